Background: an optimization exercise with open tools, aiming at small area. Do not read the settings as production practice.
RTL that was checked went through simulation tests only; none was proved equivalent to the original.
Runs are listed by start time; runs that overlapped did not see each other's results, and the first one shown may already differ from the original design.
Some runs may be left out. An edit can pass the tests and still lose a function that they never use.
The RTL of run 12 was laid out without a check of its function. The clock port is modelled as an ideal driver; clocking choices that lean on that would not hold on a real chip.

<file path="flow/config.mk">
export PLATFORM = sky130hd
export DESIGN_NAME = int_moderator
export DESIGN_NICKNAME = int_moderator
export VERILOG_FILES = /design/flow/design.v
export SDC_FILE = /design/flow/constraint.sdc
export NUM_CORES = 4
export LEC_CHECK = 0
export CAP_MARGIN = 20
export CORE_MARGIN = 2
export CORE_UTILIZATION = 45
export PLACE_DENSITY = 0.6
export SLEW_MARGIN = 20
</file>
<file path="flow/constraint.sdc">
create_clock -name core_clock -period 5.0 [get_ports {clk}]
set_input_delay 1.0000 -clock core_clock [delete_from_list [all_inputs] [get_ports {clk}]]
set_output_delay 1.0000 -clock core_clock [all_outputs]
set_load 0.01 [all_outputs]
</file>
<file path="flow/design.v">
module int_moderator #(
  parameter int unsigned COUNT = 16,
  parameter int unsigned CNT_W = 8,
  parameter int unsigned TMR_W = 16
) (
  input  logic               clk,
  input  logic               reset,
  input  logic [COUNT-1:0]   ev_pulse,
  output logic [COUNT-1:0]   int_valid,
  input  logic [COUNT-1:0]   int_ready,
  input  logic               cfg_valid,
  output logic               cfg_ready,
  input  logic [4:0]         cfg_sel,
  input  logic [CNT_W-1:0]   cfg_threshold,
  input  logic [TMR_W-1:0]   cfg_timeout,
  input  logic [TMR_W-1:0]   cfg_holdoff,
  output logic [COUNT-1:0]   ev_overflow,
  input  logic [COUNT-1:0]   ovf_clear
);
  typedef enum logic [1:0] {
    S_IDLE    = 2'd0,
    S_ACCUM   = 2'd1,
    S_ASSERT  = 2'd2,
    S_HOLDOFF = 2'd3
  } state_t;
  state_t           r_state   [COUNT];
  logic [CNT_W-1:0] r_cnt     [COUNT];
  logic [TMR_W-1:0] r_tmr     [COUNT];
  logic [CNT_W-1:0] r_thr     [COUNT];
  logic [TMR_W-1:0] r_timeout [COUNT];
  logic [TMR_W-1:0] r_holdoff [COUNT];
  logic [COUNT-1:0] r_valid;
  logic [COUNT-1:0] r_ovf;
  state_t           w_state_nxt [COUNT];
  logic [CNT_W-1:0] w_cnt_nxt   [COUNT];
  logic [TMR_W-1:0] w_tmr_nxt   [COUNT];
  logic [CNT_W-1:0] w_thr       [COUNT];
  logic [CNT_W-1:0] w_inc       [COUNT];
  logic [CNT_W-1:0] w_new       [COUNT];
  logic [COUNT-1:0] w_sat;
  logic [COUNT-1:0] w_ovf_set;
  logic [COUNT-1:0] w_valid_nxt;
  assign cfg_ready   = 1'b1;
  assign int_valid   = r_valid;
  assign ev_overflow = r_ovf;
  always_comb begin
    w_sat       = '0;
    w_ovf_set   = '0;
    w_valid_nxt = '0;
    for (int unsigned i = 0; i < COUNT; i++) begin
      w_thr[i]       = (r_thr[i] == '0) ? CNT_W'(1) : r_thr[i];
      w_sat[i]       = (r_cnt[i] == '1);
      w_inc[i]       = (ev_pulse[i] && !w_sat[i]) ? r_cnt[i] + CNT_W'(1) : r_cnt[i];
      w_new[i]       = ev_pulse[i] ? CNT_W'(1) : '0;
      w_state_nxt[i] = r_state[i];
      w_cnt_nxt[i]   = r_cnt[i];
      w_tmr_nxt[i]   = r_tmr[i];
      unique case (r_state[i])
        S_IDLE: begin
          if (ev_pulse[i]) begin
            w_cnt_nxt[i] = CNT_W'(1);
            if (w_thr[i] == CNT_W'(1)) begin
              w_state_nxt[i] = S_ASSERT;
            end else begin
              w_tmr_nxt[i]   = r_timeout[i];
              w_state_nxt[i] = S_ACCUM;
            end
          end
        end
        S_ACCUM: begin
          w_cnt_nxt[i] = w_inc[i];
          w_ovf_set[i] = ev_pulse[i] & w_sat[i];
          if (r_timeout[i] != '0 && r_tmr[i] != '0) begin
            w_tmr_nxt[i] = r_tmr[i] - TMR_W'(1);
          end
          if (w_inc[i] >= w_thr[i] ||
              (r_timeout[i] != '0 && r_tmr[i] == TMR_W'(1))) begin
            w_state_nxt[i] = S_ASSERT;
          end
        end
        S_ASSERT: begin
          if (int_ready[i]) begin
            w_cnt_nxt[i] = w_new[i];
            if (r_holdoff[i] == '0) begin
              if (w_new[i] >= w_thr[i]) begin
                w_state_nxt[i] = S_ASSERT;
              end else if (w_new[i] != '0) begin
                w_tmr_nxt[i]   = r_timeout[i];
                w_state_nxt[i] = S_ACCUM;
              end else begin
                w_state_nxt[i] = S_IDLE;
              end
            end else begin
              w_tmr_nxt[i]   = r_holdoff[i];
              w_state_nxt[i] = S_HOLDOFF;
            end
          end else begin
            w_cnt_nxt[i] = w_inc[i];
            w_ovf_set[i] = ev_pulse[i] & w_sat[i];
          end
        end
        S_HOLDOFF: begin
          w_cnt_nxt[i] = w_inc[i];
          w_ovf_set[i] = ev_pulse[i] & w_sat[i];
          if (r_tmr[i] <= TMR_W'(1)) begin
            w_tmr_nxt[i] = '0;
            if (w_inc[i] >= w_thr[i]) begin
              w_state_nxt[i] = S_ASSERT;
            end else if (w_inc[i] != '0) begin
              w_tmr_nxt[i]   = r_timeout[i];
              w_state_nxt[i] = S_ACCUM;
            end else begin
              w_state_nxt[i] = S_IDLE;
            end
          end else begin
            w_tmr_nxt[i] = r_tmr[i] - TMR_W'(1);
          end
        end
        default: w_state_nxt[i] = S_IDLE;
      endcase
      w_valid_nxt[i] = (w_state_nxt[i] == S_ASSERT);
    end
  end
  always_ff @(posedge clk) begin
    if (reset) begin
      r_valid <= '0;
      r_ovf   <= '0;
      for (int unsigned i = 0; i < COUNT; i++) begin
        r_state[i]   <= S_IDLE;
        r_cnt[i]     <= '0;
        r_tmr[i]     <= '0;
        r_thr[i]     <= CNT_W'(1);
        r_timeout[i] <= '0;
        r_holdoff[i] <= '0;
      end
    end else begin
      r_valid <= w_valid_nxt;
      r_ovf   <= (r_ovf & ~ovf_clear) | w_ovf_set;
      for (int unsigned i = 0; i < COUNT; i++) begin
        r_state[i] <= w_state_nxt[i];
        r_cnt[i]   <= w_cnt_nxt[i];
        r_tmr[i]   <= w_tmr_nxt[i];
        if (cfg_valid && (32'(cfg_sel) == i)) begin
          r_thr[i]     <= cfg_threshold;
          r_timeout[i] <= cfg_timeout;
          r_holdoff[i] <= cfg_holdoff;
        end
      end
    end
  end
endmodule
</file>
<file path="flow/run.sh">
#!/bin/bash
# synth_recipe.tcl (not shown) runs the flow's synth.tcl, then flattens the netlist and writes it again
# the make line also repeats each setting of config.mk as NAME=value (left out here)
make -C /OpenROAD-flow-scripts/flow DESIGN_CONFIG=/design/flow/config.mk WORK_HOME=/design/flow/orfs CLKGATE_MAP_FILE= SYNTH_SCRIPT=/design/flow/synth_recipe.tcl finish
</file>
==> results of run 1 <==
layer usage:
metal  routed length, µm  up-vias  part of all wire  global-route usage
li1                    -    30900                 -                   -
met1               97500    30800              0.44               0.401
met2               97800     2521              0.44               0.450
met3               17500      455             0.079              0.0485
met4                8890        6             0.040               0.130
met5                  38        -           0.00017                   0
path summary, 6_finish.rpt:
| path | startpoint | endpoint | slack, ns | cells past startpoint |
|---|---|---|---|---|
| max | r_cnt[5][0]$_SDFFE_PP0N_ | r_tmr[5][8]$_SDFFE_PP0P_ | 0.86 | 13 |
| min | r_thr[11][1]$_SDFFE_PP0P_ | r_thr[11][1]$_SDFFE_PP0P_ | 0.46 | 2 |
| max reg2reg | r_cnt[5][0]$_SDFFE_PP0N_ | r_tmr[5][8]$_SDFFE_PP0P_ | 0.86 | 13 |
| min reg2reg | r_thr[11][1]$_SDFFE_PP0P_ | r_thr[11][1]$_SDFFE_PP0P_ | 0.46 | 2 |
tightest hold or removal path, stage by stage, from the launching register on:
cell and delay (ns):
dfxtp_1 0.31, nand2_1 0.05, a21oi_1 0.05
cells in the mapped netlist, drive strengths merged, types with 22 or more instances:
cell type / count
or4: 43
nor2: 564
a211o: 25
mux2i: 77
xor2: 111
clkbuf: 621
nand4: 91
o31ai: 22
o21ai: 398
or3: 42
a22oi: 259
buf: 46
xnor2: 146
ha: 192
a221oi: 33
dfxtp: 1088
and3: 56
and4: 39
a211oi: 119
nand2: 1736
inv: 268
o211ai: 39
a21oi: 1200
and2: 48
nor3: 214
a21o: 79
mux2: 25
nand3: 151
a311oi: 25
o22ai: 167
a31oi: 77
nand2b: 78
nor2b: 53
nor4: 208
o221ai: 88
o21a: 31
area by class of cell:
type	instances	area [µm²]	area share
antenna	6	15.0	0.000213
clock buffer	178	3810	0.0542
clock inverter	58	728	0.0103
inverter	272	1020	0.0145
multi-input combinational	6735	38500	0.546
sequential	1088	21800	0.309
tap	1890	2360	0.0336
timing repair buffer	271	2220	0.0315
through the flow:
stage / worst slack [ns] / area (µm²) / hold WS (ns) / util
after floorplan: 1.06 / 63700 / 0.432 / -
after detailed placement: 0.347 / 65800 / 0.449 / 0.467
after global routing: 0.593 / 70400 / 0.479 / 0.499
after CTS: 0.880 / 70400 / 0.458 / 0.499
after global placement: 0.383 / 65800 / 0.442 / 0.467
final: 0.855 / 70400 / 0.458 / 0.499
flip-flops by register name, summed over array words and instances, names as in the netlist:
name and cells:
r_thr 128, r_tmr 256, r_ovf 16, r_state 32, r_valid 16, r_timeout 256
r_cnt 128, r_holdoff 256
cell families (layout without fill, tap and decap cells):
group                    count (synthesis)  in the layout
AND/OR/NAND/NOR                       3396           3396
multiplexers                           102            102
adder cells (fa/ha/maj)                192            192
buffers and inverters                  939            779
other                                    1              7
flip-flops                            1088           1088
XOR/XNOR                               257            257
AO/OA/AOI/OAI                         2787           2787
==> results.sh, run 1 <==
export IMPL_outcome="timing/DRC/antenna clean"
export IMPL_critPathRequiredTime_ns=5.64
export IMPL_drive_gt1_frac=0.0599
export IMPL_syn_nets=9050
export IMPL_drt_wl_total_um=222000
export IMPL_critPathBufInv=1
export IMPL_end_kind="flip-flop"
export IMPL_wire_per_inst_um=21.1
export IMPL_gp_congestion=0.887
export IMPL_fin_crit_ns=4.14
export IMPL_ys_warn_count=13
export IMPL_synth_top_area_cell="dfxtp_1"
export IMPL_grt_ovfl_total=0
export IMPL_ys_seq_area_frac=0.342
export IMPL_grt_max_degree=192
export IMPL_muxShareOfSynthArea=0.0165
export IMPL_insertion_delay_ns=0.79
export IMPL_yosysUniqueCellTypes=97
export IMPL_grt_pass1_wl_um=343000
export IMPL_die_y_um=380
export IMPL_track_usage=0.292
export IMPL_area_delta_synth_final_pct=10.5
export IMPL_dieWidth_um=380
export IMPL_postCtsSetupRepairBufs=0
export IMPL_numCtsBuffers=133
export IMPL_cts_tree="done"
export IMPL_max_slew_margin=0.208
export IMPL_synthTopCellsByArea="dfxtp_1, nand2_1, a21oi_1, ha_1, clkbuf_1"
export IMPL_ys_seq_elements=1088
export IMPL_antenna_left=0
export IMPL_drv_cap=0
export IMPL_finalNonFillerCells=10500
export IMPL_antenna_found_initial=13
export IMPL_port_buffers=127
export IMPL_start_kind="flip-flop"
export IMPL_final_common_cell="nand2_1"
export IMPL_cts_sinks=1088
export IMPL_synth_edf_count=0
export IMPL_root_buffer="clkbuf_16"
export IMPL_max_freq_mhz=241
export IMPL_final_setup_viol_count=0
export IMPL_fp_coreArea_um2=141000
export IMPL_routed_via_density=6.17
export IMPL_cp_arrival_ns=4.79
export IMPL_place_hpwl_um=139000
export IMPL_drt_initial_drc_count=6707
export IMPL_worst_slew_pin_slew_ns=1.19
export IMPL_rsz0062_at_grt="false"
export IMPL_dieArea_um2=145000
export IMPL_ys_flop_type="dfxtp_1"
export IMPL_grt_pass1_vias=59000
export IMPL_crit_fanout=15
export IMPL_synth_compound_area_frac=0.271
export IMPL_nets=8789
export IMPL_n_fill_cell=13800
export IMPL_slowest_stage="a2111o_1"
export IMPL_cp_top_family="compound AO/OA/AOI/OAI gates"
export IMPL_final_cell_mix="nand2_1, a21oi_1, dfxtp_1, nor2_1, o21ai_0"
export IMPL_synth_area_um2=63700
export IMPL_holdBufCountCts=0
export IMPL_place_inst=10300
export IMPL_hold_viol=0
export IMPL_synth_xor_area_frac=0.0353
export IMPL_ctsResizeCount=0
export IMPL_boundaryPins=129
export IMPL_setup_tns_ns=0
export IMPL_hp_class="flip-flop to flip-flop"
export IMPL_async_flop_share=0
export IMPL_synth_cells=8762
export IMPL_synth_comb_area_leader="compound AO/OA/AOI/OAI gates"
export IMPL_drc=0
export IMPL_cts_max_level=4
export IMPL_path_cells="ha_1 -> nand2_1 -> o31ai_2 -> mux2_2 -> ha_1 -> nand2_1 -> o21ai_0 -> a41oi_1 -> o21ai_0 -> a2111o_1 -> inv_1 -> a221oi_1 -> a21oi_1"
export IMPL_netlist_area_leader_share=0.342
export IMPL_slew_violations=0
export IMPL_critical_path_class="flip-flop to flip-flop"
export IMPL_rows=138
export IMPL_synth_fa_ha_area_frac=0.0377
export IMPL_drt_pass1_iterations=6
export IMPL_clk_pin_slew_ns=0.06
export IMPL_vias=64700
export IMPL_yosys_area_share_simple=0.242
export IMPL_clock_skew_final_ns=0.0249
export IMPL_start_util=0.452
export IMPL_cts_path_max_buffers=3
export IMPL_avgSynthCellArea_um2=7.28
export IMPL_period_share=0.829
export IMPL_max_stage_delay_ns=0.60
Power of run 1 is not shown: the default activity estimate is doubtful for this run.
==> run 2: changes to the inputs <==
==> flow/design.v (replaced) <==
module int_moderator #(
  parameter int unsigned COUNT = 16,
  parameter int unsigned CNT_W = 8,
  parameter int unsigned TMR_W = 16
) (
  input  logic               clk,
  input  logic               reset,
  input  logic [COUNT-1:0]   ev_pulse,
  output logic [COUNT-1:0]   int_valid,
  input  logic [COUNT-1:0]   int_ready,
  input  logic               cfg_valid,
  output logic               cfg_ready,
  input  logic [4:0]         cfg_sel,
  input  logic [CNT_W-1:0]   cfg_threshold,
  input  logic [TMR_W-1:0]   cfg_timeout,
  input  logic [TMR_W-1:0]   cfg_holdoff,
  output logic [COUNT-1:0]   ev_overflow,
  input  logic [COUNT-1:0]   ovf_clear
);
  logic [COUNT-1:0] r_valid;
  logic [COUNT-1:0] r_acc;
  logic [COUNT-1:0] r_hold;
  logic [COUNT-1:0] r_ovf;
  logic [CNT_W-1:0] r_cnt     [COUNT];
  logic [TMR_W-1:0] r_tmrn    [COUNT];    
  logic [CNT_W-1:0] r_nthr    [COUNT];    
  logic [TMR_W-1:0] r_timeout [COUNT];
  logic [TMR_W-1:0] r_holdoff [COUNT];
  assign cfg_ready   = 1'b1;
  assign int_valid   = r_valid;
  assign ev_overflow = r_ovf;
  logic [CNT_W-1:0] w_cfg_nthr;
  logic [TMR_W-1:0] w_cfg_timeout;
  logic [TMR_W-1:0] w_cfg_holdoff;
  always_comb begin
    if (reset) begin
      w_cfg_nthr    = '1;
      w_cfg_timeout = '0;
      w_cfg_holdoff = '0;
    end else begin
      w_cfg_nthr    = (cfg_threshold == '0) ? '1 : CNT_W'(-cfg_threshold);
      w_cfg_timeout = cfg_timeout;
      w_cfg_holdoff = cfg_holdoff;
    end
  end
  for (genvar i = 0; i < COUNT; i++) begin : g_src
    logic             ev, idle, ack, zbase, sat, ge, tnz, hnz, tle1, t_is1, tnzero;
    logic             dec_sel, dec_en, go_assert, go_acc, go_hold;
    logic             s_t, s_h, s_d;
    logic [CNT_W-1:0] base, inc;
    logic [CNT_W:0]   cy;
    logic [TMR_W:0]   tog;
    logic [TMR_W-1:0] tmr, dec;
    logic             cfg_we;
    assign ev    = ev_pulse[i];
    assign idle  = ~r_valid[i] & ~r_acc[i] & ~r_hold[i];
    assign ack   = r_valid[i] & int_ready[i];
    assign zbase = idle | ack;
    assign base  = zbase ? '0 : r_cnt[i];
    assign sat   = (base == '1);
    assign inc   = base + CNT_W'(ev & ~sat);
    always_comb begin
      cy[0] = ev;
      for (int k = 0; k < CNT_W; k++)
        cy[k+1] = (base[k] & r_nthr[i][k]) | ((base[k] | r_nthr[i][k]) & cy[k]);
    end
    assign ge = cy[CNT_W];
    assign tmr    = ~r_tmrn[i];
    assign tnz    = (r_timeout[i] != '0);
    assign hnz    = (r_holdoff[i] != '0);
    assign tle1   = (tmr[TMR_W-1:1] == '0);
    assign t_is1  = tle1 & tmr[0];
    assign tnzero = ~tle1 | tmr[0];
    assign dec_sel = idle | (r_hold[i] & tle1) | (ack & ~hnz);
    assign dec_en = (r_acc[i] & tnz & tnzero) | r_hold[i];
    always_comb begin
      tog[0] = dec_en;
      for (int k = 0; k < TMR_W; k++)
        tog[k+1] = tog[k] & ~tmr[k];
    end
    assign dec = tmr ^ tog[TMR_W-1:0];
    assign s_t = dec_sel;
    assign s_h = ack & hnz;
    assign s_d = ~dec_sel & ~ack;
    always_comb begin
      go_assert = 1'b0;
      go_acc    = 1'b0;
      go_hold   = 1'b0;
      if (dec_sel) begin
        go_assert = ge;
        go_acc    = ~ge & (inc != '0);
      end else if (r_valid[i]) begin
        go_assert = ~ack;
        go_hold   = ack;
      end else if (r_acc[i]) begin
        go_assert = ge | (tnz & t_is1);
        go_acc    = ~go_assert;
      end else begin
        go_hold   = 1'b1;
      end
    end
    assign cfg_we = reset | (cfg_valid & (cfg_sel == 5'(i)));
    always_ff @(posedge clk) begin
      r_tmrn[i] <= ~(({TMR_W{s_t}} & r_timeout[i]) |
                     ({TMR_W{s_h}} & r_holdoff[i]) |
                     ({TMR_W{s_d}} & dec));
      r_cnt[i]  <= inc;
      if (reset) begin
        r_valid[i] <= 1'b0;
        r_acc[i]   <= 1'b0;
        r_hold[i]  <= 1'b0;
        r_ovf[i]   <= 1'b0;
      end else begin
        r_valid[i] <= go_assert;
        r_acc[i]   <= go_acc;
        r_hold[i]  <= go_hold;
        r_ovf[i]   <= (r_ovf[i] & ~ovf_clear[i]) | (ev & sat);
      end
      if (cfg_we) begin
        r_nthr[i]    <= w_cfg_nthr;
        r_timeout[i] <= w_cfg_timeout;
        r_holdoff[i] <= w_cfg_holdoff;
      end
    end
  end
endmodule
==> results.sh, run 2 <==
export IMPL_cts_max_level=3
export IMPL_grt_pass1_wl_um=183000
export IMPL_fp_coreArea_um2=100000
export IMPL_start_util=0.455
export IMPL_rows=116
export IMPL_cp_arrival_ns=5.31
export IMPL_drc=0
export IMPL_start_kind="flip-flop"
export IMPL_hp_start="r_holdoff[3][9]$_DFFE_PP_"
export IMPL_avgSynthCellArea_um2=12.2
export IMPL_clk_pin_slew_ns=0.06
export IMPL_netlist_area_leader_share=0.422
export IMPL_rsz0062_at_grt="false"
export IMPL_met2WireLength_um=54600
export IMPL_synth_cells=3740
export IMPL_crit_fanout=2
export IMPL_drt_wl_total_um=122000
export IMPL_clock_skew_final_ns=0.0244
export IMPL_gp_congestion=0.862
export IMPL_routed_via_density=5.96
export IMPL_worst_slack_ns=0.277
export IMPL_top_regs="r_holdoff (256), r_timeout (256), r_tmrn (256)"
export IMPL_critical_path_class="flip-flop to flip-flop"
export IMPL_wire_per_inst_um=22.8
export IMPL_drt_initial_drc_count=3312
export IMPL_nets=4311
export IMPL_die_y_um=322
export IMPL_boundaryPins=129
export IMPL_drv_cap=0
export IMPL_root_buffer="clkbuf_16"
export IMPL_synthTopCellsByArea="edfxtp_1, dfxtp_1, ha_1, a221oi_1, nor2_1"
export IMPL_top_layer="met5"
export IMPL_hold_viol=0
export IMPL_synth_area_um2=45500
export IMPL_holdBufCountCts=0
export IMPL_antenna_left=0
export IMPL_synthTopCellsByCount="edfxtp_1, dfxtp_1, nor2_1"
export IMPL_cts_path_max_buffers=3
export IMPL_place_hpwl_um=76400
export IMPL_dieArea_um2=104000
export IMPL_dieWidth_um=322
export IMPL_final_common_cell="edfxtp_1"
export IMPL_async_flop_share=0
export IMPL_vias=31800
export IMPL_critPathRequiredTime_ns=5.59
export IMPL_slew_violations=0
export IMPL_syn_nets=4109
export IMPL_yosysUniqueCellTypes=89
export IMPL_end_kind="flip-flop"
export IMPL_final_setup_viol_count=0
export IMPL_holdPathEnd="r_tmrn[3][9]$_DFF_P_"
export IMPL_reg2reg_depth=21
export IMPL_period_share=0.945
export IMPL_dr_wl_met3_um=8970
export IMPL_outcome="timing/DRC/antenna clean"
export IMPL_insertion_delay_ns=0.70
export IMPL_r2r_start="r_timeout[13][10]$_DFFE_PP_"
export IMPL_grt_pass1_vias=30500
export IMPL_grt_max_degree=72
export IMPL_synth_most_common_cell="edfxtp_1"
export IMPL_hp_class="flip-flop to flip-flop"
export IMPL_r2r_end="r_tmrn[13][15]$_DFF_P_"
export IMPL_track_usage=0.233
export IMPL_setup_tns_ns=0
export IMPL_fin_crit_ns=4.72
export IMPL_cts_sinks=1088
export IMPL_area_delta_synth_final_pct=15.1
export IMPL_worst_slew_pin_slew_ns=1.07
export IMPL_drive_gt1_frac=0.0884
export IMPL_r2r_slack_ns=0.28
export IMPL_antenna_found_initial=23
export IMPL_final_cell_mix="edfxtp_1, dfxtp_1, nor2_1, ha_1, a221oi_1"
export IMPL_postCtsSetupRepairBufs=0
export IMPL_cts_tree="done"
export IMPL_ys_seq_area_frac=0.619
export IMPL_ys_flop_type="edfxtp_1"
export IMPL_ys_seq_elements=1088
export IMPL_synth_top_area_cell="edfxtp_1"
export IMPL_ys_warn_count=6
export IMPL_n_fill_cell=8615
export IMPL_ctsResizeCount=0
export IMPL_port_buffers=127
export IMPL_dpl_worst_slack_ns=0.335
export IMPL_grt_ovfl_total=0
export IMPL_synth_edf_count=640
export IMPL_wl_met1_um=54200
export IMPL_max_slew_margin=0.287
export IMPL_numCtsBuffers=111
export IMPL_hold_path_cell_count=1
export IMPL_drt_pass1_iterations=8
export IMPL_max_freq_mhz=212
[run 2: routing by layer]
| layer | track usage | vias up |
|---|---|---|
| li1 | - | 15000 |
| met4 | 0.0837 | 4 |
| met2 | 0.363 | 1121 |
| met1 | 0.325 | 15500 |
| met5 | 0 | - |
| met3 | 0.0426 | 222 |
[run 2: how the worst max path moves through the flow]
stage,startpoint,to,slack [ns],cells past startpoint
4_1_cts,r_tmrn[4][3]$_DFF_P_,r_tmrn[4][15]$_DFF_P_,0.31,22
6_report,r_timeout[13][10]$_DFFE_PP_,r_tmrn[13][15]$_DFF_P_,0.28,21
5_1_grt,r_tmrn[2][7]$_DFF_P_,r_tmrn[2][15]$_DFF_P_,0.02,22
3_5_place_dp,r_tmrn[4][3]$_DFF_P_,r_tmrn[4][15]$_DFF_P_,0.33,22
3_3_place_gp,int_ready[4],r_acc[4]$_SDFF_PP0_,0.31,16
2_1_floorplan,r_tmrn[2][7]$_DFF_P_,r_tmrn[2][15]$_DFF_P_,0.88,22
[run 2: through the flow]
step / hold slack (ns) / instance area (µm²) / util / cells
2_1_floorplan: 0.424 / 45500 / - / 3740
5_1_grt: 0.473 / 52400 / 0.523 / 5340
3_3_place_gp: 0.444 / 48600 / 0.485 / 5125
6_report: 0.458 / 52400 / 0.523 / 5343
3_5_place_dp: 0.453 / 48600 / 0.485 / 5126
4_1_cts: 0.449 / 52300 / 0.522 / 5337
[run 2: layout make-up]
| class | instances | area, µm² | share of cell area |
|---|---|---|---|
| inverters | 76 | 285 | 0.00544 |
| multi-input cells | 2466 | 16800 | 0.321 |
| clock inverters | 65 | 687 | 0.0131 |
| diodes | 5 | 12.5 | 0.000239 |
| well taps | 1298 | 1620 | 0.0310 |
| clock buffers | 146 | 2990 | 0.0571 |
| repair buffers | 199 | 1830 | 0.0348 |
| flip-flops and latches | 1088 | 28200 | 0.538 |
[run 2: kinds of logic (layout without fill, tap and decap cells)]
logic type / Yosys count / after routing / share of synthesized area
compound gates: 759 / 759 / 0.122
xor+xnor: 90 / 90 / 0.0173
fa+ha+maj: 308 / 308 / 0.0830
buf+inv: 186 / 486 / 0.0158
flops: 1088 / 1088 / 0.619
other cells: 1 / 6 / 0.0000824
simple gates: 1308 / 1308 / 0.143
[run 2: worst max-delay path: stages (launching register included)]
cell	delay (ns)
edfxtp_1	0.40
nor4_1	0.49
nand4_1	0.21
a31o_2	0.30
ha_1	0.18
ha_1	0.18
ha_1	0.20
ha_1	0.19
ha_1	0.18
ha_1	0.18
ha_1	0.18
ha_1	0.18
ha_1	0.19
ha_1	0.20
ha_1	0.19
ha_1	0.20
ha_1	0.19
ha_1	0.18
ha_1	0.19
xor2_1	0.14
nor2_1	0.05
a221oi_1	0.23
Power of run 2 is not shown: the default activity estimate is doubtful for this run.
==> run 3: changes to the inputs <==
--- a/flow/config.mk
+++ b/flow/config.mk
@@ -9,4 +9,5 @@
 export CORE_MARGIN = 2
 export CORE_UTILIZATION = 45
+export CTS_BUF_LIST = sky130_fd_sc_hd__clkbuf_4
 export PLACE_DENSITY = 0.6
 export SLEW_MARGIN = 20
==> results.sh, run 3 <==
export IMPL_dieWidth_um=322
export IMPL_synth_comb_area_leader="simple AND/OR/NAND/NOR gates"
export IMPL_root_buffer="clkbuf_4"
export IMPL_routed_via_density=5.82
export IMPL_async_flop_share=0
export IMPL_holdBufCountCts=0
export IMPL_numCtsBuffers=305
export IMPL_synth_most_common_cell="edfxtp_1"
export IMPL_nets=4505
export IMPL_final_setup_viol_count=0
export IMPL_crit_fanout=2
export IMPL_synth_xor_area_frac=0.0173
export IMPL_outcome="timing/DRC/antenna clean"
export IMPL_r2r_start="r_timeout[13][10]$_DFFE_PP_"
export IMPL_muxShareOfSynthArea=0
export IMPL_place_hpwl_um=76400
export IMPL_boundaryPins=129
export IMPL_cts_sinks=1088
export IMPL_dpl_worst_slack_ns=0.335
export IMPL_antenna_found_initial=26
export IMPL_fin_crit_ns=4.75
export IMPL_synth_compound_area_frac=0.122
export IMPL_ys_flop_type="edfxtp_1"
export IMPL_worst_slack_ns=0.249
export IMPL_critPathCapture="r_tmrn[13][15]$_DFF_P_"
export IMPL_grt_pass1_wl_um=186000
export IMPL_syn_nets=4109
export IMPL_drt_pass1_iterations=5
export IMPL_synth_edf_count=640
export IMPL_vias=33000
export IMPL_fin_hold_ws_ns=0.424
export IMPL_setup_worst_path_start="r_timeout[13][10]$_DFFE_PP_"
export IMPL_netlist_area_leader_share=0.422
export IMPL_insertion_delay_ns=1.15
export IMPL_r2r_end="r_tmrn[13][15]$_DFF_P_"
export IMPL_hp_start="r_holdoff[8][4]$_DFFE_PP_"
export IMPL_ys_seq_elements=1088
export IMPL_final_cell_mix="edfxtp_1, dfxtp_1, clkbuf_4, nor2_1, ha_1"
export IMPL_drt_wl_total_um=124000
export IMPL_die_y_um=322
export IMPL_ctsResizeCount=0
export IMPL_placed_area_um2=48600
export IMPL_yosysUniqueCellTypes=89
export IMPL_final_common_cell="edfxtp_1"
export IMPL_cts_max_level=5
export IMPL_ys_seq_area_frac=0.619
export IMPL_synth_fa_ha_area_frac=0.0830
export IMPL_gp_congestion=0.862
export IMPL_avgSynthCellArea_um2=12.2
export IMPL_period_share=0.950
export IMPL_cts_path_max_buffers=4
export IMPL_grt_pass1_vias=32300
export IMPL_wire_per_inst_um=21.9
export IMPL_worst_slew_pin_slew_ns=1.08
export IMPL_port_buffers=127
export IMPL_ys_warn_count=6
export IMPL_grt_ovfl_total=0
export IMPL_critPathRequiredTime_ns=6.01
export IMPL_drc=0
export IMPL_start_kind="flip-flop"
export IMPL_synthTopCellsByCount="edfxtp_1, dfxtp_1, nor2_1"
export IMPL_reg2reg_depth=21
export IMPL_track_usage=0.238
export IMPL_clk_pin_slew_ns=0.07
export IMPL_synthTopCellsByArea="edfxtp_1, dfxtp_1, ha_1, a221oi_1, nor2_1"
export IMPL_drv_cap=0
export IMPL_top_regs="r_holdoff (256), r_timeout (256), r_tmrn (256)"
export IMPL_clock_skew_final_ns=0.0742
export IMPL_synth_area_um2=45500
export IMPL_end_kind="flip-flop"
export IMPL_max_freq_mhz=210
export IMPL_area_delta_synth_final_pct=15.3
export IMPL_cp_arrival_ns=5.76
export IMPL_slew_violations=0
export IMPL_max_stage_delay_ns=0.56
export IMPL_max_slew_margin=0.276
export IMPL_synth_top_area_cell="edfxtp_1"
export IMPL_antenna_left=0
export IMPL_rsz0062_at_grt="false"
export IMPL_synth_cells=3740
export IMPL_final_area_um2=52500
export IMPL_hold_viol=0
export IMPL_start_util=0.455
export IMPL_postCtsSetupRepairBufs=0
export IMPL_drive_gt1_frac=0.148
export IMPL_yosys_area_share_simple=0.143
export IMPL_critPathMostFrequentCell="ha_1"
export IMPL_slowest_stage="nor4_1"
export IMPL_r2r_slack_ns=0.25
export IMPL_critical_path_class="flip-flop to flip-flop"
export IMPL_setup_tns_ns=0
export IMPL_rows=116
export IMPL_grt_max_degree=72
export IMPL_cts_tree="done"
export IMPL_path_cells="nor4_1 -> nand4_1 -> a31o_2 -> ha_1 -> ha_1 -> ha_1 -> ha_1 -> ha_1 -> ha_1 -> ha_1 -> ha_1 -> ha_1 -> ha_1 -> ha_1 -> ha_1 -> ha_1 -> ha_1 -> ha_1 -> xor2_1 -> nor2_1 -> a221oi_1"
export IMPL_hp_class="flip-flop to flip-flop"
export IMPL_drt_initial_drc_count=3509
export IMPL_fp_coreArea_um2=100000
export IMPL_dieArea_um2=104000
run 3: cell type report:
| cell class | instances | area [µm²] |
|---|---|---|
| Clock inverter | 100 | 468 |
| Sequential cell | 1088 | 28200 |
| Antenna cell | 4 | 10.0 |
| Clock buffer | 438 | 3290 |
| Multi-Input combinational cell | 2466 | 16800 |
| Tap cell | 1298 | 1620 |
| Inverter | 76 | 285 |
| Timing Repair Buffer | 199 | 1810 |
| Fill cell | 8857 | 47700 |
run 3: critical path, delay by kind of cell (launching register included):
family,cells,cell delay [ns]
adder cells (fa/ha/maj),15,2.75
AND/OR/NAND/NOR,3,0.86
AO/OA/AOI/OAI,2,0.54
flip-flops,1,0.40
XOR/XNOR,1,0.15
run 3: layer usage:
metal	track usage	wire length, µm
met3	0.0542	10300
met5	0	35
met4	0.107	4450
met2	0.363	55100
met1	0.324	54000
run 3: cells by family (layout without fill, tap and decap cells):
kind of cell / Yosys count / in the layout
AO/OA/AOI/OAI: 759 / 759
XOR/XNOR: 90 / 90
AND/OR/NAND/NOR: 1308 / 1308
adder cells (fa/ha/maj): 308 / 308
buffers and inverters: 186 / 813
flip-flops: 1088 / 1088
other: 1 / 5
run 3: worst min path at each step:
stage	end	slack, ns	cells after the start
2_1_floorplan	r_tmrn[15][3]$_DFF_P_	0.42	1
3_3_place_gp	r_tmrn[1][3]$_DFF_P_	0.44	1
3_5_place_dp	r_tmrn[1][3]$_DFF_P_	0.45	1
4_1_cts	r_ovf[4]$_SDFF_PP0_	0.30	2
5_1_grt	r_ovf[9]$_SDFF_PP0_	0.39	2
6_report	r_tmrn[8][4]$_DFF_P_	0.42	1
run 3: stage by stage:
step	cells	utilization
final	5669	0.524
after global routing	5668	0.524
after CTS	5664	0.523
after detailed placement	5126	0.485
after global placement	5125	0.485
after floorplan	3740	-
Power of run 3 is not shown: the default activity estimate is doubtful for this run.
==> run 4: changes to the inputs <==
==> flow/flow/run.sh (new file) <==
#!/bin/bash
set -e
cp standard.sh standard_sh_copy.txt
rm -rf scripts_area
cp -r "$FLOW_HOME/scripts" scripts_area
cp flow/abc_area.script scripts_area/abc_speed.script
export SCRIPTS_DIR="$PWD/scripts_area"
bash standard.sh > standard.log 2>&1
==> flow/flow/abc_area.script (new file) <==
&get -n
&st
&dch -f
&nf -a -F 4 -A 4
&put
topo
stime -c
dnsize -c
==> flow/standard.sh (new file) <==
#!/bin/bash
# synth_recipe.tcl (not shown) runs the flow's synth.tcl, then flattens the netlist and writes it again
# the make line also repeats each setting of config.mk as NAME=value (left out here)
make -C /OpenROAD-flow-scripts/flow DESIGN_CONFIG=/design/flow/config.mk WORK_HOME=/design/flow/orfs CLKGATE_MAP_FILE= SYNTH_SCRIPT=/design/flow/synth_recipe.tcl "${@:-finish}"
--- a/flow/config.mk
+++ b/flow/config.mk
@@ -9,5 +9,4 @@
 export CORE_MARGIN = 2
 export CORE_UTILIZATION = 45
-export CTS_BUF_LIST = sky130_fd_sc_hd__clkbuf_4
 export PLACE_DENSITY = 0.6
 export SLEW_MARGIN = 20
removed: flow/run.sh
==> results.sh, run 4 <==
export IMPL_outcome="timing/DRC/antenna clean"
export IMPL_diodes=0
export IMPL_cp_top_family="adder cells"
export IMPL_dieWidth_um=316
export IMPL_post_route_util=0.532
export IMPL_top_regs="r_holdoff (256), r_timeout (256), r_tmrn (256)"
export IMPL_boundaryPins=129
export IMPL_nets=4061
export IMPL_worst_slew_pin_slew_ns=1.15
export IMPL_drt_initial_drc_count=2514
export IMPL_synth_edf_count=640
export IMPL_setup_worst_path_start="r_timeout[6][12]$_DFFE_PP_"
export IMPL_wire_per_inst_um=22.7
export IMPL_end_kind="flip-flop"
export IMPL_clock_skew_final_ns=0.0137
export IMPL_root_buffer="clkbuf_16"
export IMPL_start_util=0.453
export IMPL_grt_pass1_wl_um=173000
export IMPL_hp_start="r_holdoff[10][1]$_DFFE_PP_"
export IMPL_synthTopCellsByArea="edfxtp_1, dfxtp_1, ha_1, a221oi_1, nor2_1"
export IMPL_ys_flop_type="edfxtp_1"
export IMPL_drt_pass1_iterations=5
export IMPL_rows=114
export IMPL_final_setup_viol_count=0
export IMPL_critPathRequiredTime_ns=5.58
export IMPL_r2r_slack_ns=0.19
export IMPL_ys_warn_count=6
export IMPL_ys_seq_elements=1088
export IMPL_netlist_area_leader_share=0.440
export IMPL_grt_max_degree=55
export IMPL_reg2reg_depth=22
export IMPL_grt_pass1_vias=28900
export IMPL_antenna_found_initial=11
export IMPL_r2r_end="r_tmrn[6][15]$_DFF_P_"
export IMPL_synth_top_area_cell="edfxtp_1"
export IMPL_yosysUniqueCellTypes=52
export IMPL_r2r_start="r_timeout[6][12]$_DFFE_PP_"
export IMPL_rsz0062_at_grt="true"
export IMPL_synth_area_um2=43700
export IMPL_path_cells="or4_4 -> nor3_4 -> nand4_1 -> a31o_1 -> ha_1 -> ha_2 -> ha_2 -> ha_1 -> ha_1 -> ha_1 -> ha_1 -> ha_1 -> ha_2 -> ha_2 -> ha_1 -> ha_1 -> ha_2 -> ha_1 -> ha_1 -> xor2_1 -> nor2_1 -> a221oi_1"
export IMPL_synth_cells=3350
export IMPL_slowest_stage="or4_4"
export IMPL_final_common_cell="edfxtp_1"
export IMPL_syn_nets=3719
export IMPL_final_cell_mix="edfxtp_1, dfxtp_1, nor2_1, a221oi_1, ha_1"
export IMPL_fp_coreArea_um2=96400
export IMPL_clk_pin_slew_ns=0.06
export IMPL_start_kind="flip-flop"
export IMPL_drv_cap=0
export IMPL_grt_ovfl_total=0
export IMPL_area_delta_synth_final_pct=17.5
export IMPL_antenna_left=0
export IMPL_critical_path_class="flip-flop to flip-flop"
export IMPL_drc=0
export IMPL_hold_viol=0
export IMPL_hp_class="flip-flop to flip-flop"
export IMPL_cp_arrival_ns=5.40
export IMPL_insertion_delay_ns=0.68
export IMPL_cts_sinks=1088
export IMPL_synth_most_common_cell="edfxtp_1"
export IMPL_port_buffers=127
export IMPL_die_y_um=316
export IMPL_place_hpwl_um=71000
export IMPL_critPathCapture="r_tmrn[6][15]$_DFF_P_"
export IMPL_slew_violations=0
export IMPL_drt_wl_total_um=115000
export IMPL_synthTopCellsByCount="edfxtp_1, dfxtp_1, nor2_1"
export IMPL_max_freq_mhz=208
export IMPL_async_flop_share=0
export IMPL_setup_tns_ns=0
export IMPL_crit_fanout=2
export IMPL_max_stage_delay_ns=0.57
export IMPL_period_share=0.963
export IMPL_fin_crit_ns=4.81
export IMPL_routed_via_density=5.87
export IMPL_max_slew_margin=0.234
export IMPL_vias=29700
export IMPL_cts_path_max_buffers=3
export IMPL_ys_seq_area_frac=0.645
export IMPL_dieArea_um2=99600
export IMPL_avgSynthCellArea_um2=13.0
export IMPL_gp_congestion=0.841
export IMPL_cp_depth=22
export IMPL_track_usage=0.229
export IMPL_drive_gt1_frac=0.0931
export IMPL_fin_hold_ws_ns=0.450
export IMPL_critPathMostFrequentCell="ha_1"
export IMPL_critPathBufInv=0
export IMPL_cts_tree="done"
export IMPL_numCtsBuffers=111
export IMPL_cts_max_level=3
[run 4: worst min-delay path by stage]
stage	end	slack (ns)	cells after the start
CTS	r_tmrn[3][11]$_DFF_P_	0.45	1
detailed placement	r_tmrn[4][12]$_DFF_P_	0.45	1
global placement	r_tmrn[6][11]$_DFF_P_	0.45	1
floorplan	r_tmrn[11][2]$_DFF_P_	0.43	1
finish	r_tmrn[10][1]$_DFF_P_	0.45	1
global route	r_tmrn[10][1]$_DFF_P_	0.47	1
[run 4: through the flow]
stage | instances | instance area, µm² | setup WS (ns)
floorplan | 3350 | 43700 | 0.594
global placement | 4842 | 47400 | 0.232
detailed placement | 4842 | 47400 | 0.202
CTS | 5053 | 51000 | 0.168
global route | 5066 | 51300 | -0.0559
finish | 5066 | 51300 | 0.186
[run 4: cells by family (layout without fill, tap and decap cells)]
group	Yosys count	after routing	synth area share
other cells	1	1	0.0000859
mux	1	1	0.000229
buf+inv	41	481	0.00361
compound gates	604	604	0.107
fa+ha+maj	274	274	0.0784
xor+xnor	116	116	0.0233
flops	1088	1088	0.645
simple gates	1225	1225	0.142
[run 4: layer usage]
metal,track usage,up-vias,share of wire
met5,0,-,0.00038
met4,0.0670,8,0.028
met3,0.0399,199,0.070
met2,0.363,916,0.45
met1,0.323,14500,0.45
li1,-,14100,-
[run 4: area by class of cell]
cell class,count,area [µm²]
tap,1276,1600
clock inverter,69,598
sequential,1088,28200
fill,8296,45100
clock buffer,142,2980
timing repair buffer,230,2100
multi-input combinational,2221,15700
inverter,40,150
[run 4: repair_timing]
action                                  CTS  global route
hold buffers                              0             0
gates resized for setup                   0            25
setup buffers                             0            10
endpoints found under the setup margin    0            14
Power of run 4 is not shown: the default activity estimate is doubtful for this run.
==> run 5: changes to the inputs <==
==> flow/flow/run.sh (replaced) <==
#!/bin/bash
# The standard layout (standard.sh), with these changes:
#  * Yosys's ABC technology mapping uses an area-oriented script
#    (flow/abc_area.script) in place of ORFS's speed script; the rest of
#    synthesis, including register mapping, is unchanged.
#  * the port buffers that global placement inserts are buf_1 cells.
#  * CTS clusters more sinks per leaf buffer and inserts no dummy loads.
# standard.sh writes every tool's log under orfs/logs; its own output goes
# to standard.log here.
set -e
cp standard.sh standard_sh_copy.txt
rm -rf scripts_area
cp -r "$FLOW_HOME/scripts" scripts_area
cp flow/abc_area.script scripts_area/abc_speed.script
export SCRIPTS_DIR="$PWD/scripts_area"
export BUFFER_PORTS_ARGS="-buffer_cell sky130_fd_sc_hd__buf_1"
export CTS_ARGS="-sink_clustering_enable -repair_clock_nets -dont_use_dummy_load -sink_clustering_size 22 -sink_clustering_max_diameter 80"
bash standard.sh > standard.log 2>&1
--- a/flow/config.mk
+++ b/flow/config.mk
@@ -8,5 +8,5 @@
 export CAP_MARGIN = 20
 export CORE_MARGIN = 2
-export CORE_UTILIZATION = 45
-export PLACE_DENSITY = 0.6
+export CORE_UTILIZATION = 65
+export PLACE_DENSITY = 0.8
 export SLEW_MARGIN = 20
==> results.sh, run 5 <==
export IMPL_hp_class="flip-flop to flip-flop"
export IMPL_start_util=0.654
export IMPL_final_common_cell="edfxtp_1"
export IMPL_async_flop_share=0
export IMPL_drt_pass1_iterations=6
export IMPL_outcome="timing/DRC/antenna clean"
export IMPL_ys_warn_count=6
export IMPL_antenna_left=0
export IMPL_max_stage_delay_ns=0.56
export IMPL_max_freq_mhz=203
export IMPL_boundaryPins=129
export IMPL_start_kind="flip-flop"
export IMPL_drv_cap=0
export IMPL_dieArea_um2=69300
export IMPL_critical_path_class="flip-flop to flip-flop"
export IMPL_drt_wl_total_um=114000
export IMPL_dieWidth_um=263
export IMPL_slew_violations=0
export IMPL_track_usage=0.320
export IMPL_fp_coreArea_um2=66800
export IMPL_rows=95
export IMPL_synth_area_um2=43700
export IMPL_critPathMostFrequentCell="ha_1"
export IMPL_synthTopCellsByArea="edfxtp_1, dfxtp_1, ha_1, a221oi_1, nor2_1"
export IMPL_synth_cells=3350
export IMPL_reg2reg_depth=22
export IMPL_path_cells="or4_4 -> nor4_4 -> nand4_1 -> a31o_1 -> ha_2 -> ha_2 -> ha_2 -> ha_2 -> ha_2 -> ha_2 -> ha_1 -> ha_1 -> ha_1 -> ha_1 -> ha_1 -> ha_1 -> ha_1 -> ha_1 -> ha_1 -> xor2_1 -> nor2_1 -> a221oi_2"
export IMPL_ys_flop_type="edfxtp_1"
export IMPL_ys_seq_area_frac=0.645
export IMPL_root_buffer="clkbuf_16"
export IMPL_hold_viol=0
export IMPL_holdBufCountCts=0
export IMPL_numCtsBuffers=56
export IMPL_dpl_worst_slack_ns=0.113
export IMPL_slowest_stage="or4_4"
export IMPL_hold_path_cell_count=1
export IMPL_final_cell_mix="edfxtp_1, dfxtp_1, nor2_1, a221oi_1, ha_1"
export IMPL_insertion_delay_ns=0.64
export IMPL_yosysUniqueCellTypes=52
export IMPL_syn_nets=3719
export IMPL_end_kind="flip-flop"
export IMPL_area_delta_synth_final_pct=9.54
export IMPL_wire_per_inst_um=25.5
export IMPL_max_slew_margin=0.210
export IMPL_cts_tree="done"
export IMPL_ys_seq_elements=1088
export IMPL_place_hpwl_um=69500
export IMPL_vias=30900
export IMPL_gp_congestion=0.902
export IMPL_critPathRequiredTime_ns=5.55
export IMPL_drt_initial_drc_count=3584
export IMPL_cp_top_family="adder cells"
export IMPL_port_buffers=127
export IMPL_n_fill_cell=4258
export IMPL_synth_edf_count=640
export IMPL_cts_sinks=1088
export IMPL_synth_top_area_cell="edfxtp_1"
export IMPL_top_regs="r_holdoff (256), r_timeout (256), r_tmrn (256)"
export IMPL_synth_most_common_cell="edfxtp_1"
export IMPL_worst_slew_pin_slew_ns=1.18
export IMPL_netlist_area_leader_share=0.440
export IMPL_critPathBufInv=0
export IMPL_drive_gt1_frac=0.0626
export IMPL_cts_max_level=2
export IMPL_worst_slack_ns=0.0843
export IMPL_met2WireLength_um=54000
export IMPL_cp_arrival_ns=5.47
export IMPL_grt_max_degree=41
export IMPL_place_inst=4390
export IMPL_die_y_um=263
export IMPL_nets=3964
export IMPL_synthTopCellsByCount="edfxtp_1, dfxtp_1, nor2_1"
export IMPL_wl_met1_um=42700
export IMPL_grt_pass1_vias=29800
export IMPL_period_share=0.983
export IMPL_finalNonFillerCells=4472
export IMPL_grt_ovfl_total=0
export IMPL_grt_pass1_wl_um=170000
export IMPL_cp_depth=22
export IMPL_cts_path_max_buffers=3
export IMPL_top_layer="met5"
export IMPL_avgSynthCellArea_um2=13.0
export IMPL_dr_wl_met3_um=12000
export IMPL_final_setup_viol_count=0
export IMPL_crit_fanout=2
export IMPL_drc=0
export IMPL_final_area_um2=47800
export IMPL_clk_pin_slew_ns=0.09
export IMPL_routed_via_density=6.91
export IMPL_clock_skew_final_ns=0.0264
export IMPL_placed_area_um2=45900
export IMPL_fin_crit_ns=4.92
export IMPL_antenna_found_initial=12
-- run 5: timing repair --
item                       in CTS  in global routing
gates resized for setup         0                 56
setup endpoints to repair       0                 22
setup buffers                   0                 11
-- run 5: final cells by class --
class | count | area (µm²) | area share
tap | 873 | 1090 | 0.0228
clock buffer | 56 | 1400 | 0.0293
multi-input combinational | 2221 | 15900 | 0.333
inverter | 40 | 150 | 0.00314
antenna | 6 | 15.0 | 0.000314
timing repair buffer | 188 | 1080 | 0.0226
sequential | 1088 | 28200 | 0.589
-- run 5: final timing paths --
check	startpoint	to	slack, ns
max	r_timeout[10][12]$_DFFE_PP_	r_tmrn[10][15]$_DFF_P_	0.08
min	r_timeout[11][4]$_DFFE_PP_	r_tmrn[11][4]$_DFF_P_	0.46
max reg2reg	r_timeout[10][12]$_DFFE_PP_	r_tmrn[10][15]$_DFF_P_	0.08
min reg2reg	r_timeout[11][4]$_DFFE_PP_	r_tmrn[11][4]$_DFF_P_	0.46
-- run 5: layer usage --
layer,GRT usage,vias to the layer above
li1,-,13800
met1,0.419,15100
met2,0.526,1709
met3,0.0583,336
met4,0.139,2
met5,0,-
-- run 5: worst register-to-register path: stages, from the launching register on --
cell and delay, ns:
edfxtp_1 0.40, or4_4 0.57, nor4_4 0.21, nand4_1 0.20, a31o_1 0.29, ha_2 0.17, ha_2 0.19, ha_2 0.19
ha_2 0.18, ha_2 0.18, ha_2 0.18, ha_1 0.19, ha_1 0.18, ha_1 0.18, ha_1 0.18, ha_1 0.19
ha_1 0.20, ha_1 0.20, ha_1 0.18, ha_1 0.18, xor2_1 0.14, nor2_1 0.07, a221oi_2 0.20
-- run 5: logic make-up (layout without fill, tap and decap cells) --
family                     Yosys count  count (layout)  synth area share
AOI/OAI and AO/OA                  604             604             0.107
muxes                                1               1          0.000229
adders and majority gates          274             274            0.0784
other                                1               7         0.0000859
DFF                               1088            1088             0.645
xor gates and xnor gates           116             116            0.0233
buffers and inverters               41             284           0.00361
and+or+nand+nor                   1225            1225             0.142
-- run 5: metrics by stage --
stage	hold slack (ns)	setup TNS, ns	util
after detailed placement	0.448	0	0.687
after floorplan	0.433	0	-
after global placement	0.444	0	0.687
after global routing	0.470	-0.306	0.716
final	0.458	0	0.716
after CTS	0.455	0	0.708
Power of run 5 is not shown: the default activity estimate is doubtful for this run.
==> run 6: changes to the inputs <==
--- a/flow/config.mk
+++ b/flow/config.mk
@@ -8,5 +8,5 @@
 export CAP_MARGIN = 20
 export CORE_MARGIN = 2
-export CORE_UTILIZATION = 65
-export PLACE_DENSITY = 0.8
+export CORE_UTILIZATION = 45
+export PLACE_DENSITY = 0.6
 export SLEW_MARGIN = 20
==> results.sh, run 6 <==
export IMPL_outcome="timing/DRC/antenna clean"
export IMPL_synth_top_area_cell="edfxtp_1"
export IMPL_async_flop_share=0
export IMPL_die_y_um=316
export IMPL_start_kind="flip-flop"
export IMPL_critPathBufInv=0
export IMPL_wire_per_inst_um=22.9
export IMPL_cts_path_max_buffers=3
export IMPL_drive_gt1_frac=0.0651
export IMPL_netlist_area_leader_share=0.440
export IMPL_dieWidth_um=316
export IMPL_worst_slack_ns=0.194
export IMPL_worst_slew_pin_slew_ns=1.19
export IMPL_track_usage=0.223
export IMPL_grt_pass1_wl_um=169000
export IMPL_clk_pin_slew_ns=0.09
export IMPL_final_area_um2=48300
export IMPL_synth_most_common_cell="edfxtp_1"
export IMPL_fp_coreArea_um2=96400
export IMPL_cts_sinks=1088
export IMPL_synthTopCellsByCount="edfxtp_1, dfxtp_1, nor2_1"
export IMPL_grt_max_degree=44
export IMPL_max_stage_delay_ns=0.57
export IMPL_place_inst=4832
export IMPL_synth_area_um2=43700
export IMPL_ys_flop_type="edfxtp_1"
export IMPL_ys_seq_elements=1088
export IMPL_top_regs="r_holdoff (256), r_timeout (256), r_tmrn (256)"
export IMPL_ff_latch_area_um2=28200
export IMPL_multiInputGateArea_um2=15700
export IMPL_drt_pass1_iterations=5
export IMPL_place_hpwl_um=70400
export IMPL_drt_initial_drc_count=2737
export IMPL_final_setup_viol_count=0
export IMPL_insertion_delay_ns=0.68
export IMPL_fin_crit_ns=4.81
export IMPL_grt_ovfl_total=0
export IMPL_routed_via_density=5.95
export IMPL_period_share=0.961
export IMPL_syn_nets=3719
export IMPL_final_common_cell="edfxtp_1"
export IMPL_n_fill_cell=8462
export IMPL_clock_skew_final_ns=0.0384
export IMPL_avgSynthCellArea_um2=13.0
export IMPL_antenna_left=0
export IMPL_hp_start="r_holdoff[4][2]$_DFFE_PP_"
export IMPL_finalNonFillerCells=4909
export IMPL_gp_congestion=0.836
export IMPL_drc=0
export IMPL_ys_warn_count=6
export IMPL_slew_violations=0
export IMPL_synthTopCellsByArea="edfxtp_1, dfxtp_1, ha_1, a221oi_1, nor2_1"
export IMPL_yosysUniqueCellTypes=52
export IMPL_vias=29200
export IMPL_cts_max_level=2
export IMPL_start_util=0.453
export IMPL_rows=114
export IMPL_dieArea_um2=99600
export IMPL_post_route_util=0.501
export IMPL_synth_edf_count=640
export IMPL_critPathMostFrequentCell="ha_1"
export IMPL_drt_wl_total_um=113000
export IMPL_ys_seq_area_frac=0.645
export IMPL_max_slew_margin=0.205
export IMPL_port_buffers=127
export IMPL_end_kind="flip-flop"
export IMPL_max_freq_mhz=208
export IMPL_drv_cap=0
export IMPL_slowest_stage="or4_4"
export IMPL_critPathRequiredTime_ns=5.56
export IMPL_boundaryPins=129
export IMPL_synth_cells=3350
export IMPL_cts_tree="done"
export IMPL_r2r_start="r_timeout[13][15]$_DFFE_PP_"
export IMPL_crit_fanout=2
export IMPL_numCtsBuffers=59
export IMPL_critical_path_class="flip-flop to flip-flop"
export IMPL_grt_pass1_vias=28100
export IMPL_setup_worst_path_start="r_timeout[13][15]$_DFFE_PP_"
export IMPL_hold_viol=0
export IMPL_placed_area_um2=46600
export IMPL_dpl_worst_slack_ns=0.198
export IMPL_path_cells="or4_4 -> nor3_4 -> nand4_1 -> a31o_1 -> ha_1 -> ha_1 -> ha_1 -> ha_1 -> ha_1 -> ha_1 -> ha_1 -> ha_1 -> ha_1 -> ha_1 -> ha_1 -> ha_1 -> ha_1 -> ha_1 -> ha_2 -> xnor2_1 -> a222oi_1"
export IMPL_hp_class="flip-flop to flip-flop"
export IMPL_nets=3997
export IMPL_cp_top_family="adder cells"
export IMPL_final_cell_mix="edfxtp_1, dfxtp_1, nor2_1, ha_1, a221oi_1"
export IMPL_root_buffer="clkbuf_16"
export IMPL_rsz0062_at_grt="true"
export IMPL_antenna_found_initial=19
export IMPL_area_delta_synth_final_pct=10.7
export IMPL_cp_arrival_ns=5.36
==> run 6: layer usage <==
metal,routed length (µm),track usage,part of all wire
met1,51700,0.322,0.46
met4,2860,0.0588,0.025
met2,51300,0.357,0.46
met3,6680,0.0274,0.059
met5,45,0,0.00040
==> run 6: metrics by stage <==
step | hold slack, ns | TNS [ns]
2_1_floorplan | 0.433 | 0
3_3_place_gp | 0.447 | 0
3_5_place_dp | 0.449 | 0
4_1_cts | 0.439 | 0
5_1_grt | 0.469 | -0.133
6_report | 0.433 | 0
==> run 6: cell families after synthesis <==
group,count (synthesis),synth area share
other,1,0.0000859
and+or+nand+nor,1225,0.142
buffers and inverters,41,0.00361
DFF,1088,0.645
xor gates and xnor gates,116,0.0233
AOI/OAI and AO/OA,604,0.107
muxes,1,0.000229
adders and majority gates,274,0.0784
==> run 6: final timing paths <==
check                                         endpoint  slack [ns]  cells past startpoint
worst min register to register    r_tmrn[4][2]$_DFF_P_        0.43                      1
worst min-delay path              r_tmrn[4][2]$_DFF_P_        0.43                      1
worst max register to register  r_tmrn[13][15]$_DFF_P_        0.19                     21
worst max-delay path            r_tmrn[13][15]$_DFF_P_        0.19                     21
==> run 6: repair_timing <==
item	CTS	global route
resized for setup	0	28
endpoints found under the setup margin	0	20
hold buffers	0	0
hold endpoints to repair	0	0
setup buffers	0	8
==> run 6: area by class of cell <==
type | count | share of cell area
Tap cell | 1276 | 0.0330
Clock buffer | 59 | 0.0305
Antenna cell | 7 | 0.000362
Sequential cell | 1088 | 0.583
Inverter | 40 | 0.00311
Timing Repair Buffer | 218 | 0.0251
Multi-Input combinational cell | 2221 | 0.325
Power of run 6 is not shown: the default activity estimate is doubtful for this run.
==> run 7: changes to the inputs <==
--- a/flow/design.v
+++ b/flow/design.v
@@ -27,4 +27,6 @@
   logic [TMR_W-1:0] r_timeout [COUNT];
   logic [TMR_W-1:0] r_holdoff [COUNT];
+  logic [COUNT-1:0] r_tnz;                  
+  logic [COUNT-1:0] r_hnz;                  
   assign cfg_ready   = 1'b1;
   assign int_valid   = r_valid;
@@ -33,4 +35,7 @@
   logic [TMR_W-1:0] w_cfg_timeout;
   logic [TMR_W-1:0] w_cfg_holdoff;
+  logic             w_cfg_tnz, w_cfg_hnz;
+  assign w_cfg_tnz = (w_cfg_timeout != '0);
+  assign w_cfg_hnz = (w_cfg_holdoff != '0);
   always_comb begin
     if (reset) begin
@@ -67,6 +72,6 @@
     assign ge = cy[CNT_W];
     assign tmr    = ~r_tmrn[i];
-    assign tnz    = (r_timeout[i] != '0);
-    assign hnz    = (r_holdoff[i] != '0);
+    assign tnz    = r_tnz[i];
+    assign hnz    = r_hnz[i];
     assign tle1   = (tmr[TMR_W-1:1] == '0);
     assign t_is1  = tle1 & tmr[0];
@@ -121,4 +126,6 @@
         r_timeout[i] <= w_cfg_timeout;
         r_holdoff[i] <= w_cfg_holdoff;
+        r_tnz[i]     <= w_cfg_tnz;
+        r_hnz[i]     <= w_cfg_hnz;
       end
     end
--- a/flow/flow/run.sh
+++ b/flow/flow/run.sh
@@ -15,4 +15,4 @@
 export SCRIPTS_DIR="$PWD/scripts_area"
 export BUFFER_PORTS_ARGS="-buffer_cell sky130_fd_sc_hd__buf_1"
-export CTS_ARGS="-sink_clustering_enable -repair_clock_nets -dont_use_dummy_load -sink_clustering_size 22 -sink_clustering_max_diameter 80"
+export CTS_ARGS="-sink_clustering_enable -repair_clock_nets -dont_use_dummy_load -sink_clustering_size 26 -sink_clustering_max_diameter 80"
 bash standard.sh > standard.log 2>&1
==> flow/flow/abc_area.script (replaced) <==
&get -n
&st
&dch -f
&nf -a -F 8 -A 8 -R 1000
&put
topo
stime -c
dnsize -c
==> results.sh, run 7 <==
export IMPL_critPathMostFrequentCell="ha_1"
export IMPL_end_kind="flip-flop"
export IMPL_hp_start="r_holdoff[7][4]$_DFFE_PP_"
export IMPL_avgSynthCellArea_um2=13.6
export IMPL_rows=113
export IMPL_routed_via_density=5.71
export IMPL_hold_path_cell_count=1
export IMPL_ys_seq_elements=1120
export IMPL_yosysUniqueCellTypes=39
export IMPL_outcome="timing/DRC/antenna clean"
export IMPL_path_cells="nand4_1 -> nor4_2 -> buf_4 -> nand2_1 -> a31o_1 -> ha_1 -> ha_1 -> ha_1 -> ha_1 -> ha_1 -> ha_1 -> ha_1 -> ha_1 -> ha_1 -> ha_1 -> ha_1 -> ha_1 -> ha_1 -> ha_1 -> ha_1 -> xor2_1 -> nor2_1 -> a221oi_1"
export IMPL_synthTopCellsByArea="edfxtp_1, dfxtp_1, ha_1, a221oi_1, nor2_1"
export IMPL_cts_path_max_buffers=3
export IMPL_ys_flop_type="edfxtp_1"
export IMPL_hold_viol=0
export IMPL_ys_warn_count=6
export IMPL_drt_pass1_iterations=5
export IMPL_rsz0062_at_grt="false"
export IMPL_ys_seq_area_frac=0.677
export IMPL_final_common_cell="edfxtp_1"
export IMPL_post_route_util=0.500
export IMPL_drive_gt1_frac=0.0588
export IMPL_grt_max_degree=43
export IMPL_grt_ovfl_total=0
export IMPL_root_buffer="clkbuf_16"
export IMPL_async_flop_share=0
export IMPL_cts_max_level=2
export IMPL_slowest_stage="dfxtp_1"
export IMPL_max_stage_delay_ns=0.35
export IMPL_grt_pass1_vias=25700
export IMPL_clock_skew_final_ns=0.0570
export IMPL_fin_crit_ns=4.63
export IMPL_synth_most_common_cell="edfxtp_1"
export IMPL_placed_area_um2=46000
export IMPL_antenna_left=0
export IMPL_synthTopCellsByCount="edfxtp_1, dfxtp_1, nor2_1"
export IMPL_insertion_delay_ns=0.65
export IMPL_synth_area_um2=43100
export IMPL_r2r_slack_ns=0.37
export IMPL_boundaryPins=129
export IMPL_worst_slew_pin_slew_ns=1.04
export IMPL_holdPathEnd="r_tmrn[7][4]$_DFF_P_"
export IMPL_reg2reg_depth=23
export IMPL_vias=26800
export IMPL_multiInputGateArea_um2=14000
export IMPL_max_slew_margin=0.303
export IMPL_start_kind="flip-flop"
export IMPL_drv_cap=0
export IMPL_grt_pass1_wl_um=154000
export IMPL_r2r_start="r_tmrn[15][11]$_DFF_P_"
export IMPL_final_setup_viol_count=0
export IMPL_critPathRequiredTime_ns=5.56
export IMPL_antenna_found_initial=14
export IMPL_max_freq_mhz=216
export IMPL_crit_fanout=3
export IMPL_place_hpwl_um=62400
export IMPL_synth_edf_count=672
export IMPL_wire_per_inst_um=21.7
export IMPL_cp_top_family="adder cells"
export IMPL_cts_tree="done"
export IMPL_synth_cells=3162
export IMPL_area_delta_synth_final_pct=10.1
export IMPL_netlist_area_leader_share=0.469
export IMPL_gp_congestion=0.821
export IMPL_final_cell_mix="edfxtp_1, dfxtp_1, nor2_1, ha_1, a221oi_1"
export IMPL_top_regs="r_holdoff (256), r_timeout (256), r_tmrn (256)"
export IMPL_ff_latch_area_um2=29100
export IMPL_track_usage=0.206
export IMPL_drt_initial_drc_count=2338
export IMPL_cts_sinks=1120
export IMPL_numCtsBuffers=54
export IMPL_fp_coreArea_um2=94900
export IMPL_cp_arrival_ns=5.19
export IMPL_port_buffers=127
export IMPL_critical_path_class="flip-flop to flip-flop"
export IMPL_dieArea_um2=98200
export IMPL_period_share=0.926
export IMPL_nets=3806
export IMPL_drt_wl_total_um=102000
export IMPL_r2r_end="r_tmrn[15][15]$_DFF_P_"
export IMPL_clk_pin_slew_ns=0.10
export IMPL_die_y_um=313
export IMPL_drc=0
export IMPL_synth_top_area_cell="edfxtp_1"
export IMPL_start_util=0.454
export IMPL_dieWidth_um=313
export IMPL_n_fill_cell=8238
export IMPL_critPathBufInv=1
export IMPL_slew_violations=0
export IMPL_final_area_um2=47400
export IMPL_syn_nets=3530
export IMPL_hp_class="flip-flop to flip-flop"
==> run 7: changes by cell type after synthesis, sizes merged, moves of 16 or more <==
cell	delta
maj3	+59
and3	-46
a41oi	-16
nand3	-63
or3	-19
or4	-30
nor4	-79
and2	+30
o22a	-16
edfxtp	+32
a21oi	+38
o311a	-30
nor3	+38
a31oi	+16
==> run 7: stage by stage <==
| stage | cells | hold slack (ns) | worst slack (ns) | TNS [ns] |
|---|---|---|---|---|
| 4_1_cts | 4701 | 0.398 | 0.335 | 0 |
| 2_1_floorplan | 3162 | 0.416 | -0.0101 | -1.69 |
| 6_report | 4702 | 0.396 | 0.371 | 0 |
| 3_3_place_gp | 4645 | 0.419 | -0.306 | -4.31 |
| 5_1_grt | 4701 | 0.417 | 0.0387 | 0 |
| 3_5_place_dp | 4647 | 0.423 | 0.357 | 0 |
==> run 7: layout make-up <==
cell class / instances / area share
Clock buffer: 54 / 0.0285
Sequential cell: 1120 / 0.615
Tap cell: 1265 / 0.0334
Inverter: 40 / 0.00317
Antenna cell: 1 / 0.0000528
Timing Repair Buffer: 221 / 0.0253
Multi-Input combinational cell: 2001 / 0.295
==> run 7: worst max path at each step <==
stage / start / slack, ns / depth (start not counted) / endpoint
2_1_floorplan: cfg_sel[4] / -0.01 / 3 / r_hnz[12]$_DFFE_PP_
3_3_place_gp: reset / -0.31 / 6 / r_tnz[2]$_DFFE_PP_
3_5_place_dp: r_tmrn[11][4]$_DFF_P_ / 0.36 / 22 / r_tmrn[11][15]$_DFF_P_
4_1_cts: r_tmrn[11][4]$_DFF_P_ / 0.34 / 22 / r_tmrn[11][15]$_DFF_P_
5_1_grt: r_tmrn[15][15]$_DFF_P_ / 0.04 / 23 / r_tmrn[15][15]$_DFF_P_
6_report: r_tmrn[15][11]$_DFF_P_ / 0.37 / 23 / r_tmrn[15][15]$_DFF_P_
==> run 7: worst register-to-register path: stages (launching register included) <==
cell      delay (ns)
dfxtp_1         0.35
nand4_1         0.20
nor4_2          0.31
buf_4           0.17
nand2_1         0.05
a31o_1          0.21
ha_1            0.18
ha_1            0.18
ha_1            0.20
ha_1            0.18
ha_1            0.19
ha_1            0.19
ha_1            0.20
ha_1            0.18
ha_1            0.19
ha_1            0.19
ha_1            0.20
ha_1            0.18
ha_1            0.18
ha_1            0.19
ha_1            0.19
xor2_1          0.14
nor2_1          0.06
a221oi_1        0.23
==> run 7: what timing repair did <==
action,4_1_cts,5_1_grt
hold buffers,0,0
endpoints found under the setup margin,0,1
gates resized for setup,0,1
endpoints found under the hold margin,0,0
setup buffers,0,0
==> run 7: logic make-up (layout without fill, tap and decap cells) <==
kind of cell / count (synthesis) / in the layout / share of synthesized area
flops: 1120 / 1120 / 0.677
mux: 1 / 1 / 0.000232
xor+xnor: 114 / 114 / 0.0232
compound gates: 533 / 533 / 0.0901
other cells: 1 / 2 / 0.0000871
buf+inv: 41 / 315 / 0.00366
simple gates: 1020 / 1020 / 0.113
fa+ha+maj: 332 / 332 / 0.0930
==> run 7: layer usage <==
layer  global-route usage  routed length (µm)
met3               0.0247                5180
met2                0.326               46000
met1                0.304               48300
met4               0.0453                2320
met5                    0                  27
Power of run 7 is not shown: the default activity estimate is doubtful for this run.
==> run 8: changes to the inputs <==
--- a/flow/config.mk
+++ b/flow/config.mk
@@ -6,7 +6,7 @@
 export NUM_CORES = 4
 export LEC_CHECK = 0
-export CAP_MARGIN = 20
+export CAP_MARGIN = 0
 export CORE_MARGIN = 2
 export CORE_UTILIZATION = 45
 export PLACE_DENSITY = 0.6
-export SLEW_MARGIN = 20
+export SLEW_MARGIN = 0
==> results.sh, run 8 <==
export IMPL_dpl_worst_slack_ns=0.352
export IMPL_port_buffers=127
export IMPL_start_kind="flip-flop"
export IMPL_ys_warn_count=6
export IMPL_final_area_um2=47400
export IMPL_setup_tns_ns=0
export IMPL_outcome="timing/DRC/antenna clean"
export IMPL_routed_via_density=5.67
export IMPL_drive_gt1_frac=0.0594
export IMPL_synth_most_common_cell="edfxtp_1"
export IMPL_fp_coreArea_um2=94900
export IMPL_drt_wl_total_um=102000
export IMPL_nets=3807
export IMPL_reg2reg_depth=23
export IMPL_wire_per_inst_um=21.7
export IMPL_critical_path_class="flip-flop to flip-flop"
export IMPL_grt_pass1_wl_um=154000
export IMPL_numCtsBuffers=55
export IMPL_synth_comb_area_leader="simple AND/OR/NAND/NOR gates"
export IMPL_fin_crit_ns=4.64
export IMPL_r2r_slack_ns=0.36
export IMPL_placed_area_um2=46000
export IMPL_syn_nets=3530
export IMPL_drc=0
export IMPL_place_hpwl_um=62500
export IMPL_track_usage=0.206
export IMPL_worst_slack_ns=0.356
export IMPL_grt_pass1_vias=25600
export IMPL_synth_fa_ha_area_frac=0.0930
export IMPL_crit_fanout=3
export IMPL_synth_xor_area_frac=0.0232
export IMPL_ys_flop_type="edfxtp_1"
export IMPL_synth_area_um2=43100
export IMPL_clk_pin_slew_ns=0.09
export IMPL_grt_max_degree=43
export IMPL_hp_class="flip-flop to flip-flop"
export IMPL_synth_cells=3162
export IMPL_n_fill_cell=8218
export IMPL_drt_pass1_iterations=7
export IMPL_gp_congestion=0.821
export IMPL_cts_tree="done"
export IMPL_avgSynthCellArea_um2=13.6
export IMPL_area_delta_synth_final_pct=10.2
export IMPL_synthTopCellsByArea="edfxtp_1, dfxtp_1, ha_1, a221oi_1, nor2_1"
export IMPL_insertion_delay_ns=0.63
export IMPL_hold_path_cell_count=1
export IMPL_ys_seq_area_frac=0.677
export IMPL_root_buffer="clkbuf_16"
export IMPL_wl_met1_um=47100
export IMPL_final_setup_viol_count=0
export IMPL_dr_wl_met3_um=6230
export IMPL_fin_hold_ws_ns=0.399
export IMPL_muxShareOfSynthArea=0.000232
export IMPL_vias=26700
export IMPL_synth_compound_area_frac=0.0901
export IMPL_cts_sinks=1120
export IMPL_grt_ovfl_total=0
export IMPL_cp_arrival_ns=5.19
export IMPL_hold_viol=0
export IMPL_yosysUniqueCellTypes=39
export IMPL_top_layer="met5"
export IMPL_die_y_um=313
export IMPL_start_util=0.454
export IMPL_drv_cap=0
export IMPL_dieArea_um2=98200
export IMPL_netlist_area_leader_share=0.469
export IMPL_top_regs="r_holdoff (256), r_timeout (256), r_tmrn (256)"
export IMPL_max_slew_margin=0.242
export IMPL_async_flop_share=0
export IMPL_rows=113
export IMPL_antenna_left=0
export IMPL_synth_edf_count=672
export IMPL_cts_max_level=2
export IMPL_critPathRequiredTime_ns=5.55
export IMPL_postCtsSetupRepairBufs=0
export IMPL_met2WireLength_um=46500
export IMPL_boundaryPins=129
export IMPL_synth_top_area_cell="edfxtp_1"
export IMPL_clock_skew_final_ns=0.0474
export IMPL_antenna_found_initial=15
export IMPL_final_common_cell="edfxtp_1"
export IMPL_final_cell_mix="edfxtp_1, dfxtp_1, nor2_1, ha_1, a221oi_1"
export IMPL_max_freq_mhz=215
export IMPL_cts_path_max_buffers=3
export IMPL_worst_slew_pin_slew_ns=1.14
export IMPL_slew_violations=0
export IMPL_end_kind="flip-flop"
export IMPL_ys_seq_elements=1120
export IMPL_period_share=0.929
export IMPL_rsz0062_at_grt="false"
export IMPL_yosys_area_share_simple=0.113
export IMPL_dieWidth_um=313
export IMPL_synthTopCellsByCount="edfxtp_1, dfxtp_1, nor2_1"
export IMPL_drt_initial_drc_count=2232
-- run 8: path summary, 6_finish.rpt --
path                                                start                endpoint
worst max-delay path               r_tmrn[15][14]$_DFF_P_  r_tmrn[15][15]$_DFF_P_
worst min register to register  r_holdoff[7][4]$_DFFE_PP_    r_tmrn[7][4]$_DFF_P_
worst min-delay path            r_holdoff[7][4]$_DFFE_PP_    r_tmrn[7][4]$_DFF_P_
worst max register to register     r_tmrn[15][14]$_DFF_P_  r_tmrn[15][15]$_DFF_P_
-- run 8: cells by family after synthesis --
| family | after synthesis |
|---|---|
| flip-flops | 1120 |
| AND/OR/NAND/NOR | 1020 |
| AO/OA/AOI/OAI | 533 |
| adder cells (fa/ha/maj) | 332 |
| XOR/XNOR | 114 |
| buffers and inverters | 41 |
| other | 1 |
| multiplexers | 1 |
-- run 8: final cells by class --
type	instances	area [µm²]	share of cell area
sequential	1120	29100	0.614
tap	1265	1580	0.0334
antenna	7	17.5	0.000369
inverter	40	150	0.00316
timing repair buffer	221	1200	0.0253
multi-input combinational	2001	14000	0.294
clock buffer	55	1380	0.0290
-- run 8: critical path, cell delays in order (launching register included) --
cell and delay, ns:
dfxtp_1 0.36, nand4_1 0.19, nor4_2 0.31, buf_4 0.17
nand2_1 0.05, a31o_1 0.21, ha_1 0.19, ha_1 0.18
ha_1 0.20, ha_1 0.18, ha_1 0.19, ha_1 0.18
ha_1 0.20, ha_1 0.18, ha_1 0.18, ha_1 0.19
ha_1 0.20, ha_1 0.18, ha_1 0.18, ha_1 0.18
ha_1 0.19, xor2_1 0.16, nor2_1 0.06, a221oi_1 0.23
-- run 8: per-stage QoR --
| stage | util | std cells |
|---|---|---|
| 2_1_floorplan | - | 3162 |
| 3_3_place_gp | 0.485 | 4645 |
| 3_5_place_dp | 0.485 | 4647 |
| 4_1_cts | 0.500 | 4702 |
| 5_1_grt | 0.500 | 4702 |
| 6_report | 0.500 | 4709 |
-- run 8: what timing repair did --
item	4_1_cts	5_1_grt
setup endpoints to repair	0	2
resized for setup	0	2
hold buffers	0	0
-- run 8: routing by layer --
layer,up-vias,GRT usage
met5,-,0
met4,4,0.0463
met3,110,0.0332
met2,607,0.328
met1,13200,0.299
li1,12800,-
Power of run 8 is not shown: the default activity estimate is doubtful for this run.
==> run 9: changes to the inputs <==
--- a/flow/flow/run.sh
+++ b/flow/flow/run.sh
@@ -15,4 +15,4 @@
 export SCRIPTS_DIR="$PWD/scripts_area"
 export BUFFER_PORTS_ARGS="-buffer_cell sky130_fd_sc_hd__buf_1"
-export CTS_ARGS="-sink_clustering_enable -repair_clock_nets -dont_use_dummy_load -sink_clustering_size 26 -sink_clustering_max_diameter 80"
+export CTS_ARGS="-sink_clustering_enable -repair_clock_nets -dont_use_dummy_load -sink_clustering_size 32 -sink_clustering_max_diameter 100"
 bash standard.sh > standard.log 2>&1
--- a/flow/config.mk
+++ b/flow/config.mk
@@ -6,7 +6,7 @@
 export NUM_CORES = 4
 export LEC_CHECK = 0
-export CAP_MARGIN = 0
+export CAP_MARGIN = 20
 export CORE_MARGIN = 2
 export CORE_UTILIZATION = 45
 export PLACE_DENSITY = 0.6
-export SLEW_MARGIN = 0
+export SLEW_MARGIN = 20
==> results.sh, run 9 <==
export IMPL_outcome="timing/DRC/antenna clean"
export IMPL_async_flop_share=0
export IMPL_setup_worst_path_start="r_tmrn[15][14]$_DFF_P_"
export IMPL_crit_fanout=3
export IMPL_reg2reg_depth=23
export IMPL_ys_warn_count=6
export IMPL_synthTopCellsByCount="edfxtp_1, dfxtp_1, nor2_1"
export IMPL_r2r_end="r_tmrn[15][15]$_DFF_P_"
export IMPL_hp_class="flip-flop to flip-flop"
export IMPL_avgSynthCellArea_um2=13.6
export IMPL_ys_seq_elements=1120
export IMPL_synth_most_common_cell="edfxtp_1"
export IMPL_cp_arrival_ns=5.21
export IMPL_ff_latch_area_um2=29100
export IMPL_end_kind="flip-flop"
export IMPL_ctsResizeCount=0
export IMPL_critical_path_class="flip-flop to flip-flop"
export IMPL_rows=113
export IMPL_yosysUniqueCellTypes=39
export IMPL_drc=0
export IMPL_critPathBufInv=1
export IMPL_worst_slew_pin_slew_ns=1.02
export IMPL_synth_cells=3162
export IMPL_critPathRequiredTime_ns=5.53
export IMPL_cp_top_family="adder cells"
export IMPL_fin_crit_ns=4.68
export IMPL_synth_top_area_cell="edfxtp_1"
export IMPL_boundaryPins=129
export IMPL_finalNonFillerCells=4694
export IMPL_cts_max_level=2
export IMPL_n_fill_cell=8275
export IMPL_max_slew_margin=0.317
export IMPL_grt_max_degree=43
export IMPL_critPathMostFrequentCell="ha_1"
export IMPL_routed_via_density=5.69
export IMPL_root_buffer="clkbuf_16"
export IMPL_dieArea_um2=98200
export IMPL_insertion_delay_ns=0.62
export IMPL_place_inst=4647
export IMPL_slew_violations=0
export IMPL_holdBufCountCts=0
export IMPL_period_share=0.937
export IMPL_drt_wl_total_um=101000
export IMPL_critPathCapture="r_tmrn[15][15]$_DFF_P_"
export IMPL_synth_area_um2=43100
export IMPL_path_cells="nand4_1 -> nor4_2 -> buf_4 -> nand2_1 -> a31o_1 -> ha_1 -> ha_1 -> ha_1 -> ha_1 -> ha_1 -> ha_1 -> ha_1 -> ha_1 -> ha_1 -> ha_1 -> ha_1 -> ha_1 -> ha_1 -> ha_1 -> ha_1 -> xor2_1 -> nor2_1 -> a221oi_1"
export IMPL_drt_initial_drc_count=2193
export IMPL_grt_ovfl_total=0
export IMPL_max_freq_mhz=213
export IMPL_r2r_slack_ns=0.32
export IMPL_cts_tree="done"
export IMPL_clk_pin_slew_ns=0.12
export IMPL_ys_flop_type="edfxtp_1"
export IMPL_antenna_found_initial=14
export IMPL_track_usage=0.204
export IMPL_netlist_area_leader_share=0.469
export IMPL_slowest_stage="dfxtp_1"
export IMPL_start_util=0.454
export IMPL_rsz0062_at_grt="false"
export IMPL_die_y_um=313
export IMPL_drive_gt1_frac=0.0558
export IMPL_vias=26700
export IMPL_place_hpwl_um=62400
export IMPL_max_stage_delay_ns=0.37
export IMPL_grt_pass1_vias=25600
export IMPL_dieWidth_um=313
export IMPL_cts_path_max_buffers=3
export IMPL_numCtsBuffers=43
export IMPL_ys_seq_area_frac=0.677
export IMPL_hold_viol=0
export IMPL_gp_congestion=0.821
export IMPL_cp_depth=23
export IMPL_fp_coreArea_um2=94900
export IMPL_start_kind="flip-flop"
export IMPL_syn_nets=3530
export IMPL_final_cell_mix="edfxtp_1, dfxtp_1, nor2_1, ha_1, a221oi_1"
export IMPL_clock_skew_final_ns=0.0455
export IMPL_multiInputGateArea_um2=14000
export IMPL_drt_pass1_iterations=8
export IMPL_antenna_left=0
export IMPL_wire_per_inst_um=21.6
export IMPL_postCtsSetupRepairBufs=0
export IMPL_nets=3795
export IMPL_synth_edf_count=672
export IMPL_r2r_start="r_tmrn[15][14]$_DFF_P_"
export IMPL_final_common_cell="edfxtp_1"
export IMPL_drv_cap=0
export IMPL_top_regs="r_holdoff (256), r_timeout (256), r_tmrn (256)"
export IMPL_port_buffers=127
export IMPL_area_delta_synth_final_pct=9.47
export IMPL_grt_pass1_wl_um=153000
export IMPL_cts_sinks=1120
export IMPL_synthTopCellsByArea="edfxtp_1, dfxtp_1, ha_1, a221oi_1, nor2_1"
export IMPL_final_setup_viol_count=0
run 9: cell counts after synthesis:
No cell type changed its count.
run 9: worst min path at each step:
stage                           startpoint                     end  slack [ns]  depth (start not counted)
2_1_floorplan   r_timeout[0][15]$_DFFE_PP_   r_tmrn[0][15]$_DFF_P_        0.42                          1
3_3_place_gp    r_timeout[14][7]$_DFFE_PP_   r_tmrn[14][7]$_DFF_P_        0.42                          1
3_5_place_dp   r_holdoff[10][12]$_DFFE_PP_  r_tmrn[10][12]$_DFF_P_        0.42                          1
4_1_cts         r_holdoff[4][15]$_DFFE_PP_   r_tmrn[4][15]$_DFF_P_        0.40                          1
5_1_grt         r_holdoff[4][15]$_DFFE_PP_   r_tmrn[4][15]$_DFF_P_        0.42                          1
6_report        r_holdoff[4][15]$_DFFE_PP_   r_tmrn[4][15]$_DFF_P_        0.40                          1
run 9: layer usage:
metal,up-vias,track usage,wire [µm]
li1,12800,-,-
met1,13200,0.304,47800
met2,642,0.326,46100
met3,93,0.0215,5410
met4,4,0.0409,1990
met5,-,0,27
run 9: worst register-to-register path, cell delays in order (launching register included):
cell and delay [ns]:
dfxtp_1 0.37, nand4_1 0.20, nor4_2 0.31, buf_4 0.17
nand2_1 0.06, a31o_1 0.23, ha_1 0.18, ha_1 0.18
ha_1 0.20, ha_1 0.18, ha_1 0.19, ha_1 0.19
ha_1 0.20, ha_1 0.18, ha_1 0.19, ha_1 0.19
ha_1 0.21, ha_1 0.19, ha_1 0.18, ha_1 0.18
ha_1 0.19, xor2_1 0.15, nor2_1 0.06, a221oi_1 0.23
run 9: per-stage QoR:
stage	setup WS (ns)	hold slack, ns	setup TNS (ns)	cell area (µm²)	utilization
6_report	0.315	0.402	0	47100	0.497
5_1_grt	0.0363	0.419	0	47100	0.497
4_1_cts	0.304	0.405	0	47100	0.497
3_5_place_dp	0.357	0.423	0	46000	0.485
3_3_place_gp	-0.306	0.419	-4.31	46000	0.485
2_1_floorplan	-0.0101	0.416	-1.69	43100	-
run 9: final cells by class:
class                   instances  share of cell area
flip-flops and latches       1120               0.618
clock buffers                  43              0.0228
diodes                          4            0.000212
well taps                    1265              0.0336
multi-input cells            2001               0.297
repair buffers                221              0.0254
inverters                      40             0.00318
run 9: kinds of logic after synthesis:
group / synth area share
and+or+nand+nor: 0.113
xor gates and xnor gates: 0.0232
adders and majority gates: 0.0930
AOI/OAI and AO/OA: 0.0901
buffers and inverters: 0.00366
muxes: 0.000232
DFF: 0.677
other: 0.0000871
Power of run 9 is not shown: the default activity estimate is doubtful for this run.
==> run 10: changes to the inputs <==
--- a/flow/flow/run.sh
+++ b/flow/flow/run.sh
@@ -15,4 +15,4 @@
 export SCRIPTS_DIR="$PWD/scripts_area"
 export BUFFER_PORTS_ARGS="-buffer_cell sky130_fd_sc_hd__buf_1"
-export CTS_ARGS="-sink_clustering_enable -repair_clock_nets -dont_use_dummy_load -sink_clustering_size 32 -sink_clustering_max_diameter 100"
+export CTS_ARGS="-sink_clustering_enable -repair_clock_nets -dont_use_dummy_load -sink_clustering_size 29 -sink_clustering_max_diameter 90"
 bash standard.sh > standard.log 2>&1
--- a/flow/config.mk
+++ b/flow/config.mk
@@ -9,4 +9,5 @@
 export CORE_MARGIN = 2
 export CORE_UTILIZATION = 45
+export GPL_TIMING_DRIVEN = 0
 export PLACE_DENSITY = 0.6
 export SLEW_MARGIN = 20
==> results.sh, run 10 <==
export IMPL_critPathBufInv=0
export IMPL_ys_seq_area_frac=0.677
export IMPL_avgSynthCellArea_um2=13.6
export IMPL_cts_max_level=2
export IMPL_worst_slew_pin_slew_ns=0.898
export IMPL_cts_sinks=1120
export IMPL_grt_max_degree=36
export IMPL_antenna_found_initial=8
export IMPL_netlist_area_leader_share=0.469
export IMPL_ys_seq_elements=1120
export IMPL_crit_fanout=3
export IMPL_critical_path_class="flip-flop to flip-flop"
export IMPL_hp_class="flip-flop to flip-flop"
export IMPL_start_kind="flip-flop"
export IMPL_root_buffer="clkbuf_16"
export IMPL_synth_most_common_cell="edfxtp_1"
export IMPL_syn_nets=3530
export IMPL_place_hpwl_um=69900
export IMPL_synth_edf_count=672
export IMPL_numCtsBuffers=48
export IMPL_die_y_um=313
export IMPL_clk_pin_slew_ns=0.10
export IMPL_fin_hold_ws_ns=0.398
export IMPL_period_share=0.949
export IMPL_gp_congestion=0.791
export IMPL_drv_cap=0
export IMPL_postCtsSetupRepairBufs=0
export IMPL_synth_area_um2=43100
export IMPL_vias=26500
export IMPL_wire_per_inst_um=21.4
export IMPL_slowest_stage="nor4_1"
export IMPL_top_regs="r_holdoff (256), r_timeout (256), r_tmrn (256)"
export IMPL_fp_coreArea_um2=94900
export IMPL_max_freq_mhz=211
export IMPL_n_fill_cell=8068
export IMPL_final_common_cell="edfxtp_1"
export IMPL_rows=113
export IMPL_track_usage=0.204
export IMPL_final_setup_viol_count=0
export IMPL_fin_crit_ns=4.75
export IMPL_final_cell_mix="edfxtp_1, dfxtp_1, nor2_1, ha_1, a221oi_1"
export IMPL_drive_gt1_frac=0.0635
export IMPL_outcome="timing/DRC/antenna clean"
export IMPL_nets=3787
export IMPL_drt_initial_drc_count=2284
export IMPL_port_buffers=127
export IMPL_cp_arrival_ns=5.26
export IMPL_grt_ovfl_total=0
export IMPL_cp_top_family="adder cells"
export IMPL_antenna_left=0
export IMPL_holdBufCountCts=0
export IMPL_hold_viol=0
export IMPL_synthTopCellsByArea="edfxtp_1, dfxtp_1, ha_1, a221oi_1, nor2_1"
export IMPL_cts_tree="done"
export IMPL_boundaryPins=129
export IMPL_drt_wl_total_um=100000
export IMPL_dieWidth_um=313
export IMPL_ctsResizeCount=0
export IMPL_grt_pass1_vias=25200
export IMPL_clock_skew_final_ns=0.0422
export IMPL_synth_top_area_cell="edfxtp_1"
export IMPL_drc=0
export IMPL_dieArea_um2=98200
export IMPL_ys_warn_count=6
export IMPL_cts_path_max_buffers=3
export IMPL_area_delta_synth_final_pct=12.9
export IMPL_max_slew_margin=0.401
export IMPL_drt_pass1_iterations=5
export IMPL_ys_flop_type="edfxtp_1"
export IMPL_slew_violations=0
export IMPL_synth_cells=3162
export IMPL_async_flop_share=0
export IMPL_start_util=0.454
export IMPL_max_stage_delay_ns=0.54
export IMPL_critPathRequiredTime_ns=5.52
export IMPL_grt_pass1_wl_um=152000
export IMPL_path_cells="nand4_1 -> nor4_1 -> nand2_1 -> a31o_1 -> ha_1 -> ha_1 -> ha_1 -> ha_1 -> ha_1 -> ha_1 -> ha_1 -> ha_1 -> ha_1 -> ha_1 -> ha_1 -> ha_1 -> ha_1 -> ha_1 -> ha_1 -> xor2_1 -> nor2_1 -> a221oi_1"
export IMPL_yosysUniqueCellTypes=39
export IMPL_end_kind="flip-flop"
export IMPL_critPathMostFrequentCell="ha_1"
export IMPL_synthTopCellsByCount="edfxtp_1, dfxtp_1, nor2_1"
export IMPL_insertion_delay_ns=0.64
export IMPL_routed_via_density=5.66
export IMPL_rsz0062_at_grt="false"
==> run 10: cell count changes in the layout (fill, tap and decap cells not counted), moves of 8 or more <==
cell     previous run  this run
a21oi_2             0        15
nor2b_2            30         0
buf_4              93         1
o21ai_2             2        10
a21oi_1           157       142
o21ai_1             8         0
buf_16              0        46
buf_6               0        14
buf_12              1        18
nor2b_4             2        32
==> run 10: cells by family (layout without fill, tap and decap cells) <==
logic type	after synthesis	count (layout)	share of synthesized area
AO/OA/AOI/OAI	533	533	0.0901
multiplexers	1	1	0.000232
other	1	3	0.0000871
buffers and inverters	41	296	0.00366
AND/OR/NAND/NOR	1020	1020	0.113
XOR/XNOR	114	114	0.0232
flip-flops	1120	1120	0.677
adder cells (fa/ha/maj)	332	332	0.0930
==> run 10: per-layer routing <==
layer  vias up  GRT usage  part of all wire
met5         -          0           0.00028
met3       110     0.0260             0.054
li1      12800          -                 -
met1     13100      0.304              0.48
met2       554      0.321              0.45
met4         6     0.0420             0.020
==> run 10: final cells by class <==
type	count	area [µm²]	area share
inverters	40	150	0.00309
diodes	2	5.00	0.000103
flip-flops and latches	1120	29100	0.599
clock buffers	48	1200	0.0247
repair buffers	207	2290	0.0471
plain buffers	1	7.51	0.000154
multi-input cells	2001	14200	0.293
well taps	1265	1580	0.0326
==> run 10: per-stage QoR <==
stage / setup TNS (ns) / instance area, µm² / utilization / setup slack, ns / std cells
3_3_place_gp: -7218.63 / 45100 / 0.476 / -8.79 / 4554
4_1_cts: 0 / 48600 / 0.512 / 0.103 / 4682
6_report: 0 / 48600 / 0.513 / 0.253 / 4684
3_5_place_dp: -0.102 / 47400 / 0.499 / -0.102 / 4634
5_1_grt: 0 / 48600 / 0.512 / 0.00970 / 4682
2_1_floorplan: -1.69 / 43100 / - / -0.0101 / 3162
==> run 10: worst paths after layout <==
check / end / cells past startpoint / from / slack (ns)
max: r_tmrn[13][15]$_DFF_P_ / 22 / r_tmrn[13][3]$_DFF_P_ / 0.25
min: r_tmrn[9][5]$_DFF_P_ / 1 / r_holdoff[9][5]$_DFFE_PP_ / 0.40
max reg2reg: r_tmrn[13][15]$_DFF_P_ / 22 / r_tmrn[13][3]$_DFF_P_ / 0.25
min reg2reg: r_tmrn[9][5]$_DFF_P_ / 1 / r_holdoff[9][5]$_DFFE_PP_ / 0.40
Power of run 10 is not shown: the default activity estimate is doubtful for this run.
==> run 11: changes to the inputs <==
--- a/flow/config.mk
+++ b/flow/config.mk
@@ -9,5 +9,4 @@
 export CORE_MARGIN = 2
 export CORE_UTILIZATION = 45
-export GPL_TIMING_DRIVEN = 0
 export PLACE_DENSITY = 0.6
 export SLEW_MARGIN = 20
==> results.sh, run 11 <==
export IMPL_rows=113
export IMPL_synth_cells=3162
export IMPL_clock_skew_final_ns=0.0552
export IMPL_critical_path_class="flip-flop to flip-flop"
export IMPL_final_cell_mix="edfxtp_1, dfxtp_1, nor2_1, ha_1, a221oi_1"
export IMPL_antenna_left=0
export IMPL_cp_arrival_ns=5.19
export IMPL_critPathRequiredTime_ns=5.54
export IMPL_start_kind="flip-flop"
export IMPL_period_share=0.929
export IMPL_grt_ovfl_total=0
export IMPL_avgSynthCellArea_um2=13.6
export IMPL_max_slew_margin=0.310
export IMPL_yosysUniqueCellTypes=39
export IMPL_outcome="timing/DRC/antenna clean"
export IMPL_nets=3802
export IMPL_synth_most_common_cell="edfxtp_1"
export IMPL_top_regs="r_holdoff (256), r_timeout (256), r_tmrn (256)"
export IMPL_synth_edf_count=672
export IMPL_drt_wl_total_um=102000
export IMPL_final_setup_viol_count=0
export IMPL_drt_initial_drc_count=2366
export IMPL_drc=0
export IMPL_vias=26800
export IMPL_insertion_delay_ns=0.64
export IMPL_rsz0062_at_grt="false"
export IMPL_drive_gt1_frac=0.0577
export IMPL_holdBufCountCts=0
export IMPL_wire_per_inst_um=21.6
export IMPL_boundaryPins=129
export IMPL_netlist_area_leader_share=0.469
export IMPL_syn_nets=3530
export IMPL_setup_tns_ns=0
export IMPL_port_buffers=127
export IMPL_cts_tree="done"
export IMPL_start_util=0.454
export IMPL_postCtsSetupRepairBufs=0
export IMPL_die_y_um=313
export IMPL_dieWidth_um=313
export IMPL_ys_warn_count=6
export IMPL_ys_flop_type="edfxtp_1"
export IMPL_worst_slew_pin_slew_ns=1.03
export IMPL_place_hpwl_um=62400
export IMPL_max_freq_mhz=215
export IMPL_crit_fanout=3
export IMPL_drv_cap=0
export IMPL_grt_pass1_vias=25700
export IMPL_async_flop_share=0
export IMPL_root_buffer="clkbuf_16"
export IMPL_grt_max_degree=43
export IMPL_gp_congestion=0.821
export IMPL_routed_via_density=5.71
export IMPL_hp_class="flip-flop to flip-flop"
export IMPL_clk_pin_slew_ns=0.10
export IMPL_slew_violations=0
export IMPL_dieArea_um2=98200
export IMPL_area_delta_synth_final_pct=9.87
export IMPL_track_usage=0.205
export IMPL_fp_coreArea_um2=94900
export IMPL_final_common_cell="edfxtp_1"
export IMPL_grt_pass1_wl_um=154000
export IMPL_cts_max_level=2
export IMPL_drt_pass1_iterations=5
export IMPL_ctsResizeCount=0
export IMPL_ys_seq_area_frac=0.677
export IMPL_ys_seq_elements=1120
export IMPL_synth_area_um2=43100
export IMPL_fin_crit_ns=4.65
export IMPL_antenna_found_initial=13
export IMPL_end_kind="flip-flop"
export IMPL_synthTopCellsByArea="edfxtp_1, dfxtp_1, ha_1, a221oi_1, nor2_1"
export IMPL_hold_viol=0
export IMPL_cts_sinks=1120
export IMPL_synth_top_area_cell="edfxtp_1"
export IMPL_cts_path_max_buffers=3
export IMPL_synthTopCellsByCount="edfxtp_1, dfxtp_1, nor2_1"
export IMPL_numCtsBuffers=50
run 11: cell counts after synthesis:
Identical to the previous run, type by type.
run 11: per-layer routing:
metal / global-route usage / share of wire / up-vias
met2: 0.326 / 0.45 / 641
li1: - / - / 12800
met4: 0.0469 / 0.022 / 4
met3: 0.0221 / 0.050 / 112
met5: 0 / 0.00027 / -
met1: 0.304 / 0.47 / 13300
run 11: area by class of cell:
| cell class | count | area (µm²) |
|---|---|---|
| Tap cell | 1265 | 1580 |
| Sequential cell | 1120 | 29100 |
| Inverter | 40 | 150 |
| Fill cell | 8253 | 47600 |
| Multi-Input combinational cell | 2001 | 14000 |
| Clock buffer | 50 | 1250 |
| Antenna cell | 2 | 5.00 |
| Timing Repair Buffer | 221 | 1200 |
run 11: logic make-up after synthesis:
kind of cell	Yosys count	synth area share
XOR/XNOR	114	0.0232
other	1	0.0000871
AO/OA/AOI/OAI	533	0.0901
buffers and inverters	41	0.00366
AND/OR/NAND/NOR	1020	0.113
multiplexers	1	0.000232
adder cells (fa/ha/maj)	332	0.0930
flip-flops	1120	0.677
run 11: metrics by stage:
stage | hold WS, ns | cell area, µm² | cells | util | setup slack, ns
after CTS | 0.410 | 47300 | 4697 | 0.498 | 0.316
after detailed placement | 0.423 | 46000 | 4647 | 0.485 | 0.357
after global placement | 0.419 | 46000 | 4645 | 0.485 | -0.306
after global routing | 0.422 | 47300 | 4697 | 0.499 | 0.0209
final | 0.407 | 47300 | 4699 | 0.499 | 0.353
after floorplan | 0.416 | 43100 | 3162 | - | -0.0101
run 11: final timing paths:
| check | from | end | slack (ns) | depth (start not counted) |
|---|---|---|---|---|
| setup / recovery | r_tmrn[15][15]$_DFF_P_ | r_tmrn[15][15]$_DFF_P_ | 0.35 | 23 |
| hold / removal | r_holdoff[7][4]$_DFFE_PP_ | r_tmrn[7][4]$_DFF_P_ | 0.41 | 1 |
| setup reg to reg | r_tmrn[15][15]$_DFF_P_ | r_tmrn[15][15]$_DFF_P_ | 0.35 | 23 |
| hold reg to reg | r_holdoff[7][4]$_DFFE_PP_ | r_tmrn[7][4]$_DFF_P_ | 0.41 | 1 |
run 11: critical path, stage by stage (launching register included):
cell	delay, ns
dfxtp_1	0.36
nand4_1	0.18
nor4_2	0.30
buf_4	0.17
nand2_1	0.06
a31o_1	0.23
ha_1	0.18
ha_1	0.18
ha_1	0.20
ha_1	0.18
ha_1	0.18
ha_1	0.19
ha_1	0.20
ha_1	0.18
ha_1	0.19
ha_1	0.19
ha_1	0.20
ha_1	0.18
ha_1	0.18
ha_1	0.18
ha_1	0.19
xor2_1	0.15
nor2_1	0.06
a221oi_1	0.23
Power of run 11 is not shown: the default activity estimate is doubtful for this run.
==> run 12: changes to the inputs <==
--- a/flow/design.v
+++ b/flow/design.v
@@ -19,5 +19,4 @@
 );
   logic [COUNT-1:0] r_valid;
-  logic [COUNT-1:0] r_acc;
   logic [COUNT-1:0] r_hold;
   logic [COUNT-1:0] r_ovf;
@@ -27,6 +26,6 @@
   logic [TMR_W-1:0] r_timeout [COUNT];
   logic [TMR_W-1:0] r_holdoff [COUNT];
-  logic [COUNT-1:0] r_tnz;                  
-  logic [COUNT-1:0] r_hnz;                  
+  logic [COUNT-1:0] r_tnz;                
+  logic [COUNT-1:0] r_hnz;                
   assign cfg_ready   = 1'b1;
   assign int_valid   = r_valid;
@@ -36,6 +35,4 @@
   logic [TMR_W-1:0] w_cfg_holdoff;
   logic             w_cfg_tnz, w_cfg_hnz;
-  assign w_cfg_tnz = (w_cfg_timeout != '0);
-  assign w_cfg_hnz = (w_cfg_holdoff != '0);
   always_comb begin
     if (reset) begin
@@ -49,7 +46,9 @@
     end
   end
+  assign w_cfg_tnz = (w_cfg_timeout != '0);
+  assign w_cfg_hnz = (w_cfg_holdoff != '0);
   for (genvar i = 0; i < COUNT; i++) begin : g_src
-    logic             ev, idle, ack, zbase, sat, ge, tnz, hnz, tle1, t_is1, tnzero;
-    logic             dec_sel, dec_en, go_assert, go_acc, go_hold;
+    logic             ev, nz, idle, accum, ack, zbase, sat, ge, tnz, hnz;
+    logic             tle1, t_is1, tnzero, dec_sel, dec_en, go_assert, go_hold;
     logic             s_t, s_h, s_d;
     logic [CNT_W-1:0] base, inc;
@@ -58,8 +57,10 @@
     logic [TMR_W-1:0] tmr, dec;
     logic             cfg_we;
-    assign ev    = ev_pulse[i];
-    assign idle  = ~r_valid[i] & ~r_acc[i] & ~r_hold[i];
+    assign ev    = ev_pulse[i] & ~reset;
+    assign nz    = (r_cnt[i] != '0);
+    assign idle  = ~r_valid[i] & ~r_hold[i] & ~nz;
+    assign accum = ~r_valid[i] & ~r_hold[i] & nz;
     assign ack   = r_valid[i] & int_ready[i];
-    assign zbase = idle | ack;
+    assign zbase = idle | ack | reset;
     assign base  = zbase ? '0 : r_cnt[i];
     assign sat   = (base == '1);
@@ -78,5 +79,5 @@
     assign tnzero = ~tle1 | tmr[0];
     assign dec_sel = idle | (r_hold[i] & tle1) | (ack & ~hnz);
-    assign dec_en = (r_acc[i] & tnz & tnzero) | r_hold[i];
+    assign dec_en = (accum & tnz & tnzero) | r_hold[i];
     always_comb begin
       tog[0] = dec_en;
@@ -90,17 +91,14 @@
     always_comb begin
       go_assert = 1'b0;
-      go_acc    = 1'b0;
       go_hold   = 1'b0;
       if (dec_sel) begin
         go_assert = ge;
-        go_acc    = ~ge & (inc != '0);
       end else if (r_valid[i]) begin
         go_assert = ~ack;
         go_hold   = ack;
-      end else if (r_acc[i]) begin
+      end else if (r_hold[i]) begin
+        go_hold   = 1'b1;
+      end else begin
         go_assert = ge | (tnz & t_is1);
-        go_acc    = ~go_assert;
-      end else begin
-        go_hold   = 1'b1;
       end
     end
@@ -113,10 +111,8 @@
       if (reset) begin
         r_valid[i] <= 1'b0;
-        r_acc[i]   <= 1'b0;
         r_hold[i]  <= 1'b0;
         r_ovf[i]   <= 1'b0;
       end else begin
         r_valid[i] <= go_assert;
-        r_acc[i]   <= go_acc;
         r_hold[i]  <= go_hold;
         r_ovf[i]   <= (r_ovf[i] & ~ovf_clear[i]) | (ev & sat);
==> results.sh, run 12 <==
export IMPL_final_setup_viol_count=0
export IMPL_rsz0062_at_grt="false"
export IMPL_slew_violations=0
export IMPL_start_util=0.455
export IMPL_post_route_util=0.500
export IMPL_hp_start="r_holdoff[14][13]$_DFFE_PP_"
export IMPL_insertion_delay_ns=0.64
export IMPL_place_inst=4600
export IMPL_drt_wl_total_um=103000
export IMPL_grt_ovfl_total=0
export IMPL_ys_seq_elements=1104
export IMPL_hold_viol=0
export IMPL_final_cell_mix="edfxtp_1, dfxtp_1, nor2_1, ha_1, a221oi_1"
export IMPL_synthTopCellsByArea="edfxtp_1, dfxtp_1, ha_1, a221oi_1, nor2_1"
export IMPL_boundaryPins=129
export IMPL_ys_seq_area_frac=0.677
export IMPL_start_kind="flip-flop"
export IMPL_synth_most_common_cell="edfxtp_1"
export IMPL_period_share=0.928
export IMPL_cts_max_level=2
export IMPL_drt_initial_drc_count=2511
export IMPL_cts_path_max_buffers=3
export IMPL_fp_coreArea_um2=93600
export IMPL_die_y_um=312
export IMPL_cts_tree="done"
export IMPL_cp_arrival_ns=5.17
export IMPL_drive_gt1_frac=0.0598
export IMPL_synth_area_um2=42600
export IMPL_syn_nets=3498
export IMPL_r2r_slack_ns=0.36
export IMPL_final_common_cell="edfxtp_1"
export IMPL_dieWidth_um=312
export IMPL_r2r_start="r_tmrn[14][7]$_DFF_P_"
export IMPL_drc=0
export IMPL_grt_max_degree=51
export IMPL_cts_sinks=1104
export IMPL_yosysUniqueCellTypes=42
export IMPL_top_regs="r_holdoff (256), r_timeout (256), r_tmrn (256)"
export IMPL_dieArea_um2=97100
export IMPL_n_fill_cell=8044
export IMPL_critPathMostFrequentCell="ha_1"
export IMPL_slowest_stage="nor4_1"
export IMPL_outcome="timing/DRC/antenna clean"
export IMPL_fin_hold_ws_ns=0.417
export IMPL_drv_cap=0
export IMPL_numCtsBuffers=47
export IMPL_synth_edf_count=672
export IMPL_max_slew_margin=0.228
export IMPL_vias=27200
export IMPL_worst_slew_pin_slew_ns=1.16
export IMPL_critPathRequiredTime_ns=5.53
export IMPL_track_usage=0.208
export IMPL_synth_cells=3131
export IMPL_clk_pin_slew_ns=0.11
export IMPL_grt_pass1_vias=26400
export IMPL_netlist_area_leader_share=0.474
export IMPL_end_kind="flip-flop"
export IMPL_reg2reg_depth=23
export IMPL_ys_warn_count=6
export IMPL_drt_pass1_iterations=5
export IMPL_wire_per_inst_um=22.1
export IMPL_grt_pass1_wl_um=155000
export IMPL_hold_path_cell_count=1
export IMPL_hp_class="flip-flop to flip-flop"
export IMPL_port_buffers=127
export IMPL_area_delta_synth_final_pct=9.97
export IMPL_r2r_end="r_tmrn[14][15]$_DFF_P_"
export IMPL_async_flop_share=0
export IMPL_synthTopCellsByCount="edfxtp_1, dfxtp_1, nor2_1"
export IMPL_synth_top_area_cell="edfxtp_1"
export IMPL_routed_via_density=5.84
export IMPL_gp_congestion=0.845
export IMPL_max_stage_delay_ns=0.42
export IMPL_rows=112
export IMPL_fin_crit_ns=4.64
export IMPL_critical_path_class="flip-flop to flip-flop"
export IMPL_antenna_found_initial=10
export IMPL_place_hpwl_um=64200
export IMPL_crit_fanout=3
export IMPL_max_freq_mhz=215
export IMPL_nets=3762
export IMPL_antenna_left=0
export IMPL_clock_skew_final_ns=0.0570
export IMPL_holdPathEnd="r_tmrn[14][13]$_DFF_P_"
export IMPL_finalNonFillerCells=4650
export IMPL_avgSynthCellArea_um2=13.6
export IMPL_root_buffer="clkbuf_16"
export IMPL_ys_flop_type="edfxtp_1"
export IMPL_path_cells="nand4_1 -> nor4_1 -> buf_4 -> nand2_1 -> a41o_1 -> ha_1 -> ha_1 -> ha_1 -> ha_1 -> ha_1 -> ha_1 -> ha_1 -> ha_1 -> ha_1 -> ha_1 -> ha_1 -> ha_1 -> ha_1 -> ha_1 -> ha_1 -> xor2_1 -> nor2_1 -> a221oi_1"
-- run 12: changes by cell type in the layout (fill, tap and decap cells not counted), moves of 10 or more --
cell and change:
a31o_1 -15, a31oi_1 +12, a41o_1 +15, clkinv_1 -12
dfxtp_1 -16, maj3_1 -26, nand2b_1 +12, nand3_1 -20
nand4_1 +18, o21ai_0 +19, o311a_1 +10, xor2_1 -27
-- run 12: cell type report --
class,instances,area (µm²),area share
timing repair buffer,216,1210,0.0259
sequential,1104,28800,0.615
tap,1254,1570,0.0335
multi-input combinational,1997,13900,0.298
inverter,29,109,0.00232
antenna,3,7.51,0.000160
clock buffer,47,1180,0.0251
-- run 12: per-layer routing --
| metal | up-vias | global-route usage | share of wire |
|---|---|---|---|
| li1 | 12800 | - | - |
| met1 | 13500 | 0.304 | 0.47 |
| met2 | 747 | 0.331 | 0.45 |
| met3 | 130 | 0.0266 | 0.055 |
| met4 | 8 | 0.0521 | 0.023 |
| met5 | - | 0 | 0.00045 |
-- run 12: logic make-up (layout without fill, tap and decap cells) --
group	after synthesis	after routing	share of synthesized area
buf+inv	30	292	0.00273
simple gates	1012	1012	0.114
fa+ha+maj	305	305	0.0876
flops	1104	1104	0.677
xor+xnor	92	92	0.0189
other cells	1	4	0.0000880
compound gates	587	587	0.0997
-- run 12: timing repair --
action / CTS / global route
hold buffers: 0 / 0
gates resized for setup: 0 / 1
endpoints found under the setup margin: 0 / 2
setup buffers: 0 / 0
-- run 12: worst max-delay path by stage --
stage	from	endpoint	cells after the start
floorplan	cfg_sel[4]	r_hnz[12]$_DFFE_PP_	3
global placement	r_tmrn[9][4]$_DFF_P_	r_tmrn[9][15]$_DFF_P_	23
detailed placement	r_tmrn[9][2]$_DFF_P_	r_tmrn[9][15]$_DFF_P_	23
CTS	r_tmrn[4][3]$_DFF_P_	r_tmrn[4][15]$_DFF_P_	23
global route	r_tmrn[14][7]$_DFF_P_	r_tmrn[14][15]$_DFF_P_	23
finish	r_tmrn[14][7]$_DFF_P_	r_tmrn[14][15]$_DFF_P_	23
-- run 12: worst max-delay path: cells and delay by family (launching register included) --
kind | cells | cell delay (ns)
buf+inv | 1 | 0.19
simple gates | 4 | 0.64
xor+xnor | 1 | 0.13
flops | 1 | 0.36
fa+ha+maj | 15 | 2.76
compound gates | 2 | 0.45
-- run 12: through the flow --
step	TNS, ns	worst slack, ns	instance area, µm²
floorplan	-1.69	-0.0101	42600
global placement	0	0.417	45600
detailed placement	0	0.329	45600
CTS	0	0.320	46800
global route	0	0.0132	46800
finish	0	0.358	46800
Power of run 12 is not shown: the default activity estimate is doubtful for this run.
==> run 13: changes to the inputs <==
--- a/flow/design.v
+++ b/flow/design.v
@@ -21,5 +21,5 @@
   logic [COUNT-1:0] r_hold;
   logic [COUNT-1:0] r_ovf;
-  logic [CNT_W-1:0] r_cnt     [COUNT];
+  logic [CNT_W-1:0] r_cntn    [COUNT];    
   logic [TMR_W-1:0] r_tmrn    [COUNT];    
   logic [CNT_W-1:0] r_nthr    [COUNT];    
@@ -58,10 +58,12 @@
     logic             cfg_we;
     assign ev    = ev_pulse[i] & ~reset;
-    assign nz    = (r_cnt[i] != '0);
+    logic [CNT_W-1:0] cnt;
+    assign cnt   = ~r_cntn[i];
+    assign nz    = (cnt != '0);
     assign idle  = ~r_valid[i] & ~r_hold[i] & ~nz;
     assign accum = ~r_valid[i] & ~r_hold[i] & nz;
     assign ack   = r_valid[i] & int_ready[i];
     assign zbase = idle | ack | reset;
-    assign base  = zbase ? '0 : r_cnt[i];
+    assign base  = zbase ? '0 : cnt;
     assign sat   = (base == '1);
     assign inc   = base + CNT_W'(ev & ~sat);
@@ -108,5 +110,5 @@
                      ({TMR_W{s_h}} & r_holdoff[i]) |
                      ({TMR_W{s_d}} & dec));
-      r_cnt[i]  <= inc;
+      r_cntn[i] <= ~inc;
       if (reset) begin
         r_valid[i] <= 1'b0;
==> results.sh, run 13 <==
export IMPL_outcome="timing/DRC/antenna clean"
export IMPL_avgSynthCellArea_um2=13.6
export IMPL_drv_cap=0
export IMPL_gp_congestion=0.834
export IMPL_grtUsageMet1=0.294
export IMPL_slew_violations=0
export IMPL_rsz0062_at_grt="false"
export IMPL_root_buffer="clkbuf_16"
export IMPL_boundaryPins=129
export IMPL_hold_path_cell_count=1
export IMPL_dieArea_um2=96800
export IMPL_synth_top_area_cell="edfxtp_1"
export IMPL_reg2reg_depth=22
export IMPL_cts_sinks=1104
export IMPL_drc=0
export IMPL_synth_area_um2=42500
export IMPL_fin_crit_ns=4.68
export IMPL_rows=112
export IMPL_worst_slew_pin_slew_ns=1.07
export IMPL_drt_pass1_iterations=5
export IMPL_r2r_slack_ns=0.32
export IMPL_drive_gt1_frac=0.0539
export IMPL_met3_usage=0.0331
export IMPL_yosysUniqueCellTypes=36
export IMPL_grt_pass1_wl_um=154000
export IMPL_cts_path_max_buffers=3
export IMPL_fin_hold_ws_ns=0.405
export IMPL_grt_pass1_vias=26100
export IMPL_hp_start="r_holdoff[3][0]$_DFFE_PP_"
export IMPL_top_regs="r_holdoff (256), r_timeout (256), r_tmrn (256)"
export IMPL_async_flop_share=0
export IMPL_max_freq_mhz=214
export IMPL_clk_pin_slew_ns=0.11
export IMPL_routed_via_density=5.73
export IMPL_port_buffers=127
export IMPL_cts_max_level=2
export IMPL_hold_viol=0
export IMPL_synthTopCellsByCount="edfxtp_1, nor2_1, dfxtp_1"
export IMPL_insertion_delay_ns=0.65
export IMPL_n_fill_cell=7925
export IMPL_synthTopCellsByArea="edfxtp_1, dfxtp_1, ha_1, a221oi_1, nor2_1"
export IMPL_dieWidth_um=311
export IMPL_synth_edf_count=672
export IMPL_track_usage=0.207
export IMPL_wire_per_inst_um=22.1
export IMPL_fp_coreArea_um2=93500
export IMPL_cts_tree="done"
export IMPL_ys_seq_area_frac=0.679
export IMPL_cp_arrival_ns=5.20
export IMPL_die_y_um=311
export IMPL_setup_worst_path_start="r_tmrn[2][7]$_DFF_P_"
export IMPL_max_slew_margin=0.287
export IMPL_top_usage_layer="met2"
export IMPL_numCtsBuffers=48
export IMPL_hp_class="flip-flop to flip-flop"
export IMPL_start_util=0.454
export IMPL_place_hpwl_um=62600
export IMPL_netlist_area_leader_share=0.475
export IMPL_nets=3731
export IMPL_antenna_found_initial=9
export IMPL_antenna_left=0
export IMPL_start_kind="flip-flop"
export IMPL_clock_skew_final_ns=0.0555
export IMPL_vias=26500
export IMPL_holdPathEnd="r_tmrn[3][0]$_DFF_P_"
export IMPL_final_common_cell="edfxtp_1"
export IMPL_syn_nets=3484
export IMPL_grt_ovfl_total=0
export IMPL_ys_warn_count=6
export IMPL_final_cell_mix="edfxtp_1, nor2_1, dfxtp_1, ha_1, a221oi_1"
export IMPL_grt_use_met2=0.332
export IMPL_area_delta_synth_final_pct=9.57
export IMPL_grt_max_degree=56
export IMPL_ys_flop_type="edfxtp_1"
export IMPL_synth_most_common_cell="edfxtp_1"
export IMPL_critical_path_class="flip-flop to flip-flop"
export IMPL_period_share=0.936
export IMPL_synth_cells=3115
export IMPL_ys_seq_elements=1104
export IMPL_drt_initial_drc_count=2203
export IMPL_crit_fanout=3
export IMPL_end_kind="flip-flop"
export IMPL_drt_wl_total_um=102000
export IMPL_critPathRequiredTime_ns=5.52
export IMPL_r2r_start="r_tmrn[2][7]$_DFF_P_"
export IMPL_final_setup_viol_count=0
export IMPL_postCtsSetupRepairBufs=0
export IMPL_r2r_end="r_tmrn[2][15]$_DFF_P_"
==> run 13: cell types whose count changed after synthesis, moves of 32 or more <==
cell,previous run,this run
a21oi_1,153,101
a31oi_1,63,12
and2_0,41,0
maj3_1,34,66
nand2_1,182,117
nor2_1,332,448
o21ai_0,40,73
==> run 13: metrics by stage <==
stage                     TNS (ns)   util  cell area [µm²]  instances  worst slack (ns)
after detailed placement         0  0.484            45200       4566             0.231
final                            0  0.498            46500       4618             0.321
after CTS                        0  0.497            46500       4614             0.184
after global routing             0  0.498            46500       4614            0.0121
after global placement           0  0.484            45200       4566             0.337
after floorplan              -1.69      -            42500       3115           -0.0101
==> run 13: worst max-delay path: stages, from the launching register on <==
cell and delay [ns]:
dfxtp_1 0.36, nand4_1 0.10, nor4_1 0.62, a21oi_1 0.15, or2_0 0.23, ha_1 0.19
ha_1 0.18, ha_1 0.19, ha_1 0.18, ha_1 0.18, ha_1 0.19, ha_1 0.18
ha_1 0.18, ha_1 0.17, ha_1 0.18, ha_1 0.18, ha_1 0.17, ha_1 0.19
ha_1 0.19, ha_1 0.19, xor2_1 0.13, nor2_1 0.05, a221oi_1 0.22
==> run 13: kinds of logic after synthesis <==
group	share of synthesized area
flip-flops	0.679
AND/OR/NAND/NOR	0.111
AO/OA/AOI/OAI	0.0859
adder cells (fa/ha/maj)	0.0960
XOR/XNOR	0.0227
buffers and inverters	0.00451
multiplexers	0.000707
other	0.0000883
==> run 13: final cells by class <==
| cell class | count | area (µm²) | area share |
|---|---|---|---|
| sequential | 1104 | 28800 | 0.620 |
| multi-input combinational | 1961 | 13700 | 0.294 |
| tap | 1254 | 1570 | 0.0337 |
| clock buffer | 48 | 1200 | 0.0258 |
| timing repair buffer | 198 | 1050 | 0.0226 |
| inverter | 49 | 184 | 0.00395 |
| antenna | 4 | 10.0 | 0.000215 |
==> run 13: how the worst max path moves through the flow <==
stage	end	slack (ns)	cells past startpoint
after global placement	r_tmrn[14][15]$_DFF_P_	0.34	22
final	r_tmrn[2][15]$_DFF_P_	0.32	22
after CTS	r_tmrn[14][15]$_DFF_P_	0.18	22
after global routing	r_tmrn[6][15]$_DFF_P_	0.01	22
after floorplan	r_hnz[12]$_DFFE_PP_	-0.01	3
after detailed placement	r_tmrn[14][15]$_DFF_P_	0.23	22
==> run 13: timing repair <==
item | 4_1_cts | 5_1_grt
hold buffers | 0 | 0
resized for setup | 0 | 5
setup endpoints to repair | 0 | 5
==> run 13: layer usage <==
metal | part of all wire | vias to the layer above
met3 | 0.060 | 127
met4 | 0.023 | 8
met2 | 0.45 | 678
met5 | 0.00046 | -
met1 | 0.46 | 13200
li1 | - | 12500
Power of run 13 is not shown: the default activity estimate is doubtful for this run.
==> run 14: changes to the inputs <==
--- a/flow/flow/run.sh
+++ b/flow/flow/run.sh
@@ -15,4 +15,4 @@
 export SCRIPTS_DIR="$PWD/scripts_area"
 export BUFFER_PORTS_ARGS="-buffer_cell sky130_fd_sc_hd__buf_1"
-export CTS_ARGS="-sink_clustering_enable -repair_clock_nets -dont_use_dummy_load -sink_clustering_size 29 -sink_clustering_max_diameter 90"
+export CTS_ARGS="-sink_clustering_enable -repair_clock_nets -dont_use_dummy_load -sink_clustering_size 29 -sink_clustering_max_diameter 130"
 bash standard.sh > standard.log 2>&1
==> results.sh, run 14 <==
export IMPL_outcome="timing/DRC/antenna clean"
export IMPL_reg2reg_depth=22
export IMPL_insertion_delay_ns=0.62
export IMPL_synth_compound_area_frac=0.0859
export IMPL_numCtsBuffers=44
export IMPL_start_kind="flip-flop"
export IMPL_wire_per_inst_um=22.1
export IMPL_syn_nets=3484
export IMPL_grt_max_degree=56
export IMPL_max_freq_mhz=213
export IMPL_area_delta_synth_final_pct=9.32
export IMPL_hp_start="r_holdoff[1][2]$_DFFE_PP_"
export IMPL_synth_fa_ha_area_frac=0.0960
export IMPL_drt_wl_total_um=102000
export IMPL_synth_edf_count=672
export IMPL_hold_path_cell_count=1
export IMPL_die_y_um=311
export IMPL_dieWidth_um=311
export IMPL_cts_path_max_buffers=3
export IMPL_r2r_start="r_tmrn[2][3]$_DFF_P_"
export IMPL_hold_viol=0
export IMPL_top_regs="r_holdoff (256), r_timeout (256), r_tmrn (256)"
export IMPL_final_cell_mix="edfxtp_1, nor2_1, dfxtp_1, ha_1, a221oi_1"
export IMPL_vias=26500
export IMPL_grt_pass1_vias=26000
export IMPL_holdPathEnd="r_tmrn[1][2]$_DFF_P_"
export IMPL_synthTopCellsByCount="edfxtp_1, nor2_1, dfxtp_1"
export IMPL_avgSynthCellArea_um2=13.6
export IMPL_critical_path_class="flip-flop to flip-flop"
export IMPL_grt_pass1_wl_um=154000
export IMPL_slew_violations=0
export IMPL_clk_pin_slew_ns=0.11
export IMPL_ys_flop_type="edfxtp_1"
export IMPL_rows=112
export IMPL_track_usage=0.207
export IMPL_root_buffer="clkbuf_16"
export IMPL_grt_ovfl_total=0
export IMPL_synth_xor_area_frac=0.0227
export IMPL_clock_skew_final_ns=0.0772
export IMPL_muxShareOfSynthArea=0.000707
export IMPL_routed_via_density=5.74
export IMPL_fin_crit_ns=4.70
export IMPL_start_util=0.454
export IMPL_max_slew_margin=0.289
export IMPL_critPathRequiredTime_ns=5.51
export IMPL_crit_fanout=3
export IMPL_synth_top_area_cell="edfxtp_1"
export IMPL_worst_slew_pin_slew_ns=1.06
export IMPL_final_setup_viol_count=0
export IMPL_rsz0062_at_grt="false"
export IMPL_cp_arrival_ns=5.21
export IMPL_yosysUniqueCellTypes=36
export IMPL_netlist_area_leader_share=0.475
export IMPL_r2r_slack_ns=0.30
export IMPL_postCtsSetupRepairBufs=0
export IMPL_antenna_left=0
export IMPL_fp_coreArea_um2=93500
export IMPL_drc=0
export IMPL_antenna_found_initial=11
export IMPL_ys_seq_area_frac=0.679
export IMPL_cts_tree="done"
export IMPL_gp_congestion=0.834
export IMPL_async_flop_share=0
export IMPL_yosys_area_share_simple=0.111
export IMPL_post_route_util=0.497
export IMPL_drt_pass1_iterations=5
export IMPL_place_hpwl_um=62600
export IMPL_final_common_cell="edfxtp_1"
export IMPL_drt_initial_drc_count=2281
export IMPL_dieArea_um2=96800
export IMPL_hp_class="flip-flop to flip-flop"
export IMPL_ys_seq_elements=1104
export IMPL_synth_most_common_cell="edfxtp_1"
export IMPL_drv_cap=0
export IMPL_drive_gt1_frac=0.0527
export IMPL_synth_area_um2=42500
export IMPL_cts_sinks=1104
export IMPL_r2r_end="r_tmrn[2][15]$_DFF_P_"
export IMPL_port_buffers=127
export IMPL_cts_max_level=2
export IMPL_synth_comb_area_leader="simple AND/OR/NAND/NOR gates"
export IMPL_boundaryPins=129
export IMPL_synthTopCellsByArea="edfxtp_1, dfxtp_1, ha_1, a221oi_1, nor2_1"
export IMPL_period_share=0.940
export IMPL_synth_cells=3115
export IMPL_end_kind="flip-flop"
export IMPL_ys_warn_count=6
export IMPL_nets=3727
run 14: cell counts after synthesis:
No cell type changed its count.
run 14: worst max-delay path by stage:
| stage | startpoint | endpoint | slack, ns | cells after the start |
|---|---|---|---|---|
| 2_1_floorplan | cfg_sel[4] | r_hnz[12]$_DFFE_PP_ | -0.01 | 3 |
| 3_3_place_gp | r_tmrn[14][4]$_DFF_P_ | r_tmrn[14][15]$_DFF_P_ | 0.34 | 22 |
| 3_5_place_dp | r_tmrn[14][4]$_DFF_P_ | r_tmrn[14][15]$_DFF_P_ | 0.23 | 22 |
| 4_1_cts | r_tmrn[14][4]$_DFF_P_ | r_tmrn[14][15]$_DFF_P_ | 0.18 | 22 |
| 5_1_grt | r_tmrn[15][10]$_DFF_P_ | r_tmrn[15][15]$_DFF_P_ | 0.01 | 22 |
| 6_report | r_tmrn[2][3]$_DFF_P_ | r_tmrn[2][15]$_DFF_P_ | 0.30 | 22 |
run 14: area by class of cell:
class	count	area (µm²)
sequential	1104	28800
fill	7933	47100
timing repair buffer	198	1050
tap	1254	1570
clock buffer	44	1100
antenna	2	5.00
multi-input combinational	1961	13700
inverter	49	184
run 14: kinds of logic (layout without fill, tap and decap cells):
logic type	Yosys count	count (layout)
other cells	1	3
fa+ha+maj	339	339
buf+inv	50	291
compound gates	505	505
xor+xnor	110	110
simple gates	1003	1003
mux	3	3
flops	1104	1104
run 14: what timing repair did:
item | 4_1_cts | 5_1_grt
endpoints found under the setup margin | 0 | 6
hold buffers | 0 | 0
hold endpoints to repair | 0 | 0
resized for setup | 0 | 5
run 14: critical path: stages (launching register included):
cell and delay [ns]:
dfxtp_1 0.36, nand4_1 0.11, nor4_1 0.61, a21oi_1 0.15, or2_0 0.23, ha_1 0.19
ha_1 0.18, ha_1 0.19, ha_1 0.18, ha_1 0.18, ha_1 0.18, ha_1 0.18
ha_1 0.18, ha_1 0.17, ha_1 0.18, ha_1 0.18, ha_1 0.18, ha_1 0.19
ha_1 0.19, ha_1 0.19, xor2_1 0.13, nor2_1 0.05, a221oi_1 0.23
run 14: routing by layer:
metal | GRT usage | vias to the layer above | part of all wire
met1 | 0.294 | 13200 | 0.46
met3 | 0.0343 | 135 | 0.059
met5 | 0 | - | 0.00046
met4 | 0.0473 | 8 | 0.022
li1 | - | 12500 | -
met2 | 0.332 | 692 | 0.45
run 14: through the flow:
| step | instance area [µm²] | worst slack (ns) | std cells | hold slack (ns) | setup TNS, ns |
|---|---|---|---|---|---|
| after floorplan | 42500 | -0.0101 | 3115 | 0.416 | -1.69 |
| after global placement | 45200 | 0.337 | 4566 | 0.419 | 0 |
| after detailed placement | 45200 | 0.231 | 4566 | 0.424 | 0 |
| after CTS | 46400 | 0.179 | 4610 | 0.345 | 0 |
| after global routing | 46400 | 0.0133 | 4610 | 0.374 | 0 |
| final | 46400 | 0.300 | 4612 | 0.344 | 0 |
Power of run 14 is not shown: the default activity estimate is doubtful for this run.
==> run 15: changes to the inputs <==
--- a/flow/design.v
+++ b/flow/design.v
@@ -49,5 +49,5 @@
   assign w_cfg_hnz = (w_cfg_holdoff != '0);
   for (genvar i = 0; i < COUNT; i++) begin : g_src
-    logic             ev, nz, idle, accum, ack, zbase, sat, ge, tnz, hnz;
+    logic             ev, nz, idle, ack, zbase, sat, inc_en, ge, tnz, hnz;
     logic             tle1, t_is1, tnzero, dec_sel, dec_en, go_assert, go_hold;
     logic             s_t, s_h, s_d;
@@ -62,10 +62,10 @@
     assign nz    = (cnt != '0);
     assign idle  = ~r_valid[i] & ~r_hold[i] & ~nz;
-    assign accum = ~r_valid[i] & ~r_hold[i] & nz;
     assign ack   = r_valid[i] & int_ready[i];
-    assign zbase = idle | ack | reset;
+    assign zbase = ack | reset;             
     assign base  = zbase ? '0 : cnt;
     assign sat   = (base == '1);
-    assign inc   = base + CNT_W'(ev & ~sat);
+    assign inc_en = ev & ~sat;
+    assign inc   = base + CNT_W'(inc_en);
     always_comb begin
       cy[0] = ev;
@@ -81,5 +81,5 @@
     assign tnzero = ~tle1 | tmr[0];
     assign dec_sel = idle | (r_hold[i] & tle1) | (ack & ~hnz);
-    assign dec_en = (accum & tnz & tnzero) | r_hold[i];
+    assign dec_en = ~r_valid[i] & ((tnz & tnzero) | r_hold[i]);
     always_comb begin
       tog[0] = dec_en;
==> results.sh, run 15 <==
export IMPL_grt_pass1_vias=25500
export IMPL_numCtsBuffers=44
export IMPL_drt_wl_total_um=100000
export IMPL_cp_top_family="adder cells"
export IMPL_r2r_start="r_tmrn[14][2]$_DFF_P_"
export IMPL_clk_pin_slew_ns=0.11
export IMPL_outcome="timing/DRC/antenna clean"
export IMPL_dieArea_um2=96400
export IMPL_slew_violations=0
export IMPL_hold_viol=0
export IMPL_clock_skew_final_ns=0.0721
export IMPL_antenna_left=0
export IMPL_fin_crit_ns=4.68
export IMPL_wire_per_inst_um=21.7
export IMPL_synth_top_area_cell="edfxtp_1"
export IMPL_crit_fanout=3
export IMPL_start_util=0.454
export IMPL_top_layer="met5"
export IMPL_place_inst=4548
export IMPL_ys_seq_area_frac=0.682
export IMPL_hp_start="r_timeout[1][3]$_DFFE_PP_"
export IMPL_avgSynthCellArea_um2=13.7
export IMPL_wl_met1_um=46800
export IMPL_async_flop_share=0
export IMPL_drive_gt1_frac=0.0539
export IMPL_synth_area_um2=42300
export IMPL_die_y_um=311
export IMPL_grt_pass1_wl_um=151000
export IMPL_drc=0
export IMPL_slowest_stage="nor4_1"
export IMPL_ys_warn_count=6
export IMPL_vias=26200
export IMPL_final_cell_mix="edfxtp_1, nor2_1, dfxtp_1, ha_1, a221oi_1"
export IMPL_cts_path_max_buffers=3
export IMPL_critPathRequiredTime_ns=5.54
export IMPL_placed_area_um2=45100
export IMPL_drt_initial_drc_count=2444
export IMPL_grt_max_degree=43
export IMPL_place_hpwl_um=61100
export IMPL_reg2reg_depth=23
export IMPL_critPathBufInv=0
export IMPL_yosysUniqueCellTypes=34
export IMPL_synth_most_common_cell="edfxtp_1"
export IMPL_boundaryPins=129
export IMPL_period_share=0.936
export IMPL_top_regs="r_holdoff (256), r_timeout (256), r_tmrn (256)"
export IMPL_cts_sinks=1104
export IMPL_critPathMostFrequentCell="ha_1"
export IMPL_track_usage=0.203
export IMPL_holdPathEnd="r_tmrn[1][3]$_DFF_P_"
export IMPL_hold_path_cell_count=1
export IMPL_worst_slew_pin_slew_ns=1.05
export IMPL_grt_ovfl_total=0
export IMPL_synth_cells=3093
export IMPL_hp_class="flip-flop to flip-flop"
export IMPL_end_kind="flip-flop"
export IMPL_cp_arrival_ns=5.22
export IMPL_start_kind="flip-flop"
export IMPL_rsz0062_at_grt="false"
export IMPL_met2WireLength_um=44600
export IMPL_insertion_delay_ns=0.64
export IMPL_dr_wl_met3_um=6400
export IMPL_gp_congestion=0.831
export IMPL_area_delta_synth_final_pct=9.58
export IMPL_rows=112
export IMPL_final_common_cell="edfxtp_1"
export IMPL_finalNonFillerCells=4603
export IMPL_netlist_area_leader_share=0.477
export IMPL_nets=3712
export IMPL_root_buffer="clkbuf_16"
export IMPL_port_buffers=127
export IMPL_fp_coreArea_um2=93200
export IMPL_ys_flop_type="edfxtp_1"
export IMPL_holdBufCountCts=0
export IMPL_r2r_end="r_tmrn[14][15]$_DFF_P_"
export IMPL_synth_edf_count=672
export IMPL_path_cells="nand4_1 -> nor4_1 -> nand2_1 -> a21oi_1 -> nor2_1 -> ha_1 -> ha_1 -> ha_1 -> ha_1 -> ha_1 -> ha_1 -> ha_1 -> ha_1 -> ha_1 -> ha_1 -> ha_1 -> ha_1 -> ha_1 -> ha_1 -> ha_1 -> xor2_1 -> nor2_1 -> a221oi_1"
export IMPL_final_area_um2=46300
export IMPL_max_freq_mhz=214
export IMPL_cts_max_level=2
export IMPL_routed_via_density=5.69
export IMPL_antenna_found_initial=13
export IMPL_cts_tree="done"
export IMPL_final_setup_viol_count=0
export IMPL_ys_seq_elements=1104
export IMPL_critical_path_class="flip-flop to flip-flop"
export IMPL_synthTopCellsByCount="edfxtp_1, nor2_1, dfxtp_1"
export IMPL_dieWidth_um=311
export IMPL_synthTopCellsByArea="edfxtp_1, dfxtp_1, ha_1, a221oi_1, nor2_1"
export IMPL_drv_cap=0
export IMPL_drt_pass1_iterations=7
export IMPL_max_slew_margin=0.295
export IMPL_syn_nets=3462
export IMPL_r2r_slack_ns=0.32
export IMPL_max_stage_delay_ns=0.61
## run 15: cell types whose count changed after synthesis, sizes merged, moves of 10 or more
cell	delta
a21oi	-14
nor3	+11
o211ai	-12
or2	-12
xnor2	+10
## run 15: kinds of logic after synthesis
family,Yosys count,share of synthesized area
buffers and inverters,49,0.00444
adder cells (fa/ha/maj),336,0.0957
multiplexers,3,0.000710
AND/OR/NAND/NOR,1007,0.111
other,1,0.0000887
AO/OA/AOI/OAI,482,0.0827
flip-flops,1104,0.682
XOR/XNOR,111,0.0230
## run 15: worst reg2reg max path: cells and delay by family, from the launching register on
family | cells | cell delay (ns)
XOR/XNOR | 1 | 0.12
flip-flops | 1 | 0.36
adder cells (fa/ha/maj) | 15 | 2.74
AO/OA/AOI/OAI | 2 | 0.39
AND/OR/NAND/NOR | 5 | 0.99
## run 15: cell type report
class / instances / area [µm²]
multi-input combinational: 1940 / 13500
clock buffer: 44 / 1100
timing repair buffer: 205 / 1120
antenna: 8 / 20.0
tap: 1254 / 1570
fill: 7856 / 46900
sequential: 1104 / 28800
inverter: 48 / 180
## run 15: worst max path at each step
stage	startpoint	to	slack, ns	depth (start not counted)
after floorplan	cfg_sel[4]	r_hnz[12]$_DFFE_PP_	-0.01	3
after global placement	r_tmrn[4][8]$_DFF_P_	r_tmrn[4][15]$_DFF_P_	0.43	24
after detailed placement	r_tmrn[13][1]$_DFF_P_	r_tmrn[13][15]$_DFF_P_	0.31	23
after CTS	r_tmrn[13][1]$_DFF_P_	r_tmrn[13][15]$_DFF_P_	0.25	23
after global routing	r_tmrn[14][4]$_DFF_P_	r_tmrn[14][15]$_DFF_P_	0.00008	23
final	r_tmrn[14][2]$_DFF_P_	r_tmrn[14][15]$_DFF_P_	0.32	23
## run 15: through the flow
stage	TNS, ns	utilization	setup WS (ns)	hold WS [ns]
floorplan	-1.69	-	-0.0101	0.416
detailed placement	0	0.484	0.313	0.423
CTS	0	0.495	0.253	0.343
global route	0	0.497	0.0000764	0.356
global placement	0	0.484	0.434	0.420
finish	0	0.497	0.320	0.343
## run 15: per-layer routing
layer | GRT usage | up-vias
met5 | 0 | -
met4 | 0.0511 | 2
met3 | 0.0239 | 98
met2 | 0.317 | 791
met1 | 0.303 | 12900
li1 | - | 12400
## run 15: what timing repair did
item                                    4_1_cts  5_1_grt
endpoints found under the setup margin        0        7
setup buffers                                 0        0
gates resized for setup                       0        7
Power of run 15 is not shown: the default activity estimate is doubtful for this run.
==> run 16: changes to the inputs <==
--- a/flow/design.v
+++ b/flow/design.v
@@ -48,4 +48,12 @@
   assign w_cfg_tnz = (w_cfg_timeout != '0);
   assign w_cfg_hnz = (w_cfg_holdoff != '0);
+  logic [7:0] w_sel_hi;
+  logic [3:0] w_sel_lo;
+  always_comb begin
+    for (int j = 0; j < 8; j++)
+      w_sel_hi[j] = reset | (cfg_valid & (cfg_sel[4:2] == 3'(j)));
+    for (int j = 0; j < 4; j++)
+      w_sel_lo[j] = reset | (cfg_sel[1:0] == 2'(j));
+  end
   for (genvar i = 0; i < COUNT; i++) begin : g_src
     logic             ev, nz, idle, ack, zbase, sat, inc_en, ge, tnz, hnz;
@@ -105,5 +113,5 @@
       end
     end
-    assign cfg_we = reset | (cfg_valid & (cfg_sel == 5'(i)));
+    assign cfg_we = w_sel_hi[i/4] & w_sel_lo[i%4];
     always_ff @(posedge clk) begin
       r_tmrn[i] <= ~(({TMR_W{s_t}} & r_timeout[i]) |
==> results.sh, run 16 <==
export IMPL_drive_gt1_frac=0.0551
export IMPL_insertion_delay_ns=0.63
export IMPL_dieWidth_um=310
export IMPL_crit_fanout=3
export IMPL_final_common_cell="edfxtp_1"
export IMPL_routed_via_density=5.70
export IMPL_multiInputGateArea_um2=13400
export IMPL_wire_per_inst_um=21.6
export IMPL_drc=0
export IMPL_fin_hold_ws_ns=0.351
export IMPL_worst_slew_pin_slew_ns=1.02
export IMPL_start_kind="flip-flop"
export IMPL_period_share=0.945
export IMPL_clock_skew_final_ns=0.0702
export IMPL_grtUsageMet1=0.291
export IMPL_grt_pass1_wl_um=148000
export IMPL_avgSynthCellArea_um2=13.7
export IMPL_synthTopCellsByCount="edfxtp_1, nor2_1, dfxtp_1"
export IMPL_hp_class="flip-flop to flip-flop"
export IMPL_ff_latch_area_um2=28800
export IMPL_drt_pass1_iterations=5
export IMPL_synthTopCellsByArea="edfxtp_1, dfxtp_1, ha_1, a221oi_1, nor2_1"
export IMPL_max_stage_delay_ns=0.56
export IMPL_synth_most_common_cell="edfxtp_1"
export IMPL_nets=3708
export IMPL_rows=112
export IMPL_vias=26200
export IMPL_outcome="timing/DRC/antenna clean"
export IMPL_synth_area_um2=42200
export IMPL_track_usage=0.204
export IMPL_antenna_found_initial=10
export IMPL_path_cells="nand3_1 -> nor4_1 -> nand2_1 -> a21oi_1 -> nor2_1 -> ha_1 -> ha_1 -> ha_1 -> ha_1 -> ha_1 -> ha_1 -> ha_1 -> ha_1 -> ha_1 -> ha_1 -> ha_1 -> ha_1 -> ha_1 -> ha_1 -> ha_1 -> xor2_1 -> nor2_1 -> a221oi_1"
export IMPL_cp_top_family="adder cells"
export IMPL_yosysUniqueCellTypes=35
export IMPL_ys_flop_type="edfxtp_1"
export IMPL_synth_cells=3084
export IMPL_fp_coreArea_um2=93000
export IMPL_gp_congestion=0.824
export IMPL_ctsResizeCount=0
export IMPL_n_fill_cell=7992
export IMPL_root_buffer="clkbuf_16"
export IMPL_final_setup_viol_count=0
export IMPL_postCtsSetupRepairBufs=0
export IMPL_place_hpwl_um=62000
export IMPL_cts_max_level=2
export IMPL_grt_use_met2=0.324
export IMPL_drv_cap=0
export IMPL_slowest_stage="nor4_1"
export IMPL_cts_sinks=1104
export IMPL_ys_warn_count=6
export IMPL_ys_seq_area_frac=0.683
export IMPL_cts_tree="done"
export IMPL_grt_pass1_vias=25400
export IMPL_dieArea_um2=96200
export IMPL_max_freq_mhz=212
export IMPL_numCtsBuffers=44
export IMPL_end_kind="flip-flop"
export IMPL_max_slew_margin=0.314
export IMPL_clk_pin_slew_ns=0.11
export IMPL_setup_tns_ns=0
export IMPL_area_delta_synth_final_pct=9.59
export IMPL_die_y_um=310
export IMPL_fin_crit_ns=4.73
export IMPL_drt_initial_drc_count=2041
export IMPL_top_usage_layer="met2"
export IMPL_syn_nets=3453
export IMPL_ys_seq_elements=1104
export IMPL_grt_max_degree=43
export IMPL_async_flop_share=0
export IMPL_slew_violations=0
export IMPL_start_util=0.453
export IMPL_cp_arrival_ns=5.27
export IMPL_critPathRequiredTime_ns=5.54
export IMPL_boundaryPins=129
export IMPL_met3_usage=0.0280
export IMPL_antenna_left=0
export IMPL_synth_top_area_cell="edfxtp_1"
export IMPL_netlist_area_leader_share=0.478
export IMPL_port_buffers=127
export IMPL_rsz0062_at_grt="false"
export IMPL_grt_ovfl_total=0
export IMPL_critical_path_class="flip-flop to flip-flop"
export IMPL_drt_wl_total_um=99200
export IMPL_top_regs="r_holdoff (256), r_timeout (256), r_tmrn (256)"
export IMPL_final_cell_mix="edfxtp_1, nor2_1, dfxtp_1, ha_1, a221oi_1"
export IMPL_synth_edf_count=672
export IMPL_critPathMostFrequentCell="ha_1"
export IMPL_cts_path_max_buffers=3
export IMPL_holdBufCountCts=0
export IMPL_hold_viol=0
export IMPL_critPathBufInv=0
## run 16: changes by cell type in the layout (fill, tap and decap cells not counted), moves of 4 or more
cell,change
a31oi_1,+4
buf_4,+8
nand2_1,-7
nor2_4,+16
nor3_1,-4
o21ai_0,+4
o21ai_4,-6
## run 16: cell families (layout without fill, tap and decap cells)
logic type / after synthesis / in the layout / share of synthesized area
compound gates: 487 / 487 / 0.0835
fa+ha+maj: 333 / 333 / 0.0952
simple gates: 996 / 996 / 0.110
other cells: 1 / 10 / 0.0000889
xor+xnor: 109 / 109 / 0.0226
buf+inv: 50 / 303 / 0.00454
mux: 4 / 4 / 0.000949
flops: 1104 / 1104 / 0.683
## run 16: worst paths after layout
path                             startpoint               endpoint  slack, ns  cells after the start
setup / recovery      r_tmrn[4][15]$_DFF_P_  r_tmrn[4][15]$_DFF_P_       0.27                     23
hold / removal    r_holdoff[4][0]$_DFFE_PP_   r_tmrn[4][0]$_DFF_P_       0.35                      1
setup reg to reg      r_tmrn[4][15]$_DFF_P_  r_tmrn[4][15]$_DFF_P_       0.27                     23
hold reg to reg   r_holdoff[4][0]$_DFFE_PP_   r_tmrn[4][0]$_DFF_P_       0.35                      1
## run 16: per-layer routing
| metal | part of all wire | up-vias |
|---|---|---|
| met2 | 0.45 | 689 |
| met1 | 0.46 | 13000 |
| li1 | - | 12300 |
| met4 | 0.031 | 4 |
| met3 | 0.054 | 157 |
| met5 | 0.00023 | - |
## run 16: per-stage QoR
stage	std cells	utilization	setup slack (ns)	instance area (µm²)
after floorplan	3084	-	0.899	42200
after global placement	4547	0.484	0.335	45100
after detailed placement	4547	0.485	0.267	45100
after CTS	4591	0.496	0.152	46200
after global routing	4591	0.497	0.0105	46200
final	4600	0.497	0.274	46200
## run 16: cell type report
type / instances / share of cell area
multi-input combinational: 1930 / 0.290
inverter: 49 / 0.00398
sequential: 1104 / 0.624
antenna: 9 / 0.000487
clock buffer: 44 / 0.0238
timing repair buffer: 210 / 0.0241
tap: 1254 / 0.0339
## run 16: worst reg2reg max path, cell delays in order, from the launching register on
cell and delay, ns:
dfxtp_1 0.38, nand3_1 0.15, nor4_1 0.56, nand2_1 0.13
a21oi_1 0.17, nor2_1 0.06, ha_1 0.19, ha_1 0.18
ha_1 0.21, ha_1 0.20, ha_1 0.18, ha_1 0.18
ha_1 0.18, ha_1 0.18, ha_1 0.18, ha_1 0.18
ha_1 0.19, ha_1 0.18, ha_1 0.18, ha_1 0.19
ha_1 0.19, xor2_1 0.15, nor2_1 0.05, a221oi_1 0.20
Power of run 16 is not shown: the default activity estimate is doubtful for this run.
==> run 17: changes to the inputs <==
--- a/flow/flow/run.sh
+++ b/flow/flow/run.sh
@@ -15,4 +15,4 @@
 export SCRIPTS_DIR="$PWD/scripts_area"
 export BUFFER_PORTS_ARGS="-buffer_cell sky130_fd_sc_hd__buf_1"
-export CTS_ARGS="-sink_clustering_enable -repair_clock_nets -dont_use_dummy_load -sink_clustering_size 29 -sink_clustering_max_diameter 130"
+export CTS_ARGS="-sink_clustering_enable -repair_clock_nets -dont_use_dummy_load -sink_clustering_size 31 -sink_clustering_max_diameter 130"
 bash standard.sh > standard.log 2>&1
==> results.sh, run 17 <==
export IMPL_hp_class="flip-flop to flip-flop"
export IMPL_dieWidth_um=310
export IMPL_port_buffers=127
export IMPL_fin_hold_ws_ns=0.430
export IMPL_ys_seq_area_frac=0.683
export IMPL_holdBufCountCts=0
export IMPL_top_regs="r_holdoff (256), r_timeout (256), r_tmrn (256)"
export IMPL_hold_viol=0
export IMPL_root_buffer="clkbuf_16"
export IMPL_worst_slew_pin_slew_ns=1.02
export IMPL_drt_pass1_iterations=5
export IMPL_vias=26300
export IMPL_ys_warn_count=6
export IMPL_hp_start="r_holdoff[13][5]$_DFFE_PP_"
export IMPL_nets=3705
export IMPL_critPathBufInv=0
export IMPL_outcome="timing/DRC/antenna clean"
export IMPL_drc=0
export IMPL_track_usage=0.205
export IMPL_r2r_start="r_tmrn[14][15]$_DFF_P_"
export IMPL_drt_initial_drc_count=2325
export IMPL_synth_most_common_cell="edfxtp_1"
export IMPL_multiInputGateArea_um2=13400
export IMPL_max_slew_margin=0.316
export IMPL_final_cell_mix="edfxtp_1, nor2_1, dfxtp_1, ha_1, a221oi_1"
export IMPL_final_setup_viol_count=0
export IMPL_drv_cap=0
export IMPL_gp_congestion=0.824
export IMPL_synth_edf_count=672
export IMPL_clock_skew_final_ns=0.0330
export IMPL_end_kind="flip-flop"
export IMPL_start_kind="flip-flop"
export IMPL_final_common_cell="edfxtp_1"
export IMPL_cts_path_max_buffers=3
export IMPL_grt_pass1_vias=25400
export IMPL_async_flop_share=0
export IMPL_grt_ovfl_total=0
export IMPL_critPathMostFrequentCell="ha_1"
export IMPL_path_cells="nand3_1 -> nor4_1 -> nand2_1 -> a21oi_1 -> nor2_1 -> ha_1 -> ha_1 -> ha_1 -> ha_1 -> ha_1 -> ha_1 -> ha_1 -> ha_1 -> ha_1 -> ha_1 -> ha_1 -> ha_1 -> ha_1 -> ha_1 -> ha_1 -> xor2_1 -> nor2_1 -> a221oi_1"
export IMPL_slew_violations=0
export IMPL_netlist_area_leader_share=0.478
export IMPL_synthTopCellsByCount="edfxtp_1, nor2_1, dfxtp_1"
export IMPL_dieArea_um2=96200
export IMPL_grt_pass1_wl_um=149000
export IMPL_rows=112
export IMPL_grt_max_degree=43
export IMPL_synthTopCellsByArea="edfxtp_1, dfxtp_1, ha_1, a221oi_1, nor2_1"
export IMPL_clk_pin_slew_ns=0.12
export IMPL_die_y_um=310
export IMPL_max_freq_mhz=214
export IMPL_fp_coreArea_um2=93000
export IMPL_setup_tns_ns=0
export IMPL_fin_crit_ns=4.67
export IMPL_drt_wl_total_um=99800
export IMPL_synth_area_um2=42200
export IMPL_start_util=0.453
export IMPL_critical_path_class="flip-flop to flip-flop"
export IMPL_syn_nets=3453
export IMPL_cp_arrival_ns=5.21
export IMPL_place_hpwl_um=62000
export IMPL_setup_worst_path_start="r_tmrn[14][15]$_DFF_P_"
export IMPL_antenna_found_initial=12
export IMPL_critPathRequiredTime_ns=5.54
export IMPL_cts_tree="done"
export IMPL_cts_max_level=2
export IMPL_antenna_left=0
export IMPL_insertion_delay_ns=0.62
export IMPL_rsz0062_at_grt="false"
export IMPL_crit_fanout=3
export IMPL_boundaryPins=129
export IMPL_ys_seq_elements=1104
export IMPL_avgSynthCellArea_um2=13.7
export IMPL_drive_gt1_frac=0.0543
export IMPL_max_stage_delay_ns=0.62
export IMPL_numCtsBuffers=41
export IMPL_synth_top_area_cell="edfxtp_1"
export IMPL_synth_cells=3084
export IMPL_period_share=0.935
export IMPL_routed_via_density=5.73
export IMPL_yosysUniqueCellTypes=35
export IMPL_area_delta_synth_final_pct=9.37
export IMPL_ff_latch_area_um2=28800
export IMPL_n_fill_cell=7997
export IMPL_cts_sinks=1104
export IMPL_wire_per_inst_um=21.7
export IMPL_ys_flop_type="edfxtp_1"
export IMPL_slowest_stage="nor4_1"
export IMPL_cp_top_family="adder cells"
## run 17: cell counts after synthesis
No cell type changed its count.
## run 17: repair_timing
item | 4_1_cts | 5_1_grt
resized for setup | 0 | 4
setup buffers | 0 | 0
endpoints found under the hold margin | 0 | 0
endpoints found under the setup margin | 0 | 5
## run 17: logic make-up (layout without fill, tap and decap cells)
family | after synthesis | after routing | share of synthesized area
XOR/XNOR | 109 | 109 | 0.0226
buffers and inverters | 50 | 300 | 0.00454
adder cells (fa/ha/maj) | 333 | 333 | 0.0952
multiplexers | 4 | 4 | 0.000949
other | 1 | 3 | 0.0000889
AND/OR/NAND/NOR | 996 | 996 | 0.110
AO/OA/AOI/OAI | 487 | 487 | 0.0835
flip-flops | 1104 | 1104 | 0.683
## run 17: final cells by class
class | instances | area share
flip-flops and latches | 1104 | 0.625
diodes | 2 | 0.000108
clock buffers | 41 | 0.0222
repair buffers | 210 | 0.0242
multi-input cells | 1930 | 0.291
inverters | 49 | 0.00399
well taps | 1254 | 0.0340
## run 17: layer usage
layer  vias to the layer above  track usage  part of all wire
li1                      12300            -                 -
met1                     13100        0.291              0.46
met2                       730        0.326              0.45
met3                       153       0.0260             0.057
met4                         4       0.0702             0.032
met5                         -            0           0.00023
## run 17: path summary, 6_finish.rpt
check,end,slack [ns],cells past startpoint
max,r_tmrn[14][15]$_DFF_P_,0.33,23
min,r_tmrn[13][5]$_DFF_P_,0.43,1
max reg2reg,r_tmrn[14][15]$_DFF_P_,0.33,23
min reg2reg,r_tmrn[13][5]$_DFF_P_,0.43,1
## run 17: worst reg2reg max path, stage by stage, from the launching register on
cell,delay (ns)
dfxtp_1,0.38
nand3_1,0.14
nor4_1,0.62
nand2_1,0.11
a21oi_1,0.16
nor2_1,0.06
ha_1,0.19
ha_1,0.18
ha_1,0.18
ha_1,0.18
ha_1,0.18
ha_1,0.18
ha_1,0.18
ha_1,0.18
ha_1,0.19
ha_1,0.18
ha_1,0.19
ha_1,0.18
ha_1,0.18
ha_1,0.18
ha_1,0.18
xor2_1,0.13
nor2_1,0.06
a221oi_1,0.21
## run 17: per-stage QoR
stage	std cells	worst slack [ns]	cell area, µm²	util
2_1_floorplan	3084	0.899	42200	-
6_report	4590	0.325	46100	0.496
4_1_cts	4588	0.199	46100	0.496
3_5_place_dp	4547	0.267	45100	0.485
5_1_grt	4588	0.00762	46100	0.496
3_3_place_gp	4547	0.335	45100	0.484
Power of run 17 is not shown: the default activity estimate is doubtful for this run.

==> static timing again, ports no longer ideal <==
How much do the figures lean on ideal ports? The routed layouts below were timed once more, with nothing changed but the port constraints.
Step 1 sets driving cells, clkbuf_16 on the clock port and buf_2 on the other inputs (assumed; they add their load-dependent delay and slew).
Step 2 also shifts input and output timing later by t, the mid clock arrival at the registers, as if the neighbouring blocks saw the same clock.
Three values: ideal, step 1, step 2; two values: the first two.
run | t, ns | setup WS [ns] | worst slew at a driven data input, ns
run 1 | 0.857 | 0.855 / 0.855 / 0.323 | 0.13
run 2 | 0.746 | 0.277 / 0.277 / 0.277 | 0.15
run 3 | 1.172 | 0.249 / 0.249 / 0.249 | 0.13
run 4 | 0.744 | 0.186 / 0.186 / 0.186 | 0.17
run 5 | 0.694 | 0.084 / 0.084 / 0.084 | 0.14
run 6 | 0.718 | 0.194 / 0.194 / 0.194 | 0.17
run 7 | 0.695 | 0.371 / 0.371 / 0.371 | 0.12
run 8 | 0.689 | 0.356 / 0.356 / 0.356 | 0.13
run 9 | 0.665 | 0.315 / 0.315 / 0.315 | 0.12
run 10 | 0.679 | 0.253 / 0.253 / 0.215 | 0.11
run 11 | 0.675 | 0.353 / 0.353 / 0.353 | 0.12
run 12 | 0.672 | 0.358 / 0.358 / 0.358 | 0.11
run 13 | 0.683 | 0.321 / 0.321 / 0.321 | 0.13
run 14 | 0.651 | 0.300 / 0.300 / 0.300 | 0.13
run 15 | 0.667 | 0.320 / 0.320 / 0.320 | 0.12
run 16 | 0.662 | 0.274 / 0.274 / 0.274 | 0.13
run 17 | 0.672 | 0.325 / 0.325 / 0.325 | 0.13
After both steps setup and hold are still met in every run listed. The setup slack of run 1, which loses most, moves by 0.000 ns with the drivers and by -0.532 ns with both steps.
